Background: an optimization exercise with open tools, aiming at small area, a short achievable clock period and few clock cycles per item. Do not read the settings as production practice. At most, simulation tests tie the RTL to the original design; equivalence was not proved. Order is by start time. A run may have started before the one above it ended, and the first run may already hold edits. Not every run is shown, and edits may drop behaviour that the tests do not exercise. Function not checked in runs 2 to 10, 12, 13 and 16: the RTL went through the layout flow alone. Power is estimated from default activity; no workload was simulated. The flow treats the clock pin as an ideal source, which a real chip does not have.

### flow/design.v
`default_nettype none
package cmwb_pkg;
  localparam int unsigned BASE_W     = 48;
  localparam int unsigned LEN_W      = 49;
  localparam int unsigned TAG_W      = 16;
  localparam int unsigned MADDR_W    = 48;
  localparam int unsigned VIEW_W     = 32;
  localparam int unsigned CFG_DATA_W = 49;
  localparam int unsigned CFG_IDX_W  = 4;
  localparam int unsigned NUM_CNT    = 5;
  localparam logic [CFG_IDX_W-1:0] REG_TABLE_ACTIVE = 3'd0;
  localparam logic [CFG_IDX_W-1:0] REG_OLD_BASE     = 3'd1;
  localparam logic [CFG_IDX_W-1:0] REG_OLD_LENGTH   = 3'd2;
  localparam logic [CFG_IDX_W-1:0] REG_YOUNG_BASE   = 3'd3;
  localparam logic [CFG_IDX_W-1:0] REG_YOUNG_LENGTH = 3'd4;
  localparam logic [CFG_IDX_W-1:0] REG_OBJECT_TAG   = 3'd5;
  localparam logic [CFG_IDX_W-1:0] REG_STRING_TAG   = 3'd6;
  localparam logic [CFG_IDX_W-1:0] REG_BIGINT_TAG   = 3'd7;
  localparam logic [CFG_IDX_W-1:0] REG_CNT_FIRST    = 4'd8;
  localparam logic [2:0] VERDICT_NULL_HOLDER = 3'd0;
  localparam logic [2:0] VERDICT_NOT_PTR     = 3'd1;
  localparam logic [2:0] VERDICT_NOT_OLD     = 3'd2;
  localparam logic [2:0] VERDICT_NOT_YOUNG   = 3'd3;
  localparam logic [2:0] VERDICT_MARKED      = 3'd4;
  localparam int unsigned CNT_CALLS     = 0;
  localparam int unsigned CNT_NON_PTR   = 1;
  localparam int unsigned CNT_NON_OLD   = 2;
  localparam int unsigned CNT_NON_YOUNG = 3;
  localparam int unsigned CNT_MARKED    = 4;
  typedef struct packed {
    logic [63:0] holder_word;
    logic [63:0] stored_word;
  } in_word_t;
  typedef struct packed {
    logic [VIEW_W-1:0] calls_seen;
    logic [VIEW_W-1:0] non_pointer_seen;
    logic [VIEW_W-1:0] non_old_seen;
    logic [VIEW_W-1:0] non_young_seen;
    logic [VIEW_W-1:0] marked_seen;
  } counts_t;
  typedef struct packed {
    logic               mark;
    logic [MADDR_W-1:0] mark_address;
    logic [2:0]         verdict;
    logic [VIEW_W-1:0]  calls_seen;
    logic [VIEW_W-1:0]  non_pointer_seen;
    logic [VIEW_W-1:0]  non_old_seen;
    logic [VIEW_W-1:0]  non_young_seen;
    logic [VIEW_W-1:0]  marked_seen;
  } out_word_t;
  typedef struct packed {
    logic              table_active;
    logic [BASE_W-1:0] old_base;
    logic [LEN_W-1:0]  old_length;
    logic [BASE_W-1:0] young_base;
    logic [LEN_W-1:0]  young_length;
    logic [TAG_W-1:0]  object_tag;
    logic [TAG_W-1:0]  string_tag;
    logic [TAG_W-1:0]  bigint_tag;
  } cfg_t;
  typedef struct packed {
    logic       fire;
    logic [2:0] verdict;
  } cnt_evt_t;
endpackage
`default_nettype wire
`default_nettype none
module cmwb_classify #(
  parameter int unsigned ADDR_BITS = 48
) (
  input  cmwb_pkg::in_word_t          item_i,
  input  cmwb_pkg::cfg_t              cfg_i,
  output logic [2:0]                  verdict_o,
  output logic [cmwb_pkg::MADDR_W-1:0] mark_address_o
);
  localparam int unsigned TAG_BITS = 64 - ADDR_BITS;
  localparam int unsigned TW = (TAG_BITS > cmwb_pkg::TAG_W) ? TAG_BITS : cmwb_pkg::TAG_W;
  localparam int unsigned RW =
      ((ADDR_BITS > cmwb_pkg::LEN_W) ? ADDR_BITS : cmwb_pkg::LEN_W) + 1;
  logic [ADDR_BITS-1:0] holder;
  logic [ADDR_BITS-1:0] payload;
  logic [TW-1:0]        tag;
  logic                 tag_match;
  logic                 is_ptr;
  logic [RW-1:0]        h_ext, ob_ext, ol_ext, h_diff;
  logic [RW-1:0]        p_ext, yb_ext, yl_ext, p_diff;
  logic                 holder_old;
  logic                 ptr_young;
  logic [63:0]          holder_wide;
  always_comb begin
    holder  = item_i.holder_word[ADDR_BITS-1:0];
    payload = item_i.stored_word[ADDR_BITS-1:0];
    tag     = TW'(item_i.stored_word[63:ADDR_BITS]);
    tag_match = (tag == TW'(cfg_i.object_tag)) || (tag == TW'(cfg_i.string_tag)) ||
                (tag == TW'(cfg_i.bigint_tag));
    is_ptr = (payload != '0) && ((tag == '0) || tag_match);
    h_ext  = RW'(holder);
    ob_ext = RW'(cfg_i.old_base);
    ol_ext = RW'(cfg_i.old_length);
    h_diff = h_ext - ob_ext;
    holder_old = (ol_ext != '0) && (h_ext >= ob_ext) && (h_diff < ol_ext);
    p_ext  = RW'(payload);
    yb_ext = RW'(cfg_i.young_base);
    yl_ext = RW'(cfg_i.young_length);
    p_diff = p_ext - yb_ext;
    ptr_young = (yl_ext != '0) && (p_ext >= yb_ext) && (p_diff < yl_ext);
    holder_wide    = 64'(holder);
    mark_address_o = '0;
    if (holder == '0) begin
      verdict_o = cmwb_pkg::VERDICT_NULL_HOLDER;
    end else if (!is_ptr) begin
      verdict_o = cmwb_pkg::VERDICT_NOT_PTR;
    end else if (!cfg_i.table_active || !holder_old) begin
      verdict_o = cmwb_pkg::VERDICT_NOT_OLD;
    end else if (!ptr_young) begin
      verdict_o = cmwb_pkg::VERDICT_NOT_YOUNG;
    end else begin
      verdict_o      = cmwb_pkg::VERDICT_MARKED;
      mark_address_o = holder_wide[cmwb_pkg::MADDR_W-1:0];
    end
  end
endmodule
`default_nettype wire
`default_nettype none
module cmwb_counters #(
  parameter int unsigned COUNT_BITS = 32
) (
  input  logic                clk_i,
  input  logic                rst_ni,
  input  cmwb_pkg::cnt_evt_t  evt_i,
  input  logic [cmwb_pkg::NUM_CNT-1:0] load_i,
  input  logic [COUNT_BITS-1:0] load_data_i,
  output cmwb_pkg::counts_t   next_o
);
  localparam int unsigned VW =
      (COUNT_BITS > cmwb_pkg::VIEW_W) ? COUNT_BITS : cmwb_pkg::VIEW_W;
  logic [COUNT_BITS-1:0]    cnt_q [cmwb_pkg::NUM_CNT];
  logic [COUNT_BITS-1:0]    cnt_d [cmwb_pkg::NUM_CNT];
  logic [cmwb_pkg::NUM_CNT-1:0] hit;
  logic [VW-1:0]            view [cmwb_pkg::NUM_CNT];
  always_comb begin
    hit = '0;
    hit[cmwb_pkg::CNT_CALLS]     = 1'b1;
    hit[cmwb_pkg::CNT_NON_PTR]   = (evt_i.verdict == cmwb_pkg::VERDICT_NOT_PTR);
    hit[cmwb_pkg::CNT_NON_OLD]   = (evt_i.verdict == cmwb_pkg::VERDICT_NOT_OLD);
    hit[cmwb_pkg::CNT_NON_YOUNG] = (evt_i.verdict == cmwb_pkg::VERDICT_NOT_YOUNG);
    hit[cmwb_pkg::CNT_MARKED]    = (evt_i.verdict == cmwb_pkg::VERDICT_MARKED);
    for (int i = 0; i < cmwb_pkg::NUM_CNT; i++) begin
      cnt_d[i] = (evt_i.fire && hit[i]) ? cnt_q[i] + COUNT_BITS'(1) : cnt_q[i];
      view[i]  = VW'(cnt_d[i]);
    end
    next_o.calls_seen       = view[cmwb_pkg::CNT_CALLS][cmwb_pkg::VIEW_W-1:0];
    next_o.non_pointer_seen = view[cmwb_pkg::CNT_NON_PTR][cmwb_pkg::VIEW_W-1:0];
    next_o.non_old_seen     = view[cmwb_pkg::CNT_NON_OLD][cmwb_pkg::VIEW_W-1:0];
    next_o.non_young_seen   = view[cmwb_pkg::CNT_NON_YOUNG][cmwb_pkg::VIEW_W-1:0];
    next_o.marked_seen      = view[cmwb_pkg::CNT_MARKED][cmwb_pkg::VIEW_W-1:0];
  end
  always_ff @(posedge clk_i or negedge rst_ni) begin
    if (!rst_ni) begin
      for (int i = 0; i < cmwb_pkg::NUM_CNT; i++) begin
        cnt_q[i] <= '0;
      end
    end else begin
      for (int i = 0; i < cmwb_pkg::NUM_CNT; i++) begin
        cnt_q[i] <= load_i[i] ? load_data_i : cnt_d[i];
      end
    end
  end
endmodule
`default_nettype wire
`default_nettype none
module card_marking_write_barrier #(
  parameter int unsigned ADDR_BITS  = 48,
  parameter int unsigned COUNT_BITS = 32
) (
  input  logic                              clk_i,
  input  logic                              rst_ni,
  input  logic                              cfg_we_i,
  input  logic [cmwb_pkg::CFG_IDX_W-1:0]    cfg_index_i,
  input  logic [cmwb_pkg::CFG_DATA_W-1:0]   cfg_data_i,
  input  logic                              in_valid_i,
  output logic                              in_stall_o,
  input  cmwb_pkg::in_word_t                in_data_i,
  output logic                              out_valid_o,
  input  logic                              out_stall_i,
  output cmwb_pkg::out_word_t               out_data_o
);
  cmwb_pkg::cfg_t      cfg_q;
  cmwb_pkg::in_word_t  in_q;
  logic                in_valid_q;
  cmwb_pkg::out_word_t out_q;
  logic                out_valid_q;
  logic                          out_load;
  logic                          in_load;
  logic [2:0]                    verdict;
  logic [cmwb_pkg::MADDR_W-1:0]  mark_address;
  cmwb_pkg::cnt_evt_t            cnt_evt;
  cmwb_pkg::counts_t             counts;
  logic [cmwb_pkg::NUM_CNT-1:0]  cnt_load;
  assign out_load   = !out_valid_q || !out_stall_i;
  assign in_load    = !in_valid_q || out_load;
  assign in_stall_o = !in_load;
  assign out_valid_o = out_valid_q;
  assign out_data_o  = out_q;
  always_ff @(posedge clk_i or negedge rst_ni) begin
    if (!rst_ni) begin
      cfg_q <= '0;
    end else if (cfg_we_i) begin
      case (cfg_index_i)
        cmwb_pkg::REG_TABLE_ACTIVE: cfg_q.table_active <= cfg_data_i[0];
        cmwb_pkg::REG_OLD_BASE:     cfg_q.old_base     <= cfg_data_i[cmwb_pkg::BASE_W-1:0];
        cmwb_pkg::REG_OLD_LENGTH:   cfg_q.old_length   <= cfg_data_i[cmwb_pkg::LEN_W-1:0];
        cmwb_pkg::REG_YOUNG_BASE:   cfg_q.young_base   <= cfg_data_i[cmwb_pkg::BASE_W-1:0];
        cmwb_pkg::REG_YOUNG_LENGTH: cfg_q.young_length <= cfg_data_i[cmwb_pkg::LEN_W-1:0];
        cmwb_pkg::REG_OBJECT_TAG:   cfg_q.object_tag   <= cfg_data_i[cmwb_pkg::TAG_W-1:0];
        cmwb_pkg::REG_STRING_TAG:   cfg_q.string_tag   <= cfg_data_i[cmwb_pkg::TAG_W-1:0];
        cmwb_pkg::REG_BIGINT_TAG:   cfg_q.bigint_tag   <= cfg_data_i[cmwb_pkg::TAG_W-1:0];
        default: ;
      endcase
    end
  end
  cmwb_classify #(
    .ADDR_BITS(ADDR_BITS)
  ) u_classify (
    .item_i        (in_q),
    .cfg_i         (cfg_q),
    .verdict_o     (verdict),
    .mark_address_o(mark_address)
  );
  always_comb begin
    for (int i = 0; i < cmwb_pkg::NUM_CNT; i++) begin
      cnt_load[i] = cfg_we_i &&
          (cfg_index_i == cmwb_pkg::CFG_IDX_W'(cmwb_pkg::REG_CNT_FIRST + i));
    end
  end
  assign cnt_evt.fire    = in_valid_q && out_load;
  assign cnt_evt.verdict = verdict;
  cmwb_counters #(
    .COUNT_BITS(COUNT_BITS)
  ) u_counters (
    .clk_i (clk_i),
    .rst_ni(rst_ni),
    .evt_i (cnt_evt),
    .load_i(cnt_load),
    .load_data_i(cfg_data_i[COUNT_BITS-1:0]),
    .next_o(counts)
  );
  always_ff @(posedge clk_i or negedge rst_ni) begin
    if (!rst_ni) begin
      in_valid_q  <= 1'b0;
      out_valid_q <= 1'b0;
    end else begin
      if (in_load) begin
        in_valid_q <= in_valid_i;
      end
      if (out_load) begin
        out_valid_q <= in_valid_q;
      end
    end
  end
  always_ff @(posedge clk_i) begin
    if (in_load && in_valid_i) begin
      in_q <= in_data_i;
    end
    if (cnt_evt.fire) begin
      out_q.mark             <= (verdict == cmwb_pkg::VERDICT_MARKED);
      out_q.mark_address     <= mark_address;
      out_q.verdict          <= verdict;
      out_q.calls_seen       <= counts.calls_seen;
      out_q.non_pointer_seen <= counts.non_pointer_seen;
      out_q.non_old_seen     <= counts.non_old_seen;
      out_q.non_young_seen   <= counts.non_young_seen;
      out_q.marked_seen      <= counts.marked_seen;
    end
  end
endmodule
`default_nettype wire
### flow/run.sh
#!/bin/bash
# synth_recipe.tcl (not shown) runs the flow's synth.tcl, then flattens the netlist and writes it again
# the make line also repeats each setting of config.mk as NAME=value (left out here)
make -C /OpenROAD-flow-scripts/flow DESIGN_CONFIG=/design/flow/config.mk WORK_HOME=/design/flow/orfs CLKGATE_MAP_FILE= SYNTH_SCRIPT=/design/flow/synth_recipe.tcl finish
### flow/config.mk
export PLATFORM = sky130hd
export DESIGN_NAME = card_marking_write_barrier
export DESIGN_NICKNAME = card_marking_write_barrier
export VERILOG_FILES = /design/flow/design.v
export SDC_FILE = /design/flow/constraint.sdc
export NUM_CORES = 4
export LEC_CHECK = 0
export CAP_MARGIN = 20
export CORE_MARGIN = 2
export CORE_UTILIZATION = 40
export SLEW_MARGIN = 20
### flow/constraint.sdc
create_clock -name core_clock -period 7.5 [get_ports {clk_i}]
set_input_delay 1.5000 -clock core_clock [delete_from_list [all_inputs] [get_ports {clk_i}]]
set_output_delay 1.5000 -clock core_clock [all_outputs]
set_load 0.01 [all_outputs]
==> flow_summary_export.csv, run 1 <==
group,metric,value,unit
run_status,status,"finished clean",
cts,cts_setup_buffers,0,
synthesis,synthFlopType,"dfrtp_1",
floorplan,start_util,40.28,%
timing,setup_violations,0,
worst_setup_path,timing.rr.end,"u_counters.cnt_q[4][16]$_DFF_PN0_",
worst_setup_path,cp_num_cells,24,
worst_setup_path,end_kind,"register",
timing,fin_tns_setup,0,ns
worst_setup_path,cp-startpoint,"in_q[64]$_DFFE_PP_",
cts,cts_tree,"built",
worst_setup_path,arrival,7.61,ns
global_routing,antenna_found_initial,14,
floorplan,dieArea,0.09616,mm2
synthesis,synthSimpleGateAreaFrac,12.90,%
synthesis,yosysTopAreaCellShare,27.04,%
finish,nets,4077,
cts,clock_path_buffers,3,
synthesis,yosys.cell_types.count,86,
worst_setup_path,r2r_cells,24,
global_routing,grt_pass1_vias,25950,
cts,ctsResizeCount,0,
synthesis,synth_top_area_cell,"dfrtp_1",
power_and_ir_drop,irDropWorstVdd,0.0001989,V
cts,ctsHoldBuffers,0,
timing,layout_min_cycle_time,7.044,ns
floorplan,design.portCount,400,
worst_setup_path,cp_num_buf_inv,3,
hold_path,min_path_cells,1,
worst_setup_path,crit_end,"u_counters.cnt_q[4][16]$_DFF_PN0_",
synthesis,synthAdderAreaFrac,6.617,%
power_and_ir_drop,p_leak,18.46,nW
worst_setup_path,worstReg2RegStart,"in_q[64]$_DFFE_PP_",
run,cap_viol_max_count,0,
synthesis,synth-xor-area-share,5.796,%
worst_setup_path,max_stage_delay,0.60,ns
synthesis,syn_avg_cell_area,11.28,um2
synthesis,yosys_warnings,6,
power_and_ir_drop,power_density,301.8,mW/mm2
power_and_ir_drop,total_power,13.71,mW
timing,worst_clock_skew,0.02485,ns
place,numPortBuffers,383,
detailed_routing,wl_met1,50.12,mm
place,dpl.hpwl,80.48,mm
place,place_congestion,0.8915,
synthesis,seq_area_frac_synth,53.00,%
cts,clkTransAtPathRegs,0.06,ns
synthesis,synth_cells,3322,
worst_setup_path,crit_fanout,12,
timing,grt_setup_unrepaired,"false",
finish,num-fill-cells,8579,
worst_setup_path,path_class,"reg2reg",
detailed_routing,top_layer,"met5",
timing,hold_violations,0,
synthesis,synth_edf_count,324,
detailed_routing,first_pass_iters,5,
synthesis,synth_compound_area_share,8.717,%
detailed_routing,viasPerCell,5.367,
floorplan,coreArea,0.09305,mm2
cts,htree_num_levels,3,
timing,max_freq,142.0,MHz
timing,tightest_slew,1.181,ns
global_routing,grt_overflow,0,
detailed_routing,met2_length,53.94,mm
cts,cts_num_sinks,729,
global_routing,grt_max_degree,159,
timing,final_max_slew_viol_count,0,
worst_setup_path,cp_top_family,"compound AO/OA/AOI/OAI gates",
synthesis,netlist_area,0.03748,mm2
cts,worst_skew_pair.late_latency,0.66,ns
worst_setup_path,crit_chain,"inv_1 > ha_1 > inv_1 > fa_1 > a21o_1 > a221oi_1 > a211oi_1 > or2_2 > a21oi_1 > o221ai_1 > a31o_2 > a21oi_1 > xnor2_1 > ha_1 > and4_1 > a221oi_1 > a2111oi_0 > o22ai_2 > o2111a_1 > o21ai_1 > buf_4 > nor4_2 > or4b_1 > a31oi_1",
hold_path,holdCritPathClass,"reg2reg",
global_routing,grt_pass1_wl,166.7,mm
timing,post-route-period-util,93.92,%
synthesis,async_reset_ff_share,55.56,%
detailed_routing,wirelength,113.8,mm
finish,area_delta_synth_final,21.20,%
synthesis,ys_ff_latch,729,
place,pre_cts_ws,0.5993,ns
timing,slew_headroom,20.99,%
worst_setup_path,crit_path_start_kind,"register",
cts,cts_buffers,83,
synthesis,muxShareOfSynthArea,8.980,%
finish,drive_gt1_share,13.39,%
detailed_routing,wl_per_cell,22.65,um
timing,worst_slack,0.4563,ns
detailed_routing,route.vias.total,26950,
worst_setup_path,cp.required,8.07,ns
global_routing,gr-usage-all-layers,23.44,%
detailed_routing,drt_iter0_markers,2157,
finish,finish.utilization,48.82,%
detailed_routing,route.met3.wl,6.687,mm
cts,clockRootBuffer,"clkbuf_16",
detailed_routing,ant_nets,0,
detailed_routing,drc,0,
synthesis,syn_nets,3705,
synthesis,synth_common_cells,"dfrtp_1 (405), edfxtp_1 (324), mux2_2 (298), nand2_1 (252), inv_1 (245)",
synthesis,yosysMostFrequentCell,"dfrtp_1",
floorplan,die_w,310.1,um
worst_setup_path,critPathSlowestCell,"nor4_2",
synthesis,synthTopCellsByArea,"dfrtp_1 (27%), edfxtp_1 (26%), mux2_2 (9.0%)",
synthesis,synth_comb_area_leader,"simple AND/OR/NAND/NOR gates",
floorplan,rows,112,
worst_setup_path,rrSetupSlack,0.46,ns
floorplan,fp.dieH,310.1,um
how the worst min path moves through the flow:
stage,startpoint,end,slack [ns]
after floorplan,in_valid_q$_DFFE_PN0N_,out_valid_q$_DFFE_PN0P_,0.44
after global placement,in_valid_q$_DFFE_PN0N_,out_valid_q$_DFFE_PN0P_,0.44
after detailed placement,in_valid_q$_DFFE_PN0N_,out_valid_q$_DFFE_PN0P_,0.46
after CTS,in_valid_q$_DFFE_PN0N_,out_valid_q$_DFFE_PN0P_,0.47
after global routing,in_valid_q$_DFFE_PN0N_,out_valid_q$_DFFE_PN0P_,0.51
final,in_valid_q$_DFFE_PN0N_,out_valid_q$_DFFE_PN0P_,0.47
flip-flops by register name (all words and copies together) (netlist names):
name,cells
out_q,212
in_valid_q,1
in_q,112
cfg_q,243
out_valid_q,1
u_counters.cnt_q,160
placed cells by master (no fill, tap or decap), types with 75 or more instances in the layout:
cell               n
dfrtp_1          405
clkdlybuf4s50_1  381
edfxtp_1         324
mux2_2           298
nand2_1          250
inv_1            244
nor2_1           197
ha_1             195
xnor2_1          166
a21oi_1          131
o21ai_0          131
nand4_1           89
clkbuf_16         88
xor2_1            82
nand3_1           82
nor4_1            75
per-layer routing:
layer | track usage [%] | vias up
li1 | - | 12690
met1 | 32.09 | 13330
met2 | 38.28 | 762
met3 | 3.753 | 157
met4 | 7.033 | 12
met5 | 0 | -
per-stage QoR:
stage / hold slack [ns] / instance area (um2) / cells
2_1_floorplan: 0.4397 / 37490 / 3322
6_report: 0.4747 / 45420 / 5022
3_3_place_gp: 0.4444 / 42670 / 4863
3_5_place_dp: 0.4604 / 42660 / 4863
5_1_grt: 0.5106 / 45410 / 5019
4_1_cts: 0.4726 / 45410 / 5019
final cells by class:
| cell class | count | area (um2) | area share, % |
|---|---|---|---|
| sequential | 729 | 19860 | 43.73 |
| inverter | 248 | 938.4 | 2.066 |
| clock inverter | 33 | 296.5 | 0.6528 |
| timing repair buffer | 421 | 4144 | 9.123 |
| antenna | 3 | 7.507 | 0.01653 |
| tap | 1254 | 1569 | 3.454 |
| multi-input combinational | 2211 | 16150 | 35.55 |
| clock buffer | 123 | 2454 | 5.402 |
cells by family after synthesis:
logic type | after synthesis
AO/OA/AOI/OAI | 515
XOR/XNOR | 248
adder cells (fa/ha/maj) | 197
buffers and inverters | 382
flip-flops | 729
multiplexers | 299
AND/OR/NAND/NOR | 952
report_power, final:
part | internal (mW) | switching [mW]
Combinational | 1.86 | 2.17
Sequential | 5.01 | 0.545
Clock | 2.41 | 1.71
Testbench counts, summed over its fixed seeds: cycles 16,016, items 16,000.
==> inputs of run 2 (changes only) <==
==> flow/design.v (replaced) <==
`default_nettype none
package cmwb_pkg;
  localparam int unsigned BASE_W     = 48;
  localparam int unsigned LEN_W      = 49;
  localparam int unsigned TAG_W      = 16;
  localparam int unsigned MADDR_W    = 48;
  localparam int unsigned VIEW_W     = 32;
  localparam int unsigned CFG_DATA_W = 49;
  localparam int unsigned CFG_IDX_W  = 4;
  localparam int unsigned NUM_CNT    = 5;
  localparam logic [CFG_IDX_W-1:0] REG_TABLE_ACTIVE = 3'd0;
  localparam logic [CFG_IDX_W-1:0] REG_OLD_BASE     = 3'd1;
  localparam logic [CFG_IDX_W-1:0] REG_OLD_LENGTH   = 3'd2;
  localparam logic [CFG_IDX_W-1:0] REG_YOUNG_BASE   = 3'd3;
  localparam logic [CFG_IDX_W-1:0] REG_YOUNG_LENGTH = 3'd4;
  localparam logic [CFG_IDX_W-1:0] REG_OBJECT_TAG   = 3'd5;
  localparam logic [CFG_IDX_W-1:0] REG_STRING_TAG   = 3'd6;
  localparam logic [CFG_IDX_W-1:0] REG_BIGINT_TAG   = 3'd7;
  localparam logic [CFG_IDX_W-1:0] REG_CNT_FIRST    = 4'd8;
  localparam logic [2:0] VERDICT_NULL_HOLDER = 3'd0;
  localparam logic [2:0] VERDICT_NOT_PTR     = 3'd1;
  localparam logic [2:0] VERDICT_NOT_OLD     = 3'd2;
  localparam logic [2:0] VERDICT_NOT_YOUNG   = 3'd3;
  localparam logic [2:0] VERDICT_MARKED      = 3'd4;
  localparam int unsigned CNT_CALLS     = 0;
  localparam int unsigned CNT_NON_PTR   = 1;
  localparam int unsigned CNT_NON_OLD   = 2;
  localparam int unsigned CNT_NON_YOUNG = 3;
  localparam int unsigned CNT_MARKED    = 4;
  typedef struct packed {
    logic [63:0] holder_word;
    logic [63:0] stored_word;
  } in_word_t;
  typedef struct packed {
    logic [VIEW_W-1:0] calls_seen;
    logic [VIEW_W-1:0] non_pointer_seen;
    logic [VIEW_W-1:0] non_old_seen;
    logic [VIEW_W-1:0] non_young_seen;
    logic [VIEW_W-1:0] marked_seen;
  } counts_t;
  typedef struct packed {
    logic               mark;
    logic [MADDR_W-1:0] mark_address;
    logic [2:0]         verdict;
    logic [VIEW_W-1:0]  calls_seen;
    logic [VIEW_W-1:0]  non_pointer_seen;
    logic [VIEW_W-1:0]  non_old_seen;
    logic [VIEW_W-1:0]  non_young_seen;
    logic [VIEW_W-1:0]  marked_seen;
  } out_word_t;
  typedef struct packed {
    logic              table_active;
    logic [BASE_W-1:0] old_base;
    logic [LEN_W-1:0]  old_length;
    logic [BASE_W-1:0] young_base;
    logic [LEN_W-1:0]  young_length;
    logic [TAG_W-1:0]  object_tag;
    logic [TAG_W-1:0]  string_tag;
    logic [TAG_W-1:0]  bigint_tag;
  } cfg_t;
  typedef struct packed {
    logic       fire;
    logic [2:0] verdict;
  } cnt_evt_t;
endpackage
`default_nettype wire
`default_nettype none
module cmwb_range (
  input  logic [47:0] x_i,
  input  logic [47:0] base_i,
  input  logic [48:0] len_i,
  output logic        in_o
);
  logic [49:0] b, l, nx, s, c;
  logic        ge, lt;
  always_comb begin
    b  = {2'b00, base_i};
    l  = {1'b0, len_i};
    nx = ~{2'b00, x_i};
    s  = b ^ l ^ nx;
    c  = (b & l) | (b & nx) | (l & nx);
    lt = {c, 1'b0} > {1'b0, ~s};
    ge = x_i >= base_i;
    in_o = ge && lt;
  end
endmodule
module cmwb_classify (
  input  logic [47:0] holder_i,
  input  logic [15:0] tag_i,
  input  logic [47:0] payload_i,
  input  logic        active_i,
  input  logic [47:0] old_base_i,
  input  logic [48:0] old_len_i,
  input  logic [47:0] young_base_i,
  input  logic [48:0] young_len_i,
  input  logic [15:0] tag0_i,
  input  logic [15:0] tag1_i,
  input  logic [15:0] tag2_i,
  output logic [2:0]  verdict_o,
  output logic [47:0] mark_address_o
);
  logic holder_old, ptr_young, is_ptr, null_holder, mark;
  cmwb_range u_old (
    .x_i(holder_i), .base_i(old_base_i), .len_i(old_len_i), .in_o(holder_old)
  );
  cmwb_range u_young (
    .x_i(payload_i), .base_i(young_base_i), .len_i(young_len_i), .in_o(ptr_young)
  );
  always_comb begin
    null_holder = (holder_i == '0);
    is_ptr = (payload_i != '0) &&
             ((tag_i == '0) || (tag_i == tag0_i) || (tag_i == tag1_i) || (tag_i == tag2_i));
    mark = !null_holder && is_ptr && active_i && holder_old && ptr_young;
    if (null_holder) begin
      verdict_o = cmwb_pkg::VERDICT_NULL_HOLDER;
    end else if (!is_ptr) begin
      verdict_o = cmwb_pkg::VERDICT_NOT_PTR;
    end else if (!active_i || !holder_old) begin
      verdict_o = cmwb_pkg::VERDICT_NOT_OLD;
    end else if (!ptr_young) begin
      verdict_o = cmwb_pkg::VERDICT_NOT_YOUNG;
    end else begin
      verdict_o = cmwb_pkg::VERDICT_MARKED;
    end
    mark_address_o = holder_i & {48{mark}};
  end
endmodule
`default_nettype wire
`default_nettype none
module cmwb_counters (
  input  logic        clk_i,
  input  logic        rst_ni,
  input  logic        fire_i,
  input  logic [2:0]  verdict_i,
  input  logic [4:0]  load_i,
  input  logic [31:0] load_data_i,
  output logic [4:0][31:0] cnt_o
);
  logic [31:0] cnt_q [5];
  logic [4:0]  hit;
  always_comb begin
    hit[cmwb_pkg::CNT_CALLS]     = 1'b1;
    hit[cmwb_pkg::CNT_NON_PTR]   = (verdict_i == cmwb_pkg::VERDICT_NOT_PTR);
    hit[cmwb_pkg::CNT_NON_OLD]   = (verdict_i == cmwb_pkg::VERDICT_NOT_OLD);
    hit[cmwb_pkg::CNT_NON_YOUNG] = (verdict_i == cmwb_pkg::VERDICT_NOT_YOUNG);
    hit[cmwb_pkg::CNT_MARKED]    = (verdict_i == cmwb_pkg::VERDICT_MARKED);
  end
  always_ff @(posedge clk_i or negedge rst_ni) begin
    if (!rst_ni) begin
      for (int i = 0; i < 5; i++) cnt_q[i] <= '0;
    end else begin
      for (int i = 0; i < 5; i++) begin
        if (load_i[i]) cnt_q[i] <= load_data_i;
        else if (fire_i && hit[i]) cnt_q[i] <= cnt_q[i] + 32'd1;
      end
    end
  end
  always_comb for (int i = 0; i < 5; i++) cnt_o[i] = cnt_q[i];
endmodule
`default_nettype wire
`default_nettype none
module card_marking_write_barrier #(
  parameter int unsigned ADDR_BITS  = 48,
  parameter int unsigned COUNT_BITS = 32
) (
  input  logic                              clk_i,
  input  logic                              rst_ni,
  input  logic                              cfg_we_i,
  input  logic [cmwb_pkg::CFG_IDX_W-1:0]    cfg_index_i,
  input  logic [cmwb_pkg::CFG_DATA_W-1:0]   cfg_data_i,
  input  logic                              in_valid_i,
  output logic                              in_stall_o,
  input  cmwb_pkg::in_word_t                in_data_i,
  output logic                              out_valid_o,
  input  logic                              out_stall_i,
  output cmwb_pkg::out_word_t               out_data_o
);
  logic        active_q;
  logic [47:0] old_base_q, young_base_q;
  logic [48:0] old_len_q, young_len_q;
  logic [15:0] tag0_q, tag1_q, tag2_q;
  logic        a_valid_q;
  logic [47:0] a_holder_q;
  logic [15:0] a_tag_q;
  logic [47:0] a_payload_q;
  logic        o_valid_q;
  logic [2:0]  o_verdict_q;
  logic [47:0] o_addr_q;
  logic        o_load, a_load;
  logic [2:0]  verdict;
  logic [47:0] mark_address;
  logic [4:0]  cnt_load;
  logic [4:0][31:0] cnt;
  assign o_load     = !o_valid_q || !out_stall_i;
  assign a_load     = !a_valid_q || o_load;
  assign in_stall_o = !a_load;
  always_ff @(posedge clk_i or negedge rst_ni) begin
    if (!rst_ni) begin
      active_q     <= 1'b0;
      old_base_q   <= '0;
      old_len_q    <= '0;
      young_base_q <= '0;
      young_len_q  <= '0;
      tag0_q       <= '0;
      tag1_q       <= '0;
      tag2_q       <= '0;
    end else if (cfg_we_i) begin
      case (cfg_index_i)
        4'd0: active_q     <= cfg_data_i[0];
        4'd1: old_base_q   <= cfg_data_i[47:0];
        4'd2: old_len_q    <= cfg_data_i[48:0];
        4'd3: young_base_q <= cfg_data_i[47:0];
        4'd4: young_len_q  <= cfg_data_i[48:0];
        4'd5: tag0_q       <= cfg_data_i[15:0];
        4'd6: tag1_q       <= cfg_data_i[15:0];
        4'd7: tag2_q       <= cfg_data_i[15:0];
        default: ;
      endcase
    end
  end
  always_ff @(posedge clk_i or negedge rst_ni) begin
    if (!rst_ni) begin
      a_valid_q <= 1'b0;
      o_valid_q <= 1'b0;
    end else begin
      if (a_load) a_valid_q <= in_valid_i;
      if (o_load) o_valid_q <= a_valid_q;
    end
  end
  always_ff @(posedge clk_i) begin
    if (a_load) begin
      a_holder_q  <= in_data_i.holder_word[47:0];
      a_tag_q     <= in_data_i.stored_word[63:48];
      a_payload_q <= in_data_i.stored_word[47:0];
    end
    if (o_load) begin
      o_verdict_q <= verdict;
      o_addr_q    <= mark_address;
    end
  end
  cmwb_classify u_classify (
    .holder_i      (a_holder_q),
    .tag_i         (a_tag_q),
    .payload_i     (a_payload_q),
    .active_i      (active_q),
    .old_base_i    (old_base_q),
    .old_len_i     (old_len_q),
    .young_base_i  (young_base_q),
    .young_len_i   (young_len_q),
    .tag0_i        (tag0_q),
    .tag1_i        (tag1_q),
    .tag2_i        (tag2_q),
    .verdict_o     (verdict),
    .mark_address_o(mark_address)
  );
  always_comb begin
    for (int i = 0; i < 5; i++) begin
      cnt_load[i] = cfg_we_i && (cfg_index_i == 4'(8 + i));
    end
  end
  cmwb_counters u_counters (
    .clk_i      (clk_i),
    .rst_ni     (rst_ni),
    .fire_i     (a_valid_q && o_load),
    .verdict_i  (verdict),
    .load_i     (cnt_load),
    .load_data_i(cfg_data_i[31:0]),
    .cnt_o      (cnt)
  );
  assign out_valid_o                 = o_valid_q;
  assign out_data_o.mark             = o_verdict_q[2];
  assign out_data_o.mark_address     = o_addr_q;
  assign out_data_o.verdict          = o_verdict_q;
  assign out_data_o.calls_seen       = cnt[cmwb_pkg::CNT_CALLS];
  assign out_data_o.non_pointer_seen = cnt[cmwb_pkg::CNT_NON_PTR];
  assign out_data_o.non_old_seen     = cnt[cmwb_pkg::CNT_NON_OLD];
  assign out_data_o.non_young_seen   = cnt[cmwb_pkg::CNT_NON_YOUNG];
  assign out_data_o.marked_seen      = cnt[cmwb_pkg::CNT_MARKED];
endmodule
`default_nettype wire
==> run 2 against run 1 <==
Compared with the run above:
- worst hold slack gained 0.030 ns
- die area down 13%
- sequential share of layout area down 6.1 points
- core utilization up 0.74 points
- maximum frequency grew 41%
- still clean on timing, DRC and antenna
- synthesized cell count down 8.3%
- non-clock buffer count grew 2
- final cell count is 9.9% lower
- clock power shrank 18%
==> flow_summary_export.csv, run 2 <==
group,metric,value,unit
hold_path,holdCritPathClass,"reg2reg",
cts,ctsResizeCount,0,
global_routing,grt_overflow,0,
timing,setup_violations,0,
floorplan,rows,104,
global_routing,grt_pass1_wl,146.5,mm
synthesis,seq_area_frac_synth,46.11,%
synthesis,syn_nets,3573,
timing,worst_clock_skew,0.02937,ns
floorplan,die_w,289.5,um
timing,final_max_slew_viol_count,0,
finish,final_common_cell,"dfrtp_1",
cts,clkTransAtPathRegs,0.06,ns
place,dpl.hpwl,68.83,mm
cts,ctsHoldBuffers,0,
detailed_routing,drc,0,
synthesis,synth_common_cells,"dfrtp_1 (405), inv_1 (368), nand2_1 (280), ha_1 (246), mux2_2 (201)",
detailed_routing,viasPerCell,5.218,
finish,num-fill-cells,7390,
timing,slew_headroom,17.74,%
place,place_congestion,0.8752,
synthesis,synth_cells,3045,
cts,cts_tree,"built",
finish,largest_register_ffs,160,
worst_setup_path,cp.required,8.04,ns
cts,cts_setup_buffers,0,
worst_setup_path,worstReg2RegStart,"a_payload_q[34]$_DFFE_PN_",
cts,htree_num_levels,3,
run,cap_viol_max_count,0,
worst_setup_path,end_kind,"register",
finish,final_cell_mix,"dfrtp_1 (405), clkdlybuf4s50_1 (382), inv_1 (368), nand2_1 (277), ha_1 (246)",
timing,layout_min_cycle_time,4.987,ns
worst_setup_path,crit_fanout,20,
cts,cts_buffers,68,
worst_setup_path,arrival,5.53,ns
synthesis,yosysTopAreaCellShare,31.09,%
cts,cts_num_sinks,568,
timing,max_freq,200.5,MHz
timing,hold_violations,0,
detailed_routing,ant_nets,0,
finish,nets,3937,
timing,post-route-period-util,66.49,%
timing,worst_slack,2.513,ns
worst_setup_path,crit_path_start_kind,"register",
power_and_ir_drop,total_power,10.95,mW
finish,area_delta_synth_final,22.46,%
worst_setup_path,max_stage_delay,0.77,ns
floorplan,fp.dieH,289.5,um
cts,clockRootBuffer,"clkbuf_16",
floorplan,dieArea,0.08379,mm2
global_routing,grt_max_degree,164,
detailed_routing,first_pass_iters,5,
worst_setup_path,path_class,"reg2reg",
synthesis,synthFlopType,"dfrtp_1",
timing,grt_setup_unrepaired,"false",
cts,worst_skew_pair.late_latency,0.60,ns
place,numPortBuffers,383,
synthesis,async_reset_ff_share,71.30,%
finish,top_register,"u_counters.cnt_q",
cts,clock_path_buffers,3,
global_routing,grt_pass1_vias,23150,
synthesis,yosysMostFrequentCell,"dfrtp_1",
place,pre_cts_ws,2.297,ns
synthesis,synth_edf_count,163,
detailed_routing,route.vias.total,23610,
floorplan,coreArea,0.08055,mm2
detailed_routing,wl_per_cell,21.58,um
synthesis,netlist_area,0.03260,mm2
floorplan,design.portCount,400,
synthesis,ys_ff_latch,568,
worst_setup_path,crit_chain,"fa_1 > inv_1 > ha_1 > nand4_1 > nor4_1 > nand4_1 > o21ai_0 > o21ai_0 > o2bb2ai_2 > buf_4 > nor4b_4 > mux2_2 > nand2_1",
run_status,status,"finished clean",
hold_path,worstHoldStart,"old_len_q[31]$_DFFE_PN0P_",
worst_setup_path,critPathSlowestCell,"nor4b_4",
synthesis,syn_avg_cell_area,10.70,um2
timing,fin_tns_setup,0,ns
detailed_routing,drt_iter0_markers,1529,
synthesis,synth_top_area_cell,"dfrtp_1",
worst_setup_path,cp-startpoint,"a_payload_q[34]$_DFFE_PN_",
global_routing,gr-usage-all-layers,23.41,%
detailed_routing,wirelength,97.66,mm
floorplan,start_util,40.47,%
finish,drive_gt1_share,11.29,%
synthesis,synthTopCellsByArea,"dfrtp_1 (31%), edfxtp_1 (15%), ha_1 (9.4%)",
synthesis,yosys_warnings,5,
global_routing,antenna_found_initial,7,
timing,tightest_slew,1.230,ns
power_and_ir_drop,p_leak,17.06,nW
power_and_ir_drop,irDropWorstVdd,0.0001584,V
power_and_ir_drop,power_density,274.2,mW/mm2
synthesis,yosys.cell_types.count,69,
finish,top_regs,"u_counters.cnt_q x160, old_len_q x49, young_len_q x49",
## run 2: changes by cell type after synthesis, sizes merged, moves of 51 or more
cell,previous run,this run
edfxtp,324,163
inv,248,368
mux2,298,201
fa,2,96
nor2,199,110
xnor2,166,98
a21oi,131,79
ha,195,246
## run 2: through the flow
stage	cells	hold WS [ns]	instance area, um2	util, %
2_1_floorplan	3045	0.4713	32600	-
3_3_place_gp	4399	0.4870	37660	46.75
3_5_place_dp	4399	0.4926	37660	46.75
4_1_cts	4523	0.5050	39910	49.55
5_1_grt	4524	0.5139	39910	49.55
6_report	4525	0.5047	39920	49.56
## run 2: worst max-delay path: cells and delay by family (launching register included)
family                   cells  cell delay, ns
AO/OA/AOI/OAI                3            0.87
adder cells (fa/ha/maj)      2            0.86
buffers and inverters        2            0.44
flip-flops                   1            0.48
multiplexers                 1            0.41
AND/OR/NAND/NOR              5            1.86
## run 2: final timing paths
| kind | to | slack (ns) | cells after the start |
|---|---|---|---|
| min | old_len_q[31]$_DFFE_PN0P_ | 0.50 | 1 |
| max in group asynchronous | u_counters.cnt_q[3][25]$_DFFE_PN0P_ | 5.14 | 2 |
| min in group asynchronous | young_base_q[1]$_DFFE_PN0P_ | 0.94 | 1 |
| max | u_counters.cnt_q[3][8]$_DFFE_PN0P_ | 2.51 | 13 |
| min reg2reg | old_len_q[31]$_DFFE_PN0P_ | 0.50 | 1 |
| max reg2reg | u_counters.cnt_q[3][8]$_DFFE_PN0P_ | 2.51 | 13 |
## run 2: cell type report
type / instances / area, um2 / area share, %
timing repair buffer: 423 / 4164 / 10.43
antenna: 2 / 5.005 / 0.01254
multi-input combinational: 1980 / 15760 / 39.48
inverter: 368 / 1381 / 3.461
clock buffer: 92 / 1944 / 4.871
sequential: 568 / 15030 / 37.65
tap: 1060 / 1326 / 3.323
clock inverter: 32 / 305.3 / 0.7648
## run 2: logic make-up after synthesis
family	count (synthesis)	share of synthesized area [%]
mux	227	7.743
fa+ha+maj	342	15.34
compound gates	404	7.378
simple gates	866	13.82
flops	568	46.11
buf+inv	497	5.819
xor+xnor	141	3.789
## run 2: power breakdown
group / leakage (nW) / switching (mW) / internal [mW]
sequential: 6.54 / 0.572 / 3.76
clock: 1.09 / 1.38 / 1.97
combinational: 9.43 / 1.70 / 1.57
## run 2: layer usage
metal	GRT usage, %	routed length (um)	up-vias
li1	-	-	11210
met1	32.22	43110	11630
met2	38.03	45990	607
met3	3.394	5443	163
met4	7.577	3065	8
met5	0	47	-
==> inputs of run 3 (changes only) <==
--- a/flow/config.mk
+++ b/flow/config.mk
@@ -5,7 +5,9 @@
 export SDC_FILE = /design/flow/constraint.sdc
 export NUM_CORES = 4
 export LEC_CHECK = 0
+export ABC_CLOCK_PERIOD_IN_PS = 3000
 export CAP_MARGIN = 20
 export CORE_MARGIN = 2
 export CORE_UTILIZATION = 40
+export SETUP_SLACK_MARGIN = 4.5
 export SLEW_MARGIN = 20
==> run 3 against run 2 <==
Compared with the run above:
- critical endpoint is now u_counters.cnt_q[4][6]$_DFFE_PN0P_
- still clean on timing, DRC and antenna
- sequential cell count unchanged
- routed wire length up 8.2%
- worst hold slack lost 0.0017 ns
==> flow_summary_export.csv, run 3 <==
group,metric,value,unit
floorplan,dieArea,0.08379,mm2
timing,worst_clock_skew,0.03237,ns
timing,fin_tns_setup,0,ns
cts,clockRootBuffer,"clkbuf_16",
synthesis,synthSimpleGateAreaFrac,13.82,%
finish,finish.utilization,53.67,%
finish,top_register,"u_counters.cnt_q",
cts,htree_num_levels,3,
cts,clock_path_buffers,3,
power_and_ir_drop,power_density,278.1,mW/mm2
finish,final_cell_mix,"dfrtp_1 (387), inv_1 (351), nand2_1 (271), ha_1 (237), dlygate4sd2_1 (199)",
timing,setup_violations,0,
timing,worst_slack,3.545,ns
cts,cts_buffers,71,
place,numPortBuffers,383,
detailed_routing,ant_nets,0,
synthesis,yosysTopAreaCellShare,31.09,%
hold_path,holdCritPathClass,"reg2reg",
synthesis,synthFlopType,"dfrtp_1",
timing,final_max_slew_viol_count,0,
synthesis,syn_nets,3573,
worst_setup_path,path_class,"reg2reg",
detailed_routing,wirelength,105.7,mm
synthesis,muxShareOfSynthArea,7.743,%
synthesis,yosys_warnings,5,
timing,hold_violations,0,
floorplan,die_w,289.5,um
finish,nets,4115,
detailed_routing,viasPerCell,5.224,
floorplan,start_util,40.47,%
global_routing,gr-usage-all-layers,24.58,%
synthesis,yosysMostFrequentCell,"dfrtp_1",
timing,layout_min_cycle_time,3.955,ns
synthesis,seq_area_frac_synth,46.11,%
worst_setup_path,cp.required,7.99,ns
place,dpl.hpwl,70.17,mm
worst_setup_path,arrival,4.44,ns
timing,whs,0.5030,ns
run,cap_viol_max_count,0,
timing,slew_headroom,18.34,%
synthesis,synth_common_cells,"dfrtp_1 (405), inv_1 (368), nand2_1 (280), ha_1 (246), mux2_2 (201)",
floorplan,coreArea,0.08055,mm2
detailed_routing,drc,0,
worst_setup_path,crit_fanout,8,
synthesis,synth_comb_area_leader,"adder cells",
global_routing,grt_max_degree,149,
cts,cts_tree,"built",
synthesis,syn_avg_cell_area,10.70,um2
place,pre_cts_ws,2.372,ns
finish,area_delta_synth_final,32.62,%
floorplan,rows,104,
cts,clkTransAtPathRegs,0.06,ns
synthesis,synth_compound_area_share,7.378,%
floorplan,design.portCount,400,
synthesis,ys_ff_latch,568,
global_routing,antenna_found_initial,8,
cts,worst_skew_pair.late_latency,0.62,ns
finish,num-fill-cells,7036,
finish,top_regs,"u_counters.cnt_q x160, old_len_q x49, young_len_q x49",
synthesis,synth_cells,3045,
global_routing,grt_overflow,0,
global_routing,grt_pass1_wl,152.0,mm
power_and_ir_drop,irDropWorstVdd,0.0001669,V
finish,drive_gt1_share,20.52,%
synthesis,synth_edf_count,163,
timing,max_freq,252.8,MHz
synthesis,synthAdderAreaFrac,15.34,%
power_and_ir_drop,p_leak,19.05,nW
timing,post-route-period-util,52.74,%
power_and_ir_drop,total_power,12.02,mW
floorplan,fp.dieH,289.5,um
timing,tightest_slew,1.221,ns
synthesis,async_reset_ff_share,71.30,%
worst_setup_path,end_kind,"register",
detailed_routing,wl_per_cell,22.44,um
finish,final_common_cell,"dfrtp_1",
synthesis,synthTopCellsByArea,"dfrtp_1 (31%), edfxtp_1 (15%), ha_1 (9.4%)",
worst_setup_path,crit_path_start_kind,"register",
detailed_routing,drt_iter0_markers,1791,
detailed_routing,first_pass_iters,5,
synthesis,yosys.cell_types.count,69,
synthesis,netlist_area,0.03260,mm2
timing,grt_setup_unrepaired,"true",
cts,ctsHoldBuffers,0,
synthesis,synth-xor-area-share,3.789,%
run_status,status,"finished clean",
detailed_routing,route.vias.total,24600,
finish,largest_register_ffs,160,
synthesis,synth_top_area_cell,"dfrtp_1",
global_routing,grt_pass1_vias,23920,
cts,cts_num_sinks,568,
place,place_congestion,0.8303,
run 3: cell counts after synthesis:
Identical to the previous run, type by type.
run 3: report_power, final:
| group | leakage, nW | internal [mW] | switching, mW |
|---|---|---|---|
| sequential | 6.52 | 3.76 | 0.533 |
| combinational | 11.3 | 1.89 | 2.06 |
| clock | 1.24 | 2.35 | 1.42 |
| total | 19.1 | 8.01 | 4.02 |
run 3: cells by family after synthesis:
group / Yosys count
simple gates: 866
flops: 568
buf+inv: 497
compound gates: 404
fa+ha+maj: 342
mux: 227
xor+xnor: 141
run 3: worst paths after layout:
check	startpoint	end	slack, ns	cells past startpoint
worst max register to register	a_holder_q[4]$_DFFE_PN_	u_counters.cnt_q[4][6]$_DFFE_PN0P_	3.54	13
worst max-delay path	a_holder_q[4]$_DFFE_PN_	u_counters.cnt_q[4][6]$_DFFE_PN0P_	3.54	13
worst min-delay path	old_base_q[47]$_DFFE_PN0P_	old_base_q[47]$_DFFE_PN0P_	0.50	1
min in group asynchronous	rst_ni	young_len_q[41]$_DFFE_PN0P_	0.93	1
worst min register to register	old_base_q[47]$_DFFE_PN0P_	old_base_q[47]$_DFFE_PN0P_	0.50	1
max in group asynchronous	rst_ni	u_counters.cnt_q[4][11]$_DFFE_PN0P_	5.13	2
run 3: per-stage QoR:
stage                     area (um2)  cells
after detailed placement       38280   4398
after global routing           43220   4706
final                          43230   4708
after floorplan                33460   3045
after CTS                      42070   4638
after global placement         38260   4397
run 3: repair_timing:
action | in CTS | in global routing
gates resized for setup | 331 | 121
setup buffers | 103 | 57
pin swaps | 62 | 74
gates cloned | 6 | 10
setup endpoints to repair | 586 | 308
run 3: layer usage:
layer / up-vias / global-route usage, % / routed length, um / share of wire (%)
met5: - / 0 / 30 / 0.028
met4: 4 / 9.407 / 3713 / 3.5
met3: 188 / 4.622 / 6975 / 6.6
met2: 676 / 38.59 / 49160 / 47
met1: 12150 / 33.75 / 45780 / 43
li1: 11580 / - / - / -
run 3: worst max-delay path, stage by stage, from the launching register on:
cell and delay (ns):
edfxtp_1 0.54, inv_1 0.12, fa_1 0.41, ha_1 0.31
and4_1 0.20, nand2_2 0.07, or3_1 0.31, a31oi_1 0.14
o211ai_1 0.12, a31o_4 0.29, buf_12 0.15, or4b_4 0.57
o31a_1 0.31, o31a_1 0.27
run 3: final cells by class:
type	count	area, um2	area share [%]
well taps	1060	1326	3.068
diodes	3	7.507	0.01737
repair buffers	595	5836	13.50
clock inverters	37	544.3	1.259
multi-input cells	1983	17060	39.47
clock buffers	94	2017	4.666
flip-flops and latches	568	15050	34.82
inverters	368	1381	3.196
==> inputs of run 4 (changes only) <==
--- a/flow/design.v
+++ b/flow/design.v
@@ -59,6 +59,15 @@
     logic [TAG_W-1:0]  bigint_tag;
   } cfg_t;
   typedef struct packed {
+    logic holder_null;
+    logic payload_set;
+    logic tag_ok;
+    logic old_ge;
+    logic old_lt;
+    logic young_ge;
+    logic young_lt;
+  } tests_t;
+  typedef struct packed {
     logic       fire;
     logic [2:0] verdict;
   } cnt_evt_t;
@@ -69,49 +78,64 @@
   input  logic [47:0] x_i,
   input  logic [47:0] base_i,
   input  logic [48:0] len_i,
-  output logic        in_o
+  output logic        ge_o,
+  output logic        lt_o
 );
   logic [49:0] b, l, nx, s, c;
-  logic        ge, lt;
   always_comb begin
     b  = {2'b00, base_i};
     l  = {1'b0, len_i};
     nx = ~{2'b00, x_i};
     s  = b ^ l ^ nx;
     c  = (b & l) | (b & nx) | (l & nx);
-    lt = {c, 1'b0} > {1'b0, ~s};
-    ge = x_i >= base_i;
-    in_o = ge && lt;
+    lt_o = {c, 1'b0} > {1'b0, ~s};
+    ge_o = x_i >= base_i;
   end
 endmodule
-module cmwb_classify (
+module cmwb_classify_a (
   input  logic [47:0] holder_i,
   input  logic [15:0] tag_i,
   input  logic [47:0] payload_i,
-  input  logic        active_i,
   input  logic [47:0] old_base_i,
   input  logic [48:0] old_len_i,
   input  logic [47:0] young_base_i,
   input  logic [48:0] young_len_i,
+  input  logic [2:0]  tag_set_i,
   input  logic [15:0] tag0_i,
   input  logic [15:0] tag1_i,
   input  logic [15:0] tag2_i,
-  output logic [2:0]  verdict_o,
-  output logic [47:0] mark_address_o
+  output cmwb_pkg::tests_t tests_o
 );
-  logic holder_old, ptr_young, is_ptr, null_holder, mark;
   cmwb_range u_old (
-    .x_i(holder_i), .base_i(old_base_i), .len_i(old_len_i), .in_o(holder_old)
+    .x_i(holder_i), .base_i(old_base_i), .len_i(old_len_i),
+    .ge_o(tests_o.old_ge), .lt_o(tests_o.old_lt)
   );
   cmwb_range u_young (
-    .x_i(payload_i), .base_i(young_base_i), .len_i(young_len_i), .in_o(ptr_young)
+    .x_i(payload_i), .base_i(young_base_i), .len_i(young_len_i),
+    .ge_o(tests_o.young_ge), .lt_o(tests_o.young_lt)
   );
   always_comb begin
-    null_holder = (holder_i == '0);
-    is_ptr = (payload_i != '0) &&
-             ((tag_i == '0) || (tag_i == tag0_i) || (tag_i == tag1_i) || (tag_i == tag2_i));
-    mark = !null_holder && is_ptr && active_i && holder_old && ptr_young;
-    if (null_holder) begin
+    tests_o.holder_null = (holder_i == '0);
+    tests_o.payload_set = (payload_i != '0);
+    tests_o.tag_ok = (tag_i == '0) ||
+                     (tag_set_i[0] && (tag_i == tag0_i)) ||
+                     (tag_set_i[1] && (tag_i == tag1_i)) ||
+                     (tag_set_i[2] && (tag_i == tag2_i));
+  end
+endmodule
+module cmwb_classify_b (
+  input  cmwb_pkg::tests_t tests_i,
+  input  logic             active_i,
+  input  logic             old_len_set_i,
+  input  logic             young_len_set_i,
+  output logic [2:0]       verdict_o
+);
+  logic is_ptr, holder_old, ptr_young;
+  always_comb begin
+    is_ptr     = tests_i.payload_set && tests_i.tag_ok;
+    holder_old = old_len_set_i && tests_i.old_ge && tests_i.old_lt;
+    ptr_young  = young_len_set_i && tests_i.young_ge && tests_i.young_lt;
+    if (tests_i.holder_null) begin
       verdict_o = cmwb_pkg::VERDICT_NULL_HOLDER;
     end else if (!is_ptr) begin
       verdict_o = cmwb_pkg::VERDICT_NOT_PTR;
@@ -122,7 +146,6 @@
     end else begin
       verdict_o = cmwb_pkg::VERDICT_MARKED;
     end
-    mark_address_o = holder_i & {48{mark}};
   end
 endmodule
 `default_nettype wire
@@ -178,42 +201,58 @@
   logic        active_q;
   logic [47:0] old_base_q, young_base_q;
   logic [48:0] old_len_q, young_len_q;
+  logic        old_len_set_q, young_len_set_q;
   logic [15:0] tag0_q, tag1_q, tag2_q;
+  logic [2:0]  tag_set_q;
   logic        a_valid_q;
   logic [47:0] a_holder_q;
   logic [15:0] a_tag_q;
   logic [47:0] a_payload_q;
+  logic              p_valid_q;
+  cmwb_pkg::tests_t  p_tests_q;
+  logic [47:0]       p_holder_q;
   logic        o_valid_q;
   logic [2:0]  o_verdict_q;
   logic [47:0] o_addr_q;
-  logic        o_load, a_load;
-  logic [2:0]  verdict;
-  logic [47:0] mark_address;
-  logic [4:0]  cnt_load;
-  logic [4:0][31:0] cnt;
+  logic              o_load, p_load, a_load;
+  cmwb_pkg::tests_t  tests;
+  logic [2:0]        verdict;
+  logic [4:0]        cnt_load;
+  logic [4:0][31:0]  cnt;
   assign o_load     = !o_valid_q || !out_stall_i;
-  assign a_load     = !a_valid_q || o_load;
+  assign p_load     = !p_valid_q || o_load;
+  assign a_load     = !a_valid_q || p_load;
   assign in_stall_o = !a_load;
   always_ff @(posedge clk_i or negedge rst_ni) begin
     if (!rst_ni) begin
-      active_q     <= 1'b0;
-      old_base_q   <= '0;
-      old_len_q    <= '0;
-      young_base_q <= '0;
-      young_len_q  <= '0;
-      tag0_q       <= '0;
-      tag1_q       <= '0;
-      tag2_q       <= '0;
+      active_q        <= 1'b0;
+      old_base_q      <= '0;
+      young_base_q    <= '0;
+      old_len_set_q   <= 1'b0;
+      young_len_set_q <= 1'b0;
+      tag_set_q       <= '0;
     end else if (cfg_we_i) begin
       case (cfg_index_i)
-        4'd0: active_q     <= cfg_data_i[0];
-        4'd1: old_base_q   <= cfg_data_i[47:0];
-        4'd2: old_len_q    <= cfg_data_i[48:0];
-        4'd3: young_base_q <= cfg_data_i[47:0];
-        4'd4: young_len_q  <= cfg_data_i[48:0];
-        4'd5: tag0_q       <= cfg_data_i[15:0];
-        4'd6: tag1_q       <= cfg_data_i[15:0];
-        4'd7: tag2_q       <= cfg_data_i[15:0];
+        4'd0: active_q        <= cfg_data_i[0];
+        4'd1: old_base_q      <= cfg_data_i[47:0];
+        4'd2: old_len_set_q   <= 1'b1;
+        4'd3: young_base_q    <= cfg_data_i[47:0];
+        4'd4: young_len_set_q <= 1'b1;
+        4'd5: tag_set_q[0]    <= 1'b1;
+        4'd6: tag_set_q[1]    <= 1'b1;
+        4'd7: tag_set_q[2]    <= 1'b1;
+        default: ;
+      endcase
+    end
+  end
+  always_ff @(posedge clk_i) begin
+    if (cfg_we_i) begin
+      case (cfg_index_i)
+        4'd2: old_len_q   <= cfg_data_i[48:0];
+        4'd4: young_len_q <= cfg_data_i[48:0];
+        4'd5: tag0_q      <= cfg_data_i[15:0];
+        4'd6: tag1_q      <= cfg_data_i[15:0];
+        4'd7: tag2_q      <= cfg_data_i[15:0];
         default: ;
       endcase
     end
@@ -221,10 +260,12 @@
   always_ff @(posedge clk_i or negedge rst_ni) begin
     if (!rst_ni) begin
       a_valid_q <= 1'b0;
+      p_valid_q <= 1'b0;
       o_valid_q <= 1'b0;
     end else begin
       if (a_load) a_valid_q <= in_valid_i;
-      if (o_load) o_valid_q <= a_valid_q;
+      if (p_load) p_valid_q <= a_valid_q;
+      if (o_load) o_valid_q <= p_valid_q;
     end
   end
   always_ff @(posedge clk_i) begin
@@ -233,25 +274,35 @@
       a_tag_q     <= in_data_i.stored_word[63:48];
       a_payload_q <= in_data_i.stored_word[47:0];
     end
+    if (p_load) begin
+      p_tests_q  <= tests;
+      p_holder_q <= a_holder_q;
+    end
     if (o_load) begin
       o_verdict_q <= verdict;
-      o_addr_q    <= mark_address;
+      o_addr_q    <= (verdict == cmwb_pkg::VERDICT_MARKED) ? p_holder_q : '0;
     end
   end
-  cmwb_classify u_classify (
-    .holder_i      (a_holder_q),
-    .tag_i         (a_tag_q),
-    .payload_i     (a_payload_q),
-    .active_i      (active_q),
-    .old_base_i    (old_base_q),
-    .old_len_i     (old_len_q),
-    .young_base_i  (young_base_q),
-    .young_len_i   (young_len_q),
-    .tag0_i        (tag0_q),
-    .tag1_i        (tag1_q),
-    .tag2_i        (tag2_q),
-    .verdict_o     (verdict),
-    .mark_address_o(mark_address)
+  cmwb_classify_a u_classify_a (
+    .holder_i    (a_holder_q),
+    .tag_i       (a_tag_q),
+    .payload_i   (a_payload_q),
+    .old_base_i  (old_base_q),
+    .old_len_i   (old_len_q),
+    .young_base_i(young_base_q),
+    .young_len_i (young_len_q),
+    .tag_set_i   (tag_set_q),
+    .tag0_i      (tag0_q),
+    .tag1_i      (tag1_q),
+    .tag2_i      (tag2_q),
+    .tests_o     (tests)
+  );
+  cmwb_classify_b u_classify_b (
+    .tests_i        (p_tests_q),
+    .active_i       (active_q),
+    .old_len_set_i  (old_len_set_q),
+    .young_len_set_i(young_len_set_q),
+    .verdict_o      (verdict)
   );
   always_comb begin
     for (int i = 0; i < 5; i++) begin
@@ -261,7 +312,7 @@
   cmwb_counters u_counters (
     .clk_i      (clk_i),
     .rst_ni     (rst_ni),
-    .fire_i     (a_valid_q && o_load),
+    .fire_i     (p_valid_q && o_load),
     .verdict_i  (verdict),
     .load_i     (cnt_load),
     .load_data_i(cfg_data_i[31:0]),
==> run 4 against run 3 <==
Compared with the run above:
- combinational power fell by 33%
- clock skew fell by 0.014 ns
- register-to-register slack improved by 0.98 ns
- die area fell by 0.16%
- sequential power rose by 8.4%
- power fell by 9.7%
- largest cell class is now sequential cells
==> flow_summary_export.csv, run 4 <==
group,metric,value,unit
run_status,status,"finished clean",
timing,slew_headroom,23.51,%
detailed_routing,route.vias.total,22570,
cts,clkTransAtPathRegs,0.06,ns
finish,area_delta_synth_final,25.43,%
synthesis,yosys_warnings,6,
place,pre_cts_ws,2.580,ns
synthesis,synthFlopType,"edfxtp_1",
finish,top_regs,"u_counters.cnt_q x160, old_len_q x49, young_len_q x49",
timing,worst_clock_skew,0.01872,ns
run,cap_viol_max_count,0,
worst_setup_path,cp.required,6.00,ns
global_routing,antenna_found_initial,12,
floorplan,coreArea,0.08055,mm2
finish,drive_gt1_share,10.21,%
synthesis,muxShareOfSynthArea,1.849,%
cts,cts_buffers,71,
cts,clockRootBuffer,"clkbuf_16",
floorplan,die_w,289.2,um
power_and_ir_drop,power_density,265.9,mW/mm2
worst_setup_path,crit_fanout,3,
timing,whs,0.4679,ns
detailed_routing,drc,0,
worst_setup_path,end_kind,"primary output",
timing,fin_tns_setup,0,ns
timing,grt_setup_unrepaired,"true",
cts,cts_num_sinks,629,
hold_path,holdCritPathClass,"reg2reg",
detailed_routing,first_pass_iters,5,
finish,final_cell_mix,"edfxtp_1 (364), inv_1 (345), nand2_1 (275), dfrtp_1 (244), ha_1 (241)",
timing,worst_slack,3.867,ns
floorplan,start_util,40.40,%
cts,cts_tree,"built",
global_routing,grt_pass1_vias,23300,
timing,final_max_slew_viol_count,0,
detailed_routing,ant_nets,0,
cts,clock_path_buffers,3,
worst_setup_path,path_class,"in2out",
floorplan,design.portCount,400,
floorplan,dieArea,0.08365,mm2
synthesis,async_reset_ff_share,42.13,%
timing,hold_violations,0,
timing,max_freq,275.3,MHz
timing,layout_min_cycle_time,3.633,ns
detailed_routing,wirelength,96.37,mm
synthesis,synth_compound_area_share,6.306,%
synthesis,yosys.cell_types.count,63,
detailed_routing,viasPerCell,5.138,
detailed_routing,wl_per_cell,21.94,um
global_routing,grt_max_degree,140,
floorplan,rows,104,
finish,largest_register_ffs,160,
synthesis,synth_comb_area_leader,"adder cells",
finish,top_register,"u_counters.cnt_q",
power_and_ir_drop,total_power,10.85,mW
finish,final_common_cell,"edfxtp_1",
synthesis,yosysTopAreaCellShare,33.59,%
synthesis,seq_area_frac_synth,53.97,%
cts,worst_skew_pair.late_latency,0.60,ns
synthesis,ys_ff_latch,629,
timing,tightest_slew,1.144,ns
synthesis,synth_edf_count,364,
place,numPortBuffers,383,
synthesis,syn_nets,3319,
global_routing,grt_overflow,0,
worst_setup_path,arrival,2.13,ns
synthesis,synthTopCellsByArea,"edfxtp_1 (34%), dfrtp_1 (20%), ha_1 (9.5%)",
synthesis,synth_common_cells,"edfxtp_1 (364), inv_1 (350), nand2_1 (276), dfrtp_1 (265), ha_1 (246)",
synthesis,synth-xor-area-share,5.464,%
finish,nets,3799,
worst_setup_path,crit_path_start_kind,"input pin",
synthesis,syn_avg_cell_area,11.66,um2
synthesis,synth_top_area_cell,"edfxtp_1",
synthesis,synth_cells,2791,
synthesis,yosysMostFrequentCell,"edfxtp_1",
finish,num-fill-cells,7035,
synthesis,synthSimpleGateAreaFrac,12.19,%
timing,setup_violations,0,
synthesis,synthAdderAreaFrac,15.36,%
global_routing,grt_pass1_wl,143.6,mm
global_routing,gr-usage-all-layers,23.13,%
timing,post-route-period-util,48.44,%
detailed_routing,drt_iter0_markers,1541,
cts,htree_num_levels,3,
power_and_ir_drop,p_leak,17.46,nW
place,dpl.hpwl,67.59,mm
floorplan,fp.dieH,289.2,um
finish,finish.utilization,50.67,%
synthesis,netlist_area,0.03254,mm2
power_and_ir_drop,irDropWorstVdd,0.0002145,V
place,place_congestion,0.8842,
[run 4: changes by cell type in the layout (fill, tap and decap cells not counted), moves of 26 or more]
cell / change
xnor2_1: +35
buf_4: -52
mux2_2: -148
dfrtp_1: -143
edfxtp_1: +201
and2_4: -26
buf_6: -38
a31oi_1: -31
xor2_1: +29
[run 4: layout make-up]
| class | count | area (um2) | share of cell area [%] |
|---|---|---|---|
| Antenna cell | 3 | 7.507 | 0.01839 |
| Clock buffer | 93 | 2027 | 4.966 |
| Clock inverter | 39 | 365.4 | 0.8951 |
| Inverter | 350 | 1314 | 3.219 |
| Multi-Input combinational cell | 1747 | 13810 | 33.83 |
| Sequential cell | 629 | 17590 | 43.09 |
| Tap cell | 1060 | 1326 | 3.249 |
| Timing Repair Buffer | 472 | 4379 | 10.73 |
[run 4: what timing repair did]
action,CTS,global route
hold buffers,0,0
endpoints found under the hold margin,0,0
pin swaps,12,14
setup buffers,40,22
resized for setup,242,41
gates cloned,1,0
setup endpoints to repair,462,194
[run 4: per-layer routing]
| metal | part of all wire, % | routed length, um | GRT usage [%] | vias to the layer above |
|---|---|---|---|---|
| met2 | 48 | 46580 | 38.65 | 653 |
| li1 | - | - | - | 10570 |
| met3 | 6.8 | 6523 | 5.362 | 171 |
| met4 | 3.1 | 3009 | 7.564 | 20 |
| met1 | 42 | 40120 | 29.70 | 11160 |
| met5 | 0.15 | 142 | 0 | - |
[run 4: power breakdown]
part	internal [mW]	switching, mW
clock network	2.09	1.46
logic	1.18	1.46
registers	4.17	0.488
total	7.45	3.40
[run 4: cell families after synthesis]
family,count (synthesis)
simple gates,779
xor+xnor,203
fa+ha+maj,342
mux,54
flops,629
buf+inv,416
compound gates,368
[run 4: per-stage QoR]
step           cells  area, um2
3_5_place_dp    4195      37840
4_1_cts         4368      40470
5_1_grt         4390      40810
3_3_place_gp    4195      37840
2_1_floorplan   2791      32700
6_report        4393      40820
[run 4: final timing paths]
| check | startpoint | endpoint | slack (ns) | cells after the start |
|---|---|---|---|---|
| max in group asynchronous | rst_ni | young_base_q[44]$_DFFE_PN0P_ | 5.29 | 2 |
| min in group asynchronous | rst_ni | u_counters.cnt_q[3][16]$_DFFE_PN0P_ | 0.83 | 1 |
| min reg2reg | a_valid_q$_DFFE_PN0N_ | p_valid_q$_DFFE_PN0P_ | 0.47 | 1 |
| max reg2reg | a_holder_q[42]$_DFFE_PN_ | p_tests_q[2]$_DFFE_PP_ | 4.52 | 9 |
| min | a_valid_q$_DFFE_PN0N_ | p_valid_q$_DFFE_PN0P_ | 0.47 | 1 |
| max | out_stall_i | in_stall_o | 3.87 | 4 |
[run 4: critical path: stages]
cell	delay (ns)
buf_8	0.07
nand4_1	0.26
inv_1	0.17
buf_6	0.13
==> inputs of run 5 (changes only) <==
==> flow/flow/run.sh (new file) <==
#!/bin/bash
# The standard layout, with plain buffers on the ports and without the
# delay cells as buffers; every tool's output goes to standard.log and ORFS's logs
set -uo pipefail
DU="sky130_fd_sc_hd__probe_p_8 sky130_fd_sc_hd__probec_p_8 sky130_fd_sc_hd__lpflow_*"
DU="$DU sky130_fd_sc_hd__clkdlybuf4s* sky130_fd_sc_hd__dlygate* sky130_fd_sc_hd__dlymetal*"
bash standard.sh "DONT_USE_CELLS=$DU" \
  "BUFFER_PORTS_ARGS=-buffer_cell sky130_fd_sc_hd__buf_1" finish > standard.log 2>&1
==> flow/standard.sh (new file) <==
#!/bin/bash
# synth_recipe.tcl (not shown) runs the flow's synth.tcl, then flattens the netlist and writes it again
# the make line also repeats each setting of config.mk as NAME=value (left out here)
make -C /OpenROAD-flow-scripts/flow DESIGN_CONFIG=/design/flow/config.mk WORK_HOME=/design/flow/orfs CLKGATE_MAP_FILE= SYNTH_SCRIPT=/design/flow/synth_recipe.tcl "${@:-finish}"
removed: flow/run.sh
==> run 5 against run 4 <==
Compared with the run above:
- still clean on timing, DRC and antenna
- die area fell by 0.14%
- final cell count up 0.34%
- worst setup slack gained 0.058 ns
- final area fell by 5.6%
- sequential cell count unchanged
- power decreased by 1.8%
- sequential share of layout area increased by 2.5 points
- critical path type unchanged
- largest cell class unchanged
- largest power group unchanged
==> flow_summary_export.csv, run 5 <==
group,metric,value,unit
run_status,status,"finished clean",
detailed_routing,drt_iter0_markers,1545,
worst_setup_path,timing.rr.end,"p_tests_q[2]$_DFFE_PP_",
detailed_routing,first_pass_iters,5,
timing,setup_violations,0,
worst_setup_path,cp-startpoint,"out_stall_i",
timing,worst_clock_skew,0.02515,ns
finish,finish.utilization,47.90,%
global_routing,grt_overflow,0,
finish,num-fill-cells,7422,
cts,worst_skew_pair.late_latency,0.62,ns
worst_setup_path,cp_num_buf_inv,4,
place,dp_cells,4218,
worst_setup_path,max_stage_delay,0.21,ns
floorplan,coreArea,0.08042,mm2
cts,clockRootBuffer,"clkbuf_16",
cts,cts_buffers,72,
global_routing,met3_usage,4.945,%
synthesis,synth_edf_count,364,
finish,area_delta_synth_final,18.54,%
synthesis,yosys_warnings,6,
cts,clkTransAtPathRegs,0.06,ns
timing,worst_slack,3.925,ns
timing,grt_setup_unrepaired,"true",
worst_setup_path,crit_fanout,3,
finish,top_regs,"u_counters.cnt_q x160, old_len_q x49, young_len_q x49",
global_routing,busiest_layer,"met2",
floorplan,die_w,289.0,um
synthesis,yosysTopAreaCellShare,33.64,%
run,cap_viol_max_count,0,
synthesis,netlist_area,0.03249,mm2
finish,final_cell_mix,"buf_1 (438), edfxtp_1 (364), inv_1 (347), nand2_1 (275), dfrtp_1 (265)",
floorplan,rows,104,
floorplan,dieArea,0.08353,mm2
finish,final_common_cell,"buf_1",
hold_path,worstHoldStart,"a_valid_q$_DFFE_PN0N_",
global_routing,grt_pass1_wl,137.5,mm
global_routing,grt_pass1_vias,21450,
detailed_routing,ant_nets,0,
synthesis,synthTopCellsByArea,"edfxtp_1 (34%), dfrtp_1 (20%), ha_1 (9.5%)",
worst_setup_path,worstReg2RegStart,"a_holder_q[37]$_DFFE_PN_",
finish,top_register,"u_counters.cnt_q",
floorplan,fp.dieH,289.0,um
detailed_routing,drc,0,
synthesis,synth_top_area_cell,"edfxtp_1",
global_routing,gr-usage-all-layers,22.46,%
detailed_routing,route.vias.total,22210,
cts,clock_path_buffers,3,
finish,final_cells,4408,
worst_setup_path,end_kind,"primary output",
timing,tightest_slew,1.218,ns
worst_setup_path,cp.required,6.00,ns
timing,layout_min_cycle_time,3.575,ns
global_routing,antenna_found_initial,18,
synthesis,seq_area_frac_synth,54.04,%
place,dpl.hpwl,68.16,mm
synthesis,synth_common_cells,"edfxtp_1 (364), inv_1 (350), nand2_1 (276), dfrtp_1 (265), ha_1 (246)",
timing,whs,0.4640,ns
worst_setup_path,path_class,"in2out",
timing,max_freq,279.8,MHz
synthesis,syn_avg_cell_area,11.64,um2
synthesis,synth_cells,2791,
hold_path,holdCritPathClass,"reg2reg",
place,postPlaceCellArea,0.03547,mm2
synthesis,syn_nets,3319,
finish,largest_register_ffs,160,
power_and_ir_drop,total_power,10.66,mW
worst_setup_path,arrival,2.07,ns
timing,hold_violations,0,
cts,cts_num_sinks,629,
cts,htree_num_levels,3,
detailed_routing,wl_per_cell,21.45,um
global_routing,use_met2,35.19,%
place,pre_cts_ws,2.853,ns
global_routing,grt_use_met1,30.40,%
global_routing,grt_max_degree,129,
power_and_ir_drop,p_leak,15.64,nW
timing,final_max_slew_viol_count,0,
synthesis,async_reset_ff_share,42.13,%
timing,slew_headroom,18.77,%
place,numPortBuffers,383,
detailed_routing,viasPerCell,5.038,
power_and_ir_drop,power_density,276.6,mW/mm2
cts,cts_tree,"built",
finish,post-route-cell-area,0.03852,mm2
finish,nets,3817,
worst_setup_path,critPathSlowestCell,"buf_12",
worst_setup_path,r2r_cells,9,
timing,fin_tns_setup,0,ns
hold_path,min_to,"p_valid_q$_DFFE_PN0P_",
worst_setup_path,crit_path_start_kind,"input pin",
synthesis,synthFlopType,"edfxtp_1",
floorplan,start_util,40.41,%
place,place_congestion,0.8403,
synthesis,ys_ff_latch,629,
worst_setup_path,crit_chain,"buf_8 > nand4_1 > buf_12 > inv_4 > buf_6",
finish,drive_gt1_share,8.099,%
detailed_routing,wirelength,94.54,mm
timing,post-route-period-util,47.66,%
power_and_ir_drop,irDropWorstVdd,0.0001597,V
synthesis,yosys.cell_types.count,59,
hold_path,min_path_cells,1,
synthesis,yosysMostFrequentCell,"edfxtp_1",
worst_setup_path,rrSetupSlack,4.57,ns
floorplan,design.portCount,400,
worst_setup_path,cp_top_family,"buffers and inverters",
run 5: worst reg2reg max path: stages (launching register included):
cell and delay, ns:
edfxtp_1 0.46, fa_1 0.53, inv_1 0.05, ha_1 0.27, nand4_1 0.16, or4_4 0.56, nand3b_1 0.21, a21oi_1 0.17
o21ai_1 0.10, a31oi_2 0.25
run 5: cell families after synthesis:
logic type	Yosys count	share of synthesized area, %
AOI/OAI and AO/OA	368	6.315
xor gates and xnor gates	203	5.472
adders and majority gates	342	15.39
buffers and inverters	416	4.852
DFF	629	54.04
muxes	54	1.852
and+or+nand+nor	779	12.08
run 5: worst max path at each step:
stage / slack, ns / cells past startpoint / end
2_1_floorplan: 0.52 / 2 / in_stall_o
3_3_place_gp: 2.86 / 5 / in_stall_o
3_5_place_dp: 2.85 / 5 / in_stall_o
4_1_cts: 3.89 / 5 / in_stall_o
5_1_grt: 3.90 / 5 / in_stall_o
6_report: 3.93 / 5 / in_stall_o
run 5: per-layer routing:
layer,vias up,routed length (um)
li1,10590,-
met1,10820,41460
met2,604,42980
met3,170,6301
met4,18,3687
met5,-,113
run 5: layout make-up:
class / instances / area (um2) / share of cell area, %
Tap cell: 1060 / 1326 / 3.443
Sequential cell: 629 / 17560 / 45.59
Inverter: 350 / 1316 / 3.417
Clock buffer: 101 / 2085 / 5.412
Multi-Input combinational cell: 1748 / 13780 / 35.77
Timing Repair Buffer: 488 / 2098 / 5.447
Clock inverter: 30 / 347.8 / 0.9030
Antenna cell: 2 / 5.005 / 0.01299
run 5: report_power, final:
part | total [mW] | internal, mW | leakage (nW) | switching (mW)
Combinational | 2.35 | 0.953 | 7.64 | 1.39
Sequential | 4.67 | 4.17 | 6.80 | 0.505
Clock | 3.64 | 2.18 | 1.19 | 1.45
Total | 10.7 | 7.30 | 15.6 | 3.35
run 5: repair_timing:
| item | 4_1_cts | 5_1_grt |
|---|---|---|
| hold buffers | 0 | 0 |
| setup buffers | 26 | 28 |
| cloned | 2 | 1 |
| endpoints found under the setup margin | 124 | 94 |
| resized for setup | 34 | 21 |
| pin swaps | 15 | 13 |
==> inputs of run 6 (changes only) <==
--- a/flow/design.v
+++ b/flow/design.v
@@ -74,6 +74,31 @@
 endpackage
 `default_nettype wire
 `default_nettype none
+module cmwb_gt #(
+  parameter int unsigned W = 8
+) (
+  input  logic [W-1:0] a_i,
+  input  logic [W-1:0] b_i,
+  output logic         gt_o,
+  output logic         ge_o
+);
+  localparam int unsigned N = 1 << $clog2(W);
+  logic [N-1:0] g, p;
+  always_comb begin
+    g = '0;
+    p = '1;
+    g[W-1:0] = a_i & ~b_i;
+    p[W-1:0] = a_i | ~b_i;
+    for (int w = N; w > 1; w = w / 2) begin
+      for (int i = 0; i < w / 2; i++) begin
+        g[i] = g[2*i+1] | (p[2*i+1] & g[2*i]);
+        p[i] = p[2*i+1] & p[2*i];
+      end
+    end
+    gt_o = g[0];
+    ge_o = g[0] | p[0];
+  end
+endmodule
 module cmwb_range (
   input  logic [47:0] x_i,
   input  logic [47:0] base_i,
@@ -82,15 +107,20 @@
   output logic        lt_o
 );
   logic [49:0] b, l, nx, s, c;
+  logic        unused_gt, unused_ge;
   always_comb begin
     b  = {2'b00, base_i};
     l  = {1'b0, len_i};
     nx = ~{2'b00, x_i};
     s  = b ^ l ^ nx;
     c  = (b & l) | (b & nx) | (l & nx);
-    lt_o = {c, 1'b0} > {1'b0, ~s};
-    ge_o = x_i >= base_i;
   end
+  cmwb_gt #(.W(51)) u_lt (
+    .a_i({c, 1'b0}), .b_i({1'b0, ~s}), .gt_o(lt_o), .ge_o(unused_ge)
+  );
+  cmwb_gt #(.W(48)) u_ge (
+    .a_i(x_i), .b_i(base_i), .gt_o(unused_gt), .ge_o(ge_o)
+  );
 endmodule
 module cmwb_classify_a (
   input  logic [47:0] holder_i,
@@ -168,13 +198,20 @@
     hit[cmwb_pkg::CNT_NON_YOUNG] = (verdict_i == cmwb_pkg::VERDICT_NOT_YOUNG);
     hit[cmwb_pkg::CNT_MARKED]    = (verdict_i == cmwb_pkg::VERDICT_MARKED);
   end
+  logic [31:0] ones [5];
+  always_comb begin
+    for (int i = 0; i < 5; i++) begin
+      ones[i][0] = 1'b1;
+      for (int j = 1; j < 32; j++) ones[i][j] = ones[i][j-1] & cnt_q[i][j-1];
+    end
+  end
   always_ff @(posedge clk_i or negedge rst_ni) begin
     if (!rst_ni) begin
       for (int i = 0; i < 5; i++) cnt_q[i] <= '0;
     end else begin
       for (int i = 0; i < 5; i++) begin
-        if (load_i[i]) cnt_q[i] <= load_data_i;
-        else if (fire_i && hit[i]) cnt_q[i] <= cnt_q[i] + 32'd1;
+        cnt_q[i] <= load_i[i] ? load_data_i
+                              : cnt_q[i] ^ (ones[i] & {32{fire_i && hit[i]}});
       end
     end
   end
@@ -204,24 +241,19 @@
   logic        old_len_set_q, young_len_set_q;
   logic [15:0] tag0_q, tag1_q, tag2_q;
   logic [2:0]  tag_set_q;
-  logic        a_valid_q;
-  logic [47:0] a_holder_q;
-  logic [15:0] a_tag_q;
-  logic [47:0] a_payload_q;
-  logic              p_valid_q;
-  cmwb_pkg::tests_t  p_tests_q;
-  logic [47:0]       p_holder_q;
+  logic              a_valid_q;
+  cmwb_pkg::tests_t  a_tests_q;
+  logic [47:0]       a_holder_q;
   logic        o_valid_q;
   logic [2:0]  o_verdict_q;
   logic [47:0] o_addr_q;
-  logic              o_load, p_load, a_load;
+  logic              o_load, a_load;
   cmwb_pkg::tests_t  tests;
   logic [2:0]        verdict;
   logic [4:0]        cnt_load;
   logic [4:0][31:0]  cnt;
   assign o_load     = !o_valid_q || !out_stall_i;
-  assign p_load     = !p_valid_q || o_load;
-  assign a_load     = !a_valid_q || p_load;
+  assign a_load     = !a_valid_q || o_load;
   assign in_stall_o = !a_load;
   always_ff @(posedge clk_i or negedge rst_ni) begin
     if (!rst_ni) begin
@@ -260,33 +292,26 @@
   always_ff @(posedge clk_i or negedge rst_ni) begin
     if (!rst_ni) begin
       a_valid_q <= 1'b0;
-      p_valid_q <= 1'b0;
       o_valid_q <= 1'b0;
     end else begin
       if (a_load) a_valid_q <= in_valid_i;
-      if (p_load) p_valid_q <= a_valid_q;
-      if (o_load) o_valid_q <= p_valid_q;
+      if (o_load) o_valid_q <= a_valid_q;
     end
   end
   always_ff @(posedge clk_i) begin
     if (a_load) begin
-      a_holder_q  <= in_data_i.holder_word[47:0];
-      a_tag_q     <= in_data_i.stored_word[63:48];
-      a_payload_q <= in_data_i.stored_word[47:0];
-    end
-    if (p_load) begin
-      p_tests_q  <= tests;
-      p_holder_q <= a_holder_q;
+      a_tests_q  <= tests;
+      a_holder_q <= in_data_i.holder_word[47:0];
     end
     if (o_load) begin
       o_verdict_q <= verdict;
-      o_addr_q    <= (verdict == cmwb_pkg::VERDICT_MARKED) ? p_holder_q : '0;
+      o_addr_q    <= (verdict == cmwb_pkg::VERDICT_MARKED) ? a_holder_q : '0;
     end
   end
   cmwb_classify_a u_classify_a (
-    .holder_i    (a_holder_q),
-    .tag_i       (a_tag_q),
-    .payload_i   (a_payload_q),
+    .holder_i    (in_data_i.holder_word[47:0]),
+    .tag_i       (in_data_i.stored_word[63:48]),
+    .payload_i   (in_data_i.stored_word[47:0]),
     .old_base_i  (old_base_q),
     .old_len_i   (old_len_q),
     .young_base_i(young_base_q),
@@ -298,7 +323,7 @@
     .tests_o     (tests)
   );
   cmwb_classify_b u_classify_b (
-    .tests_i        (p_tests_q),
+    .tests_i        (a_tests_q),
     .active_i       (active_q),
     .old_len_set_i  (old_len_set_q),
     .young_len_set_i(young_len_set_q),
@@ -312,7 +337,7 @@
   cmwb_counters u_counters (
     .clk_i      (clk_i),
     .rst_ni     (rst_ni),
-    .fire_i     (p_valid_q && o_load),
+    .fire_i     (a_valid_q && o_load),
     .verdict_i  (verdict),
     .load_i     (cnt_load),
     .load_data_i(cfg_data_i[31:0]),
--- a/flow/config.mk
+++ b/flow/config.mk
@@ -5,7 +5,6 @@
 export SDC_FILE = /design/flow/constraint.sdc
 export NUM_CORES = 4
 export LEC_CHECK = 0
-export ABC_CLOCK_PERIOD_IN_PS = 3000
 export CAP_MARGIN = 20
 export CORE_MARGIN = 2
 export CORE_UTILIZATION = 40
==> run 6 against run 5 <==
Compared with the run above:
- still clean
- final cell count decreased by 15%
- power decreased by 17%
- clock power down 21%
- sequential share of layout area shrank 2.6 points
- worst setup slack improved by 0.16 ns
- critical path depth up 6
- worst hold slack better by 0.0051 ns
- synthesized area shrank 18%
- non-clock buffer count increased by 20
- final area decreased by 14%
- register-to-register slack worse by 0.07 ns
- critical path type is now in2reg
- largest cell class unchanged
==> flow_summary_export.csv, run 6 <==
group,metric,value,unit
worst_setup_path,crit_chain,"buf_2 > fa_1 > nand2b_4 > maj3_2 > maj3_2 > maj3_2 > maj3_2 > a21oi_2 > o21ai_2 > o2111ai_2 > a211o_1",
worst_setup_path,cp_top_family,"adder cells",
synthesis,seq_area_frac_synth,53.45,%
synthesis,synth_compound_area_share,7.898,%
power_and_ir_drop,power_density,269.0,mW/mm2
timing,tightest_slew,1.185,ns
worst_setup_path,crit_top_cell,"maj3_2",
synthesis,synth_common_cells,"dfrtp_1 (264), inv_1 (257), edfxtp_1 (252), nand2_1 (234), o21ai_0 (148)",
worst_setup_path,crit_fanout,4,
timing,worst_clock_skew,0.03742,ns
floorplan,design.portCount,400,
worst_setup_path,rrSetupSlack,4.50,ns
global_routing,grt_overflow,0,
power_and_ir_drop,irDropWorstVdd,0.0001943,V
floorplan,coreArea,0.06575,mm2
floorplan,start_util,40.34,%
floorplan,die_w,261.5,um
cts,cts_tree,"built",
run,cap_viol_max_count,0,
detailed_routing,drc,0,
timing,max_freq,292.9,MHz
power_and_ir_drop,p_leak,13.00,nW
synthesis,yosysMostFrequentCell,"dfrtp_1",
global_routing,grt_pass1_wl,122.5,mm
floorplan,dieArea,0.06837,mm2
worst_setup_path,crit_end,"a_tests_q[2]$_DFFE_PN_",
place,postPlaceCellArea,0.02928,mm2
detailed_routing,drt_iter0_markers,1450,
cts,ctsHoldBuffers,0,
synthesis,synthAdderAreaFrac,10.13,%
detailed_routing,viasPerCell,5.324,
timing,slew_headroom,21.03,%
cts,htree_num_levels,2,
cts,cts_buffers,56,
place,place_congestion,0.8946,
timing,final_max_slew_viol_count,0,
worst_setup_path,critPathSlowestCell,"fa_1",
detailed_routing,first_pass_iters,5,
synthesis,yosys_warnings,9,
finish,top_register,"u_counters.cnt_q",
cts,clockRootBuffer,"clkbuf_16",
detailed_routing,wl_per_cell,22.22,um
cts,worst_skew_pair.late_latency,0.63,ns
cts,cts_num_sinks,516,
finish,top_regs,"u_counters.cnt_q x160, old_len_q x49, young_len_q x49",
synthesis,syn_avg_cell_area,11.47,um2
synthesis,yosysTopAreaCellShare,28.54,%
place,dpl.hpwl,57.90,mm
worst_setup_path,r2r_cells,10,
synthesis,synth_edf_count,252,
global_routing,grt_pass1_vias,20200,
place,numPortBuffers,383,
global_routing,antenna_found_initial,14,
worst_setup_path,cp_num_buf_inv,1,
finish,post-route-cell-area,0.03296,mm2
worst_setup_path,cp-startpoint,"in_data_i[104]",
timing,post-route-period-util,45.53,%
timing,grt_setup_unrepaired,"true",
synthesis,synthFlopType,"dfrtp_1",
synthesis,synth_top_area_cell,"edfxtp_1",
finish,area_delta_synth_final,24.28,%
worst_setup_path,crit_path_start_kind,"input pin",
worst_setup_path,path_class,"in2reg",
worst_setup_path,cp.required,7.98,ns
worst_setup_path,max_stage_delay,0.45,ns
worst_setup_path,end_kind,"register",
worst_setup_path,worstReg2RegStart,"a_valid_q$_DFFE_PN0N_",
finish,nets,3115,
worst_setup_path,arrival,3.90,ns
hold_path,holdCritPathClass,"reg2reg",
finish,final_common_cell,"buf_1",
detailed_routing,route.vias.total,19940,
finish,final_cell_mix,"buf_1 (386), dfrtp_1 (264), edfxtp_1 (252), inv_1 (247), nand2_1 (210)",
worst_setup_path,timing.rr.end,"u_counters.cnt_q[4][31]$_DFF_PN0_",
synthesis,ys_ff_latch,516,
synthesis,async_reset_ff_share,51.16,%
synthesis,synthSimpleGateAreaFrac,13.03,%
synthesis,netlist_area,0.02652,mm2
finish,largest_register_ffs,160,
detailed_routing,wirelength,83.25,mm
synthesis,synthTopCellsByArea,"edfxtp_1 (29%), dfrtp_1 (25%), fa_1 (7.1%)",
detailed_routing,ant_nets,0,
run_status,status,"finished clean",
floorplan,rows,94,
timing,hold_violations,0,
cts,clkTransAtPathRegs,0.06,ns
synthesis,muxShareOfSynthArea,4.449,%
global_routing,gr-usage-all-layers,23.86,%
synthesis,synth-xor-area-share,6.572,%
cts,clock_path_buffers,3,
synthesis,synth_comb_area_leader,"simple AND/OR/NAND/NOR gates",
finish,drive_gt1_share,19.35,%
worst_setup_path,cp_num_cells,11,
global_routing,grt_max_degree,112,
floorplan,fp.dieH,261.5,um
timing,fin_tns_setup,0,ns
timing,setup_violations,0,
synthesis,synth_cells,2312,
synthesis,syn_nets,2597,
synthesis,yosys.cell_types.count,68,
timing,layout_min_cycle_time,3.414,ns
[run 6: cell count changes in the layout (fill, tap and decap cells not counted), sizes merged, moves of 30 or more]
| cell | before | now |
|---|---|---|
| ha | 246 | 5 |
| nor3 | 50 | 20 |
| and2 | 58 | 12 |
| o21ai | 204 | 149 |
| edfxtp | 364 | 252 |
| mux2 | 49 | 103 |
| nand4 | 88 | 45 |
| and3 | 24 | 66 |
| nand2 | 276 | 234 |
| inv | 352 | 259 |
| maj3 | 0 | 74 |
[run 6: cell families after synthesis]
logic type	Yosys count
adders and majority gates	173
xor gates and xnor gates	199
buffers and inverters	314
muxes	105
AOI/OAI and AO/OA	342
and+or+nand+nor	663
DFF	516
[run 6: where the power goes]
group / switching (mW) / internal, mW / leakage (nW)
clock network: 1.17 / 1.71 / 0.943
logic: 1.24 / 0.889 / 6.40
registers: 0.457 / 3.40 / 5.66
[run 6: timing repair]
item	4_1_cts	5_1_grt
setup endpoints to repair	146	216
endpoints found under the hold margin	0	0
gates cloned	6	2
resized for setup	166	172
setup buffers	76	31
pin swaps	95	90
[run 6: how the worst min path moves through the flow]
| stage | start | end | depth (start not counted) |
|---|---|---|---|
| 5_1_grt | tag_set_q[2]$_DFFE_PN0P_ | tag_set_q[2]$_DFFE_PN0P_ | 1 |
| 3_3_place_gp | young_len_set_q$_DFFE_PN0P_ | young_len_set_q$_DFFE_PN0P_ | 1 |
| 6_report | young_len_set_q$_DFFE_PN0P_ | young_len_set_q$_DFFE_PN0P_ | 1 |
| 2_1_floorplan | tag_set_q[0]$_DFFE_PN0P_ | tag_set_q[0]$_DFFE_PN0P_ | 1 |
| 4_1_cts | young_len_set_q$_DFFE_PN0P_ | young_len_set_q$_DFFE_PN0P_ | 1 |
| 3_5_place_dp | tag_set_q[1]$_DFFE_PN0P_ | tag_set_q[1]$_DFFE_PN0P_ | 1 |
[run 6: cell type report]
class | count | area (um2)
well taps | 864 | 1081
flip-flops and latches | 516 | 14170
clock inverters | 27 | 310.3
repair buffers | 508 | 2459
multi-input cells | 1490 | 12330
clock buffers | 79 | 1622
fillers | 5904 | 32790
diodes | 4 | 10.01
inverters | 258 | 975.9
[run 6: metal layers]
| metal | vias to the layer above | share of wire, % | routed length [um] | track usage, % |
|---|---|---|---|---|
| met5 | - | 0.077 | 64 | 0 |
| met4 | 10 | 4.4 | 3651 | 10.15 |
| met3 | 175 | 7.6 | 6342 | 5.943 |
| met2 | 663 | 47 | 39530 | 38.90 |
| met1 | 9957 | 40 | 33670 | 30.32 |
| li1 | 9137 | - | - | - |
[run 6: stage by stage]
step | total power [mW] | util (%) | hold WS, ns | instances | setup slack, ns
finish | 8.864 | 50.13 | 0.4691 | 3746 | 4.086
CTS | 8.849 | 48.92 | 0.4684 | 3709 | 4.105
global route | 9.302 | 50.13 | 0.4925 | 3745 | 4.005
detailed placement | 5.853 | 44.53 | 0.4521 | 3521 | 3.024
floorplan | 5.054 | - | 0.4392 | 2312 | 3.773
global placement | 5.785 | 44.53 | 0.4555 | 3521 | 3.035
==> inputs of run 7 (changes only) <==
--- a/flow/design.v
+++ b/flow/design.v
@@ -199,10 +199,17 @@
     hit[cmwb_pkg::CNT_MARKED]    = (verdict_i == cmwb_pkg::VERDICT_MARKED);
   end
   logic [31:0] ones [5];
+  logic [7:0]  grp  [5];
+  logic [8:0]  carry [5];
   always_comb begin
     for (int i = 0; i < 5; i++) begin
-      ones[i][0] = 1'b1;
-      for (int j = 1; j < 32; j++) ones[i][j] = ones[i][j-1] & cnt_q[i][j-1];
+      for (int k = 0; k < 8; k++) grp[i][k] = &cnt_q[i][4*k +: 4];
+      carry[i][0] = fire_i && hit[i];
+      for (int k = 1; k < 9; k++) carry[i][k] = carry[i][k-1] & grp[i][k-1];
+      for (int k = 0; k < 8; k++) begin
+        ones[i][4*k] = carry[i][k];
+        for (int j = 1; j < 4; j++) ones[i][4*k+j] = ones[i][4*k+j-1] & cnt_q[i][4*k+j-1];
+      end
     end
   end
   always_ff @(posedge clk_i or negedge rst_ni) begin
@@ -211,7 +218,7 @@
     end else begin
       for (int i = 0; i < 5; i++) begin
         cnt_q[i] <= load_i[i] ? load_data_i
-                              : cnt_q[i] ^ (ones[i] & {32{fire_i && hit[i]}});
+                              : cnt_q[i] ^ ones[i];
       end
     end
   end
@@ -245,6 +252,7 @@
   cmwb_pkg::tests_t  a_tests_q;
   logic [47:0]       a_holder_q;
   logic        o_valid_q;
+  logic        full_q;
   logic [2:0]  o_verdict_q;
   logic [47:0] o_addr_q;
   logic              o_load, a_load;
@@ -253,8 +261,8 @@
   logic [4:0]        cnt_load;
   logic [4:0][31:0]  cnt;
   assign o_load     = !o_valid_q || !out_stall_i;
-  assign a_load     = !a_valid_q || o_load;
-  assign in_stall_o = !a_load;
+  assign a_load     = !(full_q && out_stall_i);
+  assign in_stall_o = full_q && out_stall_i;
   always_ff @(posedge clk_i or negedge rst_ni) begin
     if (!rst_ni) begin
       active_q        <= 1'b0;
@@ -293,9 +301,11 @@
     if (!rst_ni) begin
       a_valid_q <= 1'b0;
       o_valid_q <= 1'b0;
+      full_q    <= 1'b0;
     end else begin
       if (a_load) a_valid_q <= in_valid_i;
       if (o_load) o_valid_q <= a_valid_q;
+      full_q <= (a_load ? in_valid_i : a_valid_q) && (o_load ? a_valid_q : o_valid_q);
     end
   end
   always_ff @(posedge clk_i) begin
==> run 7 against run 6 <==
Compared with the run above:
- synthesized area fell by 0.75%
- die area shrank 0.74%
- critical path type unchanged
- clock skew down 0.0025 ns
- final cell count down 8.0%
- clock power decreased by 2%
- count of clock-buffer cells in the layout increased by 3
- via count down 9.0%
- critical path depth fell by 1
- still clean
==> flow_summary_export.csv, run 7 <==
group,metric,value,unit
floorplan,fp.dieH,260.5,um
timing,hold_violations,0,
finish,drive_gt1_share,23.77,%
floorplan,coreArea,0.06551,mm2
finish,top_regs,"u_counters.cnt_q x160, old_len_q x49, young_len_q x49",
finish,area_delta_synth_final,25.43,%
detailed_routing,drc,0,
detailed_routing,top_layer,"met5",
finish,final_cells,3447,
place,dp_cells,3260,
worst_setup_path,end_kind,"register",
cts,clockRootBuffer,"clkbuf_16",
finish,top_register,"u_counters.cnt_q",
synthesis,yosysMostFrequentCell,"dfrtp_1",
cts,cts_tree,"built",
floorplan,design.portCount,400,
power_and_ir_drop,irDropWorstVdd,0.0001767,V
cts,clkTransAtPathRegs,0.05,ns
finish,nets,2932,
detailed_routing,viasPerCell,5.267,
detailed_routing,ant_nets,0,
global_routing,grt_max_degree,121,
synthesis,seq_area_frac_synth,53.94,%
floorplan,dieArea,0.06787,mm2
place,place_congestion,0.9176,
synthesis,yosys.cell_types.count,63,
cts,worst_skew_pair.late_latency,0.62,ns
timing,fin_tns_setup,0,ns
timing,worst_slack,3.979,ns
power_and_ir_drop,power_density,266.8,mW/mm2
synthesis,synthTopCellsByArea,"edfxtp_1 (29%), dfrtp_1 (25%), mux2_2 (9.3%)",
place,pre_cts_ws,3.079,ns
cts,clock_path_buffers,3,
synthesis,synth_top_area_cell,"edfxtp_1",
timing,setup_violations,0,
timing,whs,0.4700,ns
synthesis,synthFlopType,"dfrtp_1",
finish,post-route-cell-area,0.03301,mm2
synthesis,yosys_warnings,11,
finish,final_cell_mix,"buf_1 (385), dfrtp_1 (265), edfxtp_1 (252), inv_1 (234), mux2_2 (185)",
place,numPortBuffers,383,
global_routing,grt_pass1_wl,113.8,mm
cts,htree_num_levels,2,
worst_setup_path,crit_fanout,5,
place,dpl.hpwl,55.21,mm
detailed_routing,met2_length,38.18,mm
detailed_routing,wl_per_cell,22.48,um
synthesis,synth_common_cells,"dfrtp_1 (265), inv_1 (255), edfxtp_1 (252), mux2_2 (218), ha_1 (120)",
synthesis,syn_nets,2435,
hold_path,holdCritPathClass,"reg2reg",
detailed_routing,first_pass_iters,7,
cts,ctsHoldBuffers,0,
detailed_routing,wirelength,77.48,mm
power_and_ir_drop,p_leak,13.19,nW
worst_setup_path,path_class,"in2reg",
timing,slew_headroom,23.00,%
run,cap_viol_max_count,0,
finish,largest_register_ffs,160,
finish,final_common_cell,"buf_1",
cts,cts_buffers,56,
detailed_routing,drt_iter0_markers,1092,
worst_setup_path,cp.required,7.85,ns
cts,cts_num_sinks,517,
detailed_routing,wl_met1,31.98,mm
global_routing,grt_overflow,0,
floorplan,start_util,40.18,%
floorplan,rows,94,
detailed_routing,route.met3.wl,4.807,mm
synthesis,synth_edf_count,252,
synthesis,ys_ff_latch,517,
synthesis,async_reset_ff_share,51.26,%
timing,worst_clock_skew,0.03493,ns
synthesis,yosysTopAreaCellShare,28.75,%
timing,post-route-period-util,46.94,%
synthesis,netlist_area,0.02632,mm2
global_routing,antenna_found_initial,16,
synthesis,syn_avg_cell_area,12.93,um2
global_routing,gr-usage-all-layers,22.25,%
synthesis,synth_cells,2035,
place,postPlaceCellArea,0.02919,mm2
timing,final_max_slew_viol_count,0,
floorplan,die_w,260.5,um
detailed_routing,route.vias.total,18150,
worst_setup_path,arrival,3.87,ns
timing,layout_min_cycle_time,3.521,ns
global_routing,grt_pass1_vias,18970,
timing,grt_setup_unrepaired,"true",
run_status,status,"finished clean",
timing,max_freq,284.0,MHz
timing,tightest_slew,1.155,ns
worst_setup_path,crit_path_start_kind,"input pin",
## run 7: final timing paths
kind | from | end | slack, ns | depth (start not counted)
max in group asynchronous | rst_ni | u_counters.cnt_q[2][8]$_DFF_PN0_ | 5.11 | 2
min in group asynchronous | rst_ni | u_counters.cnt_q[2][29]$_DFF_PN0_ | 1.02 | 1
hold reg to reg | tag_set_q[1]$_DFFE_PN0P_ | tag_set_q[1]$_DFFE_PN0P_ | 0.47 | 1
setup reg to reg | active_q$_DFFE_PN0P_ | u_counters.cnt_q[3][30]$_DFF_PN0_ | 4.26 | 12
setup / recovery | in_data_i[68] | a_tests_q[2]$_DFFE_PN_ | 3.98 | 10
hold / removal | tag_set_q[1]$_DFFE_PN0P_ | tag_set_q[1]$_DFFE_PN0P_ | 0.47 | 1
## run 7: layer usage
| metal | up-vias | track usage, % |
|---|---|---|
| li1 | 8279 | - |
| met1 | 9202 | 28.31 |
| met2 | 511 | 37.09 |
| met3 | 142 | 5.245 |
| met4 | 20 | 8.063 |
| met5 | - | 0 |
## run 7: power by group
| group | internal [mW] | switching [mW] |
|---|---|---|
| clock network | 1.70 | 1.14 |
| logic | 0.963 | 1.17 |
| registers | 3.42 | 0.417 |
| total | 6.08 | 2.73 |
## run 7: stage by stage
stage / power [mW] / util, %
after floorplan: 5.010 / -
after global placement: 5.711 / 44.55
after detailed placement: 5.804 / 44.55
after CTS: 8.798 / 49.09
after global routing: 9.277 / 50.39
final: 8.807 / 50.40
## run 7: cell type report
cell class / instances / area (um2)
fill: 5745 / 32500
sequential: 517 / 14200
multi-input combinational: 1230 / 12750
timing repair buffer: 472 / 2115
clock buffer: 82 / 1620
tap: 864 / 1081
inverter: 255 / 964.7
clock inverter: 23 / 279.0
antenna: 4 / 10.01
## run 7: kinds of logic after synthesis
family	after synthesis	share of synthesized area, %
xor+xnor	88	2.928
flops	517	53.94
mux	218	9.326
simple gates	434	8.927
compound gates	221	5.885
fa+ha+maj	265	14.81
buf+inv	292	4.178
## run 7: timing repair
item / CTS / global route
gates cloned: 2 / 2
resized for setup: 191 / 155
pin swaps: 60 / 60
setup endpoints to repair: 131 / 116
setup buffers: 51 / 22
## run 7: worst max-delay path, cell delays in order
cell,delay (ns)
buf_2,0.13
fa_1,0.51
nor2_1,0.06
maj3_1,0.38
maj3_2,0.33
nand2_1,0.10
o21ai_2,0.09
o2111ai_2,0.22
o221ai_2,0.16
a2111o_1,0.38
==> inputs of run 8 (changes only) <==
==> flow/flow/run.sh (replaced) <==
#!/bin/bash
# The standard layout, with plain buffers on the ports, without the delay
# cells as buffers, and a clock tree of smaller buffers without dummy loads;
# every tool's output goes to standard.log and ORFS's logs
set -uo pipefail
DU="sky130_fd_sc_hd__probe_p_8 sky130_fd_sc_hd__probec_p_8 sky130_fd_sc_hd__lpflow_*"
DU="$DU sky130_fd_sc_hd__clkdlybuf4s* sky130_fd_sc_hd__dlygate* sky130_fd_sc_hd__dlymetal*"
CTS="-sink_clustering_enable -repair_clock_nets -dont_use_dummy_load"
CTS="$CTS -buf_list {sky130_fd_sc_hd__clkbuf_4 sky130_fd_sc_hd__clkbuf_8} -sink_clustering_size 20"
bash standard.sh "DONT_USE_CELLS=$DU" \
  "BUFFER_PORTS_ARGS=-buffer_cell sky130_fd_sc_hd__buf_1" \
  "CTS_ARGS=$CTS" finish > standard.log 2>&1
==> run 8 against run 7 <==
Compared with the run above:
- combinational power hardly changed
- worst hold slack better by 0.0024 ns
- critical path depth stayed put
- sequential power hardly changed
- non-clock buffer count is 1 higher
- routed wire length is 0.58% lower
- final cell count is 0.44% lower
- sequential share of layout area is 1.1 points higher
- die area stayed put
- maximum frequency is 0.81% higher
- sequential cell count stayed put
- register-to-register slack worse by 0.04 ns
- largest power group unchanged
==> flow_summary_export.csv, run 8 <==
group,metric,value,unit
synthesis,syn_avg_cell_area,12.93,um2
power_and_ir_drop,irDropWorstVdd,0.0001520,V
timing,post-route-period-util,46.56,%
run,cap_viol_max_count,0,
power_and_ir_drop,clkPwrFrac,26.0,%
power_and_ir_drop,power_density,249.2,mW/mm2
timing,grt_setup_unrepaired,"true",
worst_setup_path,crit_chain,"buf_2 > fa_1 > nor2_1 > maj3_1 > maj3_2 > nand2_1 > o21ai_2 > o2111ai_2 > o221ai_2 > a2111o_1",
worst_setup_path,cp.required,7.89,ns
detailed_routing,first_pass_iters,8,
power_and_ir_drop,p_leak,12.87,nW
place,dpl.hpwl,55.21,mm
run_status,status,"finished clean",
finish,area_delta_synth_final,22.18,%
timing,slew_headroom,20.78,%
finish,top_regs,"u_counters.cnt_q x160, old_len_q x49, young_len_q x49",
synthesis,synth_common_cells,"dfrtp_1 (265), inv_1 (255), edfxtp_1 (252), mux2_2 (218), ha_1 (120)",
timing,hold_violations,0,
cts,cts_buffers,89,
synthesis,yosysMostFrequentCell,"dfrtp_1",
floorplan,design.portCount,400,
synthesis,seq_area_frac_synth,53.94,%
power_and_ir_drop,seqPwrFrac,47.8,%
timing,final_max_slew_viol_count,0,
detailed_routing,route.vias.total,18170,
timing,setup_violations,0,
detailed_routing,drc,0,
worst_setup_path,end_kind,"register",
global_routing,gr-usage-all-layers,22.44,%
floorplan,coreArea,0.06551,mm2
synthesis,yosysTopAreaCellShare,28.75,%
power_and_ir_drop,netSwitchingPower,2.609,mW
worst_setup_path,crit_path_start_kind,"input pin",
global_routing,grt_pass1_vias,19050,
cts,htree_num_levels,3,
synthesis,synthFlopType,"dfrtp_1",
place,place_congestion,0.9176,
detailed_routing,ant_nets,0,
timing,max_freq,286.4,MHz
timing,tightest_slew,1.188,ns
synthesis,yosys_warnings,11,
synthesis,async_reset_ff_share,51.26,%
synthesis,synthTopCellsByArea,"edfxtp_1 (29%), dfrtp_1 (25%), mux2_2 (9.3%)",
floorplan,die_w,260.5,um
global_routing,grt_overflow,0,
finish,nets,2965,
worst_setup_path,arrival,3.88,ns
place,numPortBuffers,383,
timing,layout_min_cycle_time,3.492,ns
cts,clockRootBuffer,"clkbuf_8",
timing,fin_tns_setup,0,ns
detailed_routing,wl_per_cell,22.44,um
synthesis,syn_nets,2435,
worst_setup_path,critPathSlowestCell,"fa_1",
floorplan,dieArea,0.06787,mm2
cts,cts_num_sinks,517,
finish,drive_gt1_share,23.10,%
global_routing,grt_max_degree,121,
synthesis,yosys.cell_types.count,63,
power_and_ir_drop,combPwrFrac,26.3,%
finish,final_common_cell,"buf_1",
cts,clock_path_buffers,3,
floorplan,rows,94,
power_and_ir_drop,total_power,8.014,mW
worst_setup_path,max_stage_delay,0.51,ns
detailed_routing,drt_iter0_markers,963,
global_routing,grt_pass1_wl,113.9,mm
hold_path,holdCritPathClass,"reg2reg",
power_and_ir_drop,swShare,32.56,%
worst_setup_path,path_class,"in2reg",
floorplan,fp.dieH,260.5,um
global_routing,antenna_found_initial,16,
finish,largest_register_ffs,160,
detailed_routing,viasPerCell,5.293,
floorplan,start_util,40.18,%
detailed_routing,wirelength,77.03,mm
cts,cts_tree,"built",
finish,final_cell_mix,"buf_1 (390), dfrtp_1 (265), edfxtp_1 (252), inv_1 (236), mux2_2 (193)",
finish,regArea,0.01420,mm2
finish,multi_input_area,0.01257,mm2
power_and_ir_drop,internal-power,5.405,mW
synthesis,ys_ff_latch,517,
cts,worst_skew_pair.late_latency,0.69,ns
synthesis,synth_edf_count,252,
finish,num-fill-cells,5836,
synthesis,synth_top_area_cell,"edfxtp_1",
cts,clkTransAtPathRegs,0.06,ns
worst_setup_path,crit_fanout,5,
synthesis,netlist_area,0.02632,mm2
cts,ctsHoldBuffers,0,
timing,worst_clock_skew,0.08218,ns
synthesis,synth_cells,2035,
finish,top_register,"u_counters.cnt_q",
run 8: cell counts after synthesis:
No cell type changed its count.
run 8: path summary, 6_finish.rpt:
check	startpoint	endpoint	slack, ns	depth (start not counted)
hold reg to reg	old_len_set_q$_DFFE_PN0P_	old_len_set_q$_DFFE_PN0P_	0.47	1
min in group asynchronous	rst_ni	u_counters.cnt_q[3][29]$_DFF_PN0_	0.96	1
max in group asynchronous	rst_ni	u_counters.cnt_q[0][0]$_DFF_PN0_	5.13	2
setup reg to reg	a_tests_q[2]$_DFFE_PN_	u_counters.cnt_q[3][26]$_DFF_PN0_	4.22	12
setup / recovery	in_data_i[68]	a_tests_q[2]$_DFFE_PN_	4.01	10
hold / removal	old_len_set_q$_DFFE_PN0P_	old_len_set_q$_DFFE_PN0P_	0.47	1
run 8: cell type report:
type / count / share of cell area [%]
inverters: 255 / 3.008
well taps: 864 / 3.362
repair buffers: 473 / 6.548
clock buffers: 89 / 3.809
flip-flops and latches: 517 / 44.15
diodes: 5 / 0.03891
multi-input cells: 1229 / 39.08
run 8: logic make-up (layout without fill, tap and decap cells):
| group | Yosys count | after routing | synth area share [%] |
|---|---|---|---|
| flops | 517 | 517 | 53.94 |
| simple gates | 434 | 437 | 8.927 |
| buf+inv | 292 | 817 | 4.178 |
| fa+ha+maj | 265 | 265 | 14.81 |
| compound gates | 221 | 221 | 5.885 |
| mux | 218 | 218 | 9.326 |
| xor+xnor | 88 | 88 | 2.928 |
| other cells | 0 | 5 | 0 |
run 8: critical path, delay by kind of cell:
| family | cells | cell delay [ns] |
|---|---|---|
| AND/OR/NAND/NOR | 2 | 0.17 |
| buffers and inverters | 1 | 0.13 |
| adder cells (fa/ha/maj) | 3 | 1.22 |
| AO/OA/AOI/OAI | 4 | 0.86 |
run 8: metrics by stage:
| stage | utilization [%] | hold WS [ns] | instance area (um2) | setup WS (ns) | cells |
|---|---|---|---|---|---|
| floorplan | - | 0.4392 | 26690 | 3.705 | 2035 |
| global placement | 44.55 | 0.4516 | 29190 | 3.106 | 3260 |
| detailed placement | 44.55 | 0.4577 | 29190 | 3.079 | 3260 |
| CTS | 47.93 | 0.4708 | 31400 | 4.130 | 3403 |
| global route | 49.08 | 0.4838 | 32150 | 3.986 | 3430 |
| finish | 49.09 | 0.4724 | 32160 | 4.008 | 3432 |
run 8: repair_timing:
action                                  4_1_cts  5_1_grt
setup buffers                                52       22
gates resized for setup                     170      134
pin swaps                                    49       61
gates cloned                                  2        1
endpoints found under the setup margin      120      102
run 8: layer usage:
layer  vias up  routed length (um)  global-route usage (%)
met3       160                5146                   5.526
met5         -                 127                       0
met1      9145               31660                   28.12
li1       8284                   -                       -
met4        20                2572                   9.079
met2       556               37530                   37.26
run 8: power by group through the flow:
stage	clock (mW)	combinational, mW	sequential (mW)
after global routing	2.27	2.34	3.88
after detailed placement	0	1.97	3.83
after CTS	2.16	2.06	3.80
after floorplan	0	1.14	3.87
final	2.08	2.11	3.83
after global placement	0	1.91	3.80
==> inputs of run 9 (changes only) <==
--- a/flow/design.v
+++ b/flow/design.v
@@ -185,12 +185,20 @@
   input  logic        rst_ni,
   input  logic        fire_i,
   input  logic [2:0]  verdict_i,
+  input  logic        cfg_we_i,
   input  logic [4:0]  load_i,
   input  logic [31:0] load_data_i,
   output logic [4:0][31:0] cnt_o
 );
   logic [31:0] cnt_q [5];
+  logic [4:0]  zero_q;
   logic [4:0]  hit;
+  logic [4:0]  en;
+  logic [31:0] data;
+  logic [31:0] ones [5];
+  logic [7:0]  grp  [5];
+  logic [8:0]  carry [5];
+  logic [31:0] next [5];
   always_comb begin
     hit[cmwb_pkg::CNT_CALLS]     = 1'b1;
     hit[cmwb_pkg::CNT_NON_PTR]   = (verdict_i == cmwb_pkg::VERDICT_NOT_PTR);
@@ -198,30 +206,35 @@
     hit[cmwb_pkg::CNT_NON_YOUNG] = (verdict_i == cmwb_pkg::VERDICT_NOT_YOUNG);
     hit[cmwb_pkg::CNT_MARKED]    = (verdict_i == cmwb_pkg::VERDICT_MARKED);
   end
-  logic [31:0] ones [5];
-  logic [7:0]  grp  [5];
-  logic [8:0]  carry [5];
+  assign data = cfg_we_i ? load_data_i : '0;
   always_comb begin
     for (int i = 0; i < 5; i++) begin
       for (int k = 0; k < 8; k++) grp[i][k] = &cnt_q[i][4*k +: 4];
-      carry[i][0] = fire_i && hit[i];
+      carry[i][0] = 1'b1;
       for (int k = 1; k < 9; k++) carry[i][k] = carry[i][k-1] & grp[i][k-1];
       for (int k = 0; k < 8; k++) begin
         ones[i][4*k] = carry[i][k];
         for (int j = 1; j < 4; j++) ones[i][4*k+j] = ones[i][4*k+j-1] & cnt_q[i][4*k+j-1];
       end
+      en[i] = load_i[i] || (fire_i && (hit[i] || zero_q[i]));
+      if (load_i[i] || zero_q[i]) next[i] = {data[31:1], load_i[i] ? data[0] : hit[i]};
+      else                        next[i] = cnt_q[i] ^ ones[i];
     end
   end
   always_ff @(posedge clk_i or negedge rst_ni) begin
     if (!rst_ni) begin
-      for (int i = 0; i < 5; i++) cnt_q[i] <= '0;
+      zero_q <= '1;
     end else begin
       for (int i = 0; i < 5; i++) begin
-        cnt_q[i] <= load_i[i] ? load_data_i
-                              : cnt_q[i] ^ ones[i];
+        if (load_i[i] || fire_i) zero_q[i] <= 1'b0;
       end
     end
   end
+  always_ff @(posedge clk_i) begin
+    for (int i = 0; i < 5; i++) begin
+      if (en[i]) cnt_q[i] <= next[i];
+    end
+  end
   always_comb for (int i = 0; i < 5; i++) cnt_o[i] = cnt_q[i];
 endmodule
 `default_nettype wire
@@ -252,17 +265,17 @@
   cmwb_pkg::tests_t  a_tests_q;
   logic [47:0]       a_holder_q;
   logic        o_valid_q;
-  logic        full_q;
   logic [2:0]  o_verdict_q;
   logic [47:0] o_addr_q;
-  logic              o_load, a_load;
+  logic              o_load, a_load, accept;
   cmwb_pkg::tests_t  tests;
   logic [2:0]        verdict;
   logic [4:0]        cnt_load;
   logic [4:0][31:0]  cnt;
   assign o_load     = !o_valid_q || !out_stall_i;
-  assign a_load     = !(full_q && out_stall_i);
-  assign in_stall_o = full_q && out_stall_i;
+  assign a_load     = !a_valid_q || o_load;
+  assign in_stall_o = out_stall_i;
+  assign accept     = in_valid_i && !out_stall_i;
   always_ff @(posedge clk_i or negedge rst_ni) begin
     if (!rst_ni) begin
       active_q        <= 1'b0;
@@ -301,11 +314,9 @@
     if (!rst_ni) begin
       a_valid_q <= 1'b0;
       o_valid_q <= 1'b0;
-      full_q    <= 1'b0;
     end else begin
-      if (a_load) a_valid_q <= in_valid_i;
+      if (a_load) a_valid_q <= accept;
       if (o_load) o_valid_q <= a_valid_q;
-      full_q <= (a_load ? in_valid_i : a_valid_q) && (o_load ? a_valid_q : o_valid_q);
     end
   end
   always_ff @(posedge clk_i) begin
@@ -348,6 +359,7 @@
     .clk_i      (clk_i),
     .rst_ni     (rst_ni),
     .fire_i     (a_valid_q && o_load),
+    .cfg_we_i   (cfg_we_i),
     .verdict_i  (verdict),
     .load_i     (cnt_load),
     .load_data_i(cfg_data_i[31:0]),
==> run 9 against run 8 <==
Compared with the run above:
- final cell count grew 1.1%
- global-route usage increased by 0.76 points
- via count rose by 4.6%
- clock power is 2% higher
- final area down 3.2%
- critical path depth down 1
- first-iteration DRC count grew 64%
- worst setup slack improved by 0.11 ns
- worst hold slack worse by 0.0033 ns
- core utilization fell by 1.6 points
- count of clock-buffer cells in the layout is 4 higher
- critical endpoint is now a_tests_q[1]$_DFFE_PP_
- largest cell class unchanged
==> flow_summary_export.csv, run 9 <==
group,metric,value,unit
synthesis,synthFlopType,"edfxtp_1",
detailed_routing,route.vias.total,19000,
synthesis,synth_cells,2120,
worst_setup_path,worstReg2RegStart,"u_counters.cnt_q[4][0]$_DFFE_PP_",
detailed_routing,ant_nets,0,
synthesis,synth_comb_area_leader,"adder cells",
timing,post-route-period-util,45.10,%
synthesis,synth_common_cells,"edfxtp_1 (412), nand2_1 (241), o21ai_0 (205), inv_1 (156), ha_1 (115)",
detailed_routing,wirelength,80.85,mm
cts,worst_skew_pair.late_latency,0.68,ns
synthesis,yosysMostFrequentCell,"edfxtp_1",
global_routing,grt_pass1_vias,19010,
finish,post-route-cell-area,0.03114,mm2
finish,finish.utilization,47.45,%
place,postPlaceCellArea,0.02918,mm2
synthesis,seq_area_frac_synth,57.01,%
hold_path,holdCritPathClass,"reg2reg",
worst_setup_path,crit_top_cell,"maj3_2",
synthesis,synth_compound_area_share,9.689,%
synthesis,synthSimpleGateAreaFrac,10.11,%
place,pre_cts_ws,2.918,ns
floorplan,rows,94,
place,place_congestion,0.9319,
synthesis,synthTopCellsByArea,"edfxtp_1 (47%), dfrtp_1 (9.8%), fa_1 (7.1%)",
global_routing,grt_pass1_wl,116.9,mm
finish,final_cells,3471,
synthesis,synth-xor-area-share,2.909,%
detailed_routing,drt_iter0_markers,1583,
timing,fin_tns_setup,0,ns
synthesis,yosys_warnings,12,
worst_setup_path,cp-startpoint,"in_data_i[0]",
cts,clock_path_buffers,3,
timing,worst_slack,4.118,ns
finish,area_delta_synth_final,17.51,%
worst_setup_path,max_stage_delay,0.31,ns
power_and_ir_drop,irDropWorstVdd,0.0001250,V
synthesis,ys_ff_latch,521,
worst_setup_path,crit_chain,"buf_6 > nand2b_4 > maj3_2 > maj3_2 > maj3_2 > maj3_2 > maj3_2 > o211ai_1 > nand4_1",
synthesis,synth_edf_count,412,
synthesis,async_reset_ff_share,20.92,%
finish,drive_gt1_share,13.06,%
timing,final_max_slew_viol_count,0,
floorplan,start_util,40.38,%
timing,slew_headroom,26.75,%
power_and_ir_drop,power_density,226.5,mW/mm2
cts,clockRootBuffer,"clkbuf_8",
worst_setup_path,arrival,3.72,ns
floorplan,dieArea,0.06832,mm2
global_routing,grt_overflow,0,
detailed_routing,wl_per_cell,23.29,um
finish,largest_register_ffs,160,
synthesis,syn_nets,2515,
run,cap_viol_max_count,0,
detailed_routing,drc,0,
timing,tightest_slew,1.089,ns
worst_setup_path,crit_fanout,2,
timing,max_freq,295.7,MHz
synthesis,yosysTopAreaCellShare,46.69,%
finish,nets,3000,
synthesis,netlist_area,0.02650,mm2
floorplan,die_w,261.4,um
timing,layout_min_cycle_time,3.382,ns
finish,final_cell_mix,"edfxtp_1 (412), buf_1 (370), nand2_1 (237), o21ai_0 (198), inv_1 (146)",
timing,worst_clock_skew,0.04596,ns
floorplan,design.portCount,400,
cts,htree_num_levels,3,
worst_setup_path,cp_top_family,"adder cells",
cts,cts_tree,"built",
detailed_routing,first_pass_iters,6,
worst_setup_path,path_class,"in2reg",
finish,final_common_cell,"edfxtp_1",
cts,cts_num_sinks,521,
worst_setup_path,cp.required,7.84,ns
hold_path,worstHoldStart,"tag_set_q[0]$_DFFE_PN0P_",
floorplan,fp.dieH,261.4,um
synthesis,synth_top_area_cell,"edfxtp_1",
timing,setup_violations,0,
floorplan,coreArea,0.06563,mm2
synthesis,syn_avg_cell_area,12.50,um2
worst_setup_path,end_kind,"register",
cts,cts_buffers,93,
worst_setup_path,crit_path_start_kind,"input pin",
place,dp_cells,3338,
cts,clkTransAtPathRegs,0.06,ns
global_routing,grt_max_degree,65,
synthesis,yosys.cell_types.count,64,
finish,top_register,"u_counters.cnt_q",
timing,hold_violations,0,
power_and_ir_drop,p_leak,12.10,nW
worst_setup_path,cp_num_buf_inv,1,
detailed_routing,viasPerCell,5.475,
worst_setup_path,critPathSlowestCell,"maj3_2",
global_routing,antenna_found_initial,11,
cts,ctsHoldBuffers,0,
place,dpl.hpwl,57.87,mm
place,numPortBuffers,383,
finish,top_regs,"u_counters.cnt_q x160, old_len_q x49, young_len_q x49",
synthesis,muxShareOfSynthArea,3.565,%
run_status,status,"finished clean",
global_routing,gr-usage-all-layers,23.19,%
synthesis,synthAdderAreaFrac,13.73,%
timing,grt_setup_unrepaired,"true",
run 9: cell count changes after synthesis, moves of 40 or more:
cell / delta
dfrtp_1: -161
edfxtp_1: +160
nand2_1: +161
o21ai_0: +155
mux2_2: -135
xnor2_1: -40
inv_1: -99
xor2_1: +40
run 9: stage by stage:
stage / power (mW) / hold slack (ns)
after CTS: 7.094 / 0.4698
after global routing: 7.423 / 0.4919
after global placement: 4.847 / 0.4548
final: 7.053 / 0.4691
after detailed placement: 4.885 / 0.4540
after floorplan: 4.433 / 0.4392
run 9: where the power goes:
group / switching (mW) / internal [mW]
Sequential: 0.207 / 3.37
Combinational: 0.771 / 0.573
Clock: 1.05 / 1.08
Total: 2.03 / 5.02
run 9: area by class of cell:
class	instances	area, um2
Antenna cell	4	10.01
Clock buffer	93	1280
Fill cell	6001	34490
Inverter	156	605.6
Multi-Input combinational cell	1400	11160
Sequential cell	521	15110
Tap cell	864	1081
Timing Repair Buffer	433	1898
run 9: cell families (layout without fill, tap and decap cells):
logic type / Yosys count / count (layout)
AO/OA/AOI/OAI: 421 / 426
XOR/XNOR: 88 / 88
adder cells (fa/ha/maj): 240 / 240
buffers and inverters: 209 / 682
flip-flops: 521 / 521
multiplexers: 84 / 84
other: 0 / 4
AND/OR/NAND/NOR: 557 / 562
run 9: path summary, 6_finish.rpt:
| kind | to | slack, ns | depth (start not counted) |
|---|---|---|---|
| setup / recovery | a_tests_q[1]$_DFFE_PP_ | 4.12 | 9 |
| hold / removal | tag_set_q[0]$_DFFE_PN0P_ | 0.47 | 1 |
| setup reg to reg | u_counters.cnt_q[4][31]$_DFFE_PP_ | 4.65 | 11 |
| hold reg to reg | tag_set_q[0]$_DFFE_PN0P_ | 0.47 | 1 |
| max in group asynchronous | young_base_q[0]$_DFFE_PN0P_ | 5.12 | 2 |
| min in group asynchronous | young_base_q[41]$_DFFE_PN0P_ | 0.93 | 1 |
run 9: routing by layer:
metal / vias up / global-route usage (%) / share of wire (%)
met2: 738 / 36.90 / 46
met5: - / 0 / 0.080
met3: 169 / 6.204 / 8.5
met4: 10 / 9.706 / 3.9
met1: 9373 / 30.05 / 41
li1: 8714 / - / -
run 9: timing repair:
| action | CTS | global route |
|---|---|---|
| gates resized for setup | 66 | 43 |
| endpoints found under the setup margin | 344 | 216 |
| pin swaps | 27 | 27 |
| setup buffers | 9 | 16 |
| gates cloned | 7 | 3 |
==> inputs of run 10 (changes only) <==
--- a/flow/design.v
+++ b/flow/design.v
@@ -59,13 +59,17 @@
     logic [TAG_W-1:0]  bigint_tag;
   } cfg_t;
   typedef struct packed {
-    logic holder_null;
-    logic payload_set;
-    logic tag_ok;
-    logic old_ge;
-    logic old_lt;
-    logic young_ge;
-    logic young_lt;
+    logic [3:0] g;
+    logic [3:0] p;
+  } cmp_t;
+  typedef struct packed {
+    logic [3:0] holder_set;
+    logic [3:0] payload_set;
+    logic       tag_ok;
+    cmp_t       old_ge;
+    cmp_t       old_lt;
+    cmp_t       young_ge;
+    cmp_t       young_lt;
   } tests_t;
   typedef struct packed {
     logic       fire;
@@ -74,40 +78,47 @@
 endpackage
 `default_nettype wire
 `default_nettype none
-module cmwb_gt #(
-  parameter int unsigned W = 8
+module cmwb_cmp4 #(
+  parameter int unsigned W = 48
 ) (
   input  logic [W-1:0] a_i,
   input  logic [W-1:0] b_i,
-  output logic         gt_o,
-  output logic         ge_o
+  output logic [3:0]   g_o,
+  output logic [3:0]   p_o
 );
-  localparam int unsigned N = 1 << $clog2(W);
-  logic [N-1:0] g, p;
+  localparam int unsigned GW = (W + 3) / 4;
+  localparam int unsigned N  = 1 << $clog2(GW);
+  logic [4*GW-1:0] a, b;
+  logic [N-1:0]    g, p;
   always_comb begin
-    g = '0;
-    p = '1;
-    g[W-1:0] = a_i & ~b_i;
-    p[W-1:0] = a_i | ~b_i;
-    for (int w = N; w > 1; w = w / 2) begin
-      for (int i = 0; i < w / 2; i++) begin
-        g[i] = g[2*i+1] | (p[2*i+1] & g[2*i]);
-        p[i] = p[2*i+1] & p[2*i];
+    a = '0;
+    b = '0;
+    a[W-1:0] = a_i;
+    b[W-1:0] = b_i;
+    for (int k = 0; k < 4; k++) begin
+      g = '0;
+      p = '1;
+      g[GW-1:0] = a[k*GW +: GW] & ~b[k*GW +: GW];
+      p[GW-1:0] = a[k*GW +: GW] | ~b[k*GW +: GW];
+      for (int w = N; w > 1; w = w / 2) begin
+        for (int i = 0; i < w / 2; i++) begin
+          g[i] = g[2*i+1] | (p[2*i+1] & g[2*i]);
+          p[i] = p[2*i+1] & p[2*i];
+        end
       end
+      g_o[k] = g[0];
+      p_o[k] = p[0];
     end
-    gt_o = g[0];
-    ge_o = g[0] | p[0];
   end
 endmodule
 module cmwb_range (
   input  logic [47:0] x_i,
   input  logic [47:0] base_i,
   input  logic [48:0] len_i,
-  output logic        ge_o,
-  output logic        lt_o
+  output cmwb_pkg::cmp_t ge_o,
+  output cmwb_pkg::cmp_t lt_o
 );
   logic [49:0] b, l, nx, s, c;
-  logic        unused_gt, unused_ge;
   always_comb begin
     b  = {2'b00, base_i};
     l  = {1'b0, len_i};
@@ -115,11 +126,11 @@
     s  = b ^ l ^ nx;
     c  = (b & l) | (b & nx) | (l & nx);
   end
-  cmwb_gt #(.W(51)) u_lt (
-    .a_i({c, 1'b0}), .b_i({1'b0, ~s}), .gt_o(lt_o), .ge_o(unused_ge)
+  cmwb_cmp4 #(.W(51)) u_lt (
+    .a_i({c, 1'b0}), .b_i({1'b0, ~s}), .g_o(lt_o.g), .p_o(lt_o.p)
   );
-  cmwb_gt #(.W(48)) u_ge (
-    .a_i(x_i), .b_i(base_i), .gt_o(unused_gt), .ge_o(ge_o)
+  cmwb_cmp4 #(.W(48)) u_ge (
+    .a_i(x_i), .b_i(base_i), .g_o(ge_o.g), .p_o(ge_o.p)
   );
 endmodule
 module cmwb_classify_a (
@@ -145,8 +156,10 @@
     .ge_o(tests_o.young_ge), .lt_o(tests_o.young_lt)
   );
   always_comb begin
-    tests_o.holder_null = (holder_i == '0);
-    tests_o.payload_set = (payload_i != '0);
+    for (int k = 0; k < 4; k++) begin
+      tests_o.holder_set[k]  = |holder_i[12*k +: 12];
+      tests_o.payload_set[k] = |payload_i[12*k +: 12];
+    end
     tests_o.tag_ok = (tag_i == '0) ||
                      (tag_set_i[0] && (tag_i == tag0_i)) ||
                      (tag_set_i[1] && (tag_i == tag1_i)) ||
@@ -160,12 +173,21 @@
   input  logic             young_len_set_i,
   output logic [2:0]       verdict_o
 );
-  logic is_ptr, holder_old, ptr_young;
+  logic holder_null, is_ptr, holder_old, ptr_young;
+  logic old_ge, old_lt, young_ge, young_lt;
+  function automatic logic gt4(input logic [7:0] c);
+    gt4 = c[7] | c[3] & (c[6] | c[2] & (c[5] | c[1] & c[4]));
+  endfunction
   always_comb begin
-    is_ptr     = tests_i.payload_set && tests_i.tag_ok;
-    holder_old = old_len_set_i && tests_i.old_ge && tests_i.old_lt;
-    ptr_young  = young_len_set_i && tests_i.young_ge && tests_i.young_lt;
-    if (tests_i.holder_null) begin
+    old_ge      = gt4(tests_i.old_ge) || (&tests_i.old_ge.p);
+    old_lt      = gt4(tests_i.old_lt);
+    young_ge    = gt4(tests_i.young_ge) || (&tests_i.young_ge.p);
+    young_lt    = gt4(tests_i.young_lt);
+    holder_null = !(|tests_i.holder_set);
+    is_ptr      = (|tests_i.payload_set) && tests_i.tag_ok;
+    holder_old  = old_len_set_i && old_ge && old_lt;
+    ptr_young   = young_len_set_i && young_ge && young_lt;
+    if (holder_null) begin
       verdict_o = cmwb_pkg::VERDICT_NULL_HOLDER;
     end else if (!is_ptr) begin
       verdict_o = cmwb_pkg::VERDICT_NOT_PTR;
==> run 10 against run 9 <==
Compared with the run above:
- first-iteration DRC count down 7.3%
- sequential share of layout area about the same
- via count up 5.0%
- worst setup slack better by 0.18 ns
- largest cell class unchanged
- combinational power up 13%
- core utilization down 0.27 points
- global-route usage down 0.48 points
- clock power up 8%
- final area up 6.3%
- die area up 7.0%
- sequential power up 6.2%
==> flow_summary_export.csv, run 10 <==
group,metric,value,unit
timing,whs,0.4776,ns
place,pre_cts_ws,2.765,ns
global_routing,antenna_found_initial,6,
detailed_routing,drt_iter0_markers,1468,
timing,worst_clock_skew,0.08990,ns
synthesis,synth_common_cells,"edfxtp_1 (444), inv_1 (246), nand2_1 (239), o21ai_0 (176), ha_1 (115)",
timing,worst_slack,4.297,ns
hold_path,holdCritPathClass,"reg2reg",
run_status,status,"finished clean",
synthesis,netlist_area,0.02838,mm2
power_and_ir_drop,total_power,7.609,mW
worst_setup_path,crit_chain,"buf_12 > buf_6",
cts,clock_path_buffers,3,
worst_setup_path,cp_top_family,"buffers and inverters",
floorplan,start_util,40.46,%
detailed_routing,wirelength,84.33,mm
power_and_ir_drop,irDropWorstVdd,0.0001279,V
detailed_routing,drc,0,
worst_setup_path,crit_path_start_kind,"input pin",
timing,slew_headroom,33.79,%
timing,layout_min_cycle_time,3.203,ns
worst_setup_path,cp.required,6.00,ns
finish,final_common_cell,"edfxtp_1",
floorplan,rows,97,
detailed_routing,route.vias.total,19950,
finish,drive_gt1_share,13.15,%
global_routing,grt_pass1_vias,20350,
finish,area_delta_synth_final,16.60,%
place,dpl.hpwl,60.58,mm
cts,htree_num_levels,3,
timing,fin_tns_setup,0,ns
timing,setup_violations,0,
synthesis,synthFlopType,"edfxtp_1",
worst_setup_path,crit_fanout,2,
worst_setup_path,end_kind,"primary output",
synthesis,async_reset_ff_share,19.71,%
timing,grt_setup_unrepaired,"true",
worst_setup_path,critPathSlowestCell,"buf_6",
cts,cts_tree,"built",
timing,final_max_slew_viol_count,0,
detailed_routing,viasPerCell,5.373,
global_routing,gr-usage-all-layers,22.71,%
synthesis,yosysMostFrequentCell,"edfxtp_1",
worst_setup_path,cp_num_buf_inv,2,
place,numPortBuffers,383,
place,place_congestion,0.9360,
finish,largest_register_ffs,160,
finish,final_cell_mix,"edfxtp_1 (444), buf_1 (383), inv_1 (241), nand2_1 (234), o21ai_0 (170)",
floorplan,coreArea,0.07015,mm2
detailed_routing,wl_per_cell,22.72,um
synthesis,synth_top_area_cell,"edfxtp_1",
worst_setup_path,path_class,"in2out",
cts,worst_skew_pair.late_latency,0.70,ns
synthesis,seq_area_frac_synth,56.61,%
cts,cts_num_sinks,553,
synthesis,yosysTopAreaCellShare,46.98,%
floorplan,dieArea,0.07310,mm2
finish,regArea,0.01607,mm2
global_routing,grt_overflow,0,
timing,max_freq,312.2,MHz
floorplan,design.portCount,400,
timing,post-route-period-util,42.71,%
synthesis,yosys.cell_types.count,72,
finish,nets,3166,
finish,num-fill-cells,6481,
floorplan,die_w,270.4,um
synthesis,synth_cells,2280,
cts,clkTransAtPathRegs,0.05,ns
run,cap_viol_max_count,0,
cts,clockRootBuffer,"clkbuf_8",
synthesis,ys_ff_latch,553,
power_and_ir_drop,p_leak,13.07,nW
cts,cts_buffers,100,
worst_setup_path,arrival,1.70,ns
detailed_routing,first_pass_iters,6,
global_routing,grt_pass1_wl,125.4,mm
synthesis,synth_edf_count,444,
synthesis,yosys_warnings,12,
timing,hold_violations,0,
finish,top_regs,"u_counters.cnt_q x160, old_len_q x49, young_len_q x49",
worst_setup_path,max_stage_delay,0.11,ns
synthesis,syn_avg_cell_area,12.45,um2
detailed_routing,ant_nets,0,
power_and_ir_drop,power_density,229.9,mW/mm2
finish,top_register,"u_counters.cnt_q",
finish,multi_input_area,0.01165,mm2
timing,tightest_slew,0.9932,ns
global_routing,grt_max_degree,61,
floorplan,fp.dieH,270.4,um
synthesis,syn_nets,2675,
synthesis,synthTopCellsByArea,"edfxtp_1 (47%), dfrtp_1 (9.2%), fa_1 (6.6%)",
run 10: cell types whose count changed in the layout (fill, tap and decap cells not counted), moves of 13 or more:
cell,delta
maj3_2,+16
mux2_2,+14
edfxtp_1,+32
inv_1,+95
o21ai_0,-28
buf_2,-15
buf_1,+13
nor2b_1,+26
run 10: cells by family after synthesis:
logic type | share of synthesized area [%]
adders and majority gates | 13.54
buffers and inverters | 4.117
muxes | 3.849
AOI/OAI and AO/OA | 8.746
and+or+nand+nor | 10.42
DFF | 56.61
xor gates and xnor gates | 2.716
run 10: per-stage QoR:
stage               util [%]  instance area (um2)  std cells
floorplan                  -                28610       2280
detailed placement     44.35                31110       3574
global placement       44.34                31100       3574
finish                 47.18                33090       3712
global route           47.18                33090       3712
CTS                    46.71                32770       3690
run 10: timing repair:
item,CTS,global route
gates cloned,6,2
gates resized for setup,35,41
setup buffers,10,15
pin swaps,7,15
hold buffers,0,0
endpoints found under the setup margin,411,279
run 10: area by class of cell:
| type | count | area share (%) |
|---|---|---|
| Multi-Input combinational cell | 1435 | 35.19 |
| Sequential cell | 553 | 48.55 |
| Timing Repair Buffer | 434 | 5.656 |
| Inverter | 247 | 2.870 |
| Clock buffer | 100 | 4.159 |
| Antenna cell | 3 | 0.02268 |
| Tap cell | 940 | 3.554 |
run 10: path summary, 6_finish.rpt:
| path | start | end | slack, ns | cells after the start |
|---|---|---|---|---|
| min | tag_set_q[0]$_DFFE_PN0P_ | tag_set_q[0]$_DFFE_PN0P_ | 0.48 | 1 |
| max in group asynchronous | rst_ni | young_base_q[8]$_DFFE_PN0P_ | 5.11 | 2 |
| max | out_stall_i | in_stall_o | 4.30 | 2 |
| min in group asynchronous | rst_ni | young_base_q[45]$_DFFE_PN0P_ | 0.92 | 1 |
| max reg2reg | u_counters.cnt_q[4][0]$_DFFE_PP_ | u_counters.cnt_q[4][30]$_DFFE_PP_ | 4.65 | 10 |
| min reg2reg | tag_set_q[0]$_DFFE_PN0P_ | tag_set_q[0]$_DFFE_PN0P_ | 0.48 | 1 |
run 10: power by group:
| part | leakage, nW | internal [mW] | switching [mW] |
|---|---|---|---|
| clock network | 0.719 | 1.16 | 1.14 |
| registers | 5.57 | 3.61 | 0.178 |
| logic | 6.78 | 0.638 | 0.880 |
run 10: layer usage:
| layer | up-vias | wire (um) | track usage [%] |
|---|---|---|---|
| met5 | - | 27 | 0 |
| met4 | 4 | 2959 | 9.189 |
| met3 | 147 | 5598 | 4.934 |
| met2 | 679 | 40510 | 36.96 |
| met1 | 9945 | 35230 | 29.52 |
| li1 | 9170 | - | - |
==> inputs of run 11 (changes only) <==
--- a/flow/design.v
+++ b/flow/design.v
@@ -59,17 +59,13 @@
     logic [TAG_W-1:0]  bigint_tag;
   } cfg_t;
   typedef struct packed {
-    logic [3:0] g;
-    logic [3:0] p;
-  } cmp_t;
-  typedef struct packed {
-    logic [3:0] holder_set;
-    logic [3:0] payload_set;
-    logic       tag_ok;
-    cmp_t       old_ge;
-    cmp_t       old_lt;
-    cmp_t       young_ge;
-    cmp_t       young_lt;
+    logic holder_null;
+    logic payload_set;
+    logic tag_ok;
+    logic old_ge;
+    logic old_lt;
+    logic young_ge;
+    logic young_lt;
   } tests_t;
   typedef struct packed {
     logic       fire;
@@ -78,47 +74,40 @@
 endpackage
 `default_nettype wire
 `default_nettype none
-module cmwb_cmp4 #(
-  parameter int unsigned W = 48
+module cmwb_gt #(
+  parameter int unsigned W = 8
 ) (
   input  logic [W-1:0] a_i,
   input  logic [W-1:0] b_i,
-  output logic [3:0]   g_o,
-  output logic [3:0]   p_o
+  output logic         gt_o,
+  output logic         ge_o
 );
-  localparam int unsigned GW = (W + 3) / 4;
-  localparam int unsigned N  = 1 << $clog2(GW);
-  logic [4*GW-1:0] a, b;
-  logic [N-1:0]    g, p;
+  localparam int unsigned N = 64;   
+  logic [N-1:0] g, p;
   always_comb begin
-    a = '0;
-    b = '0;
-    a[W-1:0] = a_i;
-    b[W-1:0] = b_i;
-    for (int k = 0; k < 4; k++) begin
-      g = '0;
-      p = '1;
-      g[GW-1:0] = a[k*GW +: GW] & ~b[k*GW +: GW];
-      p[GW-1:0] = a[k*GW +: GW] | ~b[k*GW +: GW];
-      for (int w = N; w > 1; w = w / 2) begin
-        for (int i = 0; i < w / 2; i++) begin
-          g[i] = g[2*i+1] | (p[2*i+1] & g[2*i]);
-          p[i] = p[2*i+1] & p[2*i];
-        end
+    g = '0;
+    p = '1;
+    g[W-1:0] = a_i & ~b_i;
+    p[W-1:0] = a_i | ~b_i;
+    for (int w = N; w > 1; w = w / 2) begin
+      for (int i = 0; i < w / 2; i++) begin
+        g[i] = g[2*i+1] | (p[2*i+1] & g[2*i]);
+        p[i] = p[2*i+1] & p[2*i];
       end
-      g_o[k] = g[0];
-      p_o[k] = p[0];
     end
+    gt_o = g[0];
+    ge_o = g[0] | p[0];
   end
 endmodule
 module cmwb_range (
   input  logic [47:0] x_i,
   input  logic [47:0] base_i,
   input  logic [48:0] len_i,
-  output cmwb_pkg::cmp_t ge_o,
-  output cmwb_pkg::cmp_t lt_o
+  output logic        ge_o,
+  output logic        lt_o
 );
   logic [49:0] b, l, nx, s, c;
+  logic        unused_gt, unused_ge;
   always_comb begin
     b  = {2'b00, base_i};
     l  = {1'b0, len_i};
@@ -126,11 +115,11 @@
     s  = b ^ l ^ nx;
     c  = (b & l) | (b & nx) | (l & nx);
   end
-  cmwb_cmp4 #(.W(51)) u_lt (
-    .a_i({c, 1'b0}), .b_i({1'b0, ~s}), .g_o(lt_o.g), .p_o(lt_o.p)
+  cmwb_gt #(.W(51)) u_lt (
+    .a_i({c, 1'b0}), .b_i({1'b0, ~s}), .gt_o(lt_o), .ge_o(unused_ge)
   );
-  cmwb_cmp4 #(.W(48)) u_ge (
-    .a_i(x_i), .b_i(base_i), .g_o(ge_o.g), .p_o(ge_o.p)
+  cmwb_gt #(.W(48)) u_ge (
+    .a_i(x_i), .b_i(base_i), .gt_o(unused_gt), .ge_o(ge_o)
   );
 endmodule
 module cmwb_classify_a (
@@ -156,10 +145,8 @@
     .ge_o(tests_o.young_ge), .lt_o(tests_o.young_lt)
   );
   always_comb begin
-    for (int k = 0; k < 4; k++) begin
-      tests_o.holder_set[k]  = |holder_i[12*k +: 12];
-      tests_o.payload_set[k] = |payload_i[12*k +: 12];
-    end
+    tests_o.holder_null = (holder_i == '0);
+    tests_o.payload_set = (payload_i != '0);
     tests_o.tag_ok = (tag_i == '0) ||
                      (tag_set_i[0] && (tag_i == tag0_i)) ||
                      (tag_set_i[1] && (tag_i == tag1_i)) ||
@@ -173,21 +160,12 @@
   input  logic             young_len_set_i,
   output logic [2:0]       verdict_o
 );
-  logic holder_null, is_ptr, holder_old, ptr_young;
-  logic old_ge, old_lt, young_ge, young_lt;
-  function automatic logic gt4(input logic [7:0] c);
-    gt4 = c[7] | c[3] & (c[6] | c[2] & (c[5] | c[1] & c[4]));
-  endfunction
+  logic is_ptr, holder_old, ptr_young;
   always_comb begin
-    old_ge      = gt4(tests_i.old_ge) || (&tests_i.old_ge.p);
-    old_lt      = gt4(tests_i.old_lt);
-    young_ge    = gt4(tests_i.young_ge) || (&tests_i.young_ge.p);
-    young_lt    = gt4(tests_i.young_lt);
-    holder_null = !(|tests_i.holder_set);
-    is_ptr      = (|tests_i.payload_set) && tests_i.tag_ok;
-    holder_old  = old_len_set_i && old_ge && old_lt;
-    ptr_young   = young_len_set_i && young_ge && young_lt;
-    if (holder_null) begin
+    is_ptr     = tests_i.payload_set && tests_i.tag_ok;
+    holder_old = old_len_set_i && tests_i.old_ge && tests_i.old_lt;
+    ptr_young  = young_len_set_i && tests_i.young_ge && tests_i.young_lt;
+    if (tests_i.holder_null) begin
       verdict_o = cmwb_pkg::VERDICT_NULL_HOLDER;
     end else if (!is_ptr) begin
       verdict_o = cmwb_pkg::VERDICT_NOT_PTR;
==> run 11 against run 10 <==
Compared with the run above:
- global-route usage increased by 0.48 points
- sequential cell count decreased by 32
- maximum frequency decreased by 5.3%
- critical path depth increased by 7
- synthesized area decreased by 6.6%
- power decreased by 7.3%
- sequential power decreased by 5.8%
- non-clock buffer count decreased by 1
- final cell count decreased by 6.5%
- sequential share of layout area about the same
- worst setup slack got worse by 0.18 ns
- count of clock-buffer cells in the layout decreased by 7
- critical path type is now in2reg
==> flow_summary_export.csv, run 11 <==
group,metric,value,unit
cts,cts_num_sinks,521,
power_and_ir_drop,clkPwrFrac,30.3,%
detailed_routing,drt_iter0_markers,1583,
global_routing,use_met2,36.90,%
worst_setup_path,rrSetupSlack,4.65,ns
finish,top_regs,"u_counters.cnt_q x160, old_len_q x49, young_len_q x49",
power_and_ir_drop,netSwitchingPower,2.029,mW
cts,clockRootBuffer,"clkbuf_8",
detailed_routing,wl_per_cell,23.29,um
synthesis,synthTopCellsByArea,"edfxtp_1 (47%), dfrtp_1 (9.8%), fa_1 (7.1%)",
synthesis,syn_nets,2515,
power_and_ir_drop,seqPwrFrac,50.7,%
synthesis,yosys.cell_types.count,64,
power_and_ir_drop,swShare,28.77,%
global_routing,grt_pass1_vias,19010,
place,place_congestion,0.9319,
synthesis,yosysMostFrequentCell,"edfxtp_1",
synthesis,yosys_warnings,12,
hold_path,min_path_cells,1,
finish,final_common_cell,"edfxtp_1",
synthesis,synth_common_cells,"edfxtp_1 (412), nand2_1 (241), o21ai_0 (205), inv_1 (156), ha_1 (115)",
place,dpl.hpwl,57.87,mm
worst_setup_path,arrival,3.72,ns
timing,post-route-period-util,45.10,%
timing,slew_headroom,26.75,%
cts,cts_tree,"built",
power_and_ir_drop,combPwrFrac,19.1,%
synthesis,yosysTopAreaCellShare,46.69,%
finish,nets,3000,
floorplan,dieArea,0.06832,mm2
worst_setup_path,end_kind,"register",
finish,largest_register_ffs,160,
floorplan,coreArea,0.06563,mm2
synthesis,async_reset_ff_share,20.92,%
timing,tightest_slew,1.089,ns
timing,hold_violations,0,
cts,ctsHoldBuffers,0,
power_and_ir_drop,power_density,226.5,mW/mm2
floorplan,rows,94,
global_routing,grt_pass1_wl,116.9,mm
floorplan,die_w,261.4,um
timing,grt_setup_unrepaired,"true",
cts,clkTransAtPathRegs,0.06,ns
finish,final_cell_mix,"edfxtp_1 (412), buf_1 (370), nand2_1 (237), o21ai_0 (198), inv_1 (146)",
detailed_routing,route.vias.total,19000,
synthesis,ys_ff_latch,521,
hold_path,min_to,"tag_set_q[0]$_DFFE_PN0P_",
synthesis,synthFlopType,"edfxtp_1",
power_and_ir_drop,irDropWorstVdd,0.0001250,V
cts,cts_buffers,93,
synthesis,netlist_area,0.02650,mm2
global_routing,grt_overflow,0,
timing,fin_tns_setup,0,ns
power_and_ir_drop,internal-power,5.024,mW
power_and_ir_drop,p_leak,12.10,nW
power_and_ir_drop,total_power,7.053,mW
global_routing,gr-usage-all-layers,23.19,%
synthesis,seq_area_frac_synth,57.01,%
finish,area_delta_synth_final,17.51,%
timing,layout_min_cycle_time,3.382,ns
hold_path,holdCritPathClass,"reg2reg",
cts,htree_num_levels,3,
worst_setup_path,worstReg2RegStart,"u_counters.cnt_q[4][0]$_DFFE_PP_",
worst_setup_path,crit_fanout,2,
worst_setup_path,crit_path_start_kind,"input pin",
timing,max_freq,295.7,MHz
cts,worst_skew_pair.late_latency,0.68,ns
worst_setup_path,path_class,"in2reg",
run,cap_viol_max_count,0,
synthesis,synth_top_area_cell,"edfxtp_1",
global_routing,met3_usage,6.204,%
global_routing,busiest_layer,"met2",
global_routing,antenna_found_initial,11,
detailed_routing,ant_nets,0,
detailed_routing,wirelength,80.85,mm
timing,setup_violations,0,
run_status,status,"finished clean",
detailed_routing,first_pass_iters,6,
finish,drive_gt1_share,13.06,%
detailed_routing,drc,0,
detailed_routing,viasPerCell,5.475,
worst_setup_path,r2r_cells,11,
floorplan,fp.dieH,261.4,um
worst_setup_path,timing.rr.end,"u_counters.cnt_q[4][31]$_DFFE_PP_",
finish,top_register,"u_counters.cnt_q",
global_routing,grt_use_met1,30.05,%
cts,clock_path_buffers,3,
place,numPortBuffers,383,
timing,worst_clock_skew,0.04596,ns
synthesis,syn_avg_cell_area,12.50,um2
timing,final_max_slew_viol_count,0,
floorplan,design.portCount,400,
global_routing,grt_max_degree,65,
hold_path,worstHoldStart,"tag_set_q[0]$_DFFE_PN0P_",
worst_setup_path,cp.required,7.84,ns
floorplan,start_util,40.38,%
synthesis,synth_edf_count,412,
synthesis,synth_cells,2120,
-- run 11: cell types whose count changed after synthesis, moves of 14 or more --
cell,before,now
clkbuf_1,33,51
nor2b_1,32,5
o21ai_0,176,205
edfxtp_1,444,412
mux2_2,97,83
inv_1,246,156
buf_2,16,0
-- run 11: through the flow --
step                instance area, um2  setup slack [ns]  cells  util (%)  hold WS (ns)
floorplan                        26780             3.877   2120         -        0.4392
global placement                 29170             3.002   3337     44.44        0.4548
detailed placement               29180             2.918   3338     44.47        0.4540
CTS                              30810             4.165   3447     46.95        0.4698
global route                     31140             4.084   3470     47.44        0.4919
finish                           31140             4.118   3471     47.45        0.4691
-- run 11: kinds of logic (layout without fill, tap and decap cells) --
family          after synthesis  in the layout  synth area share, %
compound gates              421            426                9.689
xor+xnor                     88             88                2.909
fa+ha+maj                   240            240                13.73
buf+inv                     209            682                2.989
flops                       521            521                57.01
mux                          84             84                3.565
other cells                   0              4                    0
simple gates                557            562                10.11
-- run 11: cell type report --
cell class / instances / area, um2
timing repair buffer: 433 / 1898
antenna: 4 / 10.01
tap: 864 / 1081
clock buffer: 93 / 1280
inverter: 156 / 605.6
sequential: 521 / 15110
fill: 6001 / 34490
multi-input combinational: 1400 / 11160
-- run 11: timing repair --
item	4_1_cts	5_1_grt
setup endpoints to repair	344	216
gates cloned	7	3
setup buffers	9	16
pin swaps	27	27
resized for setup	66	43
-- run 11: how the worst max path moves through the flow --
stage	startpoint	end	cells past startpoint
2_1_floorplan	in_data_i[0]	a_tests_q[1]$_DFFE_PP_	8
3_3_place_gp	cfg_we_i	young_len_q[19]$_DFFE_PP_	4
3_5_place_dp	cfg_we_i	young_len_q[19]$_DFFE_PP_	4
4_1_cts	in_data_i[74]	a_tests_q[2]$_DFFE_PP_	11
5_1_grt	in_data_i[3]	a_tests_q[0]$_DFFE_PP_	11
6_report	in_data_i[0]	a_tests_q[1]$_DFFE_PP_	9
-- run 11: metal layers --
layer  part of all wire (%)  wire length (um)  vias to the layer above
met5                  0.080                65                        -
met4                    3.9              3180                       10
met3                    8.5              6912                      169
met2                     46             37560                      738
met1                     41             33140                     9373
li1                       -                 -                     8714
-- run 11: worst max-delay path, cell delays in order --
cell and delay (ns):
buf_6 0.09, nand2b_4 0.12, maj3_2 0.29, maj3_2 0.29
maj3_2 0.31, maj3_2 0.30, maj3_2 0.31, o211ai_1 0.30
nand4_1 0.19
-- run 11: power groups by stage --
stage                     registers [mW]  clock network (mW)  logic [mW]
after floorplan                     3.60                   0       0.835
after global placement              3.62                   0        1.23
after detailed placement            3.63                   0        1.26
after CTS                           3.57                2.22        1.30
after global routing                3.61                2.32        1.50
final                               3.57                2.13        1.34
Testbench counts for the RTL of run 11, summed over its fixed seeds: cycles 16,016, items 16,000.
==> inputs of run 12 (changes only) <==
--- a/flow/design.v
+++ b/flow/design.v
@@ -59,13 +59,17 @@
     logic [TAG_W-1:0]  bigint_tag;
   } cfg_t;
   typedef struct packed {
-    logic holder_null;
-    logic payload_set;
-    logic tag_ok;
-    logic old_ge;
-    logic old_lt;
-    logic young_ge;
-    logic young_lt;
+    logic [3:0] g;
+    logic [3:0] p;
+  } cmp_t;
+  typedef struct packed {
+    logic [3:0] holder_set;
+    logic [3:0] payload_set;
+    logic       tag_ok;
+    cmp_t       old_ge;
+    cmp_t       old_lt;
+    cmp_t       young_ge;
+    cmp_t       young_lt;
   } tests_t;
   typedef struct packed {
     logic       fire;
@@ -74,40 +78,47 @@
 endpackage
 `default_nettype wire
 `default_nettype none
-module cmwb_gt #(
-  parameter int unsigned W = 8
+module cmwb_cmp4 #(
+  parameter int unsigned W = 48
 ) (
   input  logic [W-1:0] a_i,
   input  logic [W-1:0] b_i,
-  output logic         gt_o,
-  output logic         ge_o
+  output logic [3:0]   g_o,
+  output logic [3:0]   p_o
 );
-  localparam int unsigned N = 64;   
-  logic [N-1:0] g, p;
+  localparam int unsigned GW = (W + 3) / 4;
+  localparam int unsigned N  = 16;   
+  logic [4*GW-1:0] a, b;
+  logic [N-1:0]    g, p;
   always_comb begin
-    g = '0;
-    p = '1;
-    g[W-1:0] = a_i & ~b_i;
-    p[W-1:0] = a_i | ~b_i;
-    for (int w = N; w > 1; w = w / 2) begin
-      for (int i = 0; i < w / 2; i++) begin
-        g[i] = g[2*i+1] | (p[2*i+1] & g[2*i]);
-        p[i] = p[2*i+1] & p[2*i];
+    a = '0;
+    b = '0;
+    a[W-1:0] = a_i;
+    b[W-1:0] = b_i;
+    for (int k = 0; k < 4; k++) begin
+      g = '0;
+      p = '1;
+      g[GW-1:0] = a[k*GW +: GW] & ~b[k*GW +: GW];
+      p[GW-1:0] = a[k*GW +: GW] | ~b[k*GW +: GW];
+      for (int w = N; w > 1; w = w / 2) begin
+        for (int i = 0; i < w / 2; i++) begin
+          g[i] = g[2*i+1] | (p[2*i+1] & g[2*i]);
+          p[i] = p[2*i+1] & p[2*i];
+        end
       end
+      g_o[k] = g[0];
+      p_o[k] = p[0];
     end
-    gt_o = g[0];
-    ge_o = g[0] | p[0];
   end
 endmodule
 module cmwb_range (
   input  logic [47:0] x_i,
   input  logic [47:0] base_i,
   input  logic [48:0] len_i,
-  output logic        ge_o,
-  output logic        lt_o
+  output cmwb_pkg::cmp_t ge_o,
+  output cmwb_pkg::cmp_t lt_o
 );
   logic [49:0] b, l, nx, s, c;
-  logic        unused_gt, unused_ge;
   always_comb begin
     b  = {2'b00, base_i};
     l  = {1'b0, len_i};
@@ -115,11 +126,11 @@
     s  = b ^ l ^ nx;
     c  = (b & l) | (b & nx) | (l & nx);
   end
-  cmwb_gt #(.W(51)) u_lt (
-    .a_i({c, 1'b0}), .b_i({1'b0, ~s}), .gt_o(lt_o), .ge_o(unused_ge)
+  cmwb_cmp4 #(.W(51)) u_lt (
+    .a_i({c, 1'b0}), .b_i({1'b0, ~s}), .g_o(lt_o.g), .p_o(lt_o.p)
   );
-  cmwb_gt #(.W(48)) u_ge (
-    .a_i(x_i), .b_i(base_i), .gt_o(unused_gt), .ge_o(ge_o)
+  cmwb_cmp4 #(.W(48)) u_ge (
+    .a_i(x_i), .b_i(base_i), .g_o(ge_o.g), .p_o(ge_o.p)
   );
 endmodule
 module cmwb_classify_a (
@@ -145,8 +156,10 @@
     .ge_o(tests_o.young_ge), .lt_o(tests_o.young_lt)
   );
   always_comb begin
-    tests_o.holder_null = (holder_i == '0);
-    tests_o.payload_set = (payload_i != '0);
+    for (int k = 0; k < 4; k++) begin
+      tests_o.holder_set[k]  = |holder_i[12*k +: 12];
+      tests_o.payload_set[k] = |payload_i[12*k +: 12];
+    end
     tests_o.tag_ok = (tag_i == '0) ||
                      (tag_set_i[0] && (tag_i == tag0_i)) ||
                      (tag_set_i[1] && (tag_i == tag1_i)) ||
@@ -160,12 +173,21 @@
   input  logic             young_len_set_i,
   output logic [2:0]       verdict_o
 );
-  logic is_ptr, holder_old, ptr_young;
+  logic holder_null, is_ptr, holder_old, ptr_young;
+  logic old_ge, old_lt, young_ge, young_lt;
+  function automatic logic gt4(input logic [7:0] c);
+    gt4 = c[7] | c[3] & (c[6] | c[2] & (c[5] | c[1] & c[4]));
+  endfunction
   always_comb begin
-    is_ptr     = tests_i.payload_set && tests_i.tag_ok;
-    holder_old = old_len_set_i && tests_i.old_ge && tests_i.old_lt;
-    ptr_young  = young_len_set_i && tests_i.young_ge && tests_i.young_lt;
-    if (tests_i.holder_null) begin
+    old_ge      = gt4(tests_i.old_ge) || (&tests_i.old_ge.p);
+    old_lt      = gt4(tests_i.old_lt);
+    young_ge    = gt4(tests_i.young_ge) || (&tests_i.young_ge.p);
+    young_lt    = gt4(tests_i.young_lt);
+    holder_null = !(|tests_i.holder_set);
+    is_ptr      = (|tests_i.payload_set) && tests_i.tag_ok;
+    holder_old  = old_len_set_i && old_ge && old_lt;
+    ptr_young   = young_len_set_i && young_ge && young_lt;
+    if (holder_null) begin
       verdict_o = cmwb_pkg::VERDICT_NULL_HOLDER;
     end else if (!is_ptr) begin
       verdict_o = cmwb_pkg::VERDICT_NOT_PTR;
--- a/flow/flow/run.sh
+++ b/flow/flow/run.sh
@@ -6,7 +6,7 @@
 DU="sky130_fd_sc_hd__probe_p_8 sky130_fd_sc_hd__probec_p_8 sky130_fd_sc_hd__lpflow_*"
 DU="$DU sky130_fd_sc_hd__clkdlybuf4s* sky130_fd_sc_hd__dlygate* sky130_fd_sc_hd__dlymetal*"
 CTS="-sink_clustering_enable -repair_clock_nets -dont_use_dummy_load"
-CTS="$CTS -buf_list {sky130_fd_sc_hd__clkbuf_4 sky130_fd_sc_hd__clkbuf_8} -sink_clustering_size 20"
+CTS="$CTS -buf_list {sky130_fd_sc_hd__clkbuf_8 sky130_fd_sc_hd__clkbuf_16} -sink_clustering_size 30 -sink_clustering_max_diameter 150"
 bash standard.sh "DONT_USE_CELLS=$DU" \
   "BUFFER_PORTS_ARGS=-buffer_cell sky130_fd_sc_hd__buf_1" \
   "CTS_ARGS=$CTS" finish > standard.log 2>&1
--- a/flow/config.mk
+++ b/flow/config.mk
@@ -8,5 +8,5 @@
 export CAP_MARGIN = 20
 export CORE_MARGIN = 2
 export CORE_UTILIZATION = 40
-export SETUP_SLACK_MARGIN = 4.5
+export SETUP_SLACK_MARGIN = 4.3
 export SLEW_MARGIN = 20
==> run 12 against run 11 <==
Compared with the run above:
- still clean
- sequential cell count rose by 32
- power decreased by 4.7%
- synthesized cell count up 7.5%
- worst setup slack better by 0.18 ns
- non-clock buffer count down 14
- via count increased by 2.0%
- combinational power increased by 9.7%
- critical path type is now in2out
==> flow_summary_export.csv, run 12 <==
group,metric,value,unit
power_and_ir_drop,p_leak,12.46,nW
power_and_ir_drop,irDropWorstVdd,0.0001469,V
finish,top_regs,"u_counters.cnt_q x160, old_len_q x49, young_len_q x49",
detailed_routing,drc,0,
synthesis,synth_edf_count,444,
finish,final_common_cell,"edfxtp_1",
synthesis,synth_top_area_cell,"edfxtp_1",
global_routing,grt_pass1_wl,122.3,mm
worst_setup_path,timing.rr.end,"o_addr_q[34]$_SDFFCE_PN0N_",
detailed_routing,wl_per_cell,22.38,um
finish,final_cell_mix,"edfxtp_1 (444), buf_1 (392), inv_1 (243), nand2_1 (234), o21ai_0 (172)",
detailed_routing,first_pass_iters,6,
timing,tightest_slew,1.056,ns
cts,worst_skew_pair.late_latency,0.61,ns
synthesis,synthFlopType,"edfxtp_1",
synthesis,syn_avg_cell_area,12.45,um2
synthesis,synth-xor-area-share,2.716,%
timing,worst_clock_skew,0.04732,ns
global_routing,grt_max_degree,59,
floorplan,start_util,40.46,%
synthesis,yosysMostFrequentCell,"edfxtp_1",
cts,cts_num_sinks,553,
finish,area_delta_synth_final,12.51,%
global_routing,gr-usage-all-layers,21.92,%
finish,nets,3068,
worst_setup_path,crit_chain,"buf_12 > buf_6",
synthesis,synth_compound_area_share,8.746,%
cts,clockRootBuffer,"clkbuf_16",
cts,clock_path_buffers,3,
hold_path,holdCritPathClass,"reg2reg",
worst_setup_path,arrival,1.71,ns
synthesis,synth_cells,2280,
worst_setup_path,critPathSlowestCell,"buf_6",
timing,post-route-period-util,42.76,%
finish,drive_gt1_share,9.023,%
floorplan,coreArea,0.07015,mm2
detailed_routing,viasPerCell,5.361,
finish,largest_register_ffs,160,
worst_setup_path,worstReg2RegStart,"a_tests_q[8]$_DFFE_PP_",
floorplan,fp.dieH,270.4,um
synthesis,muxShareOfSynthArea,3.849,%
detailed_routing,drt_iter0_markers,1415,
detailed_routing,route.vias.total,19380,
synthesis,yosysTopAreaCellShare,46.98,%
timing,final_max_slew_viol_count,0,
worst_setup_path,path_class,"in2out",
hold_path,min_to,"tag_set_q[1]$_DFFE_PN0P_",
cts,cts_buffers,22,
floorplan,dieArea,0.07310,mm2
power_and_ir_drop,seqPwrFrac,56.3,%
floorplan,rows,97,
synthesis,yosys_warnings,12,
place,place_congestion,0.9486,
floorplan,design.portCount,400,
synthesis,syn_nets,2675,
power_and_ir_drop,combPwrFrac,21.9,%
timing,slew_headroom,29.61,%
synthesis,seq_area_frac_synth,56.61,%
run,cap_viol_max_count,0,
timing,hold_violations,0,
synthesis,ys_ff_latch,553,
power_and_ir_drop,power_density,210.4,mW/mm2
worst_setup_path,cp.required,6.00,ns
timing,layout_min_cycle_time,3.207,ns
power_and_ir_drop,swShare,29.35,%
detailed_routing,wirelength,80.90,mm
synthesis,async_reset_ff_share,19.71,%
worst_setup_path,crit_path_start_kind,"input pin",
worst_setup_path,cp_top_family,"buffers and inverters",
synthesis,synthTopCellsByArea,"edfxtp_1 (47%), dfrtp_1 (9.2%), fa_1 (6.6%)",
synthesis,synthSimpleGateAreaFrac,10.42,%
synthesis,synth_comb_area_leader,"adder cells",
place,dpl.hpwl,60.35,mm
worst_setup_path,crit_fanout,3,
synthesis,synth_common_cells,"edfxtp_1 (444), inv_1 (246), nand2_1 (239), o21ai_0 (176), ha_1 (115)",
hold_path,worstHoldStart,"tag_set_q[1]$_DFFE_PN0P_",
timing,setup_violations,0,
worst_setup_path,rrSetupSlack,4.53,ns
place,pre_cts_ws,2.762,ns
worst_setup_path,end_kind,"primary output",
synthesis,netlist_area,0.02838,mm2
finish,top_register,"u_counters.cnt_q",
timing,grt_setup_unrepaired,"true",
global_routing,antenna_found_initial,5,
cts,htree_num_levels,1,
timing,whs,0.4998,ns
run_status,status,"finished clean",
cts,cts_tree,"built",
synthesis,synthAdderAreaFrac,13.54,%
global_routing,grt_pass1_vias,19600,
timing,worst_slack,4.293,ns
global_routing,grt_overflow,0,
synthesis,yosys.cell_types.count,72,
place,numPortBuffers,383,
hold_path,min_path_cells,1,
power_and_ir_drop,netSwitchingPower,1.972,mW
timing,max_freq,311.8,MHz
worst_setup_path,cp-startpoint,"out_stall_i",
worst_setup_path,r2r_cells,7,
floorplan,die_w,270.4,um
timing,fin_tns_setup,0,ns
power_and_ir_drop,clkPwrFrac,21.9,%
worst_setup_path,max_stage_delay,0.11,ns
worst_setup_path,cp_num_buf_inv,2,
detailed_routing,ant_nets,0,
cts,clkTransAtPathRegs,0.12,ns
power_and_ir_drop,internal-power,4.747,mW
-- run 12: through the flow --
stage                     std cells  power [mW]  utilization [%]  instance area, um2
after floorplan                2280       4.797                -               28570
after global placement         3574       5.253            44.28               31060
after detailed placement       3575       5.303            44.32               31090
after CTS                      3605       6.776            45.35               31810
after global routing           3612       7.086            45.51               31920
final                          3615       6.719            45.52               31930
-- run 12: final cells by class --
type,count,area (um2)
antenna,4,10.01
clock buffer,22,550.5
fill,6607,38220
inverter,247,927.1
multi-input combinational,1430,11440
sequential,553,16070
tap,940,1176
timing repair buffer,419,1762
-- run 12: worst max path at each step --
stage,cells after the start,endpoint
after global routing,4,young_len_q[42]$_DFFE_PP_
after floorplan,4,old_len_q[0]$_DFFE_PP_
after detailed placement,6,old_base_q[43]$_DFFE_PN0P_
after CTS,6,old_base_q[38]$_DFFE_PN0P_
final,2,in_stall_o
after global placement,6,old_base_q[47]$_DFFE_PN0P_
-- run 12: metal layers --
metal,vias up,global-route usage [%],share of wire [%]
li1,8951,-,-
met1,9723,29.48,43
met2,562,36.49,48
met3,137,2.996,5.3
met4,6,7.473,3.8
met5,-,0,0.043
-- run 12: timing repair --
action / CTS / global route
pin swaps: 3 / 0
endpoints found under the setup margin: 336 / 103
setup buffers: 5 / 4
resized for setup: 23 / 10
endpoints found under the hold margin: 0 / 0
cloned: 3 / 0
hold buffers: 0 / 0
-- run 12: power groups by stage --
stage / Sequential (mW) / Clock, mW / Combinational (mW)
final: 3.78 / 1.47 / 1.47
after global routing: 3.82 / 1.62 / 1.65
after CTS: 3.78 / 1.52 / 1.47
after detailed placement: 3.85 / 0 / 1.45
after global placement: 3.84 / 0 / 1.41
after floorplan: 3.82 / 0 / 0.977
-- run 12: logic make-up (layout without fill, tap and decap cells) --
logic type,Yosys count,after routing
compound gates,390,393
xor+xnor,88,88
fa+ha+maj,259,259
buf+inv,300,688
flops,553,553
mux,97,97
other cells,0,4
simple gates,593,593
==> inputs of run 13 (changes only) <==
--- a/flow/design.v
+++ b/flow/design.v
@@ -58,18 +58,25 @@
     logic [TAG_W-1:0]  string_tag;
     logic [TAG_W-1:0]  bigint_tag;
   } cfg_t;
+  localparam int unsigned LT_GROUPS = 4;
+  localparam int unsigned GE_GROUPS = 2;
+  localparam int unsigned NZ_GROUPS = 2;
   typedef struct packed {
-    logic [3:0] g;
-    logic [3:0] p;
-  } cmp_t;
+    logic [LT_GROUPS-1:0] g;
+    logic [LT_GROUPS-1:0] p;
+  } cmp_lt_t;
   typedef struct packed {
-    logic [3:0] holder_set;
-    logic [3:0] payload_set;
-    logic       tag_ok;
-    cmp_t       old_ge;
-    cmp_t       old_lt;
-    cmp_t       young_ge;
-    cmp_t       young_lt;
+    logic [GE_GROUPS-1:0] g;
+    logic [GE_GROUPS-1:0] p;
+  } cmp_ge_t;
+  typedef struct packed {
+    logic [NZ_GROUPS-1:0] holder_set;
+    logic [NZ_GROUPS-1:0] payload_set;
+    logic                 tag_ok;
+    cmp_ge_t              old_ge;
+    cmp_lt_t              old_lt;
+    cmp_ge_t              young_ge;
+    cmp_lt_t              young_lt;
   } tests_t;
   typedef struct packed {
     logic       fire;
@@ -78,24 +85,25 @@
 endpackage
 `default_nettype wire
 `default_nettype none
-module cmwb_cmp4 #(
-  parameter int unsigned W = 48
+module cmwb_cmpg #(
+  parameter int unsigned W = 48,
+  parameter int unsigned G = 4
 ) (
   input  logic [W-1:0] a_i,
   input  logic [W-1:0] b_i,
-  output logic [3:0]   g_o,
-  output logic [3:0]   p_o
+  output logic [G-1:0] g_o,
+  output logic [G-1:0] p_o
 );
-  localparam int unsigned GW = (W + 3) / 4;
-  localparam int unsigned N  = 16;   
-  logic [4*GW-1:0] a, b;
+  localparam int unsigned GW = (W + G - 1) / G;
+  localparam int unsigned N  = 32;   
+  logic [G*GW-1:0] a, b;
   logic [N-1:0]    g, p;
   always_comb begin
     a = '0;
     b = '0;
     a[W-1:0] = a_i;
     b[W-1:0] = b_i;
-    for (int k = 0; k < 4; k++) begin
+    for (int k = 0; k < G; k++) begin
       g = '0;
       p = '1;
       g[GW-1:0] = a[k*GW +: GW] & ~b[k*GW +: GW];
@@ -115,8 +123,8 @@
   input  logic [47:0] x_i,
   input  logic [47:0] base_i,
   input  logic [48:0] len_i,
-  output cmwb_pkg::cmp_t ge_o,
-  output cmwb_pkg::cmp_t lt_o
+  output cmwb_pkg::cmp_ge_t ge_o,
+  output cmwb_pkg::cmp_lt_t lt_o
 );
   logic [49:0] b, l, nx, s, c;
   always_comb begin
@@ -126,10 +134,10 @@
     s  = b ^ l ^ nx;
     c  = (b & l) | (b & nx) | (l & nx);
   end
-  cmwb_cmp4 #(.W(51)) u_lt (
+  cmwb_cmpg #(.W(51), .G(cmwb_pkg::LT_GROUPS)) u_lt (
     .a_i({c, 1'b0}), .b_i({1'b0, ~s}), .g_o(lt_o.g), .p_o(lt_o.p)
   );
-  cmwb_cmp4 #(.W(48)) u_ge (
+  cmwb_cmpg #(.W(48), .G(cmwb_pkg::GE_GROUPS)) u_ge (
     .a_i(x_i), .b_i(base_i), .g_o(ge_o.g), .p_o(ge_o.p)
   );
 endmodule
@@ -156,9 +164,9 @@
     .ge_o(tests_o.young_ge), .lt_o(tests_o.young_lt)
   );
   always_comb begin
-    for (int k = 0; k < 4; k++) begin
-      tests_o.holder_set[k]  = |holder_i[12*k +: 12];
-      tests_o.payload_set[k] = |payload_i[12*k +: 12];
+    for (int k = 0; k < cmwb_pkg::NZ_GROUPS; k++) begin
+      tests_o.holder_set[k]  = |holder_i[k*(48/cmwb_pkg::NZ_GROUPS) +: 48/cmwb_pkg::NZ_GROUPS];
+      tests_o.payload_set[k] = |payload_i[k*(48/cmwb_pkg::NZ_GROUPS) +: 48/cmwb_pkg::NZ_GROUPS];
     end
     tests_o.tag_ok = (tag_i == '0) ||
                      (tag_set_i[0] && (tag_i == tag0_i)) ||
@@ -175,14 +183,19 @@
 );
   logic holder_null, is_ptr, holder_old, ptr_young;
   logic old_ge, old_lt, young_ge, young_lt;
-  function automatic logic gt4(input logic [7:0] c);
-    gt4 = c[7] | c[3] & (c[6] | c[2] & (c[5] | c[1] & c[4]));
+  function automatic logic gt_lt(input cmwb_pkg::cmp_lt_t c);
+    gt_lt = 1'b0;
+    for (int k = 0; k < cmwb_pkg::LT_GROUPS; k++) gt_lt = c.g[k] | c.p[k] & gt_lt;
+  endfunction
+  function automatic logic ge_ge(input cmwb_pkg::cmp_ge_t c);
+    ge_ge = 1'b1;
+    for (int k = 0; k < cmwb_pkg::GE_GROUPS; k++) ge_ge = c.g[k] | c.p[k] & ge_ge;
   endfunction
   always_comb begin
-    old_ge      = gt4(tests_i.old_ge) || (&tests_i.old_ge.p);
-    old_lt      = gt4(tests_i.old_lt);
-    young_ge    = gt4(tests_i.young_ge) || (&tests_i.young_ge.p);
-    young_lt    = gt4(tests_i.young_lt);
+    old_ge      = ge_ge(tests_i.old_ge);
+    old_lt      = gt_lt(tests_i.old_lt);
+    young_ge    = ge_ge(tests_i.young_ge);
+    young_lt    = gt_lt(tests_i.young_lt);
     holder_null = !(|tests_i.holder_set);
     is_ptr      = (|tests_i.payload_set) && tests_i.tag_ok;
     holder_old  = old_len_set_i && old_ge && old_lt;
--- a/flow/flow/run.sh
+++ b/flow/flow/run.sh
@@ -6,7 +6,7 @@
 DU="sky130_fd_sc_hd__probe_p_8 sky130_fd_sc_hd__probec_p_8 sky130_fd_sc_hd__lpflow_*"
 DU="$DU sky130_fd_sc_hd__clkdlybuf4s* sky130_fd_sc_hd__dlygate* sky130_fd_sc_hd__dlymetal*"
 CTS="-sink_clustering_enable -repair_clock_nets -dont_use_dummy_load"
-CTS="$CTS -buf_list {sky130_fd_sc_hd__clkbuf_8 sky130_fd_sc_hd__clkbuf_16} -sink_clustering_size 30 -sink_clustering_max_diameter 150"
+CTS="$CTS -buf_list {sky130_fd_sc_hd__clkbuf_8 sky130_fd_sc_hd__clkbuf_16} -sink_clustering_size 22 -sink_clustering_max_diameter 100"
 bash standard.sh "DONT_USE_CELLS=$DU" \
   "BUFFER_PORTS_ARGS=-buffer_cell sky130_fd_sc_hd__buf_1" \
   "CTS_ARGS=$CTS" finish > standard.log 2>&1
==> run 13 against run 12 <==
Compared with the run above:
- register-to-register slack worse by 0.04 ns
- die area decreased by 2.8%
- critical endpoint is now u_counters.cnt_q[3][3]$_DFFE_PP_
- largest cell class unchanged
- synthesized area fell by 2.9%
- still clean
==> flow_summary_export.csv, run 13 <==
group,metric,value,unit
run_status,status,"finished clean",
timing,final_max_slew_viol_count,0,
synthesis,ys_ff_latch,541,
finish,top_register,"u_counters.cnt_q",
cts,clockRootBuffer,"clkbuf_16",
worst_setup_path,crit_fanout,36,
worst_setup_path,crit_chain,"buf_1 > nor2b_2 > and2_1 > a31oi_4 > nor2b_1 > a21oi_4 > buf_4",
place,dp_cells,3510,
worst_setup_path,cp_num_buf_inv,2,
worst_setup_path,critPathSlowestCell,"a31oi_4",
timing,grt_setup_unrepaired,"true",
synthesis,syn_nets,2670,
cts,htree_num_levels,2,
synthesis,synth_edf_count,432,
synthesis,syn_avg_cell_area,12.12,um2
power_and_ir_drop,swShare,29.14,%
detailed_routing,wl_per_cell,22.98,um
finish,drive_gt1_share,5.917,%
finish,multi_input_area,0.01097,mm2
worst_setup_path,max_stage_delay,0.67,ns
timing,layout_min_cycle_time,3.314,ns
hold_path,holdCritPathClass,"reg2reg",
synthesis,synthFlopType,"edfxtp_1",
global_routing,antenna_found_initial,6,
synthesis,seq_area_frac_synth,56.97,%
detailed_routing,drt_iter0_markers,1718,
timing,post-route-period-util,44.18,%
cts,cts_buffers,35,
global_routing,grt_overflow,0,
finish,regArea,0.01571,mm2
global_routing,grt_pass1_wl,119.2,mm
floorplan,dieArea,0.07104,mm2
synthesis,synth_common_cells,"edfxtp_1 (432), nand2_1 (292), inv_1 (244), o21ai_0 (146), ha_1 (115)",
finish,final_common_cell,"edfxtp_1",
cts,cts_tree,"built",
place,pre_cts_ws,2.861,ns
worst_setup_path,arrival,3.63,ns
detailed_routing,drc,0,
synthesis,synthTopCellsByArea,"edfxtp_1 (47%), dfrtp_1 (9.4%), fa_1 (6.8%)",
detailed_routing,wirelength,82.06,mm
worst_setup_path,end_kind,"register",
finish,largest_register_ffs,160,
timing,whs,0.4693,ns
finish,nets,3084,
cts,ctsHoldBuffers,0,
timing,tightest_slew,1.049,ns
detailed_routing,ant_nets,0,
power_and_ir_drop,combPwrFrac,20.3,%
worst_setup_path,crit_path_start_kind,"input pin",
worst_setup_path,cp_top_family,"simple AND/OR/NAND/NOR gates",
floorplan,coreArea,0.06847,mm2
synthesis,yosys_warnings,12,
power_and_ir_drop,clkPwrFrac,26.4,%
place,numPortBuffers,383,
run,cap_viol_max_count,0,
power_and_ir_drop,seqPwrFrac,53.3,%
place,place_congestion,0.9180,
timing,slew_headroom,30.08,%
floorplan,rows,96,
finish,top_regs,"u_counters.cnt_q x160, old_len_q x49, young_len_q x49",
finish,final_cells,3571,
floorplan,die_w,266.5,um
power_and_ir_drop,power_density,219.8,mW/mm2
detailed_routing,route.vias.total,19420,
timing,fin_tns_setup,0,ns
timing,worst_clock_skew,0.04549,ns
detailed_routing,first_pass_iters,6,
global_routing,grt_pass1_vias,19210,
timing,setup_violations,0,
cts,worst_skew_pair.late_latency,0.57,ns
synthesis,synth_cells,2275,
power_and_ir_drop,p_leak,12.37,nW
detailed_routing,viasPerCell,5.437,
floorplan,start_util,40.26,%
finish,num-fill-cells,6357,
finish,area_delta_synth_final,13.92,%
floorplan,fp.dieH,266.5,um
power_and_ir_drop,irDropWorstVdd,0.0001185,V
synthesis,synth_top_area_cell,"edfxtp_1",
place,dpl.hpwl,60.97,mm
timing,worst_slack,4.186,ns
cts,clkTransAtPathRegs,0.08,ns
timing,max_freq,301.8,MHz
power_and_ir_drop,netSwitchingPower,2.012,mW
power_and_ir_drop,internal-power,4.891,mW
floorplan,design.portCount,400,
cts,cts_num_sinks,541,
synthesis,yosys.cell_types.count,71,
global_routing,grt_max_degree,75,
worst_setup_path,cp.required,7.82,ns
synthesis,netlist_area,0.02757,mm2
synthesis,yosysTopAreaCellShare,47.06,%
finish,final_cell_mix,"edfxtp_1 (432), buf_1 (387), nand2_1 (290), inv_1 (240), o21ai_0 (144)",
worst_setup_path,path_class,"in2reg",
synthesis,yosysMostFrequentCell,"edfxtp_1",
timing,hold_violations,0,
synthesis,async_reset_ff_share,20.15,%
global_routing,gr-usage-all-layers,22.63,%
cts,clock_path_buffers,3,
-- run 13: worst reg2reg max path, cell delays in order (launching register included) --
cell and delay (ns):
edfxtp_1 0.37, a21o_1 0.25, a21o_1 0.20, a21oi_1 0.40
nor4b_2 0.12, buf_1 0.32, nor3_1 0.76, a21oi_4 0.25
-- run 13: per-stage QoR --
stage                     cell area (um2)  util [%]  power (mW)
after global routing                31400     45.86       7.243
after detailed placement            30230     44.15       5.113
final                               31410     45.87       6.903
after CTS                           31200     45.57       6.945
after global placement              30210     44.12       5.064
after floorplan                     27710         -       4.605
-- run 13: final timing paths --
check,endpoint,cells past startpoint,startpoint,slack [ns]
max,u_counters.cnt_q[3][3]$_DFFE_PP_,7,cfg_index_i[2],4.19
min,young_len_set_q$_DFFE_PN0P_,1,young_len_set_q$_DFFE_PN0P_,0.47
max reg2reg,u_counters.cnt_q[4][26]$_DFFE_PP_,7,a_tests_q[1]$_DFFE_PP_,4.49
min reg2reg,young_len_set_q$_DFFE_PN0P_,1,young_len_set_q$_DFFE_PN0P_,0.47
max in group asynchronous,young_base_q[0]$_DFFE_PN0P_,2,rst_ni,5.26
min in group asynchronous,young_base_q[41]$_DFFE_PN0P_,1,rst_ni,0.93
-- run 13: cell families after synthesis --
| logic type | Yosys count | share of synthesized area (%) |
|---|---|---|
| compound gates | 424 | 9.504 |
| flops | 541 | 56.97 |
| mux | 61 | 2.487 |
| xor+xnor | 88 | 2.796 |
| simple gates | 590 | 10.22 |
| fa+ha+maj | 253 | 13.66 |
| buf+inv | 318 | 4.362 |
-- run 13: area by class of cell --
type                    count  share of cell area, %
flip-flops and latches    541                  50.01
well taps                 882                  3.514
repair buffers            428                  5.617
diodes                      2                0.01594
multi-input cells        1422                  34.92
inverters                 261                  3.135
clock buffers              35                  2.789
-- run 13: per-layer routing --
| metal | up-vias | routed length (um) | global-route usage [%] |
|---|---|---|---|
| met1 | 9663 | 34740 | 30.40 |
| met2 | 633 | 39070 | 37.25 |
| met4 | 6 | 3257 | 8.473 |
| met5 | - | 32 | 0 |
| met3 | 155 | 4967 | 3.321 |
| li1 | 8958 | - | - |
-- run 13: power groups by stage --
stage	Clock, mW	Sequential [mW]	Combinational [mW]
2_1_floorplan	0	3.72	0.885
3_3_place_gp	0	3.74	1.33
3_5_place_dp	0	3.75	1.37
4_1_cts	1.88	3.68	1.39
5_1_grt	1.98	3.71	1.55
6_report	1.82	3.68	1.40
-- run 13: what timing repair did --
| action | in CTS | in global routing |
|---|---|---|
| gates cloned | 4 | 2 |
| setup buffers | 2 | 15 |
| pin swaps | 11 | 9 |
| resized for setup | 19 | 15 |
| setup endpoints to repair | 442 | 200 |
==> inputs of run 14 (changes only) <==
--- a/flow/design.v
+++ b/flow/design.v
@@ -218,9 +218,9 @@
 module cmwb_counters (
   input  logic        clk_i,
   input  logic        rst_ni,
+  input  logic        busy_i,
   input  logic        fire_i,
   input  logic [2:0]  verdict_i,
-  input  logic        cfg_we_i,
   input  logic [4:0]  load_i,
   input  logic [31:0] load_data_i,
   output logic [4:0][31:0] cnt_o
@@ -241,7 +241,7 @@
     hit[cmwb_pkg::CNT_NON_YOUNG] = (verdict_i == cmwb_pkg::VERDICT_NOT_YOUNG);
     hit[cmwb_pkg::CNT_MARKED]    = (verdict_i == cmwb_pkg::VERDICT_MARKED);
   end
-  assign data = cfg_we_i ? load_data_i : '0;
+  assign data = busy_i ? '0 : load_data_i;
   always_comb begin
     for (int i = 0; i < 5; i++) begin
       for (int k = 0; k < 8; k++) grp[i][k] = &cnt_q[i][4*k +: 4];
@@ -252,8 +252,8 @@
         for (int j = 1; j < 4; j++) ones[i][4*k+j] = ones[i][4*k+j-1] & cnt_q[i][4*k+j-1];
       end
       en[i] = load_i[i] || (fire_i && (hit[i] || zero_q[i]));
-      if (load_i[i] || zero_q[i]) next[i] = {data[31:1], load_i[i] ? data[0] : hit[i]};
-      else                        next[i] = cnt_q[i] ^ ones[i];
+      if (!busy_i || zero_q[i]) next[i] = {data[31:1], busy_i ? hit[i] : data[0]};
+      else                      next[i] = cnt_q[i] ^ ones[i];
     end
   end
   always_ff @(posedge clk_i or negedge rst_ni) begin
@@ -393,8 +393,8 @@
   cmwb_counters u_counters (
     .clk_i      (clk_i),
     .rst_ni     (rst_ni),
+    .busy_i     (a_valid_q),
     .fire_i     (a_valid_q && o_load),
-    .cfg_we_i   (cfg_we_i),
     .verdict_i  (verdict),
     .load_i     (cnt_load),
     .load_data_i(cfg_data_i[31:0]),
==> run 14 against run 13 <==
Compared with the run above:
- clock power fell by about 10%
- worst setup slack improved by 0.048 ns
- core utilization is 0.052 points higher
- largest power group unchanged
- highest routed layer unchanged
- final cell count down 5.0%
- count of clock-buffer cells in the layout down 6
- power fell by 1.4%
- register-to-register slack improved by 0.02 ns
- largest cell class unchanged
- routed wire length fell by 5.1%
- final area decreased by 1.5%
- critical endpoint is now a_tests_q[7]$_DFFE_PP_
- still clean
- worst hold slack improved by 0.0084 ns
==> flow_summary_export.csv, run 14 <==
group,metric,value,unit
cts,cts_num_sinks,541,
place,place_congestion,0.9046,
floorplan,design.portCount,400,
global_routing,antenna_found_initial,10,
floorplan,rows,95,
synthesis,synth_edf_count,432,
place,dpl.hpwl,59.67,mm
global_routing,grt_pass1_vias,18910,
synthesis,synth_cells,2110,
place,dp_cells,3351,
floorplan,coreArea,0.06740,mm2
global_routing,grt_max_degree,85,
power_and_ir_drop,netSwitchingPower,1.999,mW
worst_setup_path,crit_top_cell,"a222oi_1",
place,numPortBuffers,383,
floorplan,start_util,40.60,%
synthesis,synthFlopType,"edfxtp_1",
run,cap_viol_max_count,0,
synthesis,synth_common_cells,"edfxtp_1 (432), inv_1 (232), a21o_1 (119), ha_1 (115), dfrtp_1 (104)",
worst_setup_path,crit_fanout,4,
synthesis,synthTopCellsByArea,"edfxtp_1 (47%), dfrtp_1 (9.5%), fa_1 (6.9%)",
timing,hold_violations,0,
worst_setup_path,crit_path_start_kind,"input pin",
cts,clockRootBuffer,"clkbuf_16",
finish,final_cell_mix,"edfxtp_1 (432), buf_1 (381), inv_1 (228), a21o_1 (119), ha_1 (115)",
worst_setup_path,max_stage_delay,0.48,ns
worst_setup_path,critPathSlowestCell,"fa_1",
timing,setup_violations,0,
timing,worst_clock_skew,0.05544,ns
synthesis,yosys.cell_types.count,64,
worst_setup_path,rrSetupSlack,4.51,ns
timing,final_max_slew_viol_count,0,
power_and_ir_drop,p_leak,12.21,nW
worst_setup_path,cp.required,7.82,ns
worst_setup_path,end_kind,"register",
worst_setup_path,path_class,"in2reg",
run_status,status,"finished clean",
hold_path,holdCritPathClass,"reg2reg",
detailed_routing,route.vias.total,18230,
detailed_routing,ant_nets,0,
synthesis,synth_top_area_cell,"edfxtp_1",
power_and_ir_drop,clkPwrFrac,24.0,%
synthesis,syn_avg_cell_area,12.97,um2
finish,top_register,"u_counters.cnt_q",
cts,cts_buffers,29,
finish,finish.utilization,45.92,%
finish,final_common_cell,"edfxtp_1",
synthesis,yosys_warnings,12,
finish,area_delta_synth_final,13.11,%
synthesis,yosysMostFrequentCell,"edfxtp_1",
synthesis,seq_area_frac_synth,57.40,%
finish,nets,2911,
finish,final_cells,3391,
timing,max_freq,306.2,MHz
power_and_ir_drop,power_density,219.9,mW/mm2
cts,clkTransAtPathRegs,0.09,ns
power_and_ir_drop,swShare,29.37,%
timing,layout_min_cycle_time,3.266,ns
hold_path,min_path_cells,1,
timing,tightest_slew,1.136,ns
cts,clock_path_buffers,3,
finish,largest_register_ffs,160,
power_and_ir_drop,combPwrFrac,21.6,%
cts,worst_skew_pair.late_latency,0.63,ns
finish,drive_gt1_share,5.489,%
floorplan,fp.dieH,265.6,um
detailed_routing,wirelength,77.92,mm
global_routing,grt_pass1_wl,117.0,mm
cts,htree_num_levels,1,
timing,fin_tns_setup,0,ns
worst_setup_path,arrival,3.59,ns
cts,ctsHoldBuffers,0,
timing,post-route-period-util,43.55,%
floorplan,dieArea,0.07052,mm2
detailed_routing,wl_per_cell,22.98,um
global_routing,grt_overflow,0,
power_and_ir_drop,seqPwrFrac,54.4,%
power_and_ir_drop,internal-power,4.808,mW
detailed_routing,drc,0,
detailed_routing,first_pass_iters,5,
detailed_routing,drt_iter0_markers,1308,
detailed_routing,viasPerCell,5.377,
synthesis,ys_ff_latch,541,
cts,cts_tree,"built",
finish,top_regs,"u_counters.cnt_q x160, old_len_q x49, young_len_q x49",
worst_setup_path,r2r_cells,3,
synthesis,syn_nets,2505,
synthesis,yosysTopAreaCellShare,47.41,%
synthesis,netlist_area,0.02736,mm2
synthesis,async_reset_ff_share,20.15,%
global_routing,gr-usage-all-layers,21.96,%
floorplan,die_w,265.6,um
power_and_ir_drop,irDropWorstVdd,0.0001747,V
timing,slew_headroom,24.11,%
timing,grt_setup_unrepaired,"true",
worst_setup_path,crit_chain,"buf_4 > fa_1 > inv_1 > a2bb2oi_2 > a222oi_1 > o221ai_1 > a222oi_1 > nor2_1 > a2111o_1",
run 14: changes by cell type in the layout (fill, tap and decap cells not counted), moves of 11 or more:
cell | before | now
inv_1 | 240 | 228
a21o_1 | 5 | 119
xnor2_1 | 40 | 80
xor2_1 | 48 | 8
nor2b_1 | 11 | 43
nand2_1 | 290 | 97
buf_2 | 20 | 9
o21ai_0 | 144 | 66
o21ai_1 | 80 | 56
mux2_1 | 49 | 60
run 14: what timing repair did:
| action | in CTS | in global routing |
|---|---|---|
| pin swaps | 11 | 8 |
| gates cloned | 3 | 0 |
| setup endpoints to repair | 250 | 77 |
| setup buffers | 3 | 1 |
| gates resized for setup | 26 | 17 |
run 14: per-layer routing:
metal  up-vias  track usage [%]  routed length (um)
li1       8458                -                   -
met1      9091            28.95               33070
met2       559            37.29               37740
met3       114            3.749                4829
met4        12            6.322                2205
met5         -                0                  69
run 14: final timing paths:
path	from	to
setup / recovery	in_data_i[41]	a_tests_q[7]$_DFFE_PP_
hold / removal	tag_set_q[2]$_DFFE_PN0P_	tag_set_q[2]$_DFFE_PN0P_
setup reg to reg	a_valid_q$_DFFE_PN0P_	u_counters.cnt_q[0][23]$_DFFE_PP_
hold reg to reg	tag_set_q[2]$_DFFE_PN0P_	tag_set_q[2]$_DFFE_PN0P_
max in group asynchronous	rst_ni	o_valid_q$_DFFE_PN0N_
min in group asynchronous	rst_ni	young_base_q[42]$_DFFE_PN0P_
run 14: cell type report:
type	instances	area (um2)
multi-input cells	1283	10830
flip-flops and latches	541	15710
fillers	6181	36450
inverters	251	944.7
clock buffers	29	725.7
repair buffers	410	1642
diodes	4	10.01
well taps	873	1092
run 14: cell families after synthesis:
group | Yosys count | synth area share (%)
DFF | 541 | 57.40
and+or+nand+nor | 443 | 8.624
AOI/OAI and AO/OA | 428 | 10.59
buffers and inverters | 289 | 4.010
adders and majority gates | 260 | 14.05
xor gates and xnor gates | 88 | 2.817
muxes | 61 | 2.510
run 14: power by group through the flow:
stage               logic [mW]  registers (mW)  clock network, mW
global route              1.64            3.74               1.78
CTS                       1.46            3.71               1.68
finish                    1.47            3.70               1.63
floorplan                0.952            3.74                  0
detailed placement        1.44            3.77                  0
global placement          1.40            3.76                  0
run 14: per-stage QoR:
stage | area [um2] | total power, mW | hold WS (ns) | worst slack (ns)
6_report | 30950 | 6.807 | 0.4777 | 4.234
5_1_grt | 30950 | 7.159 | 0.5003 | 4.130
4_1_cts | 30860 | 6.847 | 0.4790 | 4.228
3_5_place_dp | 30000 | 5.216 | 0.4563 | 3.356
3_3_place_gp | 29980 | 5.158 | 0.4512 | 3.439
2_1_floorplan | 27490 | 4.695 | 0.4392 | 3.992
run 14: worst max-delay path: cells and delay by family:
| kind | cells | cell delay [ns] |
|---|---|---|
| and+or+nand+nor | 1 | 0.08 |
| adders and majority gates | 1 | 0.48 |
| AOI/OAI and AO/OA | 5 | 1.32 |
| buffers and inverters | 2 | 0.19 |
Testbench counts for the RTL of run 14, summed over its fixed seeds: cycles 16,016, items 16,000.
==> inputs of run 15 (changes only) <==
--- a/flow/config.mk
+++ b/flow/config.mk
@@ -7,6 +7,6 @@
 export LEC_CHECK = 0
 export CAP_MARGIN = 20
 export CORE_MARGIN = 2
-export CORE_UTILIZATION = 40
+export CORE_UTILIZATION = 55
 export SETUP_SLACK_MARGIN = 4.3
-export SLEW_MARGIN = 20
+export SLEW_MARGIN = 60
==> run 15 against run 14 <==
Compared with the run above:
- clock power down 2%
- routed wire length down 5.4%
- final area about the same
- count of clock-buffer cells in the layout down 1
- first-iteration DRC count up 22%
- critical path type unchanged
==> flow_summary_export.csv, run 15 <==
group,metric,value,unit
finish,top_regs,"u_counters.cnt_q x160, old_len_q x49, young_len_q x49",
power_and_ir_drop,irDropWorstVdd,0.0001499,V
detailed_routing,drt_iter0_markers,1596,
detailed_routing,wl_per_cell,23.07,um
cts,cts_buffers,28,
detailed_routing,first_pass_iters,7,
global_routing,antenna_found_initial,11,
detailed_routing,viasPerCell,5.794,
worst_setup_path,crit_chain,"buf_4 > fa_1 > inv_2 > a2bb2oi_2 > a222oi_1 > o221ai_1 > a222oi_1 > nor2_1 > a2111o_1",
finish,final_common_cell,"edfxtp_1",
cts,worst_skew_pair.late_latency,0.61,ns
worst_setup_path,arrival,3.60,ns
timing,hold_violations,0,
worst_setup_path,crit_fanout,4,
worst_setup_path,end_kind,"register",
finish,largest_register_ffs,160,
timing,worst_clock_skew,0.03543,ns
floorplan,start_util,55.79,%
synthesis,syn_nets,2505,
power_and_ir_drop,clkPwrFrac,23.6,%
synthesis,synthFlopType,"edfxtp_1",
floorplan,fp.dieH,227.1,um
worst_setup_path,rrSetupSlack,4.57,ns
power_and_ir_drop,seqPwrFrac,54.7,%
synthesis,synth_top_area_cell,"edfxtp_1",
synthesis,yosys.cell_types.count,64,
worst_setup_path,cp.required,7.83,ns
timing,fin_tns_setup,0,ns
cts,clock_path_buffers,3,
worst_setup_path,cp_num_buf_inv,2,
run,cap_viol_max_count,0,
power_and_ir_drop,power_density,218.7,mW/mm2
synthesis,syn_avg_cell_area,12.97,um2
finish,finish.utilization,63.07,%
timing,max_freq,305.9,MHz
synthesis,synthTopCellsByArea,"edfxtp_1 (47%), dfrtp_1 (9.5%), fa_1 (6.9%)",
cts,cts_tree,"built",
synthesis,synth_common_cells,"edfxtp_1 (432), inv_1 (232), a21o_1 (119), ha_1 (115), dfrtp_1 (104)",
timing,whs,0.4791,ns
floorplan,rows,81,
cts,cts_num_sinks,541,
place,numPortBuffers,383,
timing,tightest_slew,0.6110,ns
finish,area_delta_synth_final,13.06,%
floorplan,design.portCount,400,
synthesis,yosysMostFrequentCell,"edfxtp_1",
global_routing,grt_pass1_wl,109.4,mm
worst_setup_path,crit_top_cell,"a222oi_1",
place,dpl.hpwl,56.78,mm
power_and_ir_drop,p_leak,12.32,nW
finish,nets,2919,
floorplan,die_w,227.1,um
hold_path,holdCritPathClass,"reg2reg",
detailed_routing,route.vias.total,18520,
worst_setup_path,path_class,"in2reg",
global_routing,grt_max_degree,63,
detailed_routing,drc,0,
floorplan,coreArea,0.04905,mm2
finish,drive_gt1_share,7.296,%
global_routing,gr-usage-all-layers,28.58,%
place,place_congestion,0.9087,
synthesis,yosysTopAreaCellShare,47.41,%
synthesis,netlist_area,0.02736,mm2
worst_setup_path,cp_top_family,"compound AO/OA/AOI/OAI gates",
power_and_ir_drop,internal-power,4.791,mW
detailed_routing,wirelength,73.72,mm
timing,layout_min_cycle_time,3.269,ns
worst_setup_path,crit_path_start_kind,"input pin",
global_routing,grt_overflow,0,
finish,final_cell_mix,"edfxtp_1 (432), buf_1 (372), inv_1 (227), a21o_1 (119), ha_1 (115)",
cts,clkTransAtPathRegs,0.09,ns
synthesis,synth_cells,2110,
timing,slew_headroom,59.26,%
synthesis,ys_ff_latch,541,
cts,ctsHoldBuffers,0,
timing,post-route-period-util,43.59,%
run_status,status,"finished clean",
timing,grt_setup_unrepaired,"true",
timing,final_max_slew_viol_count,0,
finish,top_register,"u_counters.cnt_q",
global_routing,grt_pass1_vias,18450,
floorplan,dieArea,0.05155,mm2
synthesis,synth_edf_count,432,
synthesis,seq_area_frac_synth,57.40,%
synthesis,async_reset_ff_share,20.15,%
worst_setup_path,critPathSlowestCell,"fa_1",
synthesis,yosys_warnings,12,
cts,clockRootBuffer,"clkbuf_16",
detailed_routing,ant_nets,0,
power_and_ir_drop,combPwrFrac,21.7,%
power_and_ir_drop,netSwitchingPower,1.976,mW
cts,htree_num_levels,1,
worst_setup_path,max_stage_delay,0.50,ns
timing,setup_violations,0,
power_and_ir_drop,swShare,29.20,%
==> run 15: cell counts after synthesis <==
No cell type changed its count.
==> run 15: worst paths after layout <==
path                                                   from                                end  depth (start not counted)
setup / recovery                              in_data_i[41]             a_tests_q[7]$_DFFE_PP_                          9
hold / removal                    old_len_set_q$_DFFE_PN0P_          old_len_set_q$_DFFE_PN0P_                          1
setup reg to reg           u_counters.cnt_q[1][0]$_DFFE_PP_  u_counters.cnt_q[1][31]$_DFFE_PP_                         10
hold reg to reg                   old_len_set_q$_DFFE_PN0P_          old_len_set_q$_DFFE_PN0P_                          1
max in group asynchronous                            rst_ni   u_counters.zero_q[2]$_DFFE_PN1P_                          4
min in group asynchronous                            rst_ni         old_base_q[45]$_DFFE_PN0P_                          1
==> run 15: worst reg2reg max path: stages (launching register included) <==
cell,delay [ns]
edfxtp_1,0.46
ha_1,0.21
nand3_1,0.20
nor4_2,0.58
nand2_1,0.26
nor3_1,0.29
ha_1,0.19
ha_1,0.14
ha_1,0.15
xnor2_1,0.11
o21ai_0,0.09
==> run 15: final cells by class <==
class | instances | area (um2)
fillers | 3972 | 18110
flip-flops and latches | 541 | 15710
multi-input cells | 1280 | 10870
repair buffers | 422 | 1862
inverters | 251 | 944.7
well taps | 664 | 830.8
clock buffers | 28 | 700.7
diodes | 10 | 25.02
==> run 15: through the flow <==
| stage | instance area [um2] | power, mW | std cells | worst slack (ns) |
|---|---|---|---|---|
| 3_5_place_dp | 30080 | 5.213 | 3155 | 3.579 |
| 3_3_place_gp | 29710 | 5.146 | 3139 | 3.383 |
| 4_1_cts | 30800 | 6.786 | 3183 | 4.254 |
| 6_report | 30940 | 6.767 | 3196 | 4.231 |
| 2_1_floorplan | 27490 | 4.695 | 2110 | 3.992 |
| 5_1_grt | 30920 | 7.108 | 3190 | 4.179 |
==> run 15: repair_timing <==
item	CTS	global route
setup buffers	0	1
gates resized for setup	6	25
pin swaps	1	12
setup endpoints to repair	2	6
==> run 15: per-layer routing <==
layer / GRT usage (%) / vias to the layer above / wire length [um]
li1: - / 8488 / -
met1: 40.52 / 9345 / 31790
met2: 46.30 / 600 / 35120
met3: 4.917 / 84 / 5002
met4: 7.190 / 2 / 1806
met5: 0 / - / 10
==> run 15: cell families after synthesis <==
group / Yosys count / synth area share [%]
AND/OR/NAND/NOR: 443 / 8.624
adder cells (fa/ha/maj): 260 / 14.05
XOR/XNOR: 88 / 2.817
flip-flops: 541 / 57.40
AO/OA/AOI/OAI: 428 / 10.59
multiplexers: 61 / 2.510
buffers and inverters: 289 / 4.010
==> run 15: power by group through the flow <==
stage,clock network [mW],logic (mW),registers (mW)
floorplan,0,0.952,3.74
global placement,0,1.39,3.76
detailed placement,0,1.44,3.77
CTS,1.63,1.45,3.70
global route,1.73,1.64,3.74
finish,1.59,1.47,3.70
==> inputs of run 16 (changes only) <==
--- a/flow/design.v
+++ b/flow/design.v
@@ -58,7 +58,7 @@
     logic [TAG_W-1:0]  string_tag;
     logic [TAG_W-1:0]  bigint_tag;
   } cfg_t;
-  localparam int unsigned LT_GROUPS = 4;
+  localparam int unsigned LT_GROUPS = 7;
   localparam int unsigned GE_GROUPS = 2;
   localparam int unsigned NZ_GROUPS = 2;
   typedef struct packed {
--- a/flow/config.mk
+++ b/flow/config.mk
@@ -9,4 +9,4 @@
 export CORE_MARGIN = 2
 export CORE_UTILIZATION = 55
 export SETUP_SLACK_MARGIN = 4.3
-export SLEW_MARGIN = 60
+export SLEW_MARGIN = 20
==> run 16 against run 15 <==
Compared with the run above:
- core utilization is 0.48 points lower
- register-to-register slack worse by 0.02 ns
- global-route usage is 0.21 points lower
- sequential cell count is 12 higher
==> flow_summary_export.csv, run 16 <==
group,metric,value,unit
floorplan,die_w,229.4,um
timing,fin_tns_setup,0,ns
worst_setup_path,cp_num_buf_inv,2,
synthesis,yosysTopAreaCellShare,47.72,%
synthesis,synthTopCellsByArea,"edfxtp_1 (48%), dfrtp_1 (9.3%), fa_1 (6.7%)",
worst_setup_path,cp_num_cells,2,
synthesis,seq_area_frac_synth,57.50,%
global_routing,use_met2,45.02,%
floorplan,design.portCount,400,
cts,clock_path_buffers,3,
global_routing,grt_overflow,0,
timing,slew_headroom,24.20,%
run_status,status,"finished clean",
worst_setup_path,path_class,"in2out",
timing,whs,0.4796,ns
floorplan,dieArea,0.05262,mm2
global_routing,grt_pass1_wl,112.4,mm
cts,worst_skew_pair.late_latency,0.61,ns
timing,grt_setup_unrepaired,"true",
synthesis,syn_avg_cell_area,13.01,um2
cts,cts_tree,"built",
timing,worst_clock_skew,0.05407,ns
worst_setup_path,crit_chain,"buf_12 > buf_6",
global_routing,grt_max_degree,60,
cts,ctsHoldBuffers,0,
synthesis,synthFlopType,"edfxtp_1",
finish,area_delta_synth_final,12.40,%
global_routing,grt_pass1_vias,18470,
hold_path,min_path_cells,2,
synthesis,synth_top_area_cell,"edfxtp_1",
run,cap_viol_max_count,0,
synthesis,yosys_warnings,12,
hold_path,holdCritPathClass,"reg2reg",
global_routing,antenna_found_initial,6,
synthesis,synth_cells,2148,
worst_setup_path,arrival,1.73,ns
worst_setup_path,rrSetupSlack,4.55,ns
global_routing,busiest_layer,"met2",
detailed_routing,wl_per_cell,23.17,um
place,postPlaceCellArea,0.03038,mm2
timing,final_max_slew_viol_count,0,
cts,cts_buffers,29,
synthesis,ys_ff_latch,553,
finish,nets,2960,
synthesis,synth_edf_count,444,
synthesis,async_reset_ff_share,19.71,%
detailed_routing,drc,0,
finish,largest_register_ffs,160,
finish,top_regs,"u_counters.cnt_q x160, old_len_q x49, young_len_q x49",
timing,tightest_slew,1.137,ns
synthesis,yosys.cell_types.count,60,
cts,clockRootBuffer,"clkbuf_16",
detailed_routing,viasPerCell,5.816,
detailed_routing,drt_iter0_markers,1704,
floorplan,fp.dieH,229.4,um
detailed_routing,wirelength,75.06,mm
worst_setup_path,cp.required,6.00,ns
synthesis,yosysMostFrequentCell,"edfxtp_1",
synthesis,syn_nets,2543,
global_routing,grt_use_met1,40.41,%
timing,post-route-period-util,43.02,%
global_routing,met3_usage,6.337,%
cts,cts_num_sinks,553,
cts,htree_num_levels,1,
power_and_ir_drop,power_density,221.9,mW/mm2
timing,max_freq,309.9,MHz
finish,top_register,"u_counters.cnt_q",
worst_setup_path,crit_path_start_kind,"input pin",
worst_setup_path,cp-startpoint,"out_stall_i",
worst_setup_path,worstReg2RegStart,"a_valid_q$_DFFE_PN0P_",
worst_setup_path,critPathSlowestCell,"buf_12",
detailed_routing,first_pass_iters,7,
worst_setup_path,crit_end,"in_stall_o",
place,numPortBuffers,383,
power_and_ir_drop,irDropWorstVdd,0.0001875,V
worst_setup_path,max_stage_delay,0.11,ns
timing,setup_violations,0,
timing,layout_min_cycle_time,3.227,ns
place,dpl.hpwl,56.28,mm
detailed_routing,ant_nets,0,
finish,post-route-cell-area,0.03141,mm2
global_routing,gr-usage-all-layers,28.37,%
place,dp_cells,3188,
power_and_ir_drop,total_power,6.968,mW
finish,final_cell_mix,"edfxtp_1 (444), buf_1 (394), inv_1 (228), a21o_1 (119), ha_1 (115)",
finish,drive_gt1_share,7.647,%
floorplan,rows,82,
worst_setup_path,r2r_cells,2,
finish,num-fill-cells,4052,
worst_setup_path,end_kind,"primary output",
floorplan,start_util,55.69,%
worst_setup_path,crit_fanout,3,
worst_setup_path,cp_top_family,"buffers and inverters",
cts,clkTransAtPathRegs,0.09,ns
floorplan,coreArea,0.05017,mm2
place,place_congestion,0.8800,
detailed_routing,route.vias.total,18840,
timing,hold_violations,0,
power_and_ir_drop,p_leak,12.42,nW
finish,final_common_cell,"edfxtp_1",
worst_setup_path,timing.rr.end,"a_holder_q[45]$_DFFE_PP_",
finish,final_cells,3239,
synthesis,synth_common_cells,"edfxtp_1 (444), inv_1 (231), a21o_1 (119), ha_1 (115), o21ai_0 (111)",
synthesis,netlist_area,0.02794,mm2
==> run 16: cell count changes after synthesis, moves of 13 or more <==
cell,change
nand2b_1,+13
nand2_1,-15
mux2_1,-60
nor2_1,+16
a21oi_1,+14
o21ai_0,+42
nor2b_1,+27
mux2_2,+63
o21ai_1,-59
inv_2,-16
==> run 16: worst min path at each step <==
stage / from / endpoint / slack (ns)
after floorplan: young_len_set_q$_DFFE_PN0P_ / young_len_set_q$_DFFE_PN0P_ / 0.44
after global placement: old_len_set_q$_DFFE_PN0P_ / old_len_set_q$_DFFE_PN0P_ / 0.45
after detailed placement: young_len_set_q$_DFFE_PN0P_ / young_len_set_q$_DFFE_PN0P_ / 0.45
after CTS: tag_set_q[1]$_DFFE_PN0P_ / tag_set_q[1]$_DFFE_PN0P_ / 0.48
after global routing: u_counters.zero_q[0]$_DFFE_PN1P_ / u_counters.zero_q[0]$_DFFE_PN1P_ / 0.49
final: u_counters.zero_q[0]$_DFFE_PN1P_ / u_counters.zero_q[0]$_DFFE_PN1P_ / 0.48
==> run 16: cells by family after synthesis <==
| group | Yosys count | synth area share, % |
|---|---|---|
| adder cells (fa/ha/maj) | 263 | 13.85 |
| multiplexers | 64 | 2.579 |
| AO/OA/AOI/OAI | 408 | 9.856 |
| AND/OR/NAND/NOR | 505 | 9.816 |
| flip-flops | 553 | 57.50 |
| XOR/XNOR | 88 | 2.759 |
| buffers and inverters | 267 | 3.636 |
==> run 16: per-layer routing <==
| layer | routed length [um] | part of all wire (%) |
|---|---|---|
| met5 | 52 | 0.069 |
| met2 | 34950 | 47 |
| met3 | 5796 | 7.7 |
| met4 | 1675 | 2.2 |
| met1 | 32580 | 43 |
==> run 16: power breakdown <==
part | switching [mW] | total [mW] | internal (mW)
sequential | 0.197 | 3.83 | 3.63
combinational | 0.862 | 1.49 | 0.631
clock | 0.959 | 1.65 | 0.687
==> run 16: per-stage QoR <==
step                utilization, %  setup WS [ns]
floorplan                        -          3.958
global placement             60.50          3.390
detailed placement           60.55          3.357
CTS                          62.17          4.142
global route                 62.59          4.263
finish                       62.60          4.273
==> run 16: timing repair <==
| item | in CTS | in global routing |
|---|---|---|
| setup buffers | 1 | 12 |
| pin swaps | 3 | 12 |
| gates resized for setup | 15 | 17 |
| endpoints found under the setup margin | 175 | 158 |
| cloned | 4 | 0 |
==> run 16: layout make-up <==
| class | count | area, um2 | share of cell area (%) |
|---|---|---|---|
| Sequential cell | 553 | 16070 | 51.16 |
| Antenna cell | 4 | 10.01 | 0.03187 |
| Clock buffer | 29 | 725.7 | 2.311 |
| Timing Repair Buffer | 418 | 1749 | 5.570 |
| Multi-Input combinational cell | 1332 | 11130 | 35.44 |
| Inverter | 231 | 882.1 | 2.809 |
| Tap cell | 672 | 840.8 | 2.677 |
==> inputs of run 17 (changes only) <==
--- a/flow/design.v
+++ b/flow/design.v
@@ -58,7 +58,7 @@
     logic [TAG_W-1:0]  string_tag;
     logic [TAG_W-1:0]  bigint_tag;
   } cfg_t;
-  localparam int unsigned LT_GROUPS = 7;
+  localparam int unsigned LT_GROUPS = 4;
   localparam int unsigned GE_GROUPS = 2;
   localparam int unsigned NZ_GROUPS = 2;
   typedef struct packed {
==> run 17 against run 16 <==
Compared with the run above:
- worst hold slack barely moved
- core utilization down 0.14 points
- maximum frequency is essentially flat
- sequential power down 3%
- count of clock-buffer cells in the layout decreased by 1
- final cell count down 1.7%
- global-route usage up 0.11 points
- routed wire length fell by 2.1%
- non-clock buffer count is 7 lower
- final area fell by 2.4%
- clock power down 3%
- critical path type unchanged
==> flow_summary_export.csv, run 17 <==
group,metric,value,unit
timing,slew_headroom,24.54,%
timing,setup_violations,0,
floorplan,coreArea,0.04905,mm2
global_routing,grt_pass1_wl,108.9,mm
floorplan,rows,81,
finish,finish.utilization,62.46,%
cts,htree_num_levels,1,
synthesis,yosysTopAreaCellShare,47.41,%
floorplan,fp.dieH,227.1,um
synthesis,synth_cells,2110,
synthesis,yosysMostFrequentCell,"edfxtp_1",
detailed_routing,wl_per_cell,23.07,um
global_routing,grt_pass1_vias,18140,
synthesis,netlist_area,0.02736,mm2
worst_setup_path,crit_chain,"buf_12 > buf_6",
cts,clockRootBuffer,"clkbuf_16",
synthesis,synthTopCellsByArea,"edfxtp_1 (47%), dfrtp_1 (9.5%), fa_1 (6.9%)",
synthesis,syn_avg_cell_area,12.97,um2
synthesis,synth_common_cells,"edfxtp_1 (432), inv_1 (232), a21o_1 (119), ha_1 (115), dfrtp_1 (104)",
detailed_routing,wirelength,73.49,mm
timing,final_max_slew_viol_count,0,
detailed_routing,drc,0,
synthesis,synth_top_area_cell,"edfxtp_1",
synthesis,yosys_warnings,12,
finish,area_delta_synth_final,11.96,%
synthesis,async_reset_ff_share,20.15,%
cts,cts_num_sinks,541,
finish,nets,2909,
worst_setup_path,arrival,1.73,ns
place,dpl.hpwl,55.79,mm
power_and_ir_drop,irDropWorstVdd,0.0002031,V
cts,ctsHoldBuffers,0,
floorplan,dieArea,0.05155,mm2
timing,post-route-period-util,43.05,%
floorplan,start_util,55.79,%
cts,clock_path_buffers,3,
timing,whs,0.4800,ns
worst_setup_path,path_class,"in2out",
cts,clkTransAtPathRegs,0.09,ns
run,cap_viol_max_count,0,
synthesis,syn_nets,2505,
worst_setup_path,cp_top_family,"buffers and inverters",
place,pre_cts_ws,3.352,ns
place,numPortBuffers,383,
timing,grt_setup_unrepaired,"true",
synthesis,synth_edf_count,432,
timing,worst_clock_skew,0.03112,ns
synthesis,synthFlopType,"edfxtp_1",
power_and_ir_drop,power_density,220.4,mW/mm2
worst_setup_path,end_kind,"primary output",
cts,cts_tree,"built",
worst_setup_path,crit_fanout,3,
hold_path,holdCritPathClass,"reg2reg",
cts,worst_skew_pair.late_latency,0.60,ns
global_routing,grt_overflow,0,
floorplan,die_w,227.1,um
worst_setup_path,cp_num_buf_inv,2,
timing,fin_tns_setup,0,ns
detailed_routing,first_pass_iters,5,
detailed_routing,route.vias.total,18310,
cts,cts_buffers,28,
worst_setup_path,crit_path_start_kind,"input pin",
timing,tightest_slew,1.132,ns
worst_setup_path,cp.required,6.00,ns
finish,top_register,"u_counters.cnt_q",
timing,layout_min_cycle_time,3.229,ns
power_and_ir_drop,total_power,6.753,mW
synthesis,seq_area_frac_synth,57.40,%
timing,worst_slack,4.271,ns
worst_setup_path,critPathSlowestCell,"buf_12",
place,place_congestion,0.9087,
detailed_routing,drt_iter0_markers,1420,
global_routing,gr-usage-all-layers,28.48,%
detailed_routing,ant_nets,0,
timing,max_freq,309.7,MHz
global_routing,grt_max_degree,83,
run_status,status,"finished clean",
finish,final_cell_mix,"edfxtp_1 (432), buf_1 (386), inv_1 (228), a21o_1 (119), ha_1 (115)",
finish,drive_gt1_share,5.056,%
power_and_ir_drop,p_leak,12.17,nW
timing,hold_violations,0,
finish,largest_register_ffs,160,
global_routing,antenna_found_initial,10,
synthesis,yosys.cell_types.count,64,
finish,top_regs,"u_counters.cnt_q x160, old_len_q x49, young_len_q x49",
synthesis,ys_ff_latch,541,
finish,final_common_cell,"edfxtp_1",
detailed_routing,viasPerCell,5.750,
floorplan,design.portCount,400,
worst_setup_path,max_stage_delay,0.11,ns
[run 17: cell types whose count changed in the layout (fill, tap and decap cells not counted), moves of 14 or more]
cell	previous run	this run
o21ai_0	105	66
inv_2	1	20
nor2b_1	69	45
nor2_1	72	57
nand2_1	84	98
o21ai_1	1	57
mux2_2	64	1
mux2_1	0	60
[run 17: power breakdown]
group          internal [mW]  switching, mW
logic                  0.588          0.864
clock network          0.664          0.935
registers               3.53          0.173
total                   4.78           1.97
[run 17: worst paths after layout]
path                                                start                                end  slack (ns)  depth (start not counted)
worst max register to register      a_valid_q$_DFFE_PN0P_  u_counters.cnt_q[4][23]$_DFFE_PP_        4.43                          2
worst min register to register  old_len_set_q$_DFFE_PN0P_          old_len_set_q$_DFFE_PN0P_        0.48                          1
max in group asynchronous                          rst_ni           tag_set_q[2]$_DFFE_PN0P_        5.33                          2
worst min-delay path            old_len_set_q$_DFFE_PN0P_          old_len_set_q$_DFFE_PN0P_        0.48                          1
worst max-delay path                          out_stall_i                         in_stall_o        4.27                          2
min in group asynchronous                          rst_ni         old_base_q[43]$_DFFE_PN0P_        0.91                          1
[run 17: logic make-up (layout without fill, tap and decap cells)]
family / count (synthesis) / count (layout) / synth area share, %
AOI/OAI and AO/OA: 428 / 429 / 10.59
xor gates and xnor gates: 88 / 88 / 2.817
adders and majority gates: 260 / 260 / 14.05
buffers and inverters: 289 / 690 / 4.010
DFF: 541 / 541 / 57.40
muxes: 61 / 61 / 2.510
other: 0 / 9 / 0
and+or+nand+nor: 443 / 443 / 8.624
[run 17: final cells by class]
cell class	count	area (um2)
antenna	9	22.52
timing repair buffer	411	1678
clock buffer	28	700.7
inverter	251	942.2
sequential	541	15710
fill	4012	18420
multi-input combinational	1281	10760
tap	664	830.8
[run 17: what timing repair did]
action,4_1_cts,5_1_grt
pin swaps,6,7
setup buffers,1,4
gates cloned,0,1
setup endpoints to repair,244,129
gates resized for setup,10,20
[run 17: layer usage]
metal,share of wire (%),global-route usage [%]
met1,43,40.64
met5,0.015,0
met2,48,46.03
met3,6.6,4.775
met4,2.6,6.979
[run 17: stage by stage]
step | cells | area [um2]
after global routing | 3180 | 30620
after CTS | 3168 | 30440
after detailed placement | 3139 | 29710
after floorplan | 2110 | 27490
final | 3185 | 30640
after global placement | 3139 | 29710
Testbench counts for the RTL of run 17, summed over its fixed seeds: cycles 16,016, items 16,000.
==> inputs of run 18 (changes only) <==
--- a/flow/config.mk
+++ b/flow/config.mk
@@ -7,6 +7,6 @@
 export LEC_CHECK = 0
 export CAP_MARGIN = 20
 export CORE_MARGIN = 2
-export CORE_UTILIZATION = 55
+export CORE_UTILIZATION = 65
 export SETUP_SLACK_MARGIN = 4.3
 export SLEW_MARGIN = 20
==> run 18 against run 17 <==
Compared with the run above:
- worst hold slack improved by 0.0020 ns
- largest power group unchanged
- synthesized cell count did not move
- critical endpoint is now u_counters.cnt_q[4][8]$_DFFE_PP_
- combinational power barely moved
- maximum frequency fell by 0.15%
- clock power barely moved
- die area decreased by 15%
- via count is 2.5% higher
- highest routed layer unchanged
==> flow_summary_export.csv, run 18 <==
group,metric,value,unit
run_status,status,"finished clean",
power_and_ir_drop,irDropWorstVdd,0.0002007,V
synthesis,syn_nets,2505,
synthesis,yosysTopAreaCellShare,47.41,%
place,dpl.hpwl,53.89,mm
detailed_routing,ant_nets,0,
synthesis,yosys.cell_types.count,64,
synthesis,synth_edf_count,432,
finish,final_cell_mix,"edfxtp_1 (432), buf_1 (389), inv_1 (227), a21o_1 (119), ha_1 (115)",
worst_setup_path,arrival,3.45,ns
finish,final_common_cell,"edfxtp_1",
floorplan,rows,75,
global_routing,grt_pass1_wl,107.1,mm
cts,cts_num_sinks,541,
power_and_ir_drop,power_density,221.3,mW/mm2
detailed_routing,drt_iter0_markers,1882,
timing,layout_min_cycle_time,3.233,ns
finish,top_register,"u_counters.cnt_q",
detailed_routing,wl_per_cell,23.13,um
detailed_routing,viasPerCell,6.138,
cts,clkTransAtPathRegs,0.09,ns
detailed_routing,route.vias.total,18760,
global_routing,grt_use_met1,44.06,%
global_routing,busiest_layer,"met2",
floorplan,coreArea,0.04176,mm2
floorplan,dieArea,0.04376,mm2
timing,post-route-period-util,43.11,%
synthesis,synthFlopType,"edfxtp_1",
power_and_ir_drop,seqPwrFrac,55.0,%
finish,area_delta_synth_final,11.11,%
floorplan,design.portCount,400,
synthesis,async_reset_ff_share,20.15,%
synthesis,seq_area_frac_synth,57.40,%
worst_setup_path,crit_fanout,32,
timing,tightest_slew,1.088,ns
worst_setup_path,path_class,"reg2reg",
worst_setup_path,crit_path_start_kind,"register",
floorplan,die_w,209.2,um
synthesis,syn_avg_cell_area,12.97,um2
synthesis,synth-xor-area-share,2.817,%
place,numPortBuffers,383,
finish,nets,2908,
detailed_routing,first_pass_iters,8,
timing,worst_clock_skew,0.03036,ns
finish,post-route-cell-area,0.03040,mm2
synthesis,yosys_warnings,12,
worst_setup_path,end_kind,"register",
power_and_ir_drop,clkPwrFrac,23.4,%
global_routing,grt_overflow,0,
global_routing,antenna_found_initial,10,
cts,cts_tree,"built",
place,postPlaceCellArea,0.02958,mm2
detailed_routing,wirelength,70.71,mm
power_and_ir_drop,combPwrFrac,21.6,%
global_routing,grt_pass1_vias,18640,
detailed_routing,drc,0,
finish,top_regs,"u_counters.cnt_q x160, old_len_q x49, young_len_q x49",
place,dp_cells,3019,
place,place_congestion,0.9336,
synthesis,synthAdderAreaFrac,14.05,%
timing,grt_setup_unrepaired,"true",
synthesis,synth_comb_area_leader,"adder cells",
timing,worst_slack,4.267,ns
run,cap_viol_max_count,0,
synthesis,synth_top_area_cell,"edfxtp_1",
synthesis,synthSimpleGateAreaFrac,8.624,%
power_and_ir_drop,swShare,28.95,%
cts,ctsHoldBuffers,0,
finish,drive_gt1_share,4.739,%
synthesis,synth_common_cells,"edfxtp_1 (432), inv_1 (232), a21o_1 (119), ha_1 (115), dfrtp_1 (104)",
cts,htree_num_levels,1,
worst_setup_path,r2r_cells,7,
power_and_ir_drop,p_leak,12.14,nW
timing,slew_headroom,27.19,%
synthesis,netlist_area,0.02736,mm2
cts,clockRootBuffer,"clkbuf_16",
worst_setup_path,cp.required,7.71,ns
timing,final_max_slew_viol_count,0,
timing,hold_violations,0,
global_routing,grt_max_degree,63,
synthesis,ys_ff_latch,541,
global_routing,gr-usage-all-layers,32.46,%
power_and_ir_drop,total_power,6.728,mW
hold_path,min_path_cells,1,
synthesis,yosysMostFrequentCell,"edfxtp_1",
cts,cts_buffers,28,
timing,setup_violations,0,
power_and_ir_drop,internal-power,4.780,mW
timing,fin_tns_setup,0,ns
floorplan,start_util,65.53,%
timing,whs,0.4820,ns
finish,final_cells,3057,
floorplan,fp.dieH,209.2,um
global_routing,met3_usage,5.591,%
power_and_ir_drop,netSwitchingPower,1.948,mW
cts,clock_path_buffers,3,
place,pre_cts_ws,3.361,ns
timing,max_freq,309.3,MHz
hold_path,holdCritPathClass,"reg2reg",
synthesis,synth_compound_area_share,10.59,%
synthesis,synth_cells,2110,
finish,largest_register_ffs,160,
cts,worst_skew_pair.late_latency,0.59,ns
synthesis,synthTopCellsByArea,"edfxtp_1 (47%), dfrtp_1 (9.5%), fa_1 (6.9%)",
finish,finish.utilization,72.81,%
finish,num-fill-cells,2944,
global_routing,use_met2,53.93,%
synthesis,muxShareOfSynthArea,2.510,%
## run 18: cell counts after synthesis
Identical to the previous run, type by type.
## run 18: repair_timing
action | 4_1_cts | 5_1_grt
gates resized for setup | 13 | 18
gates cloned | 0 | 0
pin swaps | 8 | 7
endpoints found under the setup margin | 222 | 230
setup buffers | 0 | 2
## run 18: critical path, stage by stage (launching register included)
cell	delay, ns
edfxtp_1	0.34
a21o_1	0.16
a21o_1	0.12
a21oi_1	0.07
nor2_1	0.31
and3_1	0.79
nor2_1	0.18
o21ai_4	0.90
## run 18: routing by layer
metal	vias up	routed length, um	share of wire, %
met3	144	5396	7.6
li1	8442	-	-
met4	6	2583	3.7
met1	9379	28190	40
met2	793	34490	49
met5	-	39	0.055
## run 18: cell families (layout without fill, tap and decap cells)
kind of cell             after synthesis  in the layout
AO/OA/AOI/OAI                        428            428
multiplexers                          61             61
AND/OR/NAND/NOR                      443            443
adder cells (fa/ha/maj)              260            260
buffers and inverters                289            690
other                                  0              7
XOR/XNOR                              88             88
flip-flops                           541            541
## run 18: power groups by stage
| stage | sequential (mW) | clock [mW] | combinational [mW] |
|---|---|---|---|
| floorplan | 3.74 | 0 | 0.952 |
| global placement | 3.75 | 0 | 1.36 |
| detailed placement | 3.77 | 0 | 1.42 |
| CTS | 3.70 | 1.59 | 1.43 |
| global route | 3.73 | 1.69 | 1.61 |
| finish | 3.70 | 1.57 | 1.45 |
## run 18: layout make-up
| cell class | instances | area, um2 | share of cell area (%) |
|---|---|---|---|
| sequential | 541 | 15710 | 51.66 |
| multi-input combinational | 1280 | 10730 | 35.29 |
| timing repair buffer | 411 | 1632 | 5.366 |
| inverter | 251 | 944.7 | 3.107 |
| clock buffer | 28 | 700.7 | 2.305 |
| tap | 539 | 674.4 | 2.218 |
| antenna | 7 | 17.52 | 0.05761 |
## run 18: final timing paths
path / startpoint / to / slack (ns)
max: a_tests_q[13]$_DFFE_PP_ / u_counters.cnt_q[4][8]$_DFFE_PP_ / 4.27
min: tag_set_q[2]$_DFFE_PN0P_ / tag_set_q[2]$_DFFE_PN0P_ / 0.48
max reg2reg: a_tests_q[13]$_DFFE_PP_ / u_counters.cnt_q[4][8]$_DFFE_PP_ / 4.27
min reg2reg: tag_set_q[2]$_DFFE_PN0P_ / tag_set_q[2]$_DFFE_PN0P_ / 0.48
max in group asynchronous: rst_ni / old_base_q[8]$_DFFE_PN0P_ / 5.08
min in group asynchronous: rst_ni / young_base_q[44]$_DFFE_PN0P_ / 1.01
==> inputs of run 19 (changes only) <==
--- a/flow/config.mk
+++ b/flow/config.mk
@@ -7,6 +7,7 @@
 export LEC_CHECK = 0
 export CAP_MARGIN = 20
 export CORE_MARGIN = 2
-export CORE_UTILIZATION = 65
+export CORE_UTILIZATION = 55
 export SETUP_SLACK_MARGIN = 4.3
 export SLEW_MARGIN = 20
+export TNS_END_PERCENT = 5
==> run 19 against run 18 <==
Compared with the run above:
- still clean
- critical path depth decreased by 5
- register-to-register slack improved by 0.18 ns
- synthesized area unchanged
- critical endpoint is now in_stall_o
- largest cell class unchanged
==> flow_summary_export.csv, run 19 <==
group,metric,value,unit
power_and_ir_drop,irDropWorstVdd,0.0001866,V
cts,clkTransAtPathRegs,0.09,ns
finish,top_regs,"u_counters.cnt_q x160, old_len_q x49, young_len_q x49",
floorplan,design.portCount,400,
worst_setup_path,path_class,"in2out",
detailed_routing,wl_per_cell,23.21,um
cts,cts_num_sinks,541,
finish,num-fill-cells,4041,
power_and_ir_drop,clkPwrFrac,23.6,%
finish,nets,2907,
cts,htree_num_levels,1,
power_and_ir_drop,netSwitchingPower,1.960,mW
worst_setup_path,crit_path_start_kind,"input pin",
cts,ctsHoldBuffers,0,
synthesis,synth_cells,2110,
floorplan,rows,81,
timing,final_max_slew_viol_count,0,
timing,whs,0.4789,ns
finish,largest_register_ffs,160,
synthesis,synthTopCellsByArea,"edfxtp_1 (47%), dfrtp_1 (9.5%), fa_1 (6.9%)",
global_routing,grt_pass1_vias,17950,
cts,cts_buffers,28,
timing,fin_tns_setup,0,ns
global_routing,grt_overflow,0,
synthesis,netlist_area,0.02736,mm2
synthesis,yosysTopAreaCellShare,47.41,%
synthesis,syn_avg_cell_area,12.97,um2
synthesis,syn_nets,2505,
power_and_ir_drop,swShare,29.12,%
worst_setup_path,end_kind,"primary output",
hold_path,holdCritPathClass,"reg2reg",
timing,setup_violations,0,
synthesis,yosysMostFrequentCell,"edfxtp_1",
global_routing,gr-usage-all-layers,28.79,%
worst_setup_path,max_stage_delay,0.14,ns
place,numPortBuffers,383,
hold_path,min_path_cells,1,
run_status,status,"finished clean",
worst_setup_path,arrival,1.77,ns
detailed_routing,viasPerCell,5.789,
finish,top_register,"u_counters.cnt_q",
global_routing,antenna_found_initial,8,
synthesis,async_reset_ff_share,20.15,%
synthesis,synth_common_cells,"edfxtp_1 (432), inv_1 (232), a21o_1 (119), ha_1 (115), dfrtp_1 (104)",
detailed_routing,wirelength,73.78,mm
timing,tightest_slew,1.114,ns
run,cap_viol_max_count,0,
detailed_routing,ant_nets,0,
cts,worst_skew_pair.late_latency,0.60,ns
detailed_routing,first_pass_iters,6,
floorplan,fp.dieH,227.1,um
floorplan,die_w,227.1,um
finish,final_common_cell,"edfxtp_1",
detailed_routing,route.vias.total,18400,
finish,multi_input_area,0.01070,mm2
timing,worst_clock_skew,0.03790,ns
worst_setup_path,r2r_cells,10,
synthesis,seq_area_frac_synth,57.40,%
floorplan,start_util,55.79,%
worst_setup_path,cp_num_buf_inv,2,
finish,area_delta_synth_final,11.43,%
synthesis,yosys.cell_types.count,64,
cts,clock_path_buffers,3,
timing,slew_headroom,25.77,%
finish,regArea,0.01571,mm2
worst_setup_path,critPathSlowestCell,"buf_4",
power_and_ir_drop,internal-power,4.771,mW
cts,cts_tree,"built",
place,place_congestion,0.9253,
global_routing,grt_pass1_wl,109.2,mm
timing,max_freq,305.7,MHz
floorplan,coreArea,0.04905,mm2
detailed_routing,drc,0,
global_routing,grt_max_degree,70,
synthesis,synth_edf_count,432,
finish,final_cell_mix,"edfxtp_1 (432), buf_1 (385), inv_1 (229), a21o_1 (119), ha_1 (115)",
synthesis,yosys_warnings,12,
cts,clockRootBuffer,"clkbuf_16",
finish,finish.utilization,62.16,%
synthesis,synth_top_area_cell,"edfxtp_1",
finish,drive_gt1_share,4.462,%
power_and_ir_drop,combPwrFrac,21.4,%
power_and_ir_drop,p_leak,12.14,nW
worst_setup_path,cp_num_cells,2,
synthesis,synthFlopType,"edfxtp_1",
detailed_routing,drt_iter0_markers,1558,
worst_setup_path,crit_chain,"buf_6 > buf_4",
worst_setup_path,crit_fanout,4,
power_and_ir_drop,power_density,220.7,mW/mm2
timing,layout_min_cycle_time,3.271,ns
timing,grt_setup_unrepaired,"true",
place,dpl.hpwl,55.74,mm
timing,post-route-period-util,43.61,%
worst_setup_path,cp_top_family,"buffers and inverters",
timing,hold_violations,0,
synthesis,ys_ff_latch,541,
floorplan,dieArea,0.05155,mm2
power_and_ir_drop,seqPwrFrac,55.0,%
worst_setup_path,cp.required,6.00,ns
[run 19: cell counts after synthesis]
No cell type changed its count.
[run 19: kinds of logic after synthesis]
kind of cell,count (synthesis),synth area share [%]
buffers and inverters,289,4.010
AOI/OAI and AO/OA,428,10.59
adders and majority gates,260,14.05
muxes,61,2.510
and+or+nand+nor,443,8.624
xor gates and xnor gates,88,2.817
DFF,541,57.40
[run 19: final timing paths]
kind / startpoint / end / slack, ns
max in group asynchronous: rst_ni / a_valid_q$_DFFE_PN0P_ / 4.96
min in group asynchronous: rst_ni / young_base_q[5]$_DFFE_PN0P_ / 0.97
worst max-delay path: out_stall_i / in_stall_o / 4.23
worst max register to register: u_counters.cnt_q[1][0]$_DFFE_PP_ / u_counters.cnt_q[1][31]$_DFFE_PP_ / 4.45
worst min-delay path: tag_set_q[0]$_DFFE_PN0P_ / tag_set_q[0]$_DFFE_PN0P_ / 0.48
worst min register to register: tag_set_q[0]$_DFFE_PN0P_ / tag_set_q[0]$_DFFE_PN0P_ / 0.48
[run 19: per-layer routing]
metal / up-vias / GRT usage, % / wire length [um]
met5: - / 0 / 38
li1: 8460 / - / -
met1: 9267 / 41.34 / 31890
met2: 585 / 45.31 / 34400
met3: 84 / 5.240 / 5255
met4: 6 / 8.307 / 2200
[run 19: power by group through the flow]
stage	combinational, mW	sequential [mW]	clock, mW
global placement	1.38	3.76	0
global route	1.61	3.73	1.71
detailed placement	1.41	3.77	0
floorplan	0.938	3.74	0
CTS	1.43	3.70	1.63
finish	1.44	3.70	1.59
[run 19: final cells by class]
| cell class | instances | share of cell area (%) |
|---|---|---|
| well taps | 664 | 2.725 |
| clock buffers | 28 | 2.298 |
| inverters | 251 | 3.090 |
| diodes | 5 | 0.04103 |
| flip-flops and latches | 541 | 51.51 |
| repair buffers | 407 | 5.232 |
| multi-input cells | 1283 | 35.10 |
[run 19: per-stage QoR]
stage	cell area, um2	cells	setup slack, ns	power, mW
6_report	30490	3179	4.229	6.731
3_5_place_dp	29660	3141	2.845	5.181
5_1_grt	30480	3176	4.108	7.052
4_1_cts	30420	3172	4.216	6.754
2_1_floorplan	27420	2110	3.401	4.681
3_3_place_gp	29660	3141	2.958	5.138
[run 19: what timing repair did]
item,CTS,global route
setup buffers,0,1
gates cloned,3,0
pin swaps,3,7
endpoints found under the setup margin,241,112
resized for setup,11,17
==> inputs of run 20 (changes only) <==
--- a/flow/config.mk
+++ b/flow/config.mk
@@ -7,7 +7,6 @@
 export LEC_CHECK = 0
 export CAP_MARGIN = 20
 export CORE_MARGIN = 2
-export CORE_UTILIZATION = 55
+export CORE_UTILIZATION = 50
 export SETUP_SLACK_MARGIN = 4.3
 export SLEW_MARGIN = 20
-export TNS_END_PERCENT = 5
==> run 20 against run 19 <==
Compared with the run above:
- die area is 9.8% higher
- sequential share of layout area is 0.40 points lower
- maximum frequency is 3.6% lower
- critical endpoint unchanged
- core utilization is 5.2 points lower
- sequential power hardly changed
- via count hardly changed
- highest routed layer unchanged
- final area is 0.78% higher
- clock skew is 0.020 ns lower
- register-to-register slack better by 0.04 ns
- largest power group unchanged
==> flow_summary_export.csv, run 20 <==
group,metric,value,unit
global_routing,grt_max_degree,57,
floorplan,start_util,50.75,%
floorplan,fp.dieH,237.9,um
cts,worst_skew_pair.late_latency,0.60,ns
synthesis,synthFlopType,"edfxtp_1",
worst_setup_path,worstReg2RegStart,"u_counters.cnt_q[1][0]$_DFFE_PP_",
power_and_ir_drop,p_leak,12.20,nW
worst_setup_path,end_kind,"primary output",
global_routing,grt_pass1_vias,18220,
worst_setup_path,max_stage_delay,0.22,ns
finish,area_delta_synth_final,12.30,%
power_and_ir_drop,total_power,6.732,mW
detailed_routing,first_pass_iters,6,
synthesis,synthTopCellsByArea,"edfxtp_1 (47%), dfrtp_1 (9.5%), fa_1 (6.9%)",
worst_setup_path,cp.required,6.00,ns
place,place_congestion,0.8850,
power_and_ir_drop,power_density,219.1,mW/mm2
synthesis,yosys_warnings,12,
synthesis,synth_cells,2110,
synthesis,synth_top_area_cell,"edfxtp_1",
hold_path,worstHoldStart,"old_len_set_q$_DFFE_PN0P_",
global_routing,grt_pass1_wl,110.9,mm
finish,regArea,0.01571,mm2
synthesis,syn_avg_cell_area,12.97,um2
finish,num-fill-cells,4550,
global_routing,met3_usage,4.824,%
cts,htree_num_levels,1,
worst_setup_path,cp-startpoint,"out_stall_i",
worst_setup_path,arrival,1.89,ns
finish,top_register,"u_counters.cnt_q",
detailed_routing,ant_nets,0,
timing,hold_violations,0,
finish,nets,2917,
place,numPortBuffers,383,
cts,clockRootBuffer,"clkbuf_16",
floorplan,coreArea,0.05392,mm2
worst_setup_path,cp_num_buf_inv,2,
global_routing,antenna_found_initial,15,
hold_path,holdCritPathClass,"reg2reg",
global_routing,busiest_layer,"met2",
detailed_routing,wirelength,74.68,mm
finish,final_cell_mix,"edfxtp_1 (432), buf_1 (391), inv_1 (228), a21o_1 (119), ha_1 (115)",
cts,cts_num_sinks,541,
timing,post-route-period-util,45.24,%
global_routing,grt_overflow,0,
timing,slew_headroom,30.40,%
detailed_routing,drt_iter0_markers,1482,
cts,ctsHoldBuffers,0,
finish,finish.utilization,56.99,%
timing,whs,0.4780,ns
global_routing,gr-usage-all-layers,26.00,%
floorplan,dieArea,0.05662,mm2
timing,fin_tns_setup,0,ns
floorplan,design.portCount,400,
detailed_routing,wl_per_cell,23.15,um
worst_setup_path,critPathSlowestCell,"buf_2",
synthesis,async_reset_ff_share,20.15,%
cts,cts_buffers,28,
floorplan,rows,85,
cts,clkTransAtPathRegs,0.09,ns
synthesis,seq_area_frac_synth,57.40,%
timing,grt_setup_unrepaired,"true",
synthesis,syn_nets,2505,
synthesis,ys_ff_latch,541,
place,pre_cts_ws,3.377,ns
global_routing,use_met2,42.52,%
finish,drive_gt1_share,5.159,%
run_status,status,"finished clean",
detailed_routing,drc,0,
finish,largest_register_ffs,160,
worst_setup_path,crit_fanout,4,
timing,max_freq,294.7,MHz
timing,worst_clock_skew,0.01767,ns
timing,layout_min_cycle_time,3.393,ns
worst_setup_path,crit_chain,"buf_2 > clkbuf_2",
worst_setup_path,path_class,"in2out",
timing,worst_slack,4.107,ns
timing,setup_violations,0,
timing,tightest_slew,1.044,ns
synthesis,yosysMostFrequentCell,"edfxtp_1",
finish,multi_input_area,0.01077,mm2
power_and_ir_drop,irDropWorstVdd,0.0001657,V
detailed_routing,viasPerCell,5.708,
synthesis,netlist_area,0.02736,mm2
synthesis,synth_edf_count,432,
cts,clock_path_buffers,3,
finish,final_common_cell,"edfxtp_1",
synthesis,yosysTopAreaCellShare,47.41,%
timing,final_max_slew_viol_count,0,
place,dpl.hpwl,56.55,mm
cts,cts_tree,"built",
synthesis,synth_common_cells,"edfxtp_1 (432), inv_1 (232), a21o_1 (119), ha_1 (115), dfrtp_1 (104)",
global_routing,grt_use_met1,36.35,%
detailed_routing,route.vias.total,18410,
finish,top_regs,"u_counters.cnt_q x160, old_len_q x49, young_len_q x49",
worst_setup_path,cp_top_family,"buffers and inverters",
synthesis,yosys.cell_types.count,64,
floorplan,die_w,237.9,um
worst_setup_path,crit_path_start_kind,"input pin",
run,cap_viol_max_count,0,
==> run 20: cells by family after synthesis <==
logic type,after synthesis,synth area share [%]
buf+inv,289,4.010
flops,541,57.40
mux,61,2.510
fa+ha+maj,260,14.05
simple gates,443,8.624
compound gates,428,10.59
xor+xnor,88,2.817
==> run 20: area by class of cell <==
| cell class | instances | area share [%] |
|---|---|---|
| diodes | 10 | 0.08143 |
| clock buffers | 28 | 2.280 |
| inverters | 251 | 3.066 |
| multi-input cells | 1282 | 35.06 |
| flip-flops and latches | 541 | 51.11 |
| well taps | 696 | 2.834 |
| repair buffers | 418 | 5.570 |
==> run 20: metal layers <==
layer | wire (um) | part of all wire (%)
met4 | 1731 | 2.3
met5 | 66 | 0.088
met2 | 35300 | 47
met1 | 32390 | 43
met3 | 5193 | 7.0
==> run 20: final timing paths <==
path / to / slack [ns] / depth (start not counted)
setup / recovery: in_stall_o / 4.11 / 2
hold / removal: old_len_set_q$_DFFE_PN0P_ / 0.48 / 1
setup reg to reg: u_counters.cnt_q[1][30]$_DFFE_PP_ / 4.49 / 9
hold reg to reg: old_len_set_q$_DFFE_PN0P_ / 0.48 / 1
max in group asynchronous: young_base_q[32]$_DFFE_PN0P_ / 5.09 / 2
min in group asynchronous: young_base_q[35]$_DFFE_PN0P_ / 0.98 / 1
==> run 20: timing repair <==
action                                 CTS  global route
setup buffers                            0             7
gates cloned                             1             1
setup endpoints to repair              260           161
endpoints found under the hold margin    0             0
pin swaps                                2             9
resized for setup                        8            15
==> run 20: where the power goes <==
group / switching, mW / internal (mW) / leakage, nW / total (mW)
clock network: 0.923 / 0.664 / 0.345 / 1.59
logic: 0.862 / 0.589 / 6.40 / 1.45
registers: 0.167 / 3.53 / 5.45 / 3.69
total: 1.95 / 4.78 / 12.2 / 6.73
==> run 20: metrics by stage <==
stage,instances,area [um2]
global placement,3176,29760
floorplan,2110,27490
global route,3225,30730
CTS,3205,30500
finish,3226,30730
detailed placement,3176,29760
==> inputs of run 21 (changes only) <==
--- a/flow/config.mk
+++ b/flow/config.mk
@@ -7,6 +7,6 @@
 export LEC_CHECK = 0
 export CAP_MARGIN = 20
 export CORE_MARGIN = 2
-export CORE_UTILIZATION = 50
-export SETUP_SLACK_MARGIN = 4.3
+export CORE_UTILIZATION = 55
+export SETUP_SLACK_MARGIN = 4.38
 export SLEW_MARGIN = 20
==> run 21 against run 20 <==
Compared with the run above:
- highest routed layer unchanged
- critical endpoint unchanged
- combinational power hardly changed
- final area hardly changed
- die area is 8.9% lower
- sequential cell count stayed put
==> flow_summary_export.csv, run 21 <==
group,metric,value,unit
floorplan,coreArea,0.04905,mm2
detailed_routing,first_pass_iters,7,
timing,final_max_slew_viol_count,0,
synthesis,muxShareOfSynthArea,2.510,%
worst_setup_path,cp_top_family,"buffers and inverters",
synthesis,yosys_warnings,12,
place,dp_cells,3145,
floorplan,design.portCount,400,
global_routing,antenna_found_initial,10,
detailed_routing,route.vias.total,18470,
timing,grt_setup_unrepaired,"true",
timing,setup_violations,0,
synthesis,syn_nets,2505,
synthesis,synthAdderAreaFrac,14.05,%
worst_setup_path,critPathSlowestCell,"buf_12",
worst_setup_path,end_kind,"primary output",
global_routing,gr-usage-all-layers,28.98,%
detailed_routing,viasPerCell,5.781,
synthesis,yosysTopAreaCellShare,47.41,%
worst_setup_path,crit_chain,"buf_12 > buf_6",
finish,area_delta_synth_final,12.26,%
worst_setup_path,max_stage_delay,0.11,ns
cts,clkTransAtPathRegs,0.09,ns
cts,htree_num_levels,1,
global_routing,grt_max_degree,59,
detailed_routing,wl_per_cell,23.57,um
synthesis,synth_edf_count,432,
worst_setup_path,crit_path_start_kind,"input pin",
finish,final_cells,3195,
floorplan,start_util,55.79,%
timing,slew_headroom,29.29,%
detailed_routing,ant_nets,0,
global_routing,grt_overflow,0,
detailed_routing,drc,0,
place,postPlaceCellArea,0.02974,mm2
finish,drive_gt1_share,5.666,%
cts,ctsHoldBuffers,0,
global_routing,grt_pass1_vias,18150,
place,place_congestion,0.9287,
worst_setup_path,path_class,"in2out",
detailed_routing,drt_iter0_markers,1457,
finish,finish.utilization,62.63,%
cts,cts_buffers,28,
floorplan,dieArea,0.05155,mm2
place,numPortBuffers,383,
detailed_routing,wirelength,75.30,mm
global_routing,grt_pass1_wl,110.5,mm
run_status,status,"finished clean",
synthesis,synth-xor-area-share,2.817,%
finish,num-fill-cells,4053,
finish,nets,2921,
cts,clockRootBuffer,"clkbuf_16",
timing,worst_clock_skew,0.02688,ns
timing,hold_violations,0,
hold_path,holdCritPathClass,"reg2reg",
worst_setup_path,arrival,1.73,ns
synthesis,synth_common_cells,"edfxtp_1 (432), inv_1 (232), a21o_1 (119), ha_1 (115), dfrtp_1 (104)",
power_and_ir_drop,irDropWorstVdd,0.0001658,V
synthesis,synthTopCellsByArea,"edfxtp_1 (47%), dfrtp_1 (9.5%), fa_1 (6.9%)",
worst_setup_path,rrSetupSlack,4.56,ns
floorplan,rows,81,
timing,post-route-period-util,43.04,%
worst_setup_path,cp_num_buf_inv,2,
finish,final_cell_mix,"edfxtp_1 (432), buf_1 (387), inv_1 (226), a21o_1 (119), ha_1 (115)",
run,cap_viol_max_count,0,
synthesis,synth_top_area_cell,"edfxtp_1",
finish,top_regs,"u_counters.cnt_q x160, old_len_q x49, young_len_q x49",
synthesis,seq_area_frac_synth,57.40,%
cts,cts_tree,"built",
power_and_ir_drop,p_leak,12.22,nW
cts,clock_path_buffers,3,
timing,max_freq,309.8,MHz
synthesis,netlist_area,0.02736,mm2
finish,post-route-cell-area,0.03072,mm2
cts,worst_skew_pair.late_latency,0.60,ns
synthesis,async_reset_ff_share,20.15,%
synthesis,yosys.cell_types.count,64,
floorplan,fp.dieH,227.1,um
finish,final_common_cell,"edfxtp_1",
synthesis,syn_avg_cell_area,12.97,um2
power_and_ir_drop,power_density,219.8,mW/mm2
timing,fin_tns_setup,0,ns
place,dpl.hpwl,56.41,mm
synthesis,synth_compound_area_share,10.59,%
synthesis,synth_comb_area_leader,"adder cells",
synthesis,ys_ff_latch,541,
finish,largest_register_ffs,160,
synthesis,synth_cells,2110,
synthesis,synthFlopType,"edfxtp_1",
floorplan,die_w,227.1,um
timing,tightest_slew,1.059,ns
cts,cts_num_sinks,541,
timing,layout_min_cycle_time,3.228,ns
synthesis,synthSimpleGateAreaFrac,8.624,%
worst_setup_path,crit_fanout,4,
worst_setup_path,cp.required,6.00,ns
synthesis,yosysMostFrequentCell,"edfxtp_1",
finish,top_register,"u_counters.cnt_q",
[run 21: cell types whose count changed in the layout (fill, tap and decap cells not counted), moves of 2 or more]
cell      before  now
buf_6          1    3
buf_1        391  387
buf_8          3    1
o21ai_4        5    8
clkbuf_2       9    6
buf_2          6   15
maj3_2        12   14
maj3_1        39   37
buf_16         2    0
diode_2       10    7
inv_1        228  226
[run 21: path summary, 6_finish.rpt]
path,to,depth (start not counted),start
min in group asynchronous,old_base_q[13]$_DFFE_PN0P_,1,rst_ni
hold / removal,tag_set_q[1]$_DFFE_PN0P_,1,tag_set_q[1]$_DFFE_PN0P_
setup / recovery,in_stall_o,2,out_stall_i
hold reg to reg,tag_set_q[1]$_DFFE_PN0P_,1,tag_set_q[1]$_DFFE_PN0P_
setup reg to reg,u_counters.cnt_q[2][15]$_DFFE_PP_,3,a_valid_q$_DFFE_PN0P_
max in group asynchronous,a_valid_q$_DFFE_PN0P_,2,rst_ni
[run 21: stage by stage]
stage	total power [mW]	worst slack [ns]	hold WS, ns
final	6.753	4.272	0.4836
after global routing	7.078	4.267	0.4963
after CTS	6.771	4.211	0.4818
after detailed placement	5.199	3.441	0.4605
after global placement	5.149	3.516	0.4537
after floorplan	4.696	3.992	0.4392
[run 21: worst register-to-register path: stages, from the launching register on]
cell	delay [ns]
dfrtp_1	0.62
buf_2	0.63
nand2_2	0.57
o21ai_4	0.75
[run 21: report_power, final]
group          internal [mW]  total [mW]  switching, mW
Combinational          0.591        1.47          0.877
Sequential              3.53        3.70          0.173
Clock                  0.664        1.58          0.920
Total                   4.78        6.75           1.97
[run 21: repair_timing]
| item | CTS | global route |
|---|---|---|
| pin swaps | 11 | 9 |
| gates resized for setup | 24 | 19 |
| setup buffers | 0 | 9 |
| endpoints found under the setup margin | 274 | 135 |
| cloned | 4 | 1 |
[run 21: cells by family after synthesis]
kind of cell	count (synthesis)
DFF	541
and+or+nand+nor	443
AOI/OAI and AO/OA	428
buffers and inverters	289
adders and majority gates	260
xor gates and xnor gates	88
muxes	61
[run 21: final cells by class]
type	instances	area [um2]	area share (%)
Antenna cell	7	17.52	0.05702
Clock buffer	28	700.7	2.281
Inverter	251	952.2	3.100
Multi-Input combinational cell	1285	10840	35.29
Sequential cell	541	15710	51.13
Tap cell	664	830.8	2.704
Timing Repair Buffer	419	1672	5.441
[run 21: layer usage]
| layer | GRT usage (%) | part of all wire [%] | vias up |
|---|---|---|---|
| met3 | 4.685 | 6.5 | 91 |
| met2 | 49.20 | 49 | 562 |
| li1 | - | - | 8490 |
| met5 | 0 | 0.052 | - |
| met4 | 6.768 | 2.4 | 6 |
| met1 | 39.50 | 42 | 9321 |
==> inputs of run 22 (changes only) <==
--- a/flow/config.mk
+++ b/flow/config.mk
@@ -8,5 +8,5 @@
 export CAP_MARGIN = 20
 export CORE_MARGIN = 2
 export CORE_UTILIZATION = 55
-export SETUP_SLACK_MARGIN = 4.38
+export SETUP_SLACK_MARGIN = 4.45
 export SLEW_MARGIN = 20
==> run 22 against run 21 <==
Compared with the run above:
- count of clock-buffer cells in the layout stayed put
- clock skew is 0.0079 ns higher
- first-iteration DRC count is 6.2% higher
- synthesized cell count stayed put
- worst hold slack worse by 0.0054 ns
- worst setup slack better by 0.0047 ns
- final area is 0.26% higher
- core utilization is 0.17 points higher
- non-clock buffer count is 2 lower
- die area stayed put
- sequential share of layout area is 0.13 points lower
- maximum frequency is 0.15% higher
- largest power group unchanged
==> flow_summary_export.csv, run 22 <==
group,metric,value,unit
global_routing,grt_overflow,0,
global_routing,antenna_found_initial,15,
floorplan,fp.dieH,227.1,um
worst_setup_path,rrSetupSlack,4.64,ns
place,dpl.hpwl,56.38,mm
timing,grt_setup_unrepaired,"true",
place,numPortBuffers,383,
cts,cts_buffers,28,
finish,area_delta_synth_final,12.56,%
global_routing,grt_use_met1,38.71,%
floorplan,coreArea,0.04905,mm2
finish,finish.utilization,62.79,%
synthesis,syn_nets,2505,
global_routing,grt_pass1_vias,18210,
run,cap_viol_max_count,0,
synthesis,synthSimpleGateAreaFrac,8.624,%
synthesis,netlist_area,0.02736,mm2
worst_setup_path,cp.required,6.00,ns
worst_setup_path,worstReg2RegStart,"u_counters.cnt_q[1][0]$_DFFE_PP_",
worst_setup_path,crit_fanout,3,
synthesis,synth_common_cells,"edfxtp_1 (432), inv_1 (232), a21o_1 (119), ha_1 (115), dfrtp_1 (104)",
synthesis,ys_ff_latch,541,
timing,slew_headroom,30.24,%
cts,cts_num_sinks,541,
global_routing,use_met2,47.36,%
floorplan,start_util,55.79,%
floorplan,die_w,227.1,um
synthesis,synth_comb_area_leader,"adder cells",
worst_setup_path,critPathSlowestCell,"buf_12",
finish,largest_register_ffs,160,
detailed_routing,wl_per_cell,23.46,um
detailed_routing,viasPerCell,5.784,
cts,cts_tree,"built",
power_and_ir_drop,p_leak,12.21,nW
synthesis,yosys.cell_types.count,64,
detailed_routing,drt_iter0_markers,1547,
worst_setup_path,cp_top_family,"buffers and inverters",
power_and_ir_drop,clkPwrFrac,23.5,%
synthesis,synth_edf_count,432,
place,place_congestion,0.9238,
detailed_routing,ant_nets,0,
power_and_ir_drop,combPwrFrac,21.8,%
worst_setup_path,crit_path_start_kind,"input pin",
cts,clkTransAtPathRegs,0.09,ns
timing,fin_tns_setup,0,ns
synthesis,syn_avg_cell_area,12.97,um2
synthesis,synth-xor-area-share,2.817,%
detailed_routing,drc,0,
detailed_routing,first_pass_iters,6,
timing,tightest_slew,1.046,ns
finish,num-fill-cells,4032,
hold_path,holdCritPathClass,"reg2reg",
hold_path,worstHoldStart,"tag_set_q[1]$_DFFE_PN0P_",
timing,post-route-period-util,42.98,%
timing,hold_violations,0,
timing,setup_violations,0,
power_and_ir_drop,irDropWorstVdd,0.0002306,V
global_routing,gr-usage-all-layers,28.77,%
finish,multi_input_area,0.01087,mm2
power_and_ir_drop,seqPwrFrac,54.8,%
worst_setup_path,cp_num_buf_inv,2,
floorplan,dieArea,0.05155,mm2
cts,clockRootBuffer,"clkbuf_16",
synthesis,synth_top_area_cell,"edfxtp_1",
synthesis,synth_compound_area_share,10.59,%
synthesis,seq_area_frac_synth,57.40,%
synthesis,synthAdderAreaFrac,14.05,%
worst_setup_path,end_kind,"primary output",
synthesis,synth_cells,2110,
finish,final_common_cell,"edfxtp_1",
worst_setup_path,crit_chain,"buf_12 > buf_6",
synthesis,async_reset_ff_share,20.15,%
worst_setup_path,path_class,"in2out",
worst_setup_path,r2r_cells,10,
timing,worst_clock_skew,0.03481,ns
global_routing,grt_pass1_wl,109.5,mm
run_status,status,"finished clean",
detailed_routing,wirelength,75.04,mm
timing,max_freq,310.2,MHz
synthesis,yosysTopAreaCellShare,47.41,%
finish,top_regs,"u_counters.cnt_q x160, old_len_q x49, young_len_q x49",
timing,final_max_slew_viol_count,0,
floorplan,rows,81,
synthesis,synthFlopType,"edfxtp_1",
finish,top_register,"u_counters.cnt_q",
finish,nets,2919,
worst_setup_path,arrival,1.72,ns
finish,final_cell_mix,"edfxtp_1 (432), buf_1 (384), inv_1 (224), a21o_1 (119), ha_1 (115)",
cts,clock_path_buffers,3,
detailed_routing,route.vias.total,18500,
synthesis,yosys_warnings,12,
floorplan,design.portCount,400,
hold_path,min_to,"tag_set_q[1]$_DFFE_PN0P_",
power_and_ir_drop,netSwitchingPower,1.967,mW
hold_path,min_path_cells,1,
finish,drive_gt1_share,5.987,%
worst_setup_path,max_stage_delay,0.11,ns
synthesis,muxShareOfSynthArea,2.510,%
power_and_ir_drop,swShare,29.12,%
cts,htree_num_levels,1,
worst_setup_path,timing.rr.end,"u_counters.cnt_q[1][31]$_DFFE_PP_",
synthesis,synthTopCellsByArea,"edfxtp_1 (47%), dfrtp_1 (9.5%), fa_1 (6.9%)",
global_routing,met3_usage,6.479,%
global_routing,grt_max_degree,61,
cts,worst_skew_pair.late_latency,0.61,ns
finish,regArea,0.01571,mm2
power_and_ir_drop,internal-power,4.788,mW
synthesis,yosysMostFrequentCell,"edfxtp_1",
global_routing,busiest_layer,"met2",
timing,layout_min_cycle_time,3.224,ns
power_and_ir_drop,power_density,219.3,mW/mm2
run 22: kinds of logic after synthesis:
group,after synthesis
muxes,61
buffers and inverters,289
xor gates and xnor gates,88
DFF,541
and+or+nand+nor,443
adders and majority gates,260
AOI/OAI and AO/OA,428
run 22: how the worst max path moves through the flow:
stage,startpoint,to,cells after the start,slack (ns)
6_report,out_stall_i,in_stall_o,2,4.28
5_1_grt,in_data_i[41],a_tests_q[7]$_DFFE_PP_,9,4.20
4_1_cts,out_stall_i,in_stall_o,2,4.24
3_5_place_dp,out_stall_i,u_counters.cnt_q[1][30]$_DFFE_PP_,4,3.58
3_3_place_gp,in_data_i[40],a_tests_q[7]$_DFFE_PP_,10,3.64
2_1_floorplan,in_data_i[41],a_tests_q[7]$_DFFE_PP_,8,3.99
run 22: power groups by stage:
| stage | sequential (mW) | clock, mW | combinational, mW |
|---|---|---|---|
| after floorplan | 3.74 | 0 | 0.955 |
| after global placement | 3.76 | 0 | 1.39 |
| after detailed placement | 3.77 | 0 | 1.42 |
| after CTS | 3.70 | 1.62 | 1.44 |
| after global routing | 3.73 | 1.70 | 1.64 |
| final | 3.70 | 1.58 | 1.47 |
run 22: layout make-up:
type                    count  area share (%)
diodes                     13          0.1056
clock buffers              28           2.275
inverters                 251           3.091
multi-input cells        1285           35.28
flip-flops and latches    541           50.99
well taps                 664           2.697
repair buffers            417           5.553
run 22: stage by stage:
stage / worst slack (ns) / area (um2) / hold WS (ns) / power [mW] / instances
3_3_place_gp: 3.638 / 29750 / 0.4550 / 5.147 / 3146
3_5_place_dp: 3.581 / 29770 / 0.4570 / 5.193 / 3147
6_report: 4.276 / 30800 / 0.4782 / 6.755 / 3199
5_1_grt: 4.199 / 30780 / 0.4985 / 7.072 / 3191
4_1_cts: 4.239 / 30580 / 0.4786 / 6.769 / 3179
2_1_floorplan: 3.992 / 27520 / 0.4392 / 4.697 / 2110
run 22: per-layer routing:
metal  share of wire (%)  vias up
met1                  41     9297
met5               0.059        -
met4                 2.9        6
met3                 7.6      101
met2                  48      594
li1                    -     8506
run 22: timing repair:
action	4_1_cts	5_1_grt
hold buffers	0	0
endpoints found under the setup margin	263	252
setup buffers	0	6
resized for setup	27	30
cloned	4	1
pin swaps	14	12

## separate check: timing with driven ports
No port has a modelled driver above. Below, the same layouts with a new extraction and two added sets of constraints. Step 1, drivers: a clkbuf_16 drives clk_i and a buf_2 each remaining input, both assumed. Step 2 moves the port delays by t, midway between the first and last clock arrival at a register: inputs arrive t later, outputs are due t later. That takes back most of the time a late clock gives input paths. a / b / c = no drivers / after step 1 / after step 2; a / b = the first two.
run	t, ns	setup slack, ns	worst setup path after step 2	worst slew at a driven data input, ns
run 1	0.712	0.456 / 0.456 / 0.456	register to register	0.11
run 2	0.652	2.513 / 2.513 / 2.141	input to register	0.14
run 3	0.661	3.545 / 3.545 / 3.251	input to register	0.09
run 4	0.663	3.867 / 3.812 / 3.812	input to output	0.11
run 5	0.671	3.925 / 3.875 / 3.750	input to register	0.11
run 6	0.671	4.086 / 4.053 / 3.441	input to register	0.12
run 7	0.663	3.979 / 3.973 / 3.335	input to register	0.15
run 8	0.704	4.008 / 3.974 / 3.319	input to register	0.13
run 9	0.710	4.118 / 4.142 / 3.432	input to register	0.09
run 10	0.722	4.297 / 4.248 / 3.705	input to register	0.12
run 11	0.710	4.118 / 4.142 / 3.432	input to register	0.09
run 12	0.639	4.293 / 4.239 / 3.668	input to register	0.11
run 13	0.614	4.186 / 4.148 / 3.534	input to register	0.10
run 14	0.667	4.234 / 4.247 / 3.604	input to register	0.13
run 15	0.657	4.231 / 4.234 / 3.616	input to register	0.09
run 16	0.645	4.273 / 4.225 / 3.641	input to register	0.12
run 17	0.653	4.271 / 4.218 / 3.672	input to register	0.09
run 18	0.636	4.267 / 4.225 / 3.656	input to register	0.10
run 19	0.648	4.229 / 4.199 / 3.607	input to register	0.10
run 20	0.647	4.107 / 4.087 / 3.684	input to register	0.10
run 21	0.651	4.272 / 4.226 / 3.743	input to register	0.10
run 22	0.648	4.276 / 4.231 / 3.692	input to register	0.10
After both steps setup and hold are still met in every run listed. The setup slack of run 8, which loses most, moves by -0.034 ns with the drivers and by -0.689 ns with both steps.
